From an optimization exercise on the open Yosys and OpenROAD flow, aimed at small area; shortcuts taken in it are not production practice. RTL that was checked went through simulation tests only; none was proved equivalent to the original. The runs stand in the order in which they began. Some may have run side by side, so a run need not build on the results above it, and the first need not be the original design. Some runs may be left out. An edit can pass the tests and still lose a function that they never use. No functional check of the RTL was part of runs 4 to 8. Power figures rest on the tool's default switching activity, not on a simulated workload. No driver is modelled on the clock port, so clocking that relies on it looks cheaper here than on a real chip.

==> config.mk <==
export PLATFORM = sky130hd
export DESIGN_NAME = regfile_multiport
export DESIGN_NICKNAME = regfile_multiport
export VERILOG_FILES = /design/flow/design.v
export SDC_FILE = /design/flow/constraint.sdc
export NUM_CORES = 4
export LEC_CHECK = 0
export CAP_MARGIN = 20
export CORE_MARGIN = 2
export CORE_UTILIZATION = 30
export SETUP_SLACK_MARGIN = 0.4
export SLEW_MARGIN = 20
==> design.v <==
package regfile_pkg;
  localparam int unsigned XLEN_DEF  = 32;
  localparam int unsigned NREGS_DEF = 32;
  localparam int unsigned AW_DEF    = $clog2(NREGS_DEF);
  localparam int unsigned ZERO_REG = 0;
  typedef logic [AW_DEF-1:0]   reg_addr_t;
  typedef logic [XLEN_DEF-1:0] reg_data_t;
endpackage
module regfile_scoreboard
#(
  parameter int unsigned NREGS = regfile_pkg::NREGS_DEF,
  parameter int unsigned AW    = $clog2(NREGS)
) (
  input  logic             clk,
  input  logic             rst,
  input  logic             iss_en,
  input  logic [AW-1:0]    iss_addr,
  input  logic             wr_en,
  input  logic [AW-1:0]    wr_addr,
  output logic [NREGS-1:0] busy,
  output logic [AW:0]      busy_cnt
);
  localparam int unsigned CW = AW + 1;
  logic [NREGS-1:0] busy_d, busy_q;
  logic [AW:0]      busy_cnt_d, busy_cnt_q;
  logic             iss_ok, wr_ok, cnt_inc, cnt_dec;
  assign iss_ok = iss_en && (iss_addr != AW'(regfile_pkg::ZERO_REG));
  assign wr_ok  = wr_en && (wr_addr != AW'(regfile_pkg::ZERO_REG));
  assign cnt_inc = iss_ok && !busy_q[iss_addr];
  assign cnt_dec = wr_ok && busy_q[wr_addr] && !(iss_ok && (iss_addr == wr_addr));
  always_comb begin
    busy_d = busy_q;
    for (int r = 1; r < NREGS; r++) begin
      if (iss_ok && (iss_addr == AW'(r))) begin
        busy_d[r] = 1'b1;
      end else if (wr_ok && (wr_addr == AW'(r))) begin
        busy_d[r] = 1'b0;
      end
    end
    busy_d[0] = 1'b0;
    busy_cnt_d = busy_cnt_q + CW'(cnt_inc) - CW'(cnt_dec);
  end
  always_ff @(posedge clk or posedge rst) begin
    if (rst) begin
      busy_q     <= '0;
      busy_cnt_q <= '0;
    end else begin
      busy_q     <= busy_d;
      busy_cnt_q <= busy_cnt_d;
    end
  end
  assign busy     = busy_q;
  assign busy_cnt = busy_cnt_q;
endmodule
module regfile_multiport
#(
  parameter int unsigned     XLEN      = regfile_pkg::XLEN_DEF,
  parameter int unsigned     NREGS     = regfile_pkg::NREGS_DEF,
  parameter int unsigned     NRD       = 2,
  parameter int unsigned     BYPASS    = 1,
  parameter logic [XLEN-1:0] RESET_VAL = '0,
  parameter int unsigned     AW        = $clog2(NREGS)
) (
  input  logic                clk,
  input  logic                rst,
  input  logic [NRD*AW-1:0]   rd_addr,
  output logic [NRD*XLEN-1:0] rd_data,
  output logic [NRD-1:0]      rd_busy,
  input  logic                wr_en,
  input  logic [AW-1:0]       wr_addr,
  input  logic [XLEN-1:0]     wr_data,
  input  logic                iss_en,
  input  logic [AW-1:0]       iss_addr,
  output logic [AW:0]         busy_cnt
);
  logic [XLEN-1:0]  regs_d [NREGS];
  logic [XLEN-1:0]  regs_q [NREGS];
  logic [NREGS-1:0] busy;
  always_comb begin
    for (int i = 0; i < NREGS; i++) begin
      regs_d[i] = regs_q[i];
      if (wr_en && (wr_addr != AW'(regfile_pkg::ZERO_REG)) && (wr_addr == AW'(i))) begin
        regs_d[i] = wr_data;
      end
    end
  end
  always_ff @(posedge clk or posedge rst) begin
    if (rst) begin
      for (int i = 0; i < NREGS; i++) begin
        regs_q[i] <= (i == 0) ? '0 : RESET_VAL;
      end
    end else begin
      for (int i = 0; i < NREGS; i++) begin
        regs_q[i] <= regs_d[i];
      end
    end
  end
  regfile_scoreboard #(
    .NREGS (NREGS),
    .AW    (AW)
  ) u_scoreboard (
    .clk      (clk),
    .rst      (rst),
    .iss_en   (iss_en),
    .iss_addr (iss_addr),
    .wr_en    (wr_en),
    .wr_addr  (wr_addr),
    .busy     (busy),
    .busy_cnt (busy_cnt)
  );
  for (genvar k = 0; k < NRD; k++) begin : g_rd
    logic [AW-1:0] addr;
    logic          is_zero;
    logic          byp;
    assign addr    = rd_addr[k*AW +: AW];
    assign is_zero = (addr == AW'(regfile_pkg::ZERO_REG));
    assign byp     = (BYPASS != 0) && wr_en && (wr_addr == addr);
    assign rd_data[k*XLEN +: XLEN] = is_zero ? '0 : (byp ? wr_data : regs_q[addr]);
    assign rd_busy[k] = !is_zero && busy[addr] && !byp;
  end
endmodule
==> constraint.sdc <==
create_clock -name core_clock -period 6.0 [get_ports {clk}]
set_input_delay 1.2000 -clock core_clock [delete_from_list [all_inputs] [get_ports {clk}]]
set_output_delay 1.2000 -clock core_clock [all_outputs]
set_load 0.01 [all_outputs]
==> run.sh <==
#!/bin/bash
# synth_recipe.tcl (not shown) runs the flow's synth.tcl, then flattens the netlist and writes it again
# the make line also repeats each setting of config.mk as NAME=value (left out here)
make -C /OpenROAD-flow-scripts/flow DESIGN_CONFIG=/design/flow/config.mk WORK_HOME=/design/flow/orfs CLKGATE_MAP_FILE= SYNTH_SCRIPT=/design/flow/synth_recipe.tcl finish
==> flow_summary_export.csv, run 1 <==
group,metric,value,unit
synthesis,synth_area,0.0545,sq mm
sta,finalWorstSetupSlack,0.361,ns
sta,rsz0062_at_grt,"false",
floorplan,core_area,0.181,sq mm
worst_hold_path,hold_path_class,"reg -> reg",
pwr,ir_drop,0.259,mV
synthesis,yosys-top-cells-area,"dfrtp_1 (47%), mux2_2 (21%), a22oi_1 (7.7%)",
synthesis,yosysTopAreaCellShare,0.472,
flow_run,max-cap-violations,0,
floorplan,io_pins,128,
pwr,power.total,21.3,mW
pwr,p_per_area,324,mW/mm^2
placed_design,hpwl,205,mm
critical_path,max_stage_delay,0.49,ns
clock_network,worstSkewPairLatency,0.80,ns
clock_network,cts.sink_count,1029,
placed_design,post-place-ws,-0.199,ns
layout,nFillCells,17800,
synthesis,ys_types,79,
critical_path,rr_worst_depth,11,
layout,fin_nets,5055,
critical_path,worstSetupPathType,"in -> out",
critical_path,cp_num_buf_inv,4,
floorplan,num_rows,156,
synthesis,synth.yosys.seq_area_share,0.472,
clock_network,clockRootBuffer,"clkbuf_16",
status,outcome,"timing/DRC/antenna clean",
sta,finalClockSkew,0.00775,ns
detailed_routing,first_pass_iters,7,
critical_path,crit_start,"rd_addr[3]",
worst_hold_path,min_to,"regs_q[8][18]",
clock_network,h-tree-depth,3,
global_routing,grt_pass1_wl,428,mm
detailed_routing,route.vias.total,50900,
floorplan,start_util,0.302,
sta,period_share,0.940,
sta,hold_viol_final,0,
critical_path,cp_max_fo,20,
synthesis,synth_edf_count,0,
synthesis,yosysTopAreaCell,"dfrtp_1",
sta,worst_pin_slew,1.25,ns
worst_hold_path,holdPathStages,1,
sta,fmax,0.177,GHz
critical_path,worstPathArrival,4.44,ns
synthesis,avgSynthCellArea,11.3,sq um
placed_design,place_area,0.0611,sq mm
critical_path,r2r_end,"u_scoreboard.busy_cnt_q[4]",
critical_path,path_common_cell,"buf_4",
clock_network,numCtsBuffers,116,
global_routing,first_global_vias,48400,
layout,syn_to_final_growth,20.6,%
placed_design,gp_congestion,1.02,
clock_network,clock_path_buffers,3,
synthesis,synth_cells,4806,
detailed_routing,antenna_left,0,
floorplan,fp.dieArea,0.185,sq mm
layout,design_area,0.0658,sq mm
sta,drv_slew,0,
critical_path,slowest_stage,"nor4_2",
critical_path,crit_family,"simple AND/OR/NAND/NOR gates",
global_routing,grt_overflow,0,
critical_path,r2r-start,"u_scoreboard.busy_q[11]",
critical_path,critical_path_required,4.80,ns
detailed_routing,wire_per_inst,42.7,microns
floorplan,die_y,430,microns
global_routing,antenna_found_initial,34,
clock_network,clkTransAtPathRegs,0.06,ns
layout,drive_gt1_frac,0.368,
sta,setup_viol,0,
critical_path,crit_chain,"buf_4 > and4bb_2 > and2_2 > buf_4 > a2111oi_2 > nand3_1 > nor4_2 > buf_4 > o21ai_1 > clkdlybuf4s50_1",
detailed_routing,drcViolationCount,0,
critical_path,r2r_slack,2.89,ns
placed_design,placement.io_buffers,127,
detailed_routing,drt_wl_total,319,mm
synthesis,ys_ff_latch,1029,
worst_hold_path,hold_start,"regs_q[8][18]",
global_routing,grt_max_degree,130,
critical_path,end_kind,"output port",
synthesis,ys_warn_count,4,
detailed_routing,viasPerCell,6.81,
sta,period_needed,5.64,ns
critical_path,crit_path_start_kind,"primary input",
global_routing,grt_usage,0.334,
clock_network,cts_tree,"done",
synthesis,synth_top_flop_cell,"dfrtp_1",
detailed_routing,initialDrtViolationCount,9337,
sta,max_slew_margin,0.169,
synthesis,synthArstFlopShare,1.00,
pwr,leakage,29.3,nW
floorplan,die_w,430,microns
[state kept, by name, summed over array words and instances, names as in the netlist]
register and flops:
u_scoreboard.busy_cnt_q 6, regs_q 992, u_scoreboard.busy_q 31
[cells in the final DEF, fill, tap and decap left out, drive strengths merged, types with 114 or more instances in the layout]
cell	n
a2111oi	138
a22oi	562
and3	436
buf	454
clkbuf	167
dfrtp	1029
mux2	996
nand2	192
nand3	126
nand4	114
o21ai	154
[through the flow]
step | util | instances | TNS (ns) | hold WS (ns)
after floorplan | - | 4806 | -9656.00 | 0.479
after global placement | 0.338 | 7209 | -0.405 | 0.488
after detailed placement | 0.338 | 7211 | -0.311 | 0.500
after CTS | 0.362 | 7438 | 0 | 0.516
after global routing | 0.364 | 7463 | 0 | 0.531
final | 0.364 | 7473 | 0 | 0.516
[worst max-delay path by stage]
stage / end / slack, ns / cells past startpoint
3_3_place_gp: rd_data[50] / -0.18 / 9
6_report: rd_data[30] / 0.36 / 10
5_1_grt: rd_data[28] / 0.39 / 11
3_5_place_dp: rd_data[50] / -0.20 / 9
2_1_floorplan: regs_q[10][0] / -9.38 / 1
4_1_cts: rd_data[34] / 0.39 / 9
[synthesized netlist by cell type, types with 8 or more instances]
master and n:
a32oi_1 10, nor2_1 76, nand3b_1 10, nor4_1 66, a22o_1 16, dfrtp_1 1029, nand2b_1 18, a31o_2 9
o22ai_1 18, buf_6 13, buf_4 10, mux2i_1 11, nor3_1 22, o21ai_0 96, a22oi_1 562, nand2_1 192
and3_1 434, nor2b_1 17, inv_1 28, a31oi_1 9, nor3b_1 11, o21ai_1 58, a221oi_1 23, a21oi_1 44
clkbuf_1 269, nand3_1 126, buf_2 173, or3_1 8, nor2_2 13, or3b_2 8, a2111oi_0 127, mux4_2 36
buf_1 35, mux2_2 995, xnor2_1 13, a2111oi_2 11, a21boi_0 8, nand4_1 114
[worst reg2reg max path: cells and delay by family, from the launching register on]
family	cells	cell delay, ns
multiplexers	3	1.12
adder cells (fa/ha/maj)	3	0.90
flip-flops	1	0.44
AO/OA/AOI/OAI	2	0.35
XOR/XNOR	1	0.14
AND/OR/NAND/NOR	1	0.06
buffers and inverters	1	0.04
[where the power goes]
part           internal (mW)  total [mW]  switching (mW)  leakage, nW
combinational           1.87        3.71            1.85         14.2
sequential              8.33        9.84            1.51         13.1
clock                   4.53        7.74            3.21         1.96
[timing repair]
item | 4_1_cts | 5_1_grt
gates cloned | 0 | 1
pin swaps | 8 | 7
hold buffers | 0 | 0
setup endpoints to repair | 44 | 48
setup buffers | 15 | 17
resized for setup | 29 | 40
[metal layers]
layer,track usage,up-vias,share of wire
li1,-,18800,-
met1,0.416,25900,0.37
met2,0.476,4551,0.41
met3,0.117,1521,0.13
met4,0.246,20,0.094
met5,0.00312,-,0.00063
[cell families (layout without fill, tap and decap cells)]
group / Yosys count / count (layout) / synth area share
buffers and inverters: 528 / 807 / 0.0428
and+or+nand+nor: 1161 / 1162 / 0.121
AOI/OAI and AO/OA: 1021 / 1021 / 0.137
muxes: 1043 / 1043 / 0.223
other: 0 / 17 / 0
adders and majority gates: 7 / 7 / 0.00174
DFF: 1029 / 1029 / 0.472
xor gates and xnor gates: 17 / 17 / 0.00273
[cell type report]
cell class | instances | area (sq um) | share of cell area
Antenna cell | 17 | 42.5 | 0.000647
Clock buffer | 166 | 3410 | 0.0519
Clock inverter | 46 | 623 | 0.00948
Inverter | 28 | 109 | 0.00166
Multi-Input combinational cell | 3250 | 27300 | 0.416
Sequential cell | 1029 | 25700 | 0.392
Tap cell | 2370 | 2970 | 0.0451
Timing Repair Buffer | 567 | 5520 | 0.0839
==> run 2, diff against run 1 <==
==> design.v (replaced) <==
package regfile_pkg;
  localparam int unsigned XLEN_DEF  = 32;
  localparam int unsigned NREGS_DEF = 32;
  localparam int unsigned AW_DEF    = $clog2(NREGS_DEF);
  localparam int unsigned ZERO_REG = 0;
  typedef logic [AW_DEF-1:0]   reg_addr_t;
  typedef logic [XLEN_DEF-1:0] reg_data_t;
endpackage
module regfile_scoreboard
#(
  parameter int unsigned NREGS = regfile_pkg::NREGS_DEF,
  parameter int unsigned AW    = $clog2(NREGS)
) (
  input  logic [NREGS-1:0] idec,       
  input  logic [NREGS-1:0] wdec,       
  input  logic [NREGS-1:0] busy_q,
  output logic [NREGS-1:0] busy_d,
  output logic [AW:0]      busy_cnt
);
  logic [AW-1:0] cnt;
  assign busy_d = idec | (busy_q & ~wdec);
  regfile_popcnt #(.L(AW)) u_cnt (.x(busy_q[NREGS-1:1]), .y(cnt));
  assign busy_cnt = {1'b0, cnt};
endmodule
module regfile_popcnt
#(
  parameter int unsigned L = 5
) (
  input  logic [2**L-2:0] x,
  output logic [L-1:0]    y
);
  localparam int unsigned H = 2**(L-1) - 1;
  if (L == 2) begin : g_leaf
    regfile_fa u_fa (.a(x[0]), .b(x[1]), .c(x[2]), .s(y[0]), .co(y[1]));
  end else begin : g_node
    logic [L-2:0] lo, hi;
    logic [L-1:0] c;
    regfile_popcnt #(.L(L-1)) u_lo (.x(x[H-1:0]),   .y(lo));
    regfile_popcnt #(.L(L-1)) u_hi (.x(x[2*H-1:H]), .y(hi));
    assign c[0] = x[2*H];
    for (genvar i = 0; i < L-1; i++) begin : g_add
      regfile_fa u_fa (.a(lo[i]), .b(hi[i]), .c(c[i]), .s(y[i]), .co(c[i+1]));
    end
    assign y[L-1] = c[L-1];
  end
endmodule
module regfile_fa (
  input  logic a, b, c,
  output logic s, co
);
  assign s  = a ^ b ^ c;
  assign co = (a && b) || (a && c) || (b && c);
endmodule
module regfile_multiport
#(
  parameter int unsigned     XLEN      = regfile_pkg::XLEN_DEF,
  parameter int unsigned     NREGS     = regfile_pkg::NREGS_DEF,
  parameter int unsigned     NRD       = 2,
  parameter int unsigned     BYPASS    = 1,
  parameter logic [XLEN-1:0] RESET_VAL = '0,
  parameter int unsigned     AW        = $clog2(NREGS)
) (
  input  logic                clk,
  input  logic                rst,
  input  logic [NRD*AW-1:0]   rd_addr,
  output logic [NRD*XLEN-1:0] rd_data,
  output logic [NRD-1:0]      rd_busy,
  input  logic                wr_en,
  input  logic [AW-1:0]       wr_addr,
  input  logic [XLEN-1:0]     wr_data,
  input  logic                iss_en,
  input  logic [AW-1:0]       iss_addr,
  output logic [AW:0]         busy_cnt
);
  logic [XLEN-1:0]  regs_q [NREGS];
  logic [NREGS-1:1] valid_q;
  logic [NREGS-1:0] busy_q, busy_d;
  logic [NREGS-1:0] wdec, idec;
  always_comb begin
    for (int i = 0; i < NREGS; i++) begin
      wdec[i] = (i != regfile_pkg::ZERO_REG) && wr_en  && (wr_addr  == AW'(i));
      idec[i] = (i != regfile_pkg::ZERO_REG) && iss_en && (iss_addr == AW'(i));
    end
  end
  always_ff @(posedge clk) begin
    for (int i = 1; i < NREGS; i++) begin
      if (wdec[i]) begin
        regs_q[i] <= wr_data;
      end
    end
  end
  always_ff @(posedge clk or posedge rst) begin
    if (rst) begin
      valid_q <= '0;
      busy_q  <= '0;
    end else begin
      valid_q <= valid_q | wdec[NREGS-1:1];
      busy_q  <= busy_d;
    end
  end
  regfile_scoreboard #(
    .NREGS (NREGS),
    .AW    (AW)
  ) u_scoreboard (
    .idec     (idec),
    .wdec     (wdec),
    .busy_q   (busy_q),
    .busy_d   (busy_d),
    .busy_cnt (busy_cnt)
  );
  for (genvar k = 0; k < NRD; k++) begin : g_rd
    logic [AW-1:0] addr;
    logic          is_zero;
    logic          byp;
    logic [31:0]   dsel;    
    assign addr    = rd_addr[k*AW +: AW];
    assign is_zero = (addr == AW'(regfile_pkg::ZERO_REG));
    assign byp     = (BYPASS != 0) && wr_en && (wr_addr == addr);
    always_comb begin
      for (int i = 1; i < NREGS; i++) begin
        dsel[i-1] = (addr == AW'(i)) && valid_q[i] && !byp;
      end
      dsel[31] = !is_zero && byp;
    end
    for (genvar b = 0; b < XLEN; b++) begin : g_bit
      logic [31:0] col;
      for (genvar i = 1; i < NREGS; i++) begin : g_col
        assign col[i-1] = regs_q[i][b];
      end
      assign col[31] = wr_data[b];
      regfile_aomux32 u_mux (.sel(dsel), .d(col), .y(rd_data[k*XLEN + b]));
    end
    assign rd_busy[k] = busy_q[addr] && !byp;
  end
endmodule
module regfile_aomux32 (
  input  logic [31:0] sel,
  input  logic [31:0] d,
  output logic        y
);
  logic [9:0] t;
  logic [2:0] u;
  logic       p;
  for (genvar g = 0; g < 10; g++) begin : g_aoi
    regfile_aoi222 u_aoi (
      .a0 (sel[3*g]),   .b0 (d[3*g]),
      .a1 (sel[3*g+1]), .b1 (d[3*g+1]),
      .a2 (sel[3*g+2]), .b2 (d[3*g+2]),
      .y  (t[g])
    );
  end
  regfile_ao22 u_ao (.a0(sel[30]), .b0(d[30]), .a1(sel[31]), .b1(d[31]), .y(p));
  regfile_nand4 u_n0 (.a(t[0]), .b(t[1]), .c(t[2]), .d(t[3]), .y(u[0]));
  regfile_nand4 u_n1 (.a(t[4]), .b(t[5]), .c(t[6]), .d(t[7]), .y(u[1]));
  regfile_nand2 u_n2 (.a(t[8]), .b(t[9]),                     .y(u[2]));
  regfile_or4   u_o  (.a(u[0]), .b(u[1]), .c(u[2]), .d(p),    .y(y));
endmodule
module regfile_aoi222 (
  input  logic a0, b0, a1, b1, a2, b2,
  output logic y
);
  assign y = !((a0 && b0) || (a1 && b1) || (a2 && b2));
endmodule
module regfile_ao22 (
  input  logic a0, b0, a1, b1,
  output logic y
);
  assign y = (a0 && b0) || (a1 && b1);
endmodule
module regfile_nand4 (
  input  logic a, b, c, d,
  output logic y
);
  assign y = !(a && b && c && d);
endmodule
module regfile_nand2 (
  input  logic a, b,
  output logic y
);
  assign y = !(a && b);
endmodule
module regfile_or4 (
  input  logic a, b, c, d,
  output logic y
);
  assign y = a || b || c || d;
endmodule
--- a/config.mk
+++ b/config.mk
@@ -10,3 +10,4 @@
 export CORE_UTILIZATION = 30
 export SETUP_SLACK_MARGIN = 0.4
 export SLEW_MARGIN = 20
+export SYNTH_HIERARCHICAL = 1
==> run 2 against run 1 <==
Against the previous run: final area decreased by 16%; area after synthesis decreased by 22%; largest power group unchanged; combinational power decreased by 9.4%; core utilization increased by 2.8 points; total power decreased by 14%; non-clock buffer count decreased by 57; critical path depth decreased by 2; worst setup slack got worse by 0.065 ns; die area decreased by 21%; count of clock-buffer cells in the layout decreased by 40; critical endpoint is now busy_cnt[3]; via count decreased by 35%; highest routed layer unchanged.
==> flow_summary_export.csv, run 2 <==
group,metric,value,unit
pwr,pwr-share-seq,0.458,
critical_path,r2r_end,"valid_q[13]",
synthesis,yosysMostFrequentCell,"edfxtp_1",
global_routing,grt_max_degree,64,
clock_network,cts_tree,"done",
placed_design,place_area,0.0501,sq mm
sta,drv_slew,0,
synthesis,yosysTopAreaCell,"edfxtp_1",
global_routing,first_global_vias,31500,
synthesis,synth_top_flop_cell,"edfxtp_1",
critical_path,r2r-start,"valid_q[13]",
pwr,pwr-share-comb,0.184,
sta,worst_pin_slew,1.18,ns
synthesis,yosys-top-cells-area,"edfxtp_1 (70%), a222oi_1 (15%), dfrtp_1 (3.7%)",
detailed_routing,viasPerCell,6.66,
pwr,p_switching,4.79,mW
synthesis,ys_types,48,
synthesis,ys_ff_latch,1055,
pwr,swShare,0.262,
worst_hold_path,hold_path_class,"reg -> reg",
synthesis,yosysTopAreaCellShare,0.696,
layout,design_area,0.0555,sq mm
clock_network,numCtsBuffers,104,
floorplan,die_y,382,microns
floorplan,die_w,382,microns
sta,period_share,0.951,
synthesis,synthArstFlopShare,0.0597,
clock_network,clockRootBuffer,"clkbuf_16",
floorplan,core_area,0.142,sq mm
floorplan,num_rows,138,
layout,final-seq-area,0.0314,sq mm
synthesis,synth.yosys.seq_area_share,0.733,
layout,nFillCells,12900,
pwr,ir_drop,1.61,mV
clock_network,h-tree-depth,3,
detailed_routing,wire_per_inst,35.0,microns
detailed_routing,first_pass_iters,11,
pwr,p_int,13.5,mW
layout,layout_top_registers,"regs_q: 992 flops, busy_q: 32 flops, valid_q: 31 flops",
clock_network,clock_path_buffers,3,
sta,fmax,0.175,GHz
critical_path,r2r_slack,5.16,ns
placed_design,hpwl,102,mm
worst_hold_path,min_to,"valid_q[30]",
pwr,leakage,18.4,nW
placed_design,gp_congestion,0.870,
flow_run,max-cap-violations,0,
critical_path,worstSetupPathType,"reg -> out",
worst_hold_path,holdPathStages,1,
global_routing,grt_overflow,0,
critical_path,end_kind,"output port",
critical_path,cp_max_fo,2,
floorplan,io_pins,128,
detailed_routing,antenna_left,0,
clock_network,cts.sink_count,1055,
sta,setup_viol,0,
sta,max_slew_margin,0.212,
pwr,clock_power_share,0.358,
global_routing,grt_pass1_wl,238,mm
synthesis,avgSynthCellArea,17.7,sq um
synthesis,synth_edf_count,992,
layout,drive_gt1_frac,0.266,
layout,largest-register,"regs_q",
critical_path,rr_worst_depth,1,
sta,rsz0062_at_grt,"true",
critical_path,critical_path_required,4.80,ns
detailed_routing,drt_wl_total,174,mm
sta,period_needed,5.70,ns
detailed_routing,initialDrtViolationCount,8532,
clock_network,clkTransAtPathRegs,0.07,ns
synthesis,synthTopCellsByCount,"edfxtp_1 (992), a222oi_1 (640), nand4_1 (131)",
clock_network,worstSkewPairLatency,0.69,ns
floorplan,fp.dieArea,0.146,sq mm
layout,fin_nets,3086,
detailed_routing,drcViolationCount,0,
sta,hold_viol_final,0,
pwr,p_per_area,329,mW/mm^2
layout,syn_to_final_growth,29.8,%
status,outcome,"timing/DRC/antenna clean",
global_routing,antenna_found_initial,10,
floorplan,start_util,0.302,
synthesis,ys_warn_count,8,
layout,multi_input_area,0.0120,sq mm
detailed_routing,route.vias.total,33200,
synthesis,synth_area,0.0428,sq mm
synthesis,synth_cells,2417,
layout,layout_common_cells,"edfxtp_1 (992), a222oi_1 (640), buf_4 (204)",
sta,setup_tns,0,ns
layout,final_common_cell,"edfxtp_1",
layout,largest_reg_flops,992,
global_routing,grt_usage,0.228,
placed_design,placement.io_buffers,126,
worst_hold_path,hold_start,"valid_q[30]",
sta,finalClockSkew,0,ns
critical_path,crit_path_start_kind,"register",
critical_path,worstPathArrival,4.50,ns
run 2: cell count changes after synthesis, sizes merged, moves of 154 or more:
| cell | change |
|---|---|
| a222oi | +639 |
| a22oi | -561 |
| and3 | -372 |
| buf | -211 |
| clkbuf | -259 |
| dfrtp | -966 |
| edfxtp | +992 |
| mux2 | -995 |
| o21ai | -154 |
run 2: cell type report:
type	instances	share of cell area
Tap cell	1890	0.0426
Inverter	36	0.00243
Multi-Input combinational cell	1297	0.216
Antenna cell	4	0.000180
Timing Repair Buffer	510	0.113
Clock buffer	126	0.0484
Clock inverter	65	0.0120
Sequential cell	1055	0.565
run 2: metrics by stage:
stage                     hold slack (ns)  power [mW]  utilization  worst slack (ns)  cells
final                               0.482        18.3        0.392             0.296   4983
after global routing                0.491        18.9        0.392             0.175   4981
after CTS                           0.478        18.1        0.390             0.275   4961
after detailed placement            0.462        11.6        0.354            -0.763   4704
after global placement              0.457        11.6        0.354            -0.761   4703
after floorplan                     0.446        10.0            -             0.934   2418
run 2: how the worst max path moves through the flow:
stage,startpoint,end,cells after the start,slack (ns)
floorplan,rd_addr[8],rd_data[32],8,0.93
global placement,rd_addr[2],rd_data[31],14,-0.76
detailed placement,rd_addr[2],rd_data[31],14,-0.76
CTS,busy_q[19],busy_cnt[3],8,0.28
global route,busy_q[24],busy_cnt[3],8,0.18
finish,busy_q[12],busy_cnt[3],8,0.30
run 2: routing by layer:
metal | global-route usage | part of all wire | vias up | wire length, microns
li1 | - | - | 12900 | -
met1 | 0.309 | 0.36 | 16600 | 62500
met2 | 0.336 | 0.43 | 3255 | 74300
met3 | 0.0710 | 0.16 | 469 | 28700
met4 | 0.0986 | 0.050 | 4 | 8740
met5 | 0 | 0.00012 | - | 21
run 2: what timing repair did:
item	4_1_cts	5_1_grt
pin swaps	378	124
hold endpoints to repair	0	0
setup buffers	37	12
hold buffers	0	0
setup endpoints to repair	67	66
gates cloned	29	6
resized for setup	429	71
run 2: critical path, cell delays in order, from the launching register on:
cell     delay (ns)
dfrtp_1        0.41
fa_1           0.61
fa_2           0.47
fa_2           0.41
fa_2           0.48
fa_2           0.42
fa_2           0.39
fa_1           0.50
buf_6          0.11
run 2: cell families after synthesis:
kind of cell,Yosys count,synth area share
AO/OA/AOI/OAI,750,0.171
AND/OR/NAND/NOR,486,0.0645
XOR/XNOR,10,0.00205
flip-flops,1055,0.733
adder cells (fa/ha/maj),26,0.0122
other,2,0.000176
buffers and inverters,66,0.00711
multiplexers,22,0.00954
run 2: per-module statistics from Yosys (local to each module, per instance), excerpt:
module | flops+latches | cell area [sq um] | copies in the design
regfile_multiport | 1055 | 33300 | 1
regfile_fa | 0 | 20.0 | 26
regfile_aoi222 | 0 | 10.0 | 640
regfile_ao22 | 0 | 8.76 | 64
regfile_or4 | 0 | 7.51 | 64
regfile_nand4 | 0 | 6.26 | 128
regfile_nand2 | 0 | 3.75 | 64
run 2: power groups by stage:
stage | combinational, mW | sequential, mW | clock, mW
floorplan | 1.54 | 8.48 | 0
global placement | 3.11 | 8.51 | 0
detailed placement | 3.09 | 8.52 | 0
CTS | 3.19 | 8.36 | 6.56
global route | 3.60 | 8.38 | 6.86
finish | 3.36 | 8.37 | 6.54
==> run 3, diff against run 2 <==
--- a/design.v
+++ b/design.v
@@ -76,24 +76,40 @@
   logic [NREGS-1:1] valid_q;
   logic [NREGS-1:0] busy_q, busy_d;
   logic [NREGS-1:0] wdec, idec;
+  logic             phase_q;
+  logic [XLEN-1:0]  wdp;
+  logic [XLEN-1:0]  regs_d [NREGS];
   always_comb begin
     for (int i = 0; i < NREGS; i++) begin
       wdec[i] = (i != regfile_pkg::ZERO_REG) && wr_en  && (wr_addr  == AW'(i));
       idec[i] = (i != regfile_pkg::ZERO_REG) && iss_en && (iss_addr == AW'(i));
     end
   end
+  assign wdp = wr_data ^ {XLEN{phase_q}};
+  for (genvar i = 1; i < NREGS; i++) begin : g_ent
+    logic wen, wen_n;
+    assign wen   = wdec[i];
+    assign wen_n = !wdec[i];
+    for (genvar b = 0; b < XLEN; b++) begin : g_bit
+      regfile_oai22 u_nxt (
+        .a0 (regs_q[i][b]), .a1 (wen),
+        .b0 (wdp[b]),       .b1 (wen_n),
+        .y  (regs_d[i][b])
+      );
+    end
+  end
   always_ff @(posedge clk) begin
     for (int i = 1; i < NREGS; i++) begin
-      if (wdec[i]) begin
-        regs_q[i] <= wr_data;
-      end
+      regs_q[i] <= regs_d[i];
     end
   end
   always_ff @(posedge clk or posedge rst) begin
     if (rst) begin
       valid_q <= '0;
       busy_q  <= '0;
+      phase_q <= 1'b0;
     end else begin
+      phase_q <= !phase_q;
       valid_q <= valid_q | wdec[NREGS-1:1];
       busy_q  <= busy_d;
     end
@@ -113,6 +129,9 @@
     logic          is_zero;
     logic          byp;
     logic [31:0]   dsel;    
+    logic          hit;     
+    logic          flip;    
+    logic [XLEN-1:0] y;
     assign addr    = rd_addr[k*AW +: AW];
     assign is_zero = (addr == AW'(regfile_pkg::ZERO_REG));
     assign byp     = (BYPASS != 0) && wr_en && (wr_addr == addr);
@@ -122,13 +141,16 @@
       end
       dsel[31] = !is_zero && byp;
     end
+    assign hit  = |dsel;
+    assign flip = hit && phase_q;
     for (genvar b = 0; b < XLEN; b++) begin : g_bit
       logic [31:0] col;
       for (genvar i = 1; i < NREGS; i++) begin : g_col
         assign col[i-1] = regs_q[i][b];
       end
-      assign col[31] = wr_data[b];
-      regfile_aomux32 u_mux (.sel(dsel), .d(col), .y(rd_data[k*XLEN + b]));
+      assign col[31] = wdp[b];
+      regfile_aomux32 u_mux (.sel(dsel), .d(col), .y(y[b]));
+      regfile_xor2 u_fix (.a(y[b]), .b(flip), .y(rd_data[k*XLEN + b]));
     end
     assign rd_busy[k] = busy_q[addr] && !byp;
   end
@@ -155,6 +177,18 @@
   regfile_nand2 u_n2 (.a(t[8]), .b(t[9]),                     .y(u[2]));
   regfile_or4   u_o  (.a(u[0]), .b(u[1]), .c(u[2]), .d(p),    .y(y));
 endmodule
+module regfile_oai22 (
+  input  logic a0, a1, b0, b1,
+  output logic y
+);
+  assign y = !((a0 || a1) && (b0 || b1));
+endmodule
+module regfile_xor2 (
+  input  logic a, b,
+  output logic y
+);
+  assign y = a ^ b;
+endmodule
 module regfile_aoi222 (
   input  logic a0, b0, a1, b1, a2, b2,
   output logic y
==> run 3 against run 2 <==
Against the previous run: via count grew 36%; worst setup slack worse by 0.10 ns; clock power rose by 14%; critical path type is now in -> out; cell count increased by 27%.
==> flow_summary_export.csv, run 3 <==
group,metric,value,unit
clock_network,cts_tree,"done",
global_routing,antenna_found_initial,3,
detailed_routing,first_pass_iters,14,
synthesis,synthXorXnorAreaFrac,0.0228,
synthesis,yosys-top-cells-area,"dfxtp_1 (49%), a222oi_1 (16%), o22ai_1 (15%)",
synthesis,avgSynthCellArea,11.2,sq um
detailed_routing,antenna_left,0,
floorplan,io_pins,128,
floorplan,fp.dieArea,0.139,sq mm
sta,setup_tns,0,ns
floorplan,num_rows,135,
global_routing,grt_pass1_wl,301,mm
synthesis,synth_edf_count,0,
layout,largest_reg_flops,992,
critical_path,crit_end,"rd_data[43]",
detailed_routing,wl_met3,32.6,mm
synthesis,yosysTopAreaCell,"dfxtp_1",
synthesis,synth_compound_area_frac,0.337,
pwr,ir_drop,1.49,mV
critical_path,crit_path_start_kind,"primary input",
placed_design,gp_congestion,0.962,
layout,layout_top_registers,"regs_q: 992 flops, busy_q: 32 flops, valid_q: 31 flops",
detailed_routing,routed.top_layer,"met5",
sta,finalClockSkew,0.0260,ns
worst_hold_path,hold_path_class,"reg -> reg",
global_routing,first_global_vias,43100,
synthesis,synth_cells,3642,
sta,drv_slew,0,
synthesis,synth_area,0.0407,sq mm
pwr,leakage,21.1,nW
clock_network,cts.sink_count,1056,
placed_design,dpl.cell_count,5997,
layout,drive_gt1_frac,0.249,
detailed_routing,route.vias.total,45200,
sta,hold_viol_final,0,
placed_design,placement.io_buffers,126,
critical_path,worstSetupPathType,"in -> out",
critical_path,r2r_end,"regs_q[5][25]",
synthesis,synthArstFlopShare,0.0606,
layout,diodes,0,
global_routing,grt_overflow,0,
floorplan,die_w,372,microns
clock_network,clock_path_buffers,3,
synthesis,yosysMostFrequentCell,"o22ai_1",
critical_path,rr_worst_depth,4,
status,outcome,"timing/DRC/antenna clean",
floorplan,core_area,0.135,sq mm
synthesis,synth.yosys.seq_area_share,0.528,
layout,nFillCells,12800,
clock_network,clkTransAtPathRegs,0.06,ns
detailed_routing,initialDrtViolationCount,10300,
floorplan,die_y,372,microns
detailed_routing,wl_met2,84.2,mm
layout,largest-register,"regs_q",
layout,layout_common_cells,"o22ai_1 (995), dfxtp_1 (992), a222oi_1 (640)",
critical_path,worstPathArrival,4.61,ns
synthesis,ys_ff_latch,1056,
synthesis,synthMuxAreaShare,0.0150,
synthesis,ys_types,60,
clock_network,numCtsBuffers,107,
detailed_routing,wl_met1,77.8,mm
detailed_routing,viasPerCell,7.17,
synthesis,synthTopCellsByCount,"o22ai_1 (995), dfxtp_1 (992), a222oi_1 (640)",
pwr,power.total,22.6,mW
sta,period_needed,5.81,ns
global_routing,grt_usage,0.293,
layout,syn_to_final_growth,36.2,%
flow_run,max-cap-violations,0,
synthesis,synth_comb_area_leader,"compound AO/OA/AOI/OAI gates",
detailed_routing,wire_per_inst,33.6,microns
clock_network,h-tree-depth,3,
sta,rsz0062_at_grt,"true",
floorplan,start_util,0.301,
layout,multi_input_area,0.0202,sq mm
layout,fin_nets,4516,
critical_path,r2r-start,"phase_q",
sta,max_slew_margin,0.235,
critical_path,end_kind,"output port",
sta,worst_pin_slew,1.15,ns
synthesis,yosys.area_share.simple,0.0731,
detailed_routing,drcViolationCount,0,
sta,fmax,0.172,GHz
global_routing,grt_max_degree,48,
layout,final_common_cell,"o22ai_1",
synthesis,synth_top_flop_cell,"dfxtp_1",
sta,period_share,0.968,
critical_path,cp_max_fo,5,
layout,instances_no_fill,6307,
critical_path,crit_start,"wr_addr[2]",
clock_network,worstSkewPairLatency,0.71,ns
synthesis,yosysTopAreaCellShare,0.488,
pwr,p_per_area,408,mW/mm^2
synthesis,synthAdderAreaFrac,0.0128,
sta,setup_viol,0,
detailed_routing,drt_wl_total,212,mm
synthesis,ys_warn_count,10,
layout,final-seq-area,0.0215,sq mm
critical_path,critical_path_required,4.80,ns
clock_network,clockRootBuffer,"clkbuf_16",
placed_design,hpwl,139,mm
critical_path,r2r_slack,3.26,ns
[run 3: cell count changes after synthesis, moves of 22 or more]
cell,change
dfxtp_1,+992
edfxtp_1,-992
inv_1,+32
nand2_1,+50
nand2b_1,+22
o22ai_1,+994
xor2_1,+100
[run 3: worst min-delay path by stage]
stage | endpoint | slack [ns] | cells after the start | start
2_1_floorplan | regs_q[10][0] | 0.44 | 1 | regs_q[10][0]
3_3_place_gp | regs_q[28][31] | 0.45 | 1 | regs_q[28][31]
3_5_place_dp | regs_q[4][13] | 0.46 | 1 | regs_q[4][13]
4_1_cts | regs_q[2][10] | 0.47 | 1 | regs_q[2][10]
5_1_grt | regs_q[17][8] | 0.48 | 1 | regs_q[17][8]
6_report | regs_q[26][26] | 0.47 | 1 | regs_q[26][26]
[run 3: kinds of logic after synthesis]
family | Yosys count
AO/OA/AOI/OAI | 1769
flip-flops | 1056
AND/OR/NAND/NOR | 536
buffers and inverters | 113
XOR/XNOR | 106
multiplexers | 34
adder cells (fa/ha/maj) | 26
other | 2
[run 3: final cells by class]
| type | count | area share |
|---|---|---|
| Sequential cell | 1056 | 0.387 |
| Clock inverter | 49 | 0.0143 |
| Timing Repair Buffer | 724 | 0.133 |
| Multi-Input combinational cell | 2476 | 0.364 |
| Inverter | 69 | 0.00467 |
| Clock buffer | 152 | 0.0563 |
| Tap cell | 1781 | 0.0402 |
[run 3: modules after synthesis, one instance, submodules excluded, a selection]
module / flip-flops and latches / cells inside / cell area [sq um] / copies in the design
regfile_multiport: 1056 / 1527 / 24500 / 1
regfile_xor2: 0 / 1 / 8.76 / 64
regfile_ao22: 0 / 1 / 8.76 / 64
regfile_oai22: 0 / 1 / 6.26 / 992
regfile_nand4: 0 / 1 / 6.26 / 128
regfile_nand2: 0 / 1 / 3.75 / 64
regfile_fa: 0 / 1 / 20.0 / 26
regfile_or4: 0 / 1 / 7.51 / 64
[run 3: per-stage QoR]
step | utilization | setup slack (ns) | hold WS [ns] | area, sq um
final | 0.411 | 0.193 | 0.469 | 55400
after global routing | 0.411 | 0.105 | 0.476 | 55400
after CTS | 0.408 | 0.224 | 0.468 | 55000
after global placement | 0.367 | -1.25 | 0.449 | 49500
after detailed placement | 0.367 | -1.12 | 0.460 | 49500
after floorplan | - | 0.415 | 0.442 | 40700
[run 3: routing by layer]
layer,up-vias,GRT usage
li1,18000,-
met5,-,0
met4,6,0.206
met2,4369,0.404
met3,879,0.0914
met1,21900,0.384
[run 3: worst max-delay path: stages]
cell,delay (ns)
buf_8,0.10
xor2_2,0.18
nor3_4,0.27
nand3_2,0.18
o21bai_4,0.27
buf_6,0.14
nor2_4,0.04
and3_4,0.21
buf_12,0.15
a222oi_1,0.32
nand4_1,0.40
or4_4,0.70
xor2_1,0.17
buf_4,0.14
buf_6,0.11
[run 3: power by group]
part	internal, mW	switching (mW)
Clock	4.41	3.02
Sequential	8.73	1.41
Combinational	2.58	2.45
Total	15.7	6.88
[run 3: repair_timing]
action | CTS | global route
hold buffers | 0 | 0
setup buffers | 77 | 19
pin swaps | 374 | 154
cloned | 10 | 3
setup endpoints to repair | 67 | 67
gates resized for setup | 543 | 58
==> run 4, diff against run 3 <==
--- a/design.v
+++ b/design.v
@@ -137,7 +137,7 @@
     assign byp     = (BYPASS != 0) && wr_en && (wr_addr == addr);
     always_comb begin
       for (int i = 1; i < NREGS; i++) begin
-        dsel[i-1] = (addr == AW'(i)) && valid_q[i] && !byp;
+        dsel[i-1] = (addr == AW'(i)) && valid_q[i] && !((BYPASS != 0) && wdec[i]);
       end
       dsel[31] = !is_zero && byp;
     end
--- a/config.mk
+++ b/config.mk
@@ -8,6 +8,6 @@
 export CAP_MARGIN = 20
 export CORE_MARGIN = 2
 export CORE_UTILIZATION = 30
-export SETUP_SLACK_MARGIN = 0.4
+export SETUP_SLACK_MARGIN = 0.0
 export SLEW_MARGIN = 20
 export SYNTH_HIERARCHICAL = 1
==> run 4 against run 3 <==
Against the previous run: cell count fell by 1.0%; flip-flop and latch count unchanged; first-iteration DRC count grew 1.4%; non-clock buffer count decreased by 24; register-to-register slack gained 0.11 ns; sequential share of layout area is 0.80 points higher; via count decreased by 1.8%; combinational power is essentially flat; clock skew about the same; synthesized cell count fell by 0.77%; the layout now fails its checks (negative setup slack); largest cell class unchanged; die area shrank 0.11%.
==> flow_summary_export.csv, run 4 <==
group,metric,value,unit
status,outcome,"complete, but fails checks",
status,check.faults,"negative setup slack",
critical_path,cp_max_fo,8,
critical_path,r2r_end,"regs_q[18][16]",
global_routing,grt_usage,0.282,
synthesis,synthArstFlopShare,0.0606,
detailed_routing,wl_met1,78.1,mm
clock_network,cts.sink_count,1056,
pwr,ir_drop,2.27,mV
synthesis,yosysTopAreaCellShare,0.489,
layout,largest-register,"regs_q",
synthesis,synth_area,0.0406,sq mm
layout,instances_no_fill,6241,
detailed_routing,initialDrtViolationCount,10400,
critical_path,max_stage_delay,0.59,ns
global_routing,first_global_vias,41900,
floorplan,fp.dieArea,0.138,sq mm
placed_design,placement.io_buffers,126,
synthesis,ys_ff_latch,1056,
synthesis,avgSynthCellArea,11.2,sq um
floorplan,io_pins,128,
critical_path,slowest_stage,"or4_4",
synthesis,synth_cells,3614,
global_routing,antenna_found_initial,4,
layout,fin_nets,4456,
clock_network,worstSkewPairLatency,0.70,ns
clock_network,h-tree-depth,3,
sta,fmax,0.166,GHz
sta,period_share,1.01,
placed_design,gp_congestion,0.940,
layout,final_util,0.402,
worst_hold_path,hold_path_class,"reg -> reg",
pwr,leakage,20.6,nW
synthesis,yosys-top-cells-area,"dfxtp_1 (49%), a222oi_1 (16%), o22ai_1 (15%)",
sta,worst_pin_slew,1.16,ns
placed_design,dpl.cell_count,6007,
sta,rsz0062_at_grt,"true",
synthesis,synth_edf_count,0,
layout,layout_common_cells,"o22ai_1 (992), dfxtp_1 (992), a222oi_1 (640)",
clock_network,clkTransAtPathRegs,0.07,ns
sta,hold_viol_final,0,
pwr,power.total,21.8,mW
floorplan,num_rows,135,
worst_hold_path,hold_start,"regs_q[5][30]",
clock_network,clockRootBuffer,"clkbuf_16",
flow_run,max-cap-violations,0,
global_routing,grt_overflow,0,
layout,drive_gt1_frac,0.224,
layout,layout_top_registers,"regs_q: 992 flops, busy_q: 32 flops, valid_q: 31 flops",
sta,finalClockSkew,0.0255,ns
detailed_routing,antenna_left,0,
critical_path,end_kind,"output port",
floorplan,core_area,0.135,sq mm
critical_path,crit_family,"simple AND/OR/NAND/NOR gates",
layout,multi_input_area,0.0199,sq mm
detailed_routing,drt_wl_total,207,mm
detailed_routing,drcViolationCount,0,
detailed_routing,viasPerCell,7.12,
sta,max_slew_margin,0.222,
placed_design,hpwl,129,mm
layout,nFillCells,12900,
synthesis,ys_types,57,
clock_network,numCtsBuffers,103,
worst_hold_path,holdPathStages,1,
layout,syn_to_final_growth,33.6,%
critical_path,worstPathArrival,4.84,ns
sta,hold-worst-slack,0.469,ns
clock_network,cts_hold_buf,0,
sta,setup_viol,4,
detailed_routing,wl_met2,82.7,mm
layout,largest_reg_flops,992,
clock_network,clock_path_buffers,3,
detailed_routing,first_pass_iters,13,
detailed_routing,wire_per_inst,33.2,microns
detailed_routing,routed.top_layer,"met5",
layout,final-seq-area,0.0215,sq mm
synthesis,synth.yosys.seq_area_share,0.528,
critical_path,rr_worst_depth,4,
detailed_routing,wl_met3,34.0,mm
sta,period_needed,6.04,ns
pwr,p_per_area,402,mW/mm^2
critical_path,crit_path_start_kind,"primary input",
synthesis,synth_top_flop_cell,"dfxtp_1",
worst_hold_path,min_to,"regs_q[5][30]",
sta,finalWorstSetupSlack,-0.0373,ns
critical_path,critical_path_required,4.80,ns
sta,drv_slew,0,
synthesis,synthTopCellsByCount,"dfxtp_1 (992), o22ai_1 (992), a222oi_1 (640)",
global_routing,grt_max_degree,43,
critical_path,crit_chain,"clkdlybuf4s50_1 > buf_4 > or4b_4 > buf_6 > o2111a_2 > buf_8 > buf_4 > buf_6 > a222oi_1 > nand4_1 > or4_4 > xor2_1 > buf_2",
clock_network,cts_tree,"done",
sta,setup_tns,-0.0904,ns
critical_path,cp_num_buf_inv,7,
synthesis,yosysTopAreaCell,"dfxtp_1",
synthesis,ys_warn_count,10,
detailed_routing,route.vias.total,44400,
global_routing,grt_pass1_wl,291,mm
critical_path,worstSetupPathType,"in -> out",
critical_path,r2r-start,"phase_q",
floorplan,start_util,0.301,
floorplan,die_y,372,microns
floorplan,die_w,372,microns
critical_path,r2r_slack,3.37,ns
==> run 4: cell types whose count changed in the layout (fill, tap and decap cells not counted), sizes merged, moves of 22 or more <==
cell	previous run	this run
and3	50	0
buf	669	580
clkbuf	155	178
dlygate4sd2	5	27
inv	63	95
==> run 4: modules after synthesis (local to each module, per instance), a selection <==
module / times used / cell area [sq um]
regfile_nand2: 64 / 3.75
regfile_ao22: 64 / 8.76
regfile_xor2: 64 / 8.76
regfile_oai22: 992 / 6.26
regfile_or4: 64 / 7.51
regfile_aoi222: 640 / 10.0
regfile_multiport: 1 / 24400
regfile_fa: 26 / 20.0
regfile_nand4: 128 / 6.26
==> run 4: where the power goes <==
part | total (mW) | internal, mW | switching (mW)
combinational | 5.05 | 2.60 | 2.45
clock | 6.74 | 3.78 | 2.96
sequential | 10.0 | 8.72 | 1.33
total | 21.8 | 15.1 | 6.73
==> run 4: how the worst max path moves through the flow <==
stage,start,endpoint,slack (ns),cells past startpoint
after global routing,wr_addr[4],rd_data[8],-0.08,14
after floorplan,wr_addr[4],rd_data[32],0.005,9
final,wr_addr[4],rd_data[4],-0.04,13
after global placement,wr_addr[0],rd_data[31],-0.62,13
after CTS,wr_addr[0],rd_data[18],-0.25,12
after detailed placement,wr_addr[0],rd_data[31],-0.62,13
==> run 4: per-layer routing <==
metal | vias up | global-route usage
met2 | 4105 | 0.394
met4 | 6 | 0.145
met3 | 696 | 0.0882
met5 | - | 0.00210
li1 | 17900 | -
met1 | 21700 | 0.387
==> run 4: logic make-up (layout without fill, tap and decap cells) <==
| logic type | Yosys count | in the layout | synth area share |
|---|---|---|---|
| AND/OR/NAND/NOR | 472 | 474 | 0.0664 |
| XOR/XNOR | 106 | 106 | 0.0229 |
| AO/OA/AOI/OAI | 1788 | 1788 | 0.343 |
| adder cells (fa/ha/maj) | 26 | 26 | 0.0128 |
| other | 2 | 4 | 0.000185 |
| multiplexers | 22 | 22 | 0.0116 |
| flip-flops | 1056 | 1056 | 0.528 |
| buffers and inverters | 142 | 984 | 0.0145 |
==> run 4: cell type report <==
type	instances	area share
flip-flops and latches	1056	0.395
repair buffers	700	0.127
well taps	1781	0.0410
multi-input cells	2419	0.366
diodes	1	0.0000461
inverters	94	0.00689
clock inverters	35	0.00719
clock buffers	155	0.0568
==> run 4: metrics by stage <==
stage               instance area, sq um  setup slack (ns)
floorplan                          40900           0.00488
global placement                   49900            -0.618
detailed placement                 49900            -0.619
CTS                                54000            -0.253
global route                       54300           -0.0806
finish                             54300           -0.0373
==> run 4: timing repair <==
item,4_1_cts,5_1_grt
cloned,4,4
setup buffers,20,15
setup endpoints to repair,66,59
resized for setup,156,84
pin swaps,55,95
==> run 5, diff against run 4 <==
--- a/config.mk
+++ b/config.mk
@@ -8,6 +8,7 @@
 export CAP_MARGIN = 20
 export CORE_MARGIN = 2
 export CORE_UTILIZATION = 30
+export GPL_TIMING_DRIVEN = 0
 export SETUP_SLACK_MARGIN = 0.0
 export SLEW_MARGIN = 20
 export SYNTH_HIERARCHICAL = 1
==> run 5 against run 4 <==
Against the previous run: still fails the layout checks on negative setup slack; worst hold slack barely moved; non-clock buffer count fell by 229; global-route usage rose by 0.80 points; sequential power barely moved; critical path type unchanged; count of clock-buffer cells in the layout did not move.
==> flow_summary_export.csv, run 5 <==
group,metric,value,unit
status,outcome,"complete, but fails checks",
status,check.faults,"negative setup slack",
synthesis,synth_cells,3614,
layout,drive_gt1_frac,0.196,
sta,period_share,1.01,
synthesis,yosys-top-cells-area,"dfxtp_1 (49%), a222oi_1 (16%), o22ai_1 (15%)",
global_routing,grt_max_degree,35,
floorplan,die_y,372,microns
critical_path,worstPathArrival,4.85,ns
critical_path,path_common_cell,"buf_12",
synthesis,synth.yosys.seq_area_share,0.528,
critical_path,worstSetupPathType,"in -> out",
critical_path,crit_path_start_kind,"primary input",
synthesis,synth_edf_count,0,
worst_hold_path,hold_path_class,"reg -> reg",
sta,period_needed,6.05,ns
global_routing,grt_usage,0.290,
sta,rsz0062_at_grt,"true",
synthesis,avgSynthCellArea,11.2,sq um
clock_network,clockRootBuffer,"clkbuf_16",
pwr,leakage,20.1,nW
floorplan,die_w,372,microns
synthesis,synth_top_flop_cell,"dfxtp_1",
global_routing,antenna_found_initial,11,
clock_network,h-tree-depth,3,
sta,hold-worst-slack,0.469,ns
synthesis,synthTopCellsByCount,"dfxtp_1 (992), o22ai_1 (992), a222oi_1 (640)",
clock_network,cts_hold_buf,0,
layout,largest-register,"regs_q",
sta,finalWorstSetupSlack,-0.0537,ns
placed_design,post-place-ws,-2.75,ns
pwr,p_per_area,409,mW/mm^2
placed_design,placement.io_buffers,121,
pwr,ir_drop,2.00,mV
detailed_routing,drt_wl_total,212,mm
layout,largest_reg_flops,992,
clock_network,clock_path_buffers,3,
floorplan,start_util,0.301,
sta,setup_viol,16,
sta,finalClockSkew,0.0304,ns
critical_path,cp_max_fo,10,
sta,drv_slew,0,
detailed_routing,route.vias.total,44500,
sta,worst_pin_slew,1.20,ns
layout,nFillCells,12600,
critical_path,r2r_slack,3.03,ns
floorplan,fp.dieArea,0.138,sq mm
synthesis,yosysTopAreaCell,"dfxtp_1",
clock_network,clkTransAtPathRegs,0.06,ns
detailed_routing,initialDrtViolationCount,10900,
synthesis,ys_warn_count,10,
global_routing,grt_pass1_wl,297,mm
sta,hold_viol_final,0,
placed_design,gp_congestion,0.990,
global_routing,grt_overflow,0,
sta,setup_tns,-0.446,ns
detailed_routing,wire_per_inst,35.1,microns
detailed_routing,viasPerCell,7.39,
floorplan,num_rows,135,
flow_run,max-cap-violations,0,
clock_network,worstSkewPairLatency,0.70,ns
synthesis,synth_area,0.0406,sq mm
synthesis,ys_ff_latch,1056,
critical_path,slowest_stage,"or4_4",
layout,fin_nets,4242,
detailed_routing,antenna_left,0,
sta,fmax,0.165,GHz
sta,max_slew_margin,0.193,
critical_path,critical_path_required,4.80,ns
floorplan,core_area,0.135,sq mm
floorplan,io_pins,128,
critical_path,max_stage_delay,0.63,ns
layout,syn_to_final_growth,34.2,%
synthesis,synthArstFlopShare,0.0606,
layout,layout_common_cells,"o22ai_1 (992), dfxtp_1 (992), a222oi_1 (640)",
synthesis,ys_types,57,
clock_network,numCtsBuffers,106,
detailed_routing,first_pass_iters,15,
placed_design,hpwl,131,mm
critical_path,crit_chain,"clkbuf_4 > or2_2 > clkbuf_1 > o2111ai_1 > o31ai_1 > or4_4 > o41a_4 > buf_12 > buf_12 > xor2_2 > clkdlybuf4s15_2",
synthesis,yosysTopAreaCellShare,0.489,
global_routing,first_global_vias,41600,
critical_path,end_kind,"output port",
detailed_routing,drcViolationCount,0,
layout,layout_top_registers,"regs_q: 992 flops, busy_q: 32 flops, valid_q: 31 flops",
clock_network,cts.sink_count,1056,
clock_network,cts_tree,"done",
run 5: power by group:
group | internal (mW) | switching, mW
sequential | 8.72 | 1.32
clock | 4.02 | 2.96
combinational | 2.70 | 2.57
run 5: layout make-up:
class                           instances  area, sq um  share of cell area
Sequential cell                      1056        21500               0.394
Multi-Input combinational cell       2426        20500               0.376
Timing Repair Buffer                  426         5920               0.109
Clock buffer                          155         3110              0.0570
Tap cell                             1781         2230              0.0409
Clock inverter                         35          513             0.00941
Inverter                               94          382             0.00700
Buffer                                 45          355             0.00652
Timing Repair inverter                  5         30.0            0.000551
Antenna cell                            5         12.5            0.000229
run 5: Yosys stat by module, one instance, submodules excluded, a selection:
| module | copies in the design | cells |
|---|---|---|
| regfile_ao22 | 64 | 1 |
| regfile_multiport | 1 | 1499 |
| regfile_aoi222 | 640 | 1 |
| regfile_nand2 | 64 | 1 |
| regfile_fa | 26 | 1 |
| regfile_xor2 | 64 | 1 |
| regfile_oai22 | 992 | 1 |
| regfile_or4 | 64 | 1 |
| regfile_nand4 | 128 | 1 |
run 5: cell families after synthesis:
logic type / after synthesis / share of synthesized area
AO/OA/AOI/OAI: 1788 / 0.343
XOR/XNOR: 106 / 0.0229
adder cells (fa/ha/maj): 26 / 0.0128
buffers and inverters: 142 / 0.0145
flip-flops: 1056 / 0.528
multiplexers: 22 / 0.0116
other: 2 / 0.000185
AND/OR/NAND/NOR: 472 / 0.0664
run 5: final timing paths:
path / from / to / cells after the start
worst max-delay path: wr_addr[2] / rd_data[44] / 11
worst min-delay path: regs_q[5][0] / regs_q[5][0] / 1
worst max register to register: phase_q / regs_q[20][4] / 5
worst min register to register: regs_q[5][0] / regs_q[5][0] / 1
max in group asynchronous: rst / valid_q[17] / 3
min in group asynchronous: rst / busy_q[22] / 2
run 5: critical path, delay by kind of cell:
family                 cells  cell delay (ns)
buffers and inverters      5             1.01
XOR/XNOR                   1             0.18
AO/OA/AOI/OAI              3             1.47
AND/OR/NAND/NOR            2             0.95
run 5: metrics by stage:
stage	util	power, mW	cell area [sq um]	std cells
after CTS	0.402	22.1	54300	6009
final	0.404	22.3	54500	6028
after detailed placement	0.364	15.1	49100	5725
after global placement	0.329	14.8	44300	5517
after floorplan	-	12.6	40900	3615
after global routing	0.404	23.1	54500	6025
run 5: layer usage:
layer,vias to the layer above,track usage,share of wire
li1,17500,-,-
met1,21600,0.378,0.36
met2,4298,0.398,0.39
met4,12,0.176,0.076
met3,1068,0.115,0.17
met5,-,0.000350,0.00078
run 5: timing repair:
item | in CTS | in global routing
resized for setup | 263 | 64
pin swaps | 124 | 54
setup buffers | 82 | 13
setup endpoints to repair | 66 | 59
cloned | 15 | 0
==> run 6, diff against run 5 <==
==> flow/run.sh (new file) <==
#!/bin/bash
# The standard layout (standard.sh: ORFS synthesis to finish, unchanged scripts), with a
# few ORFS settings passed through the environment:
#  - CTS without dummy load cells,
#  - a small plain buffer for the port buffers,
#  - ORFS's power recovery pass (downsizing of gates off the critical paths) after
#    global routing.
# make's full output goes to flow_make.log here; ORFS's per-step logs stay in orfs/logs/.
set -euo pipefail
export CTS_ARGS="-sink_clustering_enable -repair_clock_nets -dont_use_dummy_load"
export BUFFER_PORTS_ARGS="-buffer_cell sky130_fd_sc_hd__buf_2"
export RECOVER_POWER=100
bash standard.sh > flow_make.log 2>&1
==> standard.sh (new file) <==
#!/bin/bash
# synth_recipe.tcl (not shown) runs the flow's synth.tcl, then flattens the netlist and writes it again
# the make line also repeats each setting of config.mk as NAME=value (left out here)
make -C /OpenROAD-flow-scripts/flow DESIGN_CONFIG=/design/flow/config.mk WORK_HOME=/design/flow/orfs CLKGATE_MAP_FILE= SYNTH_SCRIPT=/design/flow/synth_recipe.tcl "${@:-finish}"
--- a/config.mk
+++ b/config.mk
@@ -9,6 +9,6 @@
 export CORE_MARGIN = 2
 export CORE_UTILIZATION = 30
 export GPL_TIMING_DRIVEN = 0
-export SETUP_SLACK_MARGIN = 0.0
+export SETUP_SLACK_MARGIN = 0.1
 export SLEW_MARGIN = 20
 export SYNTH_HIERARCHICAL = 1
removed: run.sh
==> run 6 against run 5 <==
Against the previous run: fails the layout checks on max-capacitance violations, max-slew violations, negative setup slack; clock skew increased by 0.037 ns; core utilization decreased by 2.4 points; final area decreased by 5.8%; die area unchanged; cell count decreased by 1.6%; count of clock-buffer cells in the layout decreased by 47; wire length increased by 2.4%; combinational power decreased by 11%; sequential share of layout area increased by 2.4 points; critical endpoint is now busy_q[9]; largest cell class unchanged.
==> flow_summary_export.csv, run 6 <==
group,metric,value,unit
status,outcome,"complete, but fails checks",
status,check.faults,"max-capacitance violations, max-slew violations, negative setup slack",
critical_path,slowest_stage,"clkbuf_1",
sta,finalClockSkew,0.0673,ns
detailed_routing,first_pass_iters,14,
sta,setup_viol,59,
synthesis,synth_edf_count,0,
sta,fmax,0.159,GHz
clock_network,h-tree-depth,3,
clock_network,cts.sink_count,1056,
placed_design,place_area,0.0483,sq mm
floorplan,start_util,0.301,
detailed_routing,antenna_left,0,
critical_path,worstPathArrival,6.80,ns
synthesis,synthTopCellsByCount,"dfxtp_1 (992), o22ai_1 (992), a222oi_1 (640)",
floorplan,die_y,372,microns
detailed_routing,wire_per_inst,36.6,microns
placed_design,dpl.cell_count,5715,
sta,finalWorstSetupSlack,-0.280,ns
global_routing,grt_pass1_wl,298,mm
sta,period_share,1.05,
critical_path,r2r-start,"phase_q",
layout,largest-register,"regs_q",
layout,layout_common_cells,"o22ai_1 (992), dfxtp_1 (992), a222oi_1 (640)",
clock_network,clkTransAtPathRegs,0.05,ns
detailed_routing,drcViolationCount,0,
critical_path,critical_path_required,6.52,ns
synthesis,synth_area,0.0406,sq mm
critical_path,max_stage_delay,1.16,ns
clock_network,cts_tree,"done",
sta,drv_slew,837,
synthesis,yosys-top-cells-area,"dfxtp_1 (49%), a222oi_1 (16%), o22ai_1 (15%)",
layout,largest_reg_flops,992,
global_routing,use_met2,0.402,
floorplan,num_rows,135,
clock_network,numCtsBuffers,108,
global_routing,use_met1,0.378,
layout,design_area,0.0513,sq mm
placed_design,gp_congestion,0.936,
placed_design,placement.io_buffers,121,
global_routing,grt_max_degree,39,
sta,worst_pin_slew,2.42,ns
pwr,leakage,18.8,nW
global_routing,grt_usage,0.293,
layout,instances_no_fill,5934,
synthesis,synth.yosys.seq_area_share,0.528,
global_routing,first_global_vias,41200,
global_routing,antenna_found_initial,17,
detailed_routing,viasPerCell,7.53,
clock_network,clock_path_buffers,3,
synthesis,yosysTopAreaCellShare,0.489,
synthesis,synth_cells,3614,
detailed_routing,route.vias.total,44700,
detailed_routing,drt_wl_total,217,mm
synthesis,ys_warn_count,10,
placed_design,hpwl,136,mm
pwr,ir_drop,1.37,mV
floorplan,core_area,0.135,sq mm
synthesis,synthArstFlopShare,0.0606,
critical_path,r2r_end,"regs_q[8][23]",
critical_path,r2r_slack,2.66,ns
worst_hold_path,holdPathStages,1,
sta,max_slew_margin,-0.619,
sta,period_needed,6.28,ns
layout,syn_to_final_growth,26.4,%
flow_run,max-cap-violations,40,
critical_path,rr_worst_depth,5,
layout,layout_top_registers,"regs_q: 992 flops, busy_q: 32 flops, valid_q: 31 flops",
critical_path,crit_chain,"buf_2 > buf_4 > and4bb_4 > clkbuf_1 > nand2_1 > clkbuf_1 > inv_1 > clkbuf_1 > inv_1 > a21o_1",
clock_network,worstSkewPairLatency,0.69,ns
worst_hold_path,hold_start,"regs_q[14][11]",
global_routing,met3_usage,0.129,
critical_path,crit_family,"buffers and inverters",
critical_path,worstSetupPathType,"in -> reg",
detailed_routing,initialDrtViolationCount,11400,
critical_path,end_kind,"register",
layout,fin_nets,4229,
floorplan,die_w,372,microns
layout,drive_gt1_frac,0.161,
sta,rsz0062_at_grt,"true",
global_routing,grt_overflow,0,
critical_path,crit_start,"wr_addr[4]",
synthesis,avgSynthCellArea,11.2,sq um
worst_hold_path,hold_path_class,"reg -> reg",
sta,hold_viol_final,0,
layout,final_util,0.380,
global_routing,busiest_layer,"met2",
synthesis,synth_top_flop_cell,"dfxtp_1",
critical_path,crit_path_start_kind,"primary input",
critical_path,path_common_cell,"clkbuf_1",
synthesis,ys_types,57,
critical_path,cp_num_buf_inv,7,
synthesis,ys_ff_latch,1056,
critical_path,cp_max_fo,18,
synthesis,yosysTopAreaCell,"dfxtp_1",
floorplan,io_pins,128,
pwr,p_per_area,400,mW/mm^2
floorplan,fp.dieArea,0.138,sq mm
worst_hold_path,min_to,"regs_q[14][11]",
clock_network,clockRootBuffer,"clkbuf_16",
run 6: cell counts after synthesis:
No cell type changed its count.
run 6: per-module statistics from Yosys, one instance, submodules excluded, excerpt:
module,times used,area [sq um]
regfile_xor2,64,8.76
regfile_aoi222,640,10.0
regfile_oai22,992,6.26
regfile_or4,64,7.51
regfile_nand2,64,3.75
regfile_fa,26,20.0
regfile_ao22,64,8.76
run 6: worst max path at each step:
stage,endpoint,cells past startpoint
2_1_floorplan,rd_data[32],8
3_3_place_gp,rd_data[32],11
3_5_place_dp,rd_data[0],10
4_1_cts,rd_data[40],11
5_1_grt,rd_data[9],11
6_report,busy_q[9],10
run 6: stage by stage:
| stage | hold slack [ns] | setup slack (ns) | total power [mW] | setup TNS (ns) |
|---|---|---|---|---|
| 6_report | 0.467 | -0.280 | 20.5 | -5.49 |
| 3_3_place_gp | 0.449 | -4.20 | 14.2 | -351.99 |
| 2_1_floorplan | 0.442 | 0.140 | 12.6 | 0 |
| 5_1_grt | 0.480 | -0.0554 | 21.3 | -0.0936 |
| 4_1_cts | 0.468 | 0.0988 | 20.4 | 0 |
| 3_5_place_dp | 0.459 | -2.03 | 14.5 | -103.73 |
run 6: layout make-up:
class | count | area [sq um]
Clock buffer | 108 | 2700
Multi-Input combinational cell | 2428 | 20100
Sequential cell | 1056 | 21500
Buffer | 47 | 324
Inverter | 94 | 379
Fill cell | 13000 | 83600
Timing Repair inverter | 6 | 30.0
Tap cell | 1781 | 2230
Timing Repair Buffer | 406 | 4090
Antenna cell | 8 | 20.0
run 6: worst register-to-register path, stage by stage, from the launching register on:
cell and delay, ns:
dfrtp_1 0.33, clkbuf_2 0.61, clkbuf_4 0.64, xor2_1 1.20, buf_16 0.24, o22ai_1 0.09
run 6: logic make-up after synthesis:
logic type	count (synthesis)	share of synthesized area
AOI/OAI and AO/OA	1788	0.343
DFF	1056	0.528
and+or+nand+nor	472	0.0664
buffers and inverters	142	0.0145
xor gates and xnor gates	106	0.0229
adders and majority gates	26	0.0128
muxes	22	0.0116
other	2	0.000185
run 6: report_power, final:
group          internal, mW  switching [mW]
clock                  3.13            2.68
sequential             8.73            1.32
combinational          2.10            2.57
total                  14.0            6.58
run 6: metal layers:
metal / vias up / wire [microns]
li1: 17400 / -
met1: 21500 / 76600
met2: 4600 / 83200
met3: 1115 / 39900
met4: 18 / 17000
met5: - / 263
run 6: timing repair:
item,4_1_cts,5_1_grt
setup buffers,39,47
gates cloned,12,5
hold buffers,0,0
pin swaps,28,65
gates resized for setup,76,67
setup endpoints to repair,64,64
==> run 7, diff against run 6 <==
==> flow/run.sh (replaced) <==
#!/bin/bash
# The standard layout (standard.sh: ORFS with unchanged scripts), run in two parts:
#  1. the standard synthesis, unchanged (standard.sh synth);
#  2. floorplan to finish, with a few ORFS settings passed through the environment:
#     - the large buffers and inverters added to the don't-use list (applied by
#       flow/dont_use.tcl at the start of each step), so that repair buffers long nets
#       with small buffers instead of 16x ones,
#     - a small plain buffer (buf_2) for the port buffers,
#     - CTS without dummy load cells, with clusters of up to 30 sinks and 100 um.
# Each part's full make output goes to a log file here; ORFS's per-step logs are in orfs/logs/.
set -euo pipefail
bash standard.sh synth > flow_synth.log 2>&1
export DONT_USE_CELLS="sky130_fd_sc_hd__buf_8 sky130_fd_sc_hd__buf_12 sky130_fd_sc_hd__buf_16 sky130_fd_sc_hd__bufbuf_8 sky130_fd_sc_hd__bufbuf_16 sky130_fd_sc_hd__bufinv_8 sky130_fd_sc_hd__bufinv_16 sky130_fd_sc_hd__inv_12 sky130_fd_sc_hd__inv_16 sky130_fd_sc_hd__clkdlybuf4s50_1 sky130_fd_sc_hd__clkdlybuf4s50_2 sky130_fd_sc_hd__clkdlybuf4s25_1 sky130_fd_sc_hd__clkdlybuf4s25_2 sky130_fd_sc_hd__clkdlybuf4s15_1 sky130_fd_sc_hd__clkdlybuf4s15_2 sky130_fd_sc_hd__clkdlybuf4s18_1 sky130_fd_sc_hd__clkdlybuf4s18_2"
HOOK="$PWD/flow/dont_use.tcl"
for step in FLOORPLAN GLOBAL_PLACE RESIZE DETAIL_PLACE REPAIR_TIMING_POST_PLACE CTS GLOBAL_ROUTE DETAIL_ROUTE; do
  export PRE_${step}_TCL="$HOOK"
done
export BUFFER_PORTS_ARGS="-buffer_cell sky130_fd_sc_hd__buf_2"
export CTS_ARGS="-sink_clustering_enable -repair_clock_nets -dont_use_dummy_load -sink_clustering_size 30 -sink_clustering_max_diameter 100"
bash standard.sh > flow_make.log 2>&1
==> flow/dont_use.tcl (new file) <==
# Applied at the start of each OpenROAD step (ORFS's PRE_<step>_TCL hooks), before the
# resizer is first used, so that its buffer choices honour the don't-use list.
set_dont_use $::env(DONT_USE_CELLS)
==> run 7 against run 6 <==
Against the previous run: worst setup slack better by 0.18 ns; via count down 0.73%; final area down 0.50%; global-route usage down 0.25 points; total power down 10%; cell count down 0.86%; critical endpoint is now rd_data[26]; fails the layout checks on negative setup slack; fmax up 2.9%; sequential share of layout area up 0.21 points; register-to-register slack better by 0.29 ns; largest power group unchanged; flip-flop and latch count unchanged; clock skew down 0.029 ns.
==> flow_summary_export.csv, run 7 <==
group,metric,value,unit
layout,instances_no_fill,5883,
critical_path,rr_worst_depth,5,
synthesis,yosysTopAreaCell,"dfxtp_1",
layout,layout_common_cells,"o22ai_1 (992), dfxtp_1 (992), a222oi_1 (640)",
sta,period_needed,6.10,ns
global_routing,grt_max_degree,39,
sta,finalClockSkew,0.0380,ns
sta,rsz0062_at_grt,"true",
pwr,ir_drop,1.53,mV
sta,hold_viol_final,0,
worst_hold_path,hold_path_class,"reg -> reg",
floorplan,fp.dieArea,0.138,sq mm
sta,max_slew_margin,0.116,
placed_design,placement.io_buffers,121,
detailed_routing,first_pass_iters,13,
layout,largest-register,"regs_q",
critical_path,crit_end,"rd_data[26]",
placed_design,gp_congestion,0.936,
synthesis,yosysTopAreaCellShare,0.489,
floorplan,num_rows,135,
clock_network,cts_tree,"done",
sta,hold-worst-slack,0.478,ns
layout,multi_input_area,0.0204,sq mm
clock_network,clock_path_buffers,3,
detailed_routing,initialDrtViolationCount,11500,
synthesis,synthTopCellsByCount,"dfxtp_1 (992), o22ai_1 (992), a222oi_1 (640)",
critical_path,critical_path_required,4.80,ns
placed_design,hpwl,136,mm
status,outcome,"complete, but fails checks",
layout,layout_top_registers,"regs_q: 992 flops, busy_q: 32 flops, valid_q: 31 flops",
status,check.faults,"negative setup slack",
clock_network,clockRootBuffer,"clkbuf_16",
layout,fin_nets,4175,
clock_network,worstSkewPairLatency,0.65,ns
critical_path,crit_start,"wr_addr[2]",
synthesis,synth_cells,3614,
detailed_routing,drcViolationCount,0,
global_routing,antenna_found_initial,16,
sta,setup_viol,16,
critical_path,end_kind,"output port",
synthesis,ys_types,57,
critical_path,worstPathArrival,4.90,ns
synthesis,ys_ff_latch,1056,
worst_hold_path,holdPathStages,1,
sta,period_share,1.02,
clock_network,clkTransAtPathRegs,0.11,ns
synthesis,ys_warn_count,10,
flow_run,max-cap-violations,0,
sta,finalWorstSetupSlack,-0.101,ns
sta,worst_pin_slew,1.32,ns
global_routing,first_global_vias,40400,
global_routing,grt_pass1_wl,295,mm
pwr,leakage,18.6,nW
synthesis,avgSynthCellArea,11.2,sq um
placed_design,post-place-ws,-2.03,ns
floorplan,die_y,372,microns
floorplan,core_area,0.135,sq mm
detailed_routing,wire_per_inst,37.0,microns
detailed_routing,antenna_left,0,
critical_path,crit_path_start_kind,"primary input",
clock_network,h-tree-depth,2,
placed_design,dpl.cell_count,5715,
clock_network,numCtsBuffers,42,
layout,syn_to_final_growth,25.7,%
detailed_routing,drt_wl_total,217,mm
floorplan,start_util,0.301,
synthesis,synth_edf_count,0,
synthesis,synth_area,0.0406,sq mm
floorplan,die_w,372,microns
layout,nFillCells,13000,
synthesis,synth.yosys.seq_area_share,0.528,
critical_path,cp_max_fo,18,
synthesis,synthArstFlopShare,0.0606,
sta,drv_slew,0,
detailed_routing,route.vias.total,44300,
critical_path,r2r_end,"regs_q[3][25]",
critical_path,r2r_slack,2.95,ns
critical_path,r2r-start,"phase_q",
critical_path,worstSetupPathType,"in -> out",
layout,drive_gt1_frac,0.185,
global_routing,grt_overflow,0,
clock_network,cts_hold_buf,0,
clock_network,cts.sink_count,1056,
synthesis,synth_top_flop_cell,"dfxtp_1",
global_routing,grt_usage,0.290,
synthesis,yosys-top-cells-area,"dfxtp_1 (49%), a222oi_1 (16%), o22ai_1 (15%)",
pwr,p_per_area,360,mW/mm^2
floorplan,io_pins,128,
detailed_routing,viasPerCell,7.54,
layout,final-seq-area,0.0215,sq mm
sta,fmax,0.164,GHz
layout,largest_reg_flops,992,
-- run 7: cell types whose count changed in the layout (fill, tap and decap cells not counted), sizes merged --
cell and delta:
clkbuf -148, diode +3, inv +1, buf +95
dlymetal6s2s -2, nand2 +1, clkinvlp -1
-- run 7: timing repair --
action                                 CTS  global route
pin swaps                               30            67
setup buffers                           40            58
setup endpoints to repair               64            64
gates resized for setup                 73            66
endpoints found under the hold margin    0             0
gates cloned                            12             6
-- run 7: where the power goes --
group	leakage, nW	switching (mW)	internal [mW]
clock	0.518	2.28	1.27
combinational	8.84	2.58	2.23
sequential	9.24	1.32	8.70
total	18.6	6.18	12.2
-- run 7: kinds of logic (layout without fill, tap and decap cells) --
logic type | Yosys count | in the layout | share of synthesized area
compound gates | 1788 | 1791 | 0.343
flops | 1056 | 1056 | 0.528
buf+inv | 142 | 606 | 0.0145
simple gates | 472 | 481 | 0.0664
mux | 22 | 22 | 0.0116
xor+xnor | 106 | 106 | 0.0229
fa+ha+maj | 26 | 26 | 0.0128
other cells | 2 | 14 | 0.000185
-- run 7: worst min-delay path by stage --
stage / slack, ns / from / end
floorplan: 0.44 / regs_q[10][0] / regs_q[10][0]
global placement: 0.45 / regs_q[22][13] / regs_q[22][13]
detailed placement: 0.46 / regs_q[1][3] / regs_q[1][3]
CTS: 0.48 / regs_q[20][8] / regs_q[20][8]
global route: 0.49 / regs_q[29][10] / regs_q[29][10]
finish: 0.48 / regs_q[14][11] / regs_q[14][11]
-- run 7: layer usage --
layer,vias to the layer above,global-route usage,wire [microns]
li1,17300,-,-
met1,21600,0.377,77100
met2,4498,0.397,83800
met3,980,0.125,40000
met4,10,0.168,16400
met5,-,0,62
-- run 7: per-module statistics from Yosys (local to each module, per instance), excerpt --
module	cells	area [sq um]	flip-flops and latches	copies in the design
regfile_fa	1	20.0	0	26
regfile_aoi222	1	10.0	0	640
regfile_xor2	1	8.76	0	64
regfile_nand2	1	3.75	0	64
regfile_nand4	1	6.26	0	128
regfile_oai22	1	6.26	0	992
regfile_ao22	1	8.76	0	64
regfile_or4	1	7.51	0	64
regfile_multiport	1499	24400	1056	1
-- run 7: critical path: stages --
cell and delay (ns):
buf_4 0.23, nor2b_1 0.29, clkbuf_16 0.24, nand2_8 0.18
clkinvlp_4 0.14, buf_4 0.18, nor2_4 0.06, buf_4 0.29
a222oi_1 0.31, nand4_1 0.66, or4_4 0.73, xor2_1 0.17
buf_2 0.16
-- run 7: area by class of cell --
class                   instances  share of cell area
flip-flops and latches       1056               0.420
multi-input cells            2429               0.399
repair buffers                417               0.101
well taps                    1781              0.0436
clock buffers                  42              0.0206
inverters                      94             0.00754
plain buffers                  47             0.00671
repair inverters                6            0.000735
diodes                         11            0.000539
-- run 7: stage by stage --
stage / utilization / TNS [ns] / total power [mW] / cell area [sq um]
2_1_floorplan: - / 0 / 12.6 / 40900
3_3_place_gp: 0.324 / -351.99 / 14.2 / 43800
3_5_place_dp: 0.358 / -103.73 / 14.5 / 48300
4_1_cts: 0.372 / 0 / 18.1 / 50200
5_1_grt: 0.378 / -0.00163 / 19.1 / 51100
6_report: 0.378 / -0.585 / 18.4 / 51100
==> run 8, diff against run 7 <==
==> flow/run.sh (replaced) <==
#!/bin/bash
# The standard layout (standard.sh: ORFS with unchanged scripts), run in two parts:
#  1. the standard synthesis, unchanged (standard.sh synth);
#  2. floorplan to finish, with a few ORFS settings passed through the environment:
#     - the large buffers and inverters made don't-use (by
#       flow/dont_use.tcl at the start of each step), so that repair buffers long nets
#       with small buffers instead of 16x ones,
#     - a small plain buffer (buf_2) for the port buffers,
#     - CTS without dummy load cells, with clusters of up to 30 sinks and 100 um.
# Each part's full make output goes to a log file here; ORFS's per-step logs are in orfs/logs/.
set -euo pipefail
bash standard.sh synth > flow_synth.log 2>&1
HOOK="$PWD/flow/dont_use.tcl"
for step in FLOORPLAN GLOBAL_PLACE RESIZE DETAIL_PLACE REPAIR_TIMING_POST_PLACE CTS GLOBAL_ROUTE DETAIL_ROUTE; do
  export PRE_${step}_TCL="$HOOK"
done
export BUFFER_PORTS_ARGS="-buffer_cell sky130_fd_sc_hd__buf_2"
export CTS_ARGS="-sink_clustering_enable -repair_clock_nets -dont_use_dummy_load -sink_clustering_size 30 -sink_clustering_max_diameter 100"
bash standard.sh > flow_make.log 2>&1
==> flow/dont_use.tcl (replaced) <==
# Applied at the start of each OpenROAD step (ORFS's PRE_<step>_TCL hooks), before the
# resizer is first used: large buffers and inverters and the delay cells are not used, so
# that repair buffers long nets with small buffers instead of 16x ones.
set_dont_use {sky130_fd_sc_hd__buf_8 sky130_fd_sc_hd__buf_12 sky130_fd_sc_hd__buf_16 sky130_fd_sc_hd__bufbuf_8 sky130_fd_sc_hd__bufbuf_16 sky130_fd_sc_hd__bufinv_8 sky130_fd_sc_hd__bufinv_16 sky130_fd_sc_hd__inv_12 sky130_fd_sc_hd__inv_16 sky130_fd_sc_hd__clkdlybuf4s50_1 sky130_fd_sc_hd__clkdlybuf4s50_2 sky130_fd_sc_hd__clkdlybuf4s25_1 sky130_fd_sc_hd__clkdlybuf4s25_2 sky130_fd_sc_hd__clkdlybuf4s15_1 sky130_fd_sc_hd__clkdlybuf4s15_2 sky130_fd_sc_hd__clkdlybuf4s18_1 sky130_fd_sc_hd__clkdlybuf4s18_2}
==> run 8 against run 7 <==
Against the previous run: still fails the layout checks on negative setup slack; total power shrank 0.52%; sequential power is essentially flat; fmax grew 0.54%; first-iteration DRC count shrank 5.3%; global-route usage shrank 0.20 points; sequential share of layout area grew 1.7 points; flip-flop and latch count is the same; die area is the same; worst hold slack lost 0.0054 ns; wire length shrank 2.4%; largest cell class unchanged.
==> flow_summary_export.csv, run 8 <==
group,metric,value,unit
status,outcome,"complete, but fails checks",
status,check.faults,"negative setup slack",
floorplan,die_y,372,microns
critical_path,critical_path_required,4.80,ns
clock_network,clock_path_buffers,3,
pwr,p_per_area,373,mW/mm^2
sta,setup_viol,3,
critical_path,end_kind,"output port",
detailed_routing,antenna_left,0,
synthesis,synthTopCellsByCount,"dfxtp_1 (992), o22ai_1 (992), a222oi_1 (640)",
detailed_routing,drcViolationCount,0,
sta,setup_tns,-0.0776,ns
synthesis,synth_edf_count,0,
clock_network,clockRootBuffer,"clkbuf_16",
global_routing,first_global_vias,40100,
sta,drv_slew,0,
floorplan,fp.dieArea,0.138,sq mm
clock_network,numCtsBuffers,42,
layout,nFillCells,13200,
worst_hold_path,min_to,"regs_q[2][25]",
synthesis,synth.yosys.seq_area_share,0.528,
placed_design,post-place-ws,-2.02,ns
synthesis,yosysTopAreaCell,"dfxtp_1",
sta,fmax,0.165,GHz
detailed_routing,drt_wl_total,212,mm
floorplan,die_w,372,microns
clock_network,h-tree-depth,2,
synthesis,yosysTopAreaCellShare,0.489,
layout,syn_to_final_growth,20.8,%
global_routing,grt_max_degree,39,
layout,drive_gt1_frac,0.179,
synthesis,synth_top_flop_cell,"dfxtp_1",
synthesis,ys_warn_count,10,
clock_network,clkTransAtPathRegs,0.07,ns
floorplan,num_rows,135,
layout,multi_input_area,0.0205,sq mm
layout,instances_no_fill,5865,
critical_path,cp_max_fo,17,
sta,period_share,1.01,
clock_network,cts.sink_count,1056,
placed_design,dpl.cell_count,5713,
synthesis,avgSynthCellArea,11.2,sq um
detailed_routing,viasPerCell,7.45,
floorplan,io_pins,128,
synthesis,ys_types,57,
sta,worst_pin_slew,1.22,ns
sta,finalClockSkew,0.0337,ns
detailed_routing,route.vias.total,43700,
critical_path,r2r_end,"regs_q[8][25]",
placed_design,placement.io_buffers,121,
layout,largest_reg_flops,992,
floorplan,start_util,0.301,
critical_path,rr_worst_depth,5,
layout,final-seq-area,0.0215,sq mm
detailed_routing,wire_per_inst,36.2,microns
global_routing,antenna_found_initial,10,
sta,period_needed,6.07,ns
pwr,ir_drop,1.46,mV
critical_path,r2r_slack,2.98,ns
global_routing,grt_pass1_wl,293,mm
floorplan,core_area,0.135,sq mm
flow_run,max-cap-violations,0,
critical_path,worstPathArrival,4.87,ns
placed_design,hpwl,135,mm
synthesis,yosys-top-cells-area,"dfxtp_1 (49%), a222oi_1 (16%), o22ai_1 (15%)",
layout,fin_nets,4157,
synthesis,synth_cells,3614,
layout,largest-register,"regs_q",
layout,layout_top_registers,"regs_q: 992 flops, busy_q: 32 flops, valid_q: 31 flops",
global_routing,grt_overflow,0,
sta,finalWorstSetupSlack,-0.0683,ns
clock_network,worstSkewPairLatency,0.65,ns
global_routing,grt_usage,0.288,
placed_design,gp_congestion,0.936,
worst_hold_path,hold_path_class,"reg -> reg",
detailed_routing,initialDrtViolationCount,10900,
layout,design_area,0.0491,sq mm
synthesis,synth_area,0.0406,sq mm
clock_network,cts_tree,"done",
layout,layout_common_cells,"o22ai_1 (992), dfxtp_1 (992), a222oi_1 (640)",
layout,final_util,0.364,
critical_path,r2r-start,"phase_q",
synthesis,synthArstFlopShare,0.0606,
sta,max_slew_margin,0.185,
critical_path,worstSetupPathType,"in -> out",
placed_design,place_area,0.0467,sq mm
worst_hold_path,hold_start,"regs_q[2][25]",
worst_hold_path,holdPathStages,1,
sta,rsz0062_at_grt,"true",
pwr,leakage,17.8,nW
critical_path,crit_path_start_kind,"primary input",
synthesis,ys_ff_latch,1056,
sta,hold_viol_final,0,
detailed_routing,first_pass_iters,14,
-- run 8: cell count changes in the layout (fill, tap and decap cells not counted), sizes merged --
cell,delta
buf,-21
clkbuf,+4
o2111a,-1
-- run 8: routing by layer --
metal	vias up	GRT usage	wire length [microns]
met4	6	0.177	15800
li1	17200	-	-
met2	4252	0.385	81300
met3	892	0.119	38200
met5	-	0	180
met1	21300	0.381	76700
-- run 8: per-module statistics from Yosys (local to each module, per instance), a selection --
module | times used | flops+latches
regfile_or4 | 64 | 0
regfile_fa | 26 | 0
regfile_oai22 | 992 | 0
regfile_multiport | 1 | 1056
regfile_xor2 | 64 | 0
regfile_ao22 | 64 | 0
regfile_aoi222 | 640 | 0
-- run 8: layout make-up --
class,count,area share
inverters,94,0.00785
plain buffers,47,0.00683
flip-flops and latches,1056,0.437
clock buffers,42,0.0214
repair buffers,400,0.0629
diodes,11,0.000561
repair inverters,6,0.000714
well taps,1781,0.0454
multi-input cells,2428,0.417
-- run 8: worst max-delay path: stages --
cell and delay (ns):
buf_2 0.13, buf_2 0.22, and4bb_4 0.41, nand2_8 0.16, clkinvlp_4 0.13, buf_6 0.15, nor3_4 0.12, buf_6 0.22
a222oi_1 0.40, nand4_1 0.62, or4_4 0.71, xor2_1 0.17, buf_2 0.16
-- run 8: timing repair --
| action | in CTS | in global routing |
|---|---|---|
| hold buffers | 0 | 0 |
| pin swaps | 29 | 66 |
| gates resized for setup | 83 | 71 |
| endpoints found under the setup margin | 64 | 64 |
| endpoints found under the hold margin | 0 | 0 |
| gates cloned | 13 | 4 |
| setup buffers | 52 | 30 |
-- run 8: metrics by stage --
step                hold slack (ns)  power, mW
floorplan                     0.442       12.6
global placement              0.449       14.2
detailed placement            0.459       14.5
CTS                           0.471       18.0
global route                  0.487       19.0
finish                        0.472       18.3
-- run 8: kinds of logic (layout without fill, tap and decap cells) --
logic type | Yosys count | after routing | share of synthesized area
compound gates | 1788 | 1790 | 0.343
xor+xnor | 106 | 106 | 0.0229
fa+ha+maj | 26 | 26 | 0.0128
buf+inv | 142 | 589 | 0.0145
flops | 1056 | 1056 | 0.528
mux | 22 | 22 | 0.0116
other cells | 2 | 14 | 0.000185
simple gates | 472 | 481 | 0.0664
-- run 8: worst max-delay path by stage --
stage / start / to
final: wr_addr[4] / rd_data[21]
after global routing: wr_addr[4] / rd_data[21]
after CTS: wr_addr[0] / rd_data[50]
after detailed placement: wr_addr[2] / rd_data[0]
after global placement: wr_addr[0] / rd_data[32]
after floorplan: wr_addr[2] / rd_data[32]
-- run 8: power breakdown --
group,leakage [nW],internal (mW),switching (mW),total (mW)
combinational,8.03,2.18,2.56,4.74
sequential,9.24,8.70,1.30,10.0
clock,0.518,1.27,2.27,3.54
total,17.8,12.2,6.13,18.3
==> run 9, diff against run 8 <==
--- a/design.v
+++ b/design.v
@@ -74,17 +74,18 @@
 );
   logic [XLEN-1:0]  regs_q [NREGS];
   logic [NREGS-1:1] valid_q;
+  logic [NREGS-1:0] valid_v;    
   logic [NREGS-1:0] busy_q, busy_d;
   logic [NREGS-1:0] wdec, idec;
   logic             phase_q;
   logic [XLEN-1:0]  wdp;
   logic [XLEN-1:0]  regs_d [NREGS];
-  always_comb begin
-    for (int i = 0; i < NREGS; i++) begin
-      wdec[i] = (i != regfile_pkg::ZERO_REG) && wr_en  && (wr_addr  == AW'(i));
-      idec[i] = (i != regfile_pkg::ZERO_REG) && iss_en && (iss_addr == AW'(i));
-    end
-  end
+  logic [NREGS-1:1] mdec;
+  regfile_dec5e u_wdec (.en(wr_en),  .a(wr_addr),  .y(wdec[NREGS-1:1]));
+  regfile_dec5e u_mdec (.en(wr_en),  .a(wr_addr),  .y(mdec));
+  regfile_dec5e u_idec (.en(iss_en), .a(iss_addr), .y(idec[NREGS-1:1]));
+  assign wdec[0] = 1'b0;
+  assign idec[0] = 1'b0;
   assign wdp = wr_data ^ {XLEN{phase_q}};
   for (genvar i = 1; i < NREGS; i++) begin : g_ent
     logic wen, wen_n;
@@ -114,6 +115,7 @@
       busy_q  <= busy_d;
     end
   end
+  assign valid_v = {valid_q, 1'b0};
   regfile_scoreboard #(
     .NREGS (NREGS),
     .AW    (AW)
@@ -135,13 +137,15 @@
     assign addr    = rd_addr[k*AW +: AW];
     assign is_zero = (addr == AW'(regfile_pkg::ZERO_REG));
     assign byp     = (BYPASS != 0) && wr_en && (wr_addr == addr);
+    logic [NREGS-1:1] rdec;
+    regfile_dec5 u_rdec (.a(addr), .y(rdec));
     always_comb begin
       for (int i = 1; i < NREGS; i++) begin
-        dsel[i-1] = (addr == AW'(i)) && valid_q[i] && !((BYPASS != 0) && wdec[i]);
+        dsel[i-1] = rdec[i] && valid_q[i] && !((BYPASS != 0) && mdec[i]);
       end
       dsel[31] = !is_zero && byp;
     end
-    assign hit  = |dsel;
+    assign hit  = !is_zero && (byp || valid_v[addr]);
     assign flip = hit && phase_q;
     for (genvar b = 0; b < XLEN; b++) begin : g_bit
       logic [31:0] col;
@@ -162,6 +166,7 @@
 );
   logic [9:0] t;
   logic [2:0] u;
+  logic [1:0] v;
   logic       p;
   for (genvar g = 0; g < 10; g++) begin : g_aoi
     regfile_aoi222 u_aoi (
@@ -175,7 +180,9 @@
   regfile_nand4 u_n0 (.a(t[0]), .b(t[1]), .c(t[2]), .d(t[3]), .y(u[0]));
   regfile_nand4 u_n1 (.a(t[4]), .b(t[5]), .c(t[6]), .d(t[7]), .y(u[1]));
   regfile_nand2 u_n2 (.a(t[8]), .b(t[9]),                     .y(u[2]));
-  regfile_or4   u_o  (.a(u[0]), .b(u[1]), .c(u[2]), .d(p),    .y(y));
+  regfile_nor2  u_v0 (.a(u[0]), .b(u[1]), .y(v[0]));
+  regfile_nor2  u_v1 (.a(u[2]), .b(p),    .y(v[1]));
+  regfile_nand2 u_y  (.a(v[0]), .b(v[1]), .y(y));
 endmodule
 module regfile_oai22 (
   input  logic a0, a1, b0, b1,
@@ -213,9 +220,30 @@
 );
   assign y = !(a && b);
 endmodule
-module regfile_or4 (
-  input  logic a, b, c, d,
-  output logic y
-);
-  assign y = a || b || c || d;
-endmodule
+module regfile_nor2 (
+  input  logic a, b,
+  output logic y
+);
+  assign y = !(a || b);
+endmodule
+module regfile_dec5e (
+  input  logic       en,
+  input  logic [4:0] a,
+  output logic [31:1] y
+);
+  always_comb begin
+    for (int i = 1; i < 32; i++) begin
+      y[i] = en && (a == 5'(i));
+    end
+  end
+endmodule
+module regfile_dec5 (
+  input  logic [4:0] a,
+  output logic [31:1] y
+);
+  always_comb begin
+    for (int i = 1; i < 32; i++) begin
+      y[i] = (a == 5'(i));
+    end
+  end
+endmodule
--- a/flow/run.sh
+++ b/flow/run.sh
@@ -6,7 +6,7 @@
 #       flow/dont_use.tcl at the start of each step), so that repair buffers long nets
 #       with small buffers instead of 16x ones,
 #     - a small plain buffer (buf_2) for the port buffers,
-#     - CTS without dummy load cells, with clusters of up to 30 sinks and 100 um.
+#     - CTS without dummy load cells, with clusters of up to 24 sinks and 80 um.
 # Each part's full make output goes to a log file here; ORFS's per-step logs are in orfs/logs/.
 set -euo pipefail
 bash standard.sh synth > flow_synth.log 2>&1
@@ -15,5 +15,5 @@
   export PRE_${step}_TCL="$HOOK"
 done
 export BUFFER_PORTS_ARGS="-buffer_cell sky130_fd_sc_hd__buf_2"
-export CTS_ARGS="-sink_clustering_enable -repair_clock_nets -dont_use_dummy_load -sink_clustering_size 30 -sink_clustering_max_diameter 100"
+export CTS_ARGS="-sink_clustering_enable -repair_clock_nets -dont_use_dummy_load -sink_clustering_size 24 -sink_clustering_max_diameter 80"
 bash standard.sh > flow_make.log 2>&1
--- a/config.mk
+++ b/config.mk
@@ -7,8 +7,9 @@
 export LEC_CHECK = 0
 export CAP_MARGIN = 20
 export CORE_MARGIN = 2
-export CORE_UTILIZATION = 30
+export CORE_UTILIZATION = 50
 export GPL_TIMING_DRIVEN = 0
-export SETUP_SLACK_MARGIN = 0.1
+export PLACE_DENSITY = 0.65
+export SETUP_SLACK_MARGIN = 0.3
 export SLEW_MARGIN = 20
 export SYNTH_HIERARCHICAL = 1
==> run 9 against run 8 <==
Against the previous run: now clean on timing, DRC and antenna; largest power group unchanged; fmax increased by 5.2%; clock power up 9.6%; wire length is 10% lower; total power hardly changed; area after synthesis grew 2.0%; sequential share of layout area is 1.2 points higher; core utilization is 22 points higher.
==> flow_summary_export.csv, run 9 <==
group,metric,value,unit
layout,largest_reg_flops,992,
floorplan,num_rows,105,
placed_design,placement.io_buffers,126,
global_routing,first_global_vias,40900,
synthesis,synth_edf_count,0,
clock_network,numCtsBuffers,54,
critical_path,max_stage_delay,0.60,ns
detailed_routing,drt_wl_total,191,mm
synthesis,ys_types,47,
sta,worst_pin_slew,1.00,ns
floorplan,die_w,292,microns
placed_design,gp_congestion,0.953,
sta,max_slew_margin,0.331,
layout,largest-register,"regs_q",
critical_path,rr_worst_depth,5,
sta,fmax,0.173,GHz
detailed_routing,wire_per_inst,36.5,microns
flow_run,max-cap-violations,0,
detailed_routing,antenna_left,0,
critical_path,worstSetupPathType,"in -> out",
detailed_routing,route.vias.total,43400,
layout,drive_gt1_frac,0.153,
pwr,ir_drop,0.725,mV
layout,instances_no_fill,5232,
clock_network,cts_hold_buf,0,
synthesis,synth_area,0.0414,sq mm
sta,hold_viol_final,0,
global_routing,grt_max_degree,47,
worst_hold_path,hold_path_class,"reg -> reg",
synthesis,synth.yosys.seq_area_share,0.518,
clock_network,clockRootBuffer,"clkbuf_16",
global_routing,grt_pass1_wl,272,mm
pwr,p_per_area,383,mW/mm^2
layout,layout_top_registers,"regs_q: 992 flops, busy_q: 32 flops, valid_q: 31 flops",
sta,drv_slew,0,
floorplan,fp.dieArea,0.0852,sq mm
clock_network,clkTransAtPathRegs,0.05,ns
layout,syn_to_final_growth,15.2,%
global_routing,grt_usage,0.428,
detailed_routing,first_pass_iters,13,
detailed_routing,drcViolationCount,0,
critical_path,critical_path_required,4.80,ns
sta,period_share,0.961,
synthesis,synth_top_flop_cell,"dfxtp_1",
sta,setup_viol,0,
pwr,leakage,17.5,nW
clock_network,clock_path_buffers,3,
synthesis,yosys-top-cells-area,"dfxtp_1 (48%), a222oi_1 (15%), o22ai_1 (15%)",
sta,rsz0062_at_grt,"true",
critical_path,end_kind,"output port",
synthesis,yosysTopAreaCellShare,0.479,
synthesis,ys_warn_count,12,
layout,layout_common_cells,"o22ai_1 (992), dfxtp_1 (992), a222oi_1 (640)",
floorplan,start_util,0.505,
sta,finalClockSkew,0.0389,ns
worst_hold_path,holdPathStages,1,
clock_network,cts_tree,"done",
global_routing,antenna_found_initial,7,
clock_network,cts.sink_count,1056,
synthesis,ys_ff_latch,1056,
detailed_routing,initialDrtViolationCount,9446,
synthesis,synthTopCellsByCount,"dfxtp_1 (992), o22ai_1 (992), a222oi_1 (640)",
clock_network,h-tree-depth,2,
detailed_routing,viasPerCell,8.29,
clock_network,worstSkewPairLatency,0.63,ns
critical_path,slowest_stage,"or4b_4",
critical_path,crit_path_start_kind,"primary input",
floorplan,io_pins,128,
global_routing,grt_overflow,0,
status,outcome,"timing/DRC/antenna clean",
floorplan,core_area,0.0821,sq mm
synthesis,synthArstFlopShare,0.0606,
critical_path,worstPathArrival,4.57,ns
critical_path,crit_chain,"buf_2 > or4b_4 > nor2_1 > and3b_2 > buf_6 > a222oi_1 > nand4_1 > nor2_2 > nand2_1 > xor2_1 > buf_2",
sta,period_needed,5.77,ns
synthesis,yosysTopAreaCell,"dfxtp_1",
placed_design,dpl.cell_count,5158,
synthesis,avgSynthCellArea,10.9,sq um
placed_design,hpwl,126,mm
pwr,power.total,18.3,mW
critical_path,cp_max_fo,18,
critical_path,path_common_cell,"buf_2",
floorplan,die_y,292,microns
synthesis,synth_cells,3797,
layout,fin_nets,4244,
-- run 9: logic make-up after synthesis --
family | count (synthesis) | share of synthesized area
adder cells (fa/ha/maj) | 26 | 0.0126
multiplexers | 43 | 0.0208
XOR/XNOR | 106 | 0.0224
flip-flops | 1056 | 0.518
AND/OR/NAND/NOR | 713 | 0.0888
other | 2 | 0.000181
AO/OA/AOI/OAI | 1744 | 0.326
buffers and inverters | 107 | 0.0112
-- run 9: report_power, final --
part           total, mW  internal (mW)  switching [mW]
sequential          10.0           8.72            1.32
combinational       4.37           2.12            2.25
clock               3.88           1.60            2.28
-- run 9: repair_timing --
action / 4_1_cts / 5_1_grt
resized for setup: 6 / 36
endpoints found under the setup margin: 2 / 31
setup buffers: 10 / 8
pin swaps: 6 / 29
cloned: 0 / 0
-- run 9: metrics by stage --
stage | utilization | setup TNS (ns) | setup WS (ns) | cell area, sq um | hold WS [ns]
6_report | 0.582 | 0 | 0.232 | 47800 | 0.469
5_1_grt | 0.582 | 0 | 0.247 | 47800 | 0.488
4_1_cts | 0.580 | 0 | 0.302 | 47600 | 0.468
3_5_place_dp | 0.563 | 0 | 0.312 | 46200 | 0.459
3_3_place_gp | 0.529 | -1389.42 | -2.15 | 43400 | 0.450
2_1_floorplan | - | 0 | 1.03 | 41500 | 0.442
-- run 9: final cells by class --
cell class                 instances  area, sq um
fill                            7042        34400
sequential                      1056        21500
multi-input combinational       2635        20600
timing repair buffer             308         2550
clock buffer                      54         1350
tap                             1070         1340
inverter                          68          258
buffer                            39          213
antenna                            2         5.00
-- run 9: per-module statistics from Yosys (local to each module, per instance), excerpt --
module / flip-flops and latches / area [sq um] / copies in the design / cells
regfile_dec5: 0 / 218 / 2 / 46
regfile_nand2: 0 / 3.75 / 128 / 1
regfile_ao22: 0 / 8.76 / 64 / 1
regfile_nor2: 0 / 3.75 / 128 / 1
regfile_xor2: 0 / 8.76 / 64 / 1
regfile_aoi222: 0 / 10.0 / 640 / 1
regfile_nand4: 0 / 6.26 / 128 / 1
regfile_oai22: 0 / 6.26 / 992 / 1
regfile_multiport: 1056 / 23900 / 1 / 1324
regfile_fa: 0 / 20.0 / 26 / 1
regfile_dec5e: 0 / 230 / 3 / 46
-- run 9: path summary, 6_finish.rpt --
path | start | to | slack (ns)
hold / removal | regs_q[26][10] | regs_q[26][10] | 0.47
setup reg to reg | phase_q | regs_q[28][21] | 3.22
hold reg to reg | regs_q[26][10] | regs_q[26][10] | 0.47
max in group asynchronous | rst | busy_q[2] | 4.74
setup / recovery | wr_addr[4] | rd_data[40] | 0.23
min in group asynchronous | rst | valid_q[23] | 0.49
-- run 9: critical path, delay by kind of cell --
family                    cells  cell delay, ns
buffers and inverters         3            0.69
xor gates and xnor gates      1            0.17
AOI/OAI and AO/OA             1            0.30
and+or+nand+nor               6            2.17
-- run 9: per-layer routing --
| layer | track usage | routed length (microns) | vias to the layer above |
|---|---|---|---|
| li1 | - | - | 17400 |
| met1 | 0.536 | 66000 | 20900 |
| met2 | 0.620 | 79000 | 3984 |
| met3 | 0.162 | 31900 | 1044 |
| met4 | 0.274 | 14200 | 8 |
| met5 | 0 | 58 | - |
==> run 10, diff against run 9 <==
--- a/config.mk
+++ b/config.mk
@@ -7,9 +7,9 @@
 export LEC_CHECK = 0
 export CAP_MARGIN = 20
 export CORE_MARGIN = 2
-export CORE_UTILIZATION = 50
+export CORE_UTILIZATION = 65
 export GPL_TIMING_DRIVEN = 0
-export PLACE_DENSITY = 0.65
+export PLACE_DENSITY = 0.75
 export SETUP_SLACK_MARGIN = 0.3
 export SLEW_MARGIN = 20
 export SYNTH_HIERARCHICAL = 1
==> run 10 against run 9 <==
Against the previous run: global-route usage up 15 points; worst hold slack improved by 0.0063 ns; clock skew increased by 0.031 ns; flip-flop and latch count stayed put; synthesized cell count did not move; count of clock-buffer cells in the layout is 3 lower; worst setup slack worse by 0.14 ns; largest power group unchanged.
==> flow_summary_export.csv, run 10 <==
group,metric,value,unit
placed_design,placement.io_buffers,126,
global_routing,grt_overflow,0,
global_routing,antenna_found_initial,6,
floorplan,num_rows,92,
sta,finalClockSkew,0.0696,ns
clock_network,clock_path_buffers,3,
synthesis,synthArstFlopShare,0.0606,
critical_path,path_common_cell,"buf_2",
sta,rsz0062_at_grt,"true",
floorplan,io_pins,128,
clock_network,cts.sink_count,1056,
sta,setup_viol,0,
sta,hold-worst-slack,0.475,ns
sta,drv_slew,0,
sta,period_share,0.985,
critical_path,end_kind,"output port",
global_routing,grt_usage,0.578,
global_routing,grt_max_degree,50,
pwr,p_per_area,391,mW/mm^2
synthesis,avgSynthCellArea,10.9,sq um
critical_path,worstSetupPathType,"in -> out",
global_routing,grt_pass1_wl,284,mm
detailed_routing,drcViolationCount,0,
layout,layout_top_registers,"regs_q: 992 flops, busy_q: 32 flops, valid_q: 31 flops",
detailed_routing,initialDrtViolationCount,13400,
layout,fin_nets,4224,
sta,max_slew_margin,0.301,
critical_path,max_stage_delay,0.66,ns
layout,drive_gt1_frac,0.148,
critical_path,crit_chain,"buf_2 > or2_2 > clkbuf_2 > nor2_1 > and3b_2 > a222oi_1 > nand4_1 > nor2_2 > nand2_1 > xor2_1 > buf_2",
layout,largest_reg_flops,992,
detailed_routing,antenna_left,0,
detailed_routing,viasPerCell,9.16,
detailed_routing,wire_per_inst,39.9,microns
placed_design,dpl.cell_count,4920,
sta,fmax,0.169,GHz
synthesis,yosys-top-cells-area,"dfxtp_1 (48%), a222oi_1 (15%), o22ai_1 (15%)",
clock_network,worstSkewPairLatency,0.68,ns
sta,hold_viol_final,0,
clock_network,numCtsBuffers,51,
synthesis,synth_cells,3797,
layout,final-seq-area,0.0215,sq mm
status,outcome,"timing/DRC/antenna clean",
layout,nFillCells,4409,
critical_path,critical_path_required,4.80,ns
sta,period_needed,5.91,ns
critical_path,cp_max_fo,11,
detailed_routing,route.vias.total,45700,
floorplan,fp.dieArea,0.0658,sq mm
detailed_routing,drt_wl_total,199,mm
critical_path,crit_path_start_kind,"primary input",
detailed_routing,first_pass_iters,19,
pwr,leakage,17.3,nW
critical_path,worstPathArrival,4.71,ns
synthesis,synth_area,0.0414,sq mm
sta,worst_pin_slew,1.05,ns
synthesis,ys_ff_latch,1056,
placed_design,hpwl,127,mm
clock_network,h-tree-depth,2,
synthesis,yosysTopAreaCell,"dfxtp_1",
critical_path,r2r-start,"phase_q",
synthesis,synthTopCellsByCount,"dfxtp_1 (992), o22ai_1 (992), a222oi_1 (640)",
placed_design,gp_congestion,0.984,
layout,instances_no_fill,4991,
clock_network,clockRootBuffer,"clkbuf_16",
layout,multi_input_area,0.0205,sq mm
floorplan,die_y,257,microns
pwr,ir_drop,1.12,mV
layout,syn_to_final_growth,13.9,%
floorplan,start_util,0.657,
flow_run,max-cap-violations,0,
synthesis,ys_warn_count,12,
synthesis,synth_edf_count,0,
floorplan,die_w,257,microns
critical_path,crit_start,"wr_addr[1]",
layout,layout_common_cells,"o22ai_1 (992), dfxtp_1 (992), a222oi_1 (640)",
clock_network,cts_tree,"done",
synthesis,synth.yosys.seq_area_share,0.518,
worst_hold_path,hold_path_class,"in -> async",
clock_network,cts_hold_buf,0,
clock_network,clkTransAtPathRegs,0.10,ns
layout,largest-register,"regs_q",
floorplan,core_area,0.0631,sq mm
synthesis,synth_top_flop_cell,"dfxtp_1",
critical_path,slowest_stage,"nand4_1",
synthesis,yosysTopAreaCellShare,0.479,
synthesis,ys_types,47,
global_routing,first_global_vias,43900,
[run 10: final timing paths]
kind,end,slack [ns],depth (start not counted)
max in group asynchronous,valid_q[31],4.74,3
setup reg to reg,regs_q[25][19],2.75,5
setup / recovery,rd_data[10],0.09,11
min in group core_clock,regs_q[29][13],0.48,1
hold reg to reg,regs_q[29][13],0.48,1
hold / removal,busy_q[25],0.48,2
[run 10: power by group]
group          total [mW]  switching [mW]  internal (mW)
registers            10.1            1.41           8.72
logic                4.57            2.46           2.11
clock network        3.76            2.25           1.52
[run 10: metal layers]
layer  wire length, microns  GRT usage
met5                     45     0.0183
met4                  23000      0.477
met3                  40600      0.317
met2                  75400      0.770
met1                  60200      0.675
[run 10: logic make-up (layout without fill, tap and decap cells)]
family                   after synthesis  count (layout)  share of synthesized area
AND/OR/NAND/NOR                      713             713                     0.0888
other                                  2               8                   0.000181
flip-flops                          1056            1056                      0.518
buffers and inverters                107             449                     0.0112
multiplexers                          43              43                     0.0208
AO/OA/AOI/OAI                       1744            1744                      0.326
adder cells (fa/ha/maj)               26              26                     0.0126
XOR/XNOR                             106             106                     0.0224
[run 10: cell type report]
class | count | share of cell area
diodes | 5 | 0.000265
plain buffers | 39 | 0.00456
inverters | 68 | 0.00546
flip-flops and latches | 1056 | 0.455
multi-input cells | 2635 | 0.435
clock buffers | 51 | 0.0270
repair buffers | 291 | 0.0508
well taps | 846 | 0.0224
[run 10: timing repair]
action                                  CTS  global route
endpoints found under the setup margin    2            19
pin swaps                                 3            22
setup buffers                             5            10
gates resized for setup                   2            40
endpoints found under the hold margin     0             0
[run 10: metrics by stage]
| stage | worst slack [ns] | cell area, sq um | util | setup TNS (ns) | power (mW) |
|---|---|---|---|---|---|
| 2_1_floorplan | 1.03 | 41500 | - | 0 | 12.7 |
| 3_3_place_gp | -1.61 | 43100 | 0.684 | -1022.42 | 13.9 |
| 3_5_place_dp | 0.366 | 45800 | 0.726 | 0 | 14.4 |
| 4_1_cts | 0.301 | 47100 | 0.746 | 0 | 18.0 |
| 5_1_grt | 0.194 | 47200 | 0.749 | 0 | 19.0 |
| 6_report | 0.0875 | 47200 | 0.749 | 0 | 18.5 |
[run 10: critical path, delay by kind of cell]
family / cells / cell delay (ns)
buffers and inverters: 3 / 0.59
AO/OA/AOI/OAI: 1 / 0.43
XOR/XNOR: 1 / 0.30
AND/OR/NAND/NOR: 6 / 2.15
[run 10: modules after synthesis (local to each module, per instance), a selection]
| module | cells inside | flip-flops and latches | copies in the design |
|---|---|---|---|
| regfile_nor2 | 1 | 0 | 128 |
| regfile_nand4 | 1 | 0 | 128 |
| regfile_fa | 1 | 0 | 26 |
| regfile_multiport | 1324 | 1056 | 1 |
| regfile_nand2 | 1 | 0 | 128 |
| regfile_oai22 | 1 | 0 | 992 |
| regfile_aoi222 | 1 | 0 | 640 |
| regfile_xor2 | 1 | 0 | 64 |
| regfile_dec5 | 46 | 0 | 2 |
| regfile_dec5e | 46 | 0 | 3 |
| regfile_ao22 | 1 | 0 | 64 |
==> run 11, diff against run 10 <==
==> flow/dont_use.tcl (replaced) <==
# Applied at the start of each OpenROAD step (ORFS's PRE_<step>_TCL hooks), before the
# resizer is first used: large buffers and inverters and the delay cells are not used, so
# that repair buffers long nets with small buffers instead of 16x ones.
set_dont_use {sky130_fd_sc_hd__buf_6 sky130_fd_sc_hd__buf_8 sky130_fd_sc_hd__buf_12 sky130_fd_sc_hd__buf_16 sky130_fd_sc_hd__bufbuf_8 sky130_fd_sc_hd__bufbuf_16 sky130_fd_sc_hd__bufinv_8 sky130_fd_sc_hd__bufinv_16 sky130_fd_sc_hd__inv_12 sky130_fd_sc_hd__inv_16 sky130_fd_sc_hd__clkdlybuf4s50_1 sky130_fd_sc_hd__clkdlybuf4s50_2 sky130_fd_sc_hd__clkdlybuf4s25_1 sky130_fd_sc_hd__clkdlybuf4s25_2 sky130_fd_sc_hd__clkdlybuf4s15_1 sky130_fd_sc_hd__clkdlybuf4s15_2 sky130_fd_sc_hd__clkdlybuf4s18_1 sky130_fd_sc_hd__clkdlybuf4s18_2}
--- a/config.mk
+++ b/config.mk
@@ -7,9 +7,9 @@
 export LEC_CHECK = 0
 export CAP_MARGIN = 20
 export CORE_MARGIN = 2
-export CORE_UTILIZATION = 65
+export CORE_UTILIZATION = 50
 export GPL_TIMING_DRIVEN = 0
-export PLACE_DENSITY = 0.75
-export SETUP_SLACK_MARGIN = 0.3
+export PLACE_DENSITY = 0.65
+export SETUP_SLACK_MARGIN = 0.2
 export SLEW_MARGIN = 20
 export SYNTH_HIERARCHICAL = 1
==> run 11 against run 10 <==
Against the previous run: still clean; worst hold slack worse by 0.015 ns; cell count rose by 4.7%; non-clock buffer count increased by 9; die area grew 30%; global-route usage decreased by 15 points; worst setup slack gained 0.062 ns; first-iteration DRC count fell by 30%; synthesized cell count is the same; critical path type unchanged; highest routed layer unchanged.
==> flow_summary_export.csv, run 11 <==
group,metric,value,unit
status,outcome,"timing/DRC/antenna clean",
synthesis,ys_ff_latch,1056,
worst_hold_path,hold_path_class,"in -> async",
detailed_routing,viasPerCell,8.28,
clock_network,cts_tree,"done",
sta,period_share,0.975,
synthesis,yosys-top-cells-area,"dfxtp_1 (48%), a222oi_1 (15%), o22ai_1 (15%)",
floorplan,num_rows,105,
placed_design,placement.io_buffers,126,
layout,drive_gt1_frac,0.150,
sta,worst_pin_slew,1.02,ns
layout,syn_to_final_growth,13.6,%
detailed_routing,first_pass_iters,13,
sta,rsz0062_at_grt,"false",
sta,hold_viol_final,0,
global_routing,grt_pass1_wl,273,mm
detailed_routing,initialDrtViolationCount,9443,
pwr,pwr-share-seq,0.552,
placed_design,gp_congestion,0.953,
sta,setup_viol,0,
layout,fin_nets,4236,
synthesis,yosysTopAreaCell,"dfxtp_1",
clock_network,h-tree-depth,2,
detailed_routing,route.vias.total,43300,
synthesis,yosysTopAreaCellShare,0.479,
synthesis,synth_top_flop_cell,"dfxtp_1",
clock_network,cts_hold_buf,0,
synthesis,synthTopCellsByCount,"dfxtp_1 (992), o22ai_1 (992), a222oi_1 (640)",
global_routing,antenna_found_initial,3,
global_routing,grt_max_degree,47,
synthesis,ys_types,47,
sta,finalClockSkew,0.0427,ns
pwr,clock_power_share,0.214,
synthesis,synth_area,0.0414,sq mm
critical_path,cp_max_fo,18,
sta,max_slew_margin,0.322,
layout,layout_common_cells,"o22ai_1 (992), dfxtp_1 (992), a222oi_1 (640)",
global_routing,grt_overflow,0,
sta,hold-worst-slack,0.460,ns
pwr,p_int,12.3,mW
detailed_routing,drcViolationCount,0,
detailed_routing,drt_wl_total,191,mm
critical_path,r2r-start,"phase_q",
floorplan,die_w,292,microns
pwr,p_per_area,387,mW/mm^2
synthesis,synth_edf_count,0,
critical_path,end_kind,"output port",
pwr,power.total,18.2,mW
pwr,swShare,0.321,
synthesis,ys_warn_count,12,
pwr,leakage,17.3,nW
clock_network,clock_path_buffers,3,
global_routing,grt_usage,0.428,
layout,layout_top_registers,"regs_q: 992 flops, busy_q: 32 flops, valid_q: 31 flops",
floorplan,start_util,0.505,
placed_design,place_area,0.0456,sq mm
clock_network,clockRootBuffer,"clkbuf_16",
flow_run,max-cap-violations,0,
synthesis,synth_cells,3797,
pwr,ir_drop,0.642,mV
floorplan,die_y,292,microns
sta,period_needed,5.85,ns
synthesis,synth.yosys.seq_area_share,0.518,
clock_network,cts.sink_count,1056,
clock_network,numCtsBuffers,54,
floorplan,core_area,0.0821,sq mm
critical_path,crit_path_start_kind,"primary input",
global_routing,first_global_vias,40700,
placed_design,hpwl,125,mm
layout,largest-register,"regs_q",
floorplan,io_pins,128,
sta,fmax,0.171,GHz
layout,largest_reg_flops,992,
sta,drv_slew,0,
pwr,p_switching,5.85,mW
critical_path,worstSetupPathType,"in -> out",
layout,design_area,0.0471,sq mm
floorplan,fp.dieArea,0.0852,sq mm
synthesis,avgSynthCellArea,10.9,sq um
layout,final_util,0.573,
clock_network,clkTransAtPathRegs,0.10,ns
layout,nFillCells,7136,
critical_path,crit_start,"wr_addr[4]",
detailed_routing,antenna_left,0,
critical_path,worstPathArrival,4.65,ns
critical_path,critical_path_required,4.80,ns
pwr,pwr-share-comb,0.233,
clock_network,worstSkewPairLatency,0.67,ns
synthesis,synthArstFlopShare,0.0606,
detailed_routing,wire_per_inst,36.5,microns
## run 11: critical path, stage by stage
cell	delay [ns]
buf_2	0.24
or4b_4	0.60
nor2_1	0.14
and3b_2	0.46
buf_4	0.33
a222oi_1	0.35
nand4_1	0.43
nor2_1	0.40
nand2_1	0.15
xor2_1	0.15
buf_2	0.17
## run 11: area by class of cell
| cell class | instances | area (sq um) | share of cell area |
|---|---|---|---|
| multi-input combinational | 2635 | 20500 | 0.436 |
| timing repair buffer | 300 | 1900 | 0.0404 |
| buffer | 39 | 211 | 0.00449 |
| inverter | 68 | 258 | 0.00548 |
| sequential | 1056 | 21500 | 0.456 |
| tap | 1070 | 1340 | 0.0284 |
| antenna | 2 | 5.00 | 0.000106 |
| clock buffer | 54 | 1350 | 0.0287 |
## run 11: kinds of logic (layout without fill, tap and decap cells)
group	after synthesis	count (layout)	synth area share
compound gates	1744	1744	0.326
flops	1056	1056	0.518
simple gates	713	713	0.0888
buf+inv	107	461	0.0112
xor+xnor	106	106	0.0224
mux	43	43	0.0208
fa+ha+maj	26	26	0.0126
other cells	2	5	0.000181
## run 11: Yosys stat by module (local to each module, per instance), a selection
module / copies in the design / cell area, sq um / flops+latches
regfile_ao22: 64 / 8.76 / 0
regfile_dec5: 2 / 218 / 0
regfile_aoi222: 640 / 10.0 / 0
regfile_xor2: 64 / 8.76 / 0
regfile_nor2: 128 / 3.75 / 0
regfile_oai22: 992 / 6.26 / 0
regfile_nand2: 128 / 3.75 / 0
regfile_multiport: 1 / 23900 / 1056
regfile_dec5e: 3 / 230 / 0
## run 11: path summary, 6_finish.rpt
| kind | to | slack, ns | cells after the start |
|---|---|---|---|
| worst max-delay path | rd_data[60] | 0.15 | 11 |
| worst min register to register | regs_q[8][13] | 0.47 | 1 |
| max in group asynchronous | busy_q[1] | 4.54 | 3 |
| worst max register to register | regs_q[30][21] | 3.08 | 5 |
| worst min-delay path | valid_q[21] | 0.46 | 2 |
| min in group core_clock | regs_q[8][13] | 0.47 | 1 |
## run 11: repair_timing
action,CTS,global route
setup endpoints to repair,0,19
resized for setup,0,27
setup buffers,0,10
## run 11: per-stage QoR
stage / std cells / setup TNS (ns) / worst slack (ns)
3_3_place_gp: 4994 / -1389.42 / -2.15
5_1_grt: 5223 / 0 / 0.201
6_report: 5224 / 0 / 0.150
3_5_place_dp: 5158 / 0 / 0.271
4_1_cts: 5212 / 0 / 0.240
2_1_floorplan: 3798 / 0 / 1.03
## run 11: power by group through the flow
stage               logic (mW)  clock network [mW]  registers, mW
global placement          3.93                   0           10.1
floorplan                 2.88                   0           9.81
global route              4.61                4.12           10.2
finish                    4.25                3.90           10.1
CTS                       4.11                3.88           9.98
detailed placement        4.12                   0           10.1
## run 11: routing by layer
metal / wire (microns) / global-route usage
met3: 31200 / 0.154
met4: 13500 / 0.257
met2: 79200 / 0.622
met5: 132 / 0.0108
met1: 66700 / 0.545
==> run 12, diff against run 11 <==
--- a/config.mk
+++ b/config.mk
@@ -8,7 +8,7 @@
 export CAP_MARGIN = 20
 export CORE_MARGIN = 2
 export CORE_UTILIZATION = 50
-export GPL_TIMING_DRIVEN = 0
+export GPL_TIMING_DRIVEN = 1
 export PLACE_DENSITY = 0.65
 export SETUP_SLACK_MARGIN = 0.2
 export SLEW_MARGIN = 20
==> run 12 against run 11 <==
Against the previous run: register-to-register slack got worse by 0.50 ns; clock skew rose by 0.063 ns; cell count rose by 1.2%; critical path depth did not move; sequential power barely moved; worst hold slack improved by 0.0089 ns; non-clock buffer count rose by 60; core utilization fell by 0.22 points; clock power fell by 2%; largest cell class unchanged; largest power group unchanged; highest routed layer unchanged.
==> flow_summary_export.csv, run 12 <==
group,metric,value,unit
pwr,leakage,17.4,nW
clock_network,cts.sink_count,1056,
status,outcome,"timing/DRC/antenna clean",
synthesis,ys_warn_count,12,
placed_design,gp_congestion,1.04,
sta,setup_tns,0,ns
layout,instances_no_fill,5288,
global_routing,antenna_found_initial,7,
synthesis,synth_edf_count,0,
global_routing,grt_pass1_wl,277,mm
global_routing,first_global_vias,40300,
floorplan,num_rows,105,
sta,finalClockSkew,0.106,ns
critical_path,slowest_stage,"a222oi_1",
synthesis,synth.yosys.seq_area_share,0.518,
layout,fin_nets,4294,
critical_path,worstPathArrival,4.62,ns
layout,design_area,0.0469,sq mm
global_routing,grt_usage,0.434,
critical_path,r2r_slack,2.58,ns
critical_path,worstSetupPathType,"in -> out",
sta,worst_pin_slew,1.24,ns
layout,layout_top_registers,"regs_q: 992 flops, busy_q: 32 flops, valid_q: 31 flops",
floorplan,io_pins,128,
layout,syn_to_final_growth,13.1,%
placed_design,hpwl,129,mm
detailed_routing,first_pass_iters,14,
critical_path,crit_family,"simple AND/OR/NAND/NOR gates",
placed_design,place_area,0.0455,sq mm
synthesis,synth_cells,3797,
flow_run,max-cap-violations,0,
sta,fmax,0.172,GHz
layout,multi_input_area,0.0204,sq mm
critical_path,r2r_end,"regs_q[2][18]",
critical_path,end_kind,"output port",
sta,period_share,0.971,
floorplan,start_util,0.505,
floorplan,die_y,292,microns
sta,finalWorstSetupSlack,0.175,ns
critical_path,crit_chain,"buf_2 > nand2b_1 > nor2_1 > and3b_1 > buf_2 > a222oi_1 > nand4_1 > nor2_1 > nand2_1 > xor2_1 > buf_2",
worst_hold_path,holdPathStages,1,
critical_path,r2r-start,"phase_q",
critical_path,max_stage_delay,0.63,ns
synthesis,synthArstFlopShare,0.0606,
detailed_routing,route.vias.total,43500,
pwr,p_per_area,390,mW/mm^2
detailed_routing,drt_wl_total,193,mm
critical_path,cp.depth,11,
placed_design,placement.io_buffers,126,
detailed_routing,wire_per_inst,36.5,microns
critical_path,rr_worst_depth,4,
clock_network,clkTransAtPathRegs,0.07,ns
clock_network,clockRootBuffer,"clkbuf_16",
synthesis,yosysTopAreaCellShare,0.479,
clock_network,clock_path_buffers,3,
placed_design,post-place-ws,0.371,ns
layout,largest-register,"regs_q",
global_routing,grt_overflow,0,
synthesis,synth_area,0.0414,sq mm
synthesis,avgSynthCellArea,10.9,sq um
critical_path,cp_max_fo,14,
layout,nFillCells,7049,
detailed_routing,initialDrtViolationCount,11100,
sta,hold_viol_final,0,
critical_path,crit_start,"wr_addr[0]",
critical_path,critical_path_required,4.80,ns
floorplan,fp.dieArea,0.0852,sq mm
detailed_routing,drcViolationCount,0,
floorplan,die_w,292,microns
detailed_routing,antenna_left,0,
layout,largest_reg_flops,992,
layout,final-seq-area,0.0215,sq mm
critical_path,path_common_cell,"buf_2",
critical_path,crit_end,"rd_data[19]",
clock_network,numCtsBuffers,52,
worst_hold_path,hold_path_class,"reg -> reg",
synthesis,synthTopCellsByCount,"dfxtp_1 (992), o22ai_1 (992), a222oi_1 (640)",
sta,max_slew_margin,0.176,
placed_design,dpl.cell_count,5226,
sta,drv_slew,0,
sta,setup_viol,0,
synthesis,yosys-top-cells-area,"dfxtp_1 (48%), a222oi_1 (15%), o22ai_1 (15%)",
floorplan,core_area,0.0821,sq mm
clock_network,cts_tree,"done",
global_routing,grt_max_degree,65,
critical_path,cp_num_buf_inv,3,
detailed_routing,viasPerCell,8.23,
synthesis,yosysTopAreaCell,"dfxtp_1",
synthesis,ys_ff_latch,1056,
sta,rsz0062_at_grt,"false",
layout,final_util,0.571,
layout,layout_common_cells,"o22ai_1 (992), dfxtp_1 (992), a222oi_1 (640)",
clock_network,h-tree-depth,2,
synthesis,ys_types,47,
pwr,ir_drop,0.750,mV
clock_network,worstSkewPairLatency,0.70,ns
critical_path,crit_path_start_kind,"primary input",
synthesis,synth_top_flop_cell,"dfxtp_1",
sta,period_needed,5.82,ns
layout,drive_gt1_frac,0.136,
==> run 12: cell types whose count changed in the layout (fill, tap and decap cells not counted), sizes merged <==
| cell | change |
|---|---|
| buf | +75 |
| clkbuf | -17 |
| clkinv | +2 |
| inv | -2 |
| diode | +6 |
==> run 12: worst min path at each step <==
stage,from,end
6_report,regs_q[2][5],regs_q[2][5]
4_1_cts,regs_q[2][5],regs_q[2][5]
2_1_floorplan,regs_q[10][0],regs_q[10][0]
3_5_place_dp,regs_q[4][23],regs_q[4][23]
5_1_grt,regs_q[26][3],regs_q[26][3]
3_3_place_gp,regs_q[22][1],regs_q[22][1]
==> run 12: through the flow <==
| step | hold WS [ns] | total power, mW |
|---|---|---|
| finish | 0.469 | 18.3 |
| global route | 0.485 | 19.0 |
| CTS | 0.471 | 18.0 |
| detailed placement | 0.459 | 14.4 |
| global placement | 0.450 | 14.2 |
| floorplan | 0.442 | 12.7 |
==> run 12: kinds of logic after synthesis <==
group                      share of synthesized area
adders and majority gates                     0.0126
AOI/OAI and AO/OA                              0.326
other                                       0.000181
xor gates and xnor gates                      0.0224
muxes                                         0.0208
and+or+nand+nor                               0.0888
buffers and inverters                         0.0112
DFF                                            0.518
==> run 12: final cells by class <==
| cell class | count | share of cell area |
|---|---|---|
| sequential | 1056 | 0.458 |
| multi-input combinational | 2635 | 0.436 |
| timing repair buffer | 399 | 0.0442 |
| tap | 1070 | 0.0285 |
| clock buffer | 52 | 0.0277 |
| inverter | 68 | 0.00544 |
| antenna | 8 | 0.000427 |
==> run 12: what timing repair did <==
action,in CTS,in global routing
hold buffers,0,0
setup buffers,0,1
gates resized for setup,0,14
setup endpoints to repair,0,12
==> run 12: metal layers <==
layer | up-vias | track usage | share of wire
met5 | - | 0.0170 | 0.0011
met4 | 8 | 0.209 | 0.061
met3 | 815 | 0.206 | 0.18
met2 | 4034 | 0.604 | 0.40
met1 | 21100 | 0.562 | 0.36
li1 | 17600 | - | -
==> run 12: power by group <==
part / internal (mW) / switching (mW)
combinational: 1.98 / 2.31
sequential: 8.72 / 1.44
clock: 1.55 / 2.27
==> run 12: worst reg2reg max path: stages (launching register included) <==
cell	delay, ns
dfrtp_4	0.74
buf_2	0.98
xor2_4	0.66
buf_1	0.81
o22ai_1	0.14
==> run 12: Yosys stat by module (local to each module, per instance), a selection <==
module	cells	copies in the design	flip-flops and latches	cell area (sq um)
regfile_xor2	1	64	0	8.76
regfile_multiport	1324	1	1056	23900
regfile_nand4	1	128	0	6.26
regfile_aoi222	1	640	0	10.0
regfile_oai22	1	992	0	6.26
regfile_dec5	46	2	0	218
regfile_nor2	1	128	0	3.75
regfile_dec5e	46	3	0	230
regfile_ao22	1	64	0	8.76
regfile_nand2	1	128	0	3.75
==> run 13, diff against run 12 <==
==> flow/dont_use.tcl (replaced) <==
# Applied at the start of each OpenROAD step (ORFS's PRE_<step>_TCL hooks), before the
# resizer is first used: large buffers and inverters and the delay cells are not used, so
# that repair buffers long nets with small buffers instead of 16x ones.
set_dont_use {sky130_fd_sc_hd__buf_8 sky130_fd_sc_hd__buf_12 sky130_fd_sc_hd__buf_16 sky130_fd_sc_hd__bufbuf_8 sky130_fd_sc_hd__bufbuf_16 sky130_fd_sc_hd__bufinv_8 sky130_fd_sc_hd__bufinv_16 sky130_fd_sc_hd__inv_12 sky130_fd_sc_hd__inv_16 sky130_fd_sc_hd__clkdlybuf4s50_1 sky130_fd_sc_hd__clkdlybuf4s50_2 sky130_fd_sc_hd__clkdlybuf4s25_1 sky130_fd_sc_hd__clkdlybuf4s25_2 sky130_fd_sc_hd__clkdlybuf4s15_1 sky130_fd_sc_hd__clkdlybuf4s15_2 sky130_fd_sc_hd__clkdlybuf4s18_1 sky130_fd_sc_hd__clkdlybuf4s18_2}
==> run 13 against run 12 <==
Against the previous run: still clean; combinational power barely moved; total power barely moved; final area fell by 0.19%; global-route usage fell by 1.4 points; wire length fell by 3.2%; cell count fell by 0.76%; worst hold slack improved by 0.0032 ns; first-iteration DRC count fell by 12%; sequential power barely moved.
==> flow_summary_export.csv, run 13 <==
group,metric,value,unit
detailed_routing,initialDrtViolationCount,9814,
layout,fin_nets,4261,
synthesis,ys_ff_latch,1056,
synthesis,yosysTopAreaCellShare,0.479,
sta,hold-worst-slack,0.472,ns
critical_path,crit_chain,"buf_2 > or4b_4 > nor2_1 > and3b_1 > buf_1 > a222oi_1 > nand4_1 > nor2_2 > nand2_1 > xor2_1 > buf_2",
synthesis,yosysTopAreaCell,"dfxtp_1",
synthesis,synth_top_flop_cell,"dfxtp_1",
synthesis,ys_warn_count,12,
detailed_routing,wire_per_inst,35.6,microns
sta,fmax,0.174,GHz
global_routing,grt_max_degree,43,
critical_path,end_kind,"output port",
layout,final-seq-area,0.0215,sq mm
sta,setup_tns,0,ns
worst_hold_path,hold_path_class,"reg -> reg",
synthesis,synth_edf_count,0,
critical_path,worstPathArrival,4.56,ns
pwr,leakage,17.3,nW
synthesis,ys_types,47,
sta,worst_pin_slew,1.24,ns
placed_design,gp_congestion,1.02,
placed_design,placement.io_buffers,126,
sta,period_needed,5.76,ns
detailed_routing,drcViolationCount,0,
clock_network,clkTransAtPathRegs,0.10,ns
layout,largest-register,"regs_q",
critical_path,crit_start,"wr_en",
synthesis,synthArstFlopShare,0.0606,
floorplan,fp.dieArea,0.0852,sq mm
pwr,clock_power_share,0.213,
critical_path,max_stage_delay,0.53,ns
sta,period_share,0.960,
clock_network,worstSkewPairLatency,0.67,ns
global_routing,grt_usage,0.421,
global_routing,first_global_vias,39600,
detailed_routing,route.vias.total,42700,
synthesis,synthTopCellsByCount,"dfxtp_1 (992), o22ai_1 (992), a222oi_1 (640)",
sta,hold_viol_final,0,
floorplan,core_area,0.0821,sq mm
floorplan,die_w,292,microns
pwr,pwr-share-seq,0.553,
detailed_routing,antenna_left,0,
sta,max_slew_margin,0.175,
clock_network,clockRootBuffer,"clkbuf_16",
sta,drv_slew,0,
layout,nFillCells,7154,
flow_run,max-cap-violations,0,
detailed_routing,viasPerCell,8.14,
pwr,pwr-share-comb,0.233,
synthesis,avgSynthCellArea,10.9,sq um
critical_path,crit_path_start_kind,"primary input",
pwr,swShare,0.327,
floorplan,num_rows,105,
synthesis,synth_cells,3797,
pwr,p_switching,5.96,mW
pwr,ir_drop,0.639,mV
critical_path,r2r-start,"phase_q",
global_routing,antenna_found_initial,12,
sta,setup_viol,0,
global_routing,grt_overflow,0,
clock_network,clock_path_buffers,3,
layout,largest_reg_flops,992,
sta,finalClockSkew,0.0726,ns
sta,rsz0062_at_grt,"true",
floorplan,start_util,0.505,
critical_path,r2r_slack,2.66,ns
layout,multi_input_area,0.0205,sq mm
critical_path,critical_path_required,4.80,ns
critical_path,cp_max_fo,19,
global_routing,grt_pass1_wl,270,mm
floorplan,die_y,292,microns
clock_network,cts_hold_buf,0,
clock_network,h-tree-depth,2,
pwr,p_int,12.3,mW
critical_path,r2r_end,"regs_q[31][4]",
critical_path,worstSetupPathType,"in -> out",
layout,layout_top_registers,"regs_q: 992 flops, busy_q: 32 flops, valid_q: 31 flops",
placed_design,hpwl,125,mm
clock_network,cts.sink_count,1056,
critical_path,path_common_cell,"buf_2",
clock_network,cts_tree,"done",
floorplan,io_pins,128,
clock_network,numCtsBuffers,54,
synthesis,synth.yosys.seq_area_share,0.518,
critical_path,rr_worst_depth,4,
critical_path,slowest_stage,"or4b_4",
status,outcome,"timing/DRC/antenna clean",
pwr,p_per_area,390,mW/mm^2
layout,layout_common_cells,"o22ai_1 (992), dfxtp_1 (992), a222oi_1 (640)",
detailed_routing,first_pass_iters,15,
synthesis,synth_area,0.0414,sq mm
layout,syn_to_final_growth,12.9,%
synthesis,yosys-top-cells-area,"dfxtp_1 (48%), a222oi_1 (15%), o22ai_1 (15%)",
critical_path,crit_end,"rd_data[1]",
worst_hold_path,holdPathStages,1,
detailed_routing,drt_wl_total,187,mm
layout,drive_gt1_frac,0.133,
==> run 13: cell counts after synthesis <==
No cell type changed its count.
==> run 13: cell families (layout without fill, tap and decap cells) <==
group                      Yosys count  count (layout)  synth area share
DFF                               1056            1056             0.518
muxes                               43              43            0.0208
AOI/OAI and AO/OA                 1744            1744             0.326
buffers and inverters              107             486            0.0112
xor gates and xnor gates           106             106            0.0224
other                                2               4          0.000181
and+or+nand+nor                    713             713            0.0888
adders and majority gates           26              26            0.0126
==> run 13: what timing repair did <==
| action | 4_1_cts | 5_1_grt |
|---|---|---|
| setup buffers | 1 | 3 |
| pin swaps | 0 | 10 |
| gates resized for setup | 1 | 16 |
| endpoints found under the setup margin | 1 | 11 |
==> run 13: worst min-delay path by stage <==
stage | from | slack [ns] | endpoint
4_1_cts | regs_q[28][7] | 0.47 | regs_q[28][7]
3_5_place_dp | regs_q[10][16] | 0.46 | regs_q[10][16]
5_1_grt | regs_q[6][21] | 0.48 | regs_q[6][21]
2_1_floorplan | regs_q[10][0] | 0.44 | regs_q[10][0]
6_report | regs_q[23][31] | 0.47 | regs_q[23][31]
3_3_place_gp | regs_q[10][29] | 0.45 | regs_q[10][29]
==> run 13: metrics by stage <==
step	std cells	util	power, mW	area, sq um	setup slack (ns)
after floorplan	3798	-	12.7	41500	1.03
after global placement	5187	0.552	14.1	45400	0.422
after detailed placement	5188	0.553	14.3	45400	0.358
after CTS	5243	0.569	18.0	46700	0.212
after global routing	5247	0.570	19.0	46800	0.171
final	5248	0.570	18.3	46800	0.240
==> run 13: per-module statistics from Yosys, one instance, submodules excluded, excerpt <==
module	area (sq um)	cells
regfile_fa	20.0	1
regfile_ao22	8.76	1
regfile_nand4	6.26	1
regfile_aoi222	10.0	1
regfile_dec5e	230	46
regfile_oai22	6.26	1
regfile_dec5	218	46
regfile_xor2	8.76	1
regfile_nor2	3.75	1
regfile_multiport	23900	1324
regfile_nand2	3.75	1
==> run 13: power groups by stage <==
stage               Combinational, mW  Clock [mW]  Sequential (mW)
floorplan                        2.88           0             9.81
global placement                 3.94           0             10.1
detailed placement               4.14           0             10.2
CTS                              4.14        3.87             10.0
global route                     4.62        4.11             10.3
finish                           4.26        3.90             10.1
==> run 13: area by class of cell <==
class / count / area share
Timing Repair Buffer: 364 / 0.0414
Clock buffer: 54 / 0.0289
Multi-Input combinational cell: 2635 / 0.437
Antenna cell: 1 / 0.0000535
Inverter: 68 / 0.00545
Sequential cell: 1056 / 0.459
Tap cell: 1070 / 0.0286
==> run 13: metal layers <==
metal / up-vias / wire length [microns] / global-route usage
met5: - / 65 / 0
met4: 12 / 9970 / 0.180
met3: 732 / 33600 / 0.179
met2: 3718 / 75500 / 0.597
met1: 20800 / 67900 / 0.558
li1: 17500 / - / -
==> run 13: critical path, delay by kind of cell <==
| family | cells | cell delay (ns) |
|---|---|---|
| simple gates | 6 | 1.91 |
| compound gates | 1 | 0.42 |
| buf+inv | 3 | 0.85 |
| xor+xnor | 1 | 0.15 |
==> run 14, diff against run 13 <==
--- a/design.v
+++ b/design.v
@@ -80,9 +80,7 @@
   logic             phase_q;
   logic [XLEN-1:0]  wdp;
   logic [XLEN-1:0]  regs_d [NREGS];
-  logic [NREGS-1:1] mdec;
   regfile_dec5e u_wdec (.en(wr_en),  .a(wr_addr),  .y(wdec[NREGS-1:1]));
-  regfile_dec5e u_mdec (.en(wr_en),  .a(wr_addr),  .y(mdec));
   regfile_dec5e u_idec (.en(iss_en), .a(iss_addr), .y(idec[NREGS-1:1]));
   assign wdec[0] = 1'b0;
   assign idec[0] = 1'b0;
@@ -116,6 +114,8 @@
     end
   end
   assign valid_v = {valid_q, 1'b0};
+  logic [NREGS-1:1] vsel;
+  regfile_vmask u_vmask (.en(wr_en && (BYPASS != 0)), .a(wr_addr), .v(valid_q), .y(vsel));
   regfile_scoreboard #(
     .NREGS (NREGS),
     .AW    (AW)
@@ -137,13 +137,11 @@
     assign addr    = rd_addr[k*AW +: AW];
     assign is_zero = (addr == AW'(regfile_pkg::ZERO_REG));
     assign byp     = (BYPASS != 0) && wr_en && (wr_addr == addr);
-    logic [NREGS-1:1] rdec;
-    regfile_dec5 u_rdec (.a(addr), .y(rdec));
+    logic [NREGS-1:1] rsel;
+    regfile_rdsel u_rsel (.a(addr), .m(vsel), .y(rsel));
     always_comb begin
-      for (int i = 1; i < NREGS; i++) begin
-        dsel[i-1] = rdec[i] && valid_q[i] && !((BYPASS != 0) && mdec[i]);
-      end
-      dsel[31] = !is_zero && byp;
+      dsel[30:0] = rsel;
+      dsel[31]   = !is_zero && byp;
     end
     assign hit  = !is_zero && (byp || valid_v[addr]);
     assign flip = hit && phase_q;
@@ -237,13 +235,26 @@
     end
   end
 endmodule
-module regfile_dec5 (
-  input  logic [4:0] a,
+module regfile_vmask (
+  input  logic        en,
+  input  logic [4:0]  a,
+  input  logic [31:1] v,
   output logic [31:1] y
 );
   always_comb begin
     for (int i = 1; i < 32; i++) begin
-      y[i] = (a == 5'(i));
-    end
-  end
-endmodule
+      y[i] = v[i] && !(en && (a == 5'(i)));
+    end
+  end
+endmodule
+module regfile_rdsel (
+  input  logic [4:0]  a,
+  input  logic [31:1] m,
+  output logic [31:1] y
+);
+  always_comb begin
+    for (int i = 1; i < 32; i++) begin
+      y[i] = (a == 5'(i)) && m[i];
+    end
+  end
+endmodule
==> run 14 against run 13 <==
Against the previous run: sequential share of layout area up 0.50 points; critical path type unchanged; combinational power decreased by 1%; area after synthesis down 0.34%; critical path depth unchanged; largest power group unchanged; clock skew decreased by 0.014 ns; sequential power barely moved; worst hold slack improved by 0.00088 ns.
==> flow_summary_export.csv, run 14 <==
group,metric,value,unit
clock_network,clock_path_buffers,3,
sta,period_share,0.982,
global_routing,grt_max_degree,42,
placed_design,placement.io_buffers,126,
floorplan,fp.dieArea,0.0849,sq mm
synthesis,synth_top_flop_cell,"dfxtp_1",
synthesis,ys_ff_latch,1056,
critical_path,critical_path_required,4.80,ns
synthesis,yosys-top-cells-area,"dfxtp_1 (48%), a222oi_1 (16%), o22ai_1 (15%)",
pwr,ir_drop,0.751,mV
layout,instances_no_fill,5147,
pwr,leakage,17.2,nW
synthesis,synth_cells,3742,
clock_network,clkTransAtPathRegs,0.07,ns
critical_path,worstSetupPathType,"in -> out",
global_routing,grt_overflow,0,
clock_network,cts_tree,"done",
placed_design,dpl.cell_count,5093,
layout,syn_to_final_growth,12.1,%
sta,max_slew_margin,0.139,
synthesis,ys_types,55,
synthesis,synth_area,0.0413,sq mm
layout,drive_gt1_frac,0.128,
floorplan,core_area,0.0820,sq mm
clock_network,h-tree-depth,2,
worst_hold_path,holdPathStages,1,
status,outcome,"timing/DRC/antenna clean",
flow_run,max-cap-violations,0,
placed_design,hpwl,126,mm
floorplan,io_pins,128,
floorplan,die_y,291,microns
global_routing,grt_pass1_wl,286,mm
worst_hold_path,hold_path_class,"reg -> reg",
pwr,p_per_area,392,mW/mm^2
synthesis,avgSynthCellArea,11.0,sq um
detailed_routing,viasPerCell,8.48,
synthesis,synth_edf_count,0,
layout,largest-register,"regs_q",
global_routing,antenna_found_initial,11,
global_routing,grt_usage,0.457,
layout,layout_top_registers,"regs_q: 992 flops, busy_q: 32 flops, valid_q: 31 flops",
global_routing,first_global_vias,40700,
detailed_routing,drcViolationCount,0,
sta,finalClockSkew,0.0587,ns
detailed_routing,initialDrtViolationCount,10600,
critical_path,worstPathArrival,4.69,ns
synthesis,ys_warn_count,13,
clock_network,clockRootBuffer,"clkbuf_16",
synthesis,synthArstFlopShare,0.0606,
floorplan,start_util,0.504,
clock_network,numCtsBuffers,52,
detailed_routing,first_pass_iters,14,
sta,fmax,0.170,GHz
sta,rsz0062_at_grt,"true",
layout,fin_nets,4159,
critical_path,end_kind,"output port",
detailed_routing,wire_per_inst,39.5,microns
layout,nFillCells,7179,
critical_path,cp_max_fo,18,
synthesis,yosysMostFrequentCell,"o22ai_1",
sta,drv_slew,0,
sta,hold-worst-slack,0.473,ns
detailed_routing,route.vias.total,43700,
sta,hold_viol_final,0,
floorplan,num_rows,105,
placed_design,gp_congestion,1.06,
clock_network,cts.sink_count,1056,
synthesis,yosysTopAreaCell,"dfxtp_1",
synthesis,synthTopCellsByCount,"o22ai_1 (993), dfxtp_1 (992), a222oi_1 (640)",
layout,final_common_cell,"o22ai_1",
layout,largest_reg_flops,992,
layout,layout_common_cells,"o22ai_1 (993), dfxtp_1 (992), a222oi_1 (640)",
sta,setup_tns,0,ns
clock_network,worstSkewPairLatency,0.68,ns
detailed_routing,antenna_left,0,
sta,period_needed,5.89,ns
sta,worst_pin_slew,1.29,ns
detailed_routing,drt_wl_total,203,mm
floorplan,die_w,291,microns
critical_path,rr_worst_depth,4,
synthesis,yosysTopAreaCellShare,0.481,
sta,setup_viol,0,
synthesis,synth.yosys.seq_area_share,0.520,
critical_path,crit_path_start_kind,"primary input",
[run 14: changes by cell type in the layout (fill, tap and decap cells not counted), sizes merged, moves of 7 or more]
| cell | before | now |
|---|---|---|
| buf | 359 | 314 |
| nor3b | 1 | 9 |
| a21boi | 1 | 11 |
| clkbuf | 59 | 52 |
| o21a | 0 | 9 |
| o31a | 0 | 7 |
| and3b | 62 | 6 |
| nor2 | 285 | 199 |
| and3 | 0 | 66 |
| inv | 65 | 74 |
| nor2b | 3 | 13 |
[run 14: what timing repair did]
item                                    4_1_cts  5_1_grt
setup buffers                                 0        0
endpoints found under the setup margin        0        4
hold buffers                                  0        0
gates resized for setup                       0        3
[run 14: logic make-up (layout without fill, tap and decap cells)]
group | count (synthesis) | in the layout | share of synthesized area
other | 2 | 5 | 0.000182
adders and majority gates | 26 | 26 | 0.0126
muxes | 42 | 42 | 0.0206
xor gates and xnor gates | 106 | 106 | 0.0225
and+or+nand+nor | 635 | 635 | 0.0807
buffers and inverters | 108 | 440 | 0.0115
AOI/OAI and AO/OA | 1767 | 1767 | 0.332
DFF | 1056 | 1056 | 0.520
[run 14: final timing paths]
kind | startpoint | end | slack (ns)
max | wr_addr[4] | rd_data[35] | 0.11
min reg2reg | regs_q[2][30] | regs_q[2][30] | 0.47
max in group asynchronous | rst | busy_q[12] | 4.09
min in group asynchronous | rst | busy_q[22] | 0.77
min | regs_q[2][30] | regs_q[2][30] | 0.47
max reg2reg | phase_q | regs_q[14][2] | 2.72
[run 14: power by group]
part / switching [mW] / internal, mW / leakage [nW] / total [mW]
Clock: 2.29 / 1.55 / 0.641 / 3.84
Combinational: 2.28 / 1.93 / 7.24 / 4.21
Sequential: 1.36 / 8.72 / 9.27 / 10.1
[run 14: routing by layer]
metal	vias up	wire length, microns	part of all wire	track usage
met2	4401	80100	0.39	0.636
li1	17300	-	-	-
met3	1100	37900	0.19	0.224
met1	20900	68800	0.34	0.560
met5	-	166	0.00082	0.0113
met4	16	16200	0.080	0.289
[run 14: Yosys stat by module (local to each module, per instance), excerpt]
module | cells | area, sq um | copies in the design
regfile_ao22 | 1 | 8.76 | 64
regfile_fa | 1 | 20.0 | 26
regfile_aoi222 | 1 | 10.0 | 640
regfile_vmask | 58 | 468 | 1
regfile_xor2 | 1 | 8.76 | 64
regfile_dec5e | 46 | 230 | 2
regfile_oai22 | 1 | 6.26 | 992
regfile_nand2 | 1 | 3.75 | 128
regfile_nor2 | 1 | 3.75 | 128
regfile_nand4 | 1 | 6.26 | 128
regfile_multiport | 1255 | 23300 | 1
regfile_rdsel | 47 | 318 | 2
[run 14: area by class of cell]
class | instances | area [sq um] | share of cell area
Antenna cell | 2 | 5.00 | 0.000108
Clock buffer | 52 | 1300 | 0.0281
Inverter | 74 | 278 | 0.00600
Sequential cell | 1056 | 21500 | 0.464
Timing Repair Buffer | 314 | 1650 | 0.0356
Tap cell | 1070 | 1340 | 0.0289
Multi-Input combinational cell | 2579 | 20300 | 0.438
[run 14: stage by stage]
| stage | setup WS, ns | instance area, sq um | power, mW | utilization |
|---|---|---|---|---|
| final | 0.110 | 46300 | 18.1 | 0.565 |
| after detailed placement | 0.379 | 45000 | 14.3 | 0.549 |
| after global routing | 0.136 | 46300 | 18.8 | 0.565 |
| after CTS | 0.211 | 46300 | 17.9 | 0.565 |
| after global placement | 0.406 | 45000 | 14.1 | 0.549 |
| after floorplan | 0.627 | 41300 | 12.7 | - |
[run 14: worst max-delay path, stage by stage]
cell	delay [ns]
buf_2	0.36
and4bb_1	0.37
a31oi_1	0.17
and3_1	0.49
buf_2	0.38
a222oi_1	0.39
nand4_1	0.46
nor2_1	0.40
nand2_1	0.13
xor2_1	0.15
buf_2	0.16
==> run 15, diff against run 14 <==
--- a/flow/run.sh
+++ b/flow/run.sh
@@ -6,7 +6,7 @@
 #       flow/dont_use.tcl at the start of each step), so that repair buffers long nets
 #       with small buffers instead of 16x ones,
 #     - a small plain buffer (buf_2) for the port buffers,
-#     - CTS without dummy load cells, with clusters of up to 24 sinks and 80 um.
+#     - CTS without dummy load cells, with clusters of up to 28 sinks and 90 um.
 # Each part's full make output goes to a log file here; ORFS's per-step logs are in orfs/logs/.
 set -euo pipefail
 bash standard.sh synth > flow_synth.log 2>&1
@@ -15,5 +15,5 @@
   export PRE_${step}_TCL="$HOOK"
 done
 export BUFFER_PORTS_ARGS="-buffer_cell sky130_fd_sc_hd__buf_2"
-export CTS_ARGS="-sink_clustering_enable -repair_clock_nets -dont_use_dummy_load -sink_clustering_size 24 -sink_clustering_max_diameter 80"
+export CTS_ARGS="-sink_clustering_enable -repair_clock_nets -dont_use_dummy_load -sink_clustering_size 28 -sink_clustering_max_diameter 90"
 bash standard.sh > flow_make.log 2>&1
==> run 15 against run 14 <==
Against the previous run: count of clock-buffer cells in the layout decreased by 7; critical path depth unchanged; wire length about the same; area after synthesis unchanged; sequential power about the same; fmax increased by 0.20%; non-clock buffer count increased by 1; synthesized cell count unchanged; clock skew increased by 0.015 ns; flip-flop and latch count unchanged; critical path type unchanged; critical endpoint unchanged.
==> flow_summary_export.csv, run 15 <==
group,metric,value,unit
status,outcome,"timing/DRC/antenna clean",
detailed_routing,drt_wl_total,203,mm
floorplan,start_util,0.504,
placed_design,post-place-ws,0.379,ns
sta,finalClockSkew,0.0733,ns
worst_hold_path,hold_start,"regs_q[8][23]",
layout,largest_reg_flops,992,
sta,hold_viol_final,0,
global_routing,grt_pass1_wl,285,mm
synthesis,avgSynthCellArea,11.0,sq um
floorplan,core_area,0.0820,sq mm
detailed_routing,initialDrtViolationCount,10800,
synthesis,yosysTopAreaCell,"dfxtp_1",
synthesis,ys_ff_latch,1056,
layout,design_area,0.0461,sq mm
clock_network,numCtsBuffers,45,
synthesis,synth_edf_count,0,
clock_network,worstSkewPairLatency,0.68,ns
critical_path,worstSetupPathType,"in -> out",
global_routing,grt_usage,0.457,
critical_path,r2r-start,"phase_q",
detailed_routing,drcViolationCount,0,
global_routing,first_global_vias,40700,
synthesis,synth.yosys.seq_area_share,0.520,
pwr,pwr-share-comb,0.237,
layout,final_common_cell,"o22ai_1",
layout,drive_gt1_frac,0.127,
synthesis,synthTopCellsByCount,"o22ai_1 (993), dfxtp_1 (992), a222oi_1 (640)",
synthesis,synth_top_flop_cell,"dfxtp_1",
clock_network,cts.sink_count,1056,
pwr,p_per_area,389,mW/mm^2
layout,nFillCells,7198,
pwr,clock_power_share,0.202,
critical_path,critical_path_required,4.80,ns
sta,setup_viol,0,
sta,period_share,0.980,
synthesis,synth_area,0.0413,sq mm
critical_path,end_kind,"output port",
synthesis,synth_cells,3742,
clock_network,clkTransAtPathRegs,0.10,ns
detailed_routing,route.vias.total,43700,
clock_network,cts_tree,"done",
detailed_routing,viasPerCell,8.49,
layout,layout_common_cells,"o22ai_1 (993), dfxtp_1 (992), a222oi_1 (640)",
pwr,power.total,18.0,mW
worst_hold_path,hold_path_class,"reg -> reg",
sta,fmax,0.170,GHz
placed_design,gp_congestion,1.06,
floorplan,io_pins,128,
detailed_routing,wire_per_inst,39.5,microns
synthesis,synthArstFlopShare,0.0606,
critical_path,r2r_slack,2.75,ns
flow_run,max-cap-violations,0,
critical_path,worstPathArrival,4.68,ns
critical_path,cp_max_fo,18,
sta,worst_pin_slew,1.29,ns
sta,rsz0062_at_grt,"false",
floorplan,die_y,291,microns
pwr,swShare,0.330,
global_routing,grt_overflow,0,
pwr,p_int,12.0,mW
floorplan,die_w,291,microns
clock_network,h-tree-depth,2,
layout,largest-register,"regs_q",
sta,drv_slew,0,
layout,layout_top_registers,"regs_q: 992 flops, busy_q: 32 flops, valid_q: 31 flops",
synthesis,ys_warn_count,13,
placed_design,hpwl,126,mm
placed_design,placement.io_buffers,126,
sta,setup_tns,0,ns
synthesis,ys_types,55,
critical_path,crit_path_start_kind,"primary input",
layout,syn_to_final_growth,11.7,%
sta,finalWorstSetupSlack,0.122,ns
floorplan,fp.dieArea,0.0849,sq mm
pwr,leakage,17.1,nW
sta,period_needed,5.88,ns
pwr,pwr-share-seq,0.561,
placed_design,place_area,0.0450,sq mm
clock_network,clockRootBuffer,"clkbuf_16",
sta,max_slew_margin,0.137,
floorplan,num_rows,105,
synthesis,yosys-top-cells-area,"dfxtp_1 (48%), a222oi_1 (16%), o22ai_1 (15%)",
clock_network,cts_hold_buf,0,
layout,final_util,0.563,
detailed_routing,antenna_left,0,
pwr,p_switching,5.93,mW
critical_path,crit_start,"wr_addr[4]",
pwr,ir_drop,0.593,mV
synthesis,yosysTopAreaCellShare,0.481,
synthesis,yosysMostFrequentCell,"o22ai_1",
global_routing,antenna_found_initial,14,
detailed_routing,first_pass_iters,13,
global_routing,grt_max_degree,42,
layout,fin_nets,4153,
clock_network,clock_path_buffers,3,
run 15: layout make-up:
cell class | count | area (sq um) | share of cell area
antenna | 3 | 7.51 | 0.000163
clock buffer | 45 | 1130 | 0.0244
inverter | 74 | 278 | 0.00602
multi-input combinational | 2579 | 20300 | 0.439
sequential | 1056 | 21500 | 0.465
tap | 1070 | 1340 | 0.0290
timing repair buffer | 315 | 1650 | 0.0358
run 15: through the flow:
stage | std cells | hold WS (ns)
after floorplan | 3743 | 0.442
after global placement | 5093 | 0.450
after detailed placement | 5093 | 0.459
after CTS | 5139 | 0.473
after global routing | 5139 | 0.488
final | 5142 | 0.476
run 15: timing repair:
item,4_1_cts,5_1_grt
gates cloned,0,0
endpoints found under the setup margin,1,4
setup buffers,1,0
pin swaps,0,3
gates resized for setup,0,6
run 15: cells by family (layout without fill, tap and decap cells):
logic type / after synthesis / count (layout) / share of synthesized area
xor+xnor: 106 / 106 / 0.0225
buf+inv: 108 / 434 / 0.0115
fa+ha+maj: 26 / 26 / 0.0126
compound gates: 1767 / 1767 / 0.332
flops: 1056 / 1056 / 0.520
simple gates: 635 / 635 / 0.0807
mux: 42 / 42 / 0.0206
other cells: 2 / 6 / 0.000182
run 15: final timing paths:
kind                                       to  depth (start not counted)
max in group asynchronous          valid_q[7]                          3
worst max register to register  regs_q[22][2]                          4
worst min register to register  regs_q[8][23]                          1
worst min-delay path            regs_q[8][23]                          1
worst max-delay path              rd_data[35]                         11
min in group asynchronous          busy_q[22]                          2
run 15: per-layer routing:
metal  GRT usage  part of all wire  routed length [microns]
met4       0.280             0.078                    15800
met1       0.560              0.34                    68300
met3       0.220              0.19                    38000
met5      0.0164            0.0015                      314
met2       0.642              0.40                    80800
run 15: critical path, stage by stage:
cell	delay [ns]
buf_2	0.36
and4bb_1	0.36
a31oi_1	0.16
and3_1	0.46
buf_2	0.39
a222oi_1	0.40
nand4_1	0.47
nor2_1	0.41
nand2_1	0.13
xor2_1	0.15
buf_2	0.16
run 15: power by group through the flow:
stage	sequential (mW)	combinational (mW)	clock, mW
floorplan	9.81	2.92	0
global placement	10.1	4.01	0
detailed placement	10.1	4.13	0
CTS	10.0	4.13	3.57
global route	10.3	4.55	3.81
finish	10.1	4.27	3.62
run 15: Yosys stat by module (local to each module, per instance), excerpt:
| module | cells | cell area [sq um] | times used |
|---|---|---|---|
| regfile_multiport | 1255 | 23300 | 1 |
| regfile_vmask | 58 | 468 | 1 |
| regfile_rdsel | 47 | 318 | 2 |
| regfile_xor2 | 1 | 8.76 | 64 |
| regfile_fa | 1 | 20.0 | 26 |
| regfile_nand2 | 1 | 3.75 | 128 |
| regfile_oai22 | 1 | 6.26 | 992 |
| regfile_aoi222 | 1 | 10.0 | 640 |
| regfile_nand4 | 1 | 6.26 | 128 |
| regfile_nor2 | 1 | 3.75 | 128 |

[afterwards: timing with drivers on the ports]
No port has a modelled driver above. Below, the same layouts with a new extraction and two added sets of constraints.
Step 1 sets driving cells, clkbuf_16 on the clock port and buf_2 on the other inputs (assumed; they add their load-dependent delay and slew).
Step 2 adds t to the input delays and takes it off the output delays; t is the mean of the earliest and latest rising clock arrival at the registers after step 1. Input paths then give back, and output paths get back, about the clock's delay inside the block.
a / b / c = ideal ports / drivers / drivers and shift; a / b = the first two.
run	t (ns)	slack for setup (ns)	worst hold slack (ns)	worst setup path after step 2	clock arrival spread, ns
run 1	0.871	0.361 / 0.220 / 0.220	0.516 / 0.516 / 0.516	input to output	0.035 / 0.035
run 2	0.785	0.296 / 0.222 / 0.286	0.482 / 0.482 / 0.482	input to output	0.055 / 0.055
run 3	0.781	0.193 / 0.155 / 0.155	0.469 / 0.469 / 0.469	input to output	0.047 / 0.046
run 4	0.770	-0.037 / -0.098 / -0.098	0.469 / 0.469 / 0.469	input to output	0.040 / 0.040
run 5	0.770	-0.054 / -0.182 / -0.182	0.469 / 0.469 / 0.469	input to output	0.044 / 0.044
run 6	0.759	-0.280 / -0.285 / -1.044	0.467 / 0.467 / 0.467	input to register	0.118 / 0.118
run 7	0.719	-0.101 / -0.181 / -0.181	0.478 / 0.478 / 0.478	input to output	0.064 / 0.064
run 8	0.724	-0.068 / -0.150 / -0.150	0.472 / 0.472 / 0.472	input to output	0.065 / 0.064
run 9	0.701	0.232 / 0.214 / 0.214	0.469 / 0.441 / 0.469	input to output	0.069 / 0.069
run 10	0.706	0.088 / 0.067 / 0.067	0.475 / 0.438 / 0.475	input to output	0.083 / 0.083
run 11	0.709	0.150 / 0.132 / 0.132	0.460 / 0.411 / 0.471	input to output	0.068 / 0.068
run 12	0.723	0.175 / 0.153 / 0.153	0.469 / 0.469 / 0.469	input to output	0.106 / 0.106
run 13	0.701	0.240 / 0.210 / 0.210	0.472 / 0.472 / 0.472	input to output	0.079 / 0.079
run 14	0.717	0.110 / 0.084 / 0.084	0.473 / 0.473 / 0.473	input to output	0.070 / 0.070
run 15	0.704	0.122 / 0.091 / 0.091	0.476 / 0.476 / 0.476	input to output	0.091 / 0.092
The setup slack of run 6, which loses most, moves by -0.005 ns with the drivers and by -0.764 ns with both steps.
